From an optimization exercise on the open Yosys and OpenROAD flow, aimed at a short achievable clock period and few clock cycles per item; shortcuts taken in it are not production practice.
At most, simulation tests tie the RTL to the original design; equivalence was not proved.
Order is by start time. A run may have started before the one above it ended, and the first run may already hold edits.
The series may have gaps, and a smaller design here may also do less where the tests do not look.
Only the layout flow was run in runs 2 and 3; the RTL was not checked for function there.
The flow treats the clock pin as an ideal source, which a real chip does not have.

===== flow/run.sh =====
#!/bin/bash
# synth_recipe.tcl (not shown) runs the flow's synth.tcl, then flattens the netlist and writes it again
# the make line also repeats each setting of config.mk as NAME=value (left out here)
make -C /OpenROAD-flow-scripts/flow DESIGN_CONFIG=/design/flow/config.mk WORK_HOME=/design/flow/orfs CLKGATE_MAP_FILE= SYNTH_SCRIPT=/design/flow/synth_recipe.tcl finish

===== flow/config.mk =====
export PLATFORM = sky130hd
export DESIGN_NAME = rvv_backend
export DESIGN_NICKNAME = rvv_backend
export VERILOG_FILES = /design/flow/design.v
export SDC_FILE = /design/flow/constraint.sdc
export NUM_CORES = 8
export LEC_CHECK = 0
export CAP_MARGIN = 20
export CORE_MARGIN = 2
export CORE_UTILIZATION = 25
export SLEW_MARGIN = 20

===== flow/constraint.sdc =====
create_clock -name core_clock -period 6.0 [get_ports {clk}]
set_input_delay 1.2000 -clock core_clock [delete_from_list [all_inputs] [get_ports {clk}]]
set_output_delay 1.2000 -clock core_clock [all_outputs]
set_load 0.01 [all_outputs]

===== flow/design.v =====
`default_nettype none
package rvv_arch_pkg;
    localparam int VLEN       = 128;
    localparam int SEW        = 8;
    localparam int NUM_ELEM   = VLEN / SEW;
    localparam int NUM_VREG   = 32;
    localparam int VREG_IDX_W = 5;
    localparam int XLEN       = 32;
    localparam int INST_W     = 32;
    typedef logic [VLEN-1:0]       vreg_t;
    typedef logic [VREG_IDX_W-1:0] vidx_t;
    typedef enum logic [2:0] {
        ALU_ADD,
        ALU_SUB,
        ALU_AND,
        ALU_OR,
        ALU_XOR,
        ALU_MV,
        ALU_VID
    } alu_op_e;
    localparam logic [6:0] OPCODE_V = 7'b1010111;
    localparam logic [2:0] F3_OPIVV = 3'b000;
    localparam logic [2:0] F3_OPIVX = 3'b100;
    localparam logic [2:0] F3_OPMVV = 3'b010;
    localparam logic [5:0] F6_VADD  = 6'b000000;
    localparam logic [5:0] F6_VSUB  = 6'b000010;
    localparam logic [5:0] F6_VAND  = 6'b001001;
    localparam logic [5:0] F6_VOR   = 6'b001010;
    localparam logic [5:0] F6_VXOR  = 6'b001011;
    localparam logic [5:0] F6_VMV   = 6'b010111;
    localparam logic [5:0] F6_VMUNARY0 = 6'b010100;
    localparam logic [4:0] VS1_VID     = 5'b10001;
endpackage
`default_nettype wire
`default_nettype none
package rvv_pipe_pkg;
    localparam int P_INST_W = 32;
    localparam int P_XLEN   = 32;
    localparam int P_VLEN   = 128;
    localparam int P_VIDX_W = 5;
    localparam int P_OP_W   = 3;
    localparam int CQ_DEPTH = 8;
    localparam int UQ_DEPTH = 4;
    localparam int CQ_CNT_W = $clog2(CQ_DEPTH) + 1;
    typedef struct packed {
        logic [P_INST_W-1:0] inst;
        logic [P_XLEN-1:0]   scalar;
    } rvv_cmd_t;
    localparam int CMD_W = P_INST_W + P_XLEN;
    typedef struct packed {
        logic [P_OP_W-1:0]              op;
        logic [P_VIDX_W-1:0]           vd;
        logic [P_VIDX_W-1:0]           vs_a;
        logic [P_VIDX_W-1:0]           vs_b;
        logic                          scalar_en;
        logic [P_XLEN-1:0] scalar;
        logic                          illegal;
    } rvv_uop_t;
    localparam int UOP_W = P_OP_W + 3 * P_VIDX_W + 1 + P_XLEN + 1;
    typedef struct packed {
        logic [P_OP_W-1:0] op;
        logic [P_VIDX_W-1:0]   vd;
        logic [P_VLEN-1:0]   src_a;
        logic [P_VLEN-1:0]   src_b;
        logic                  illegal;
    } alu_req_t;
    typedef struct packed {
        logic [P_VIDX_W-1:0] vd;
        logic [P_VLEN-1:0] data;
        logic                illegal;
    } rt_res_t;
endpackage
`default_nettype wire
`timescale 1ns/1ps
`default_nettype none
module rvv_fifo #(
    parameter int WIDTH = 1,
    parameter int DEPTH = 4
) (
    input  logic                   clk,
    input  logic                   rst_n,
    input  logic                   push,
    input  logic [WIDTH-1:0]       din,
    input  logic                   pop,
    output logic [WIDTH-1:0]       dout,
    output logic                   full,
    output logic                   empty,
    output logic [$clog2(DEPTH):0] count
);
    localparam int PTR_W = $clog2(DEPTH);
    logic [WIDTH-1:0] mem [DEPTH];
    logic [PTR_W-1:0] wr_ptr;
    logic [PTR_W-1:0] rd_ptr;
    logic             do_push;
    logic             do_pop;
    assign do_push = push & ~full;
    assign do_pop  = pop & ~empty;
    assign full  = (count == ($clog2(DEPTH)+1)'(DEPTH));
    assign empty = (count == '0);
    assign dout  = mem[rd_ptr];
    always_ff @(posedge clk) begin
        if (do_push) begin
            mem[wr_ptr] <= din;
        end
    end
    always_ff @(posedge clk) begin
        if (!rst_n) begin
            wr_ptr <= '0;
            rd_ptr <= '0;
            count  <= '0;
        end else begin
            if (do_push) begin
                wr_ptr <= (wr_ptr == PTR_W'(DEPTH-1)) ? '0 : wr_ptr + 1'b1;
            end
            if (do_pop) begin
                rd_ptr <= (rd_ptr == PTR_W'(DEPTH-1)) ? '0 : rd_ptr + 1'b1;
            end
            if (do_push && !do_pop) begin
                count <= count + 1'b1;
            end else if (do_pop && !do_push) begin
                count <= count - 1'b1;
            end
        end
    end
endmodule
`default_nettype wire
`timescale 1ns/1ps
`default_nettype none
module rvv_decode (
    input  rvv_pipe_pkg::rvv_cmd_t cmd,
    input  logic                   cmd_valid,
    output logic                   cmd_pop,
    output rvv_pipe_pkg::rvv_uop_t uop,
    output logic                   uop_push,
    input  logic                   uq_full
);
    logic [5:0] funct6;
    logic       vm;
    logic [2:0] funct3;
    logic [6:0] opcode;
    assign funct6 = cmd.inst[31:26];
    assign vm     = cmd.inst[25];
    assign funct3 = cmd.inst[14:12];
    assign opcode = cmd.inst[6:0];
    assign cmd_pop  = cmd_valid & ~uq_full;
    assign uop_push = cmd_pop;
    always_comb begin
        uop.vd        = cmd.inst[11:7];
        uop.vs_a      = cmd.inst[24:20];
        uop.vs_b      = cmd.inst[19:15];
        uop.scalar    = cmd.scalar;
        uop.op        = rvv_arch_pkg::ALU_ADD;
        uop.scalar_en = 1'b0;
        uop.illegal   = 1'b0;
        case (funct3)
            rvv_arch_pkg::F3_OPIVV: begin
                case (funct6)
                    rvv_arch_pkg::F6_VADD: uop.op = rvv_arch_pkg::ALU_ADD;
                    rvv_arch_pkg::F6_VSUB: uop.op = rvv_arch_pkg::ALU_SUB;
                    rvv_arch_pkg::F6_VAND: uop.op = rvv_arch_pkg::ALU_AND;
                    rvv_arch_pkg::F6_VOR:  uop.op = rvv_arch_pkg::ALU_OR;
                    rvv_arch_pkg::F6_VXOR: uop.op = rvv_arch_pkg::ALU_XOR;
                    default: uop.illegal = 1'b1;
                endcase
            end
            rvv_arch_pkg::F3_OPIVX: begin
                uop.scalar_en = 1'b1;
                case (funct6)
                    rvv_arch_pkg::F6_VADD: uop.op = rvv_arch_pkg::ALU_ADD;
                    rvv_arch_pkg::F6_VMV:  uop.op = rvv_arch_pkg::ALU_MV;
                    default: uop.illegal = 1'b1;
                endcase
            end
            rvv_arch_pkg::F3_OPMVV: begin
                uop.scalar_en = 1'b1;
                if (funct6 == rvv_arch_pkg::F6_VMUNARY0 && cmd.inst[19:15] == rvv_arch_pkg::VS1_VID) begin
                    uop.op = rvv_arch_pkg::ALU_VID;
                end else begin
                    uop.illegal = 1'b1;
                end
            end
            default: uop.illegal = 1'b1;
        endcase
        if (opcode != rvv_arch_pkg::OPCODE_V || !vm) begin
            uop.illegal = 1'b1;
        end
    end
endmodule
`default_nettype wire
`timescale 1ns/1ps
`default_nettype none
module rvv_dispatch (
    input  logic                   clk,
    input  logic                   rst_n,
    input  rvv_pipe_pkg::rvv_uop_t uop,
    input  logic                   uop_valid,
    output logic                   uop_ready,
    output rvv_arch_pkg::vidx_t    rd_idx_a,
    output rvv_arch_pkg::vidx_t    rd_idx_b,
    input  rvv_arch_pkg::vreg_t    rd_data_a,
    input  rvv_arch_pkg::vreg_t    rd_data_b,
    output rvv_pipe_pkg::alu_req_t req,
    output logic                   req_valid,
    input  logic                   req_ready,
    input  logic                   clr_valid,
    input  rvv_arch_pkg::vidx_t    clr_idx,
    output logic                   busy_any
);
    logic [rvv_arch_pkg::NUM_VREG-1:0] busy;
    logic [rvv_arch_pkg::NUM_VREG-1:0] busy_nxt;
    logic                hazard;
    logic                accept;
    rvv_arch_pkg::vreg_t               src_b;
    assign rd_idx_a = uop.vs_a;
    assign rd_idx_b = uop.vs_b;
    assign hazard = busy[uop.vs_a]
                  | (~uop.scalar_en & busy[uop.vs_b])
                  | (~uop.illegal & busy[uop.vd]);
    assign uop_ready = ~hazard & (~req_valid | req_ready);
    assign accept    = uop_valid & uop_ready;
    assign busy_any  = |busy;
    assign src_b = uop.scalar_en ? {rvv_arch_pkg::NUM_ELEM{uop.scalar[rvv_arch_pkg::SEW-1:0]}} : rd_data_b;
    always_comb begin
        busy_nxt = busy;
        if (clr_valid) begin
            busy_nxt[clr_idx] = 1'b0;
        end
        if (accept && !uop.illegal) begin
            busy_nxt[uop.vd] = 1'b1;
        end
    end
    always_ff @(posedge clk) begin
        if (!rst_n) begin
            req_valid <= 1'b0;
            busy      <= '0;
        end else begin
            busy <= busy_nxt;
            if (accept) begin
                req_valid <= 1'b1;
            end else if (req_ready) begin
                req_valid <= 1'b0;
            end
        end
    end
    always_ff @(posedge clk) begin
        if (accept) begin
            req.op      <= uop.op;
            req.vd      <= uop.vd;
            req.src_a   <= rd_data_a;
            req.src_b   <= src_b;
            req.illegal <= uop.illegal;
        end
    end
endmodule
`default_nettype wire
`timescale 1ns/1ps
`default_nettype none
module rvv_vrf (
    input  logic                clk,
    input  logic                rst_n,
    input  rvv_arch_pkg::vidx_t rd_idx_a,
    input  rvv_arch_pkg::vidx_t rd_idx_b,
    output rvv_arch_pkg::vreg_t rd_data_a,
    output rvv_arch_pkg::vreg_t rd_data_b,
    input  logic                wr_en,
    input  rvv_arch_pkg::vidx_t wr_idx,
    input  rvv_arch_pkg::vreg_t wr_data
);
    rvv_arch_pkg::vreg_t regs [rvv_arch_pkg::NUM_VREG];
    assign rd_data_a = regs[rd_idx_a];
    assign rd_data_b = regs[rd_idx_b];
    always_ff @(posedge clk) begin
        if (!rst_n) begin
            for (int i = 0; i < rvv_arch_pkg::NUM_VREG; i++) begin
                regs[i] <= '0;
            end
        end else if (wr_en) begin
            regs[wr_idx] <= wr_data;
        end
    end
endmodule
`default_nettype wire
`timescale 1ns/1ps
`default_nettype none
module rvv_alu (
    input  logic                   clk,
    input  logic                   rst_n,
    input  rvv_pipe_pkg::alu_req_t req,
    input  logic                   req_valid,
    output logic                   req_ready,
    output rvv_pipe_pkg::rt_res_t  res,
    output logic                   res_valid,
    input  logic                   res_ready
);
    logic [rvv_arch_pkg::SEW-1:0] a_e;
    logic [rvv_arch_pkg::SEW-1:0] b_e;
    rvv_arch_pkg::vreg_t          result;
    assign req_ready = ~res_valid | res_ready;
    always_comb begin
        result = '0;
        for (int i = 0; i < rvv_arch_pkg::NUM_ELEM; i++) begin
            a_e = req.src_a[i*rvv_arch_pkg::SEW +: rvv_arch_pkg::SEW];
            b_e = req.src_b[i*rvv_arch_pkg::SEW +: rvv_arch_pkg::SEW];
            case (req.op)
                rvv_arch_pkg::ALU_ADD: result[i*rvv_arch_pkg::SEW +: rvv_arch_pkg::SEW] = a_e + b_e;
                rvv_arch_pkg::ALU_SUB: result[i*rvv_arch_pkg::SEW +: rvv_arch_pkg::SEW] = a_e - b_e;
                rvv_arch_pkg::ALU_AND: result[i*rvv_arch_pkg::SEW +: rvv_arch_pkg::SEW] = a_e & b_e;
                rvv_arch_pkg::ALU_OR:  result[i*rvv_arch_pkg::SEW +: rvv_arch_pkg::SEW] = a_e | b_e;
                rvv_arch_pkg::ALU_XOR: result[i*rvv_arch_pkg::SEW +: rvv_arch_pkg::SEW] = a_e ^ b_e;
                rvv_arch_pkg::ALU_VID: result[i*rvv_arch_pkg::SEW +: rvv_arch_pkg::SEW] = rvv_arch_pkg::SEW'(i);
                default: result[i*rvv_arch_pkg::SEW +: rvv_arch_pkg::SEW] = b_e;
            endcase
        end
        if (req.illegal) begin
            result = '0;
        end
    end
    always_ff @(posedge clk) begin
        if (!rst_n) begin
            res_valid <= 1'b0;
        end else if (req_ready) begin
            res_valid <= req_valid;
        end
    end
    always_ff @(posedge clk) begin
        if (req_valid && req_ready) begin
            res.vd      <= req.vd;
            res.data    <= result;
            res.illegal <= req.illegal;
        end
    end
endmodule
`default_nettype wire
`timescale 1ns/1ps
`default_nettype none
module rvv_retire (
    input  logic                  clk,
    input  logic                  rst_n,
    input  rvv_pipe_pkg::rt_res_t res,
    input  logic                  res_valid,
    output logic                  res_ready,
    output logic                  rt_valid,
    output rvv_arch_pkg::vidx_t   rt_vd,
    output rvv_arch_pkg::vreg_t   rt_data,
    output logic                  rt_illegal,
    input  logic                  rt_ready,
    output logic                  wr_en,
    output rvv_arch_pkg::vidx_t   wr_idx,
    output rvv_arch_pkg::vreg_t   wr_data,
    output logic                  clr_valid,
    output rvv_arch_pkg::vidx_t   clr_idx
);
    logic commit;
    assign res_ready = ~rt_valid | rt_ready;
    assign commit    = rt_valid & rt_ready & ~rt_illegal;
    assign wr_en     = commit;
    assign wr_idx    = rt_vd;
    assign wr_data   = rt_data;
    assign clr_valid = commit;
    assign clr_idx   = rt_vd;
    always_ff @(posedge clk) begin
        if (!rst_n) begin
            rt_valid <= 1'b0;
        end else if (res_ready) begin
            rt_valid <= res_valid;
        end
    end
    always_ff @(posedge clk) begin
        if (res_valid && res_ready) begin
            rt_vd      <= res.vd;
            rt_data    <= res.data;
            rt_illegal <= res.illegal;
        end
    end
endmodule
`default_nettype wire
`timescale 1ns/1ps
`default_nettype none
module rvv_backend (
    input  logic                                 clk,
    input  logic                                 rst_n,
    input  logic                                 insts_valid,
    input  logic [rvv_arch_pkg::INST_W-1:0]      insts,
    input  logic [rvv_arch_pkg::XLEN-1:0]        insts_scalar,
    output logic                                 insts_ready,
    output logic [rvv_pipe_pkg::CQ_CNT_W-1:0]    remaining_count,
    output logic                                 rt_valid,
    output rvv_arch_pkg::vidx_t                  rt_vd,
    output rvv_arch_pkg::vreg_t                  rt_data,
    output logic                                 rt_illegal,
    input  logic                                 rt_ready,
    output logic                                 rvv_idle
);
    localparam int CQ_CNT_W = rvv_pipe_pkg::CQ_CNT_W;
    localparam int CQ_DEPTH = rvv_pipe_pkg::CQ_DEPTH;
    rvv_pipe_pkg::rvv_cmd_t              cmd_in;
    rvv_pipe_pkg::rvv_cmd_t              cmd_cq2de;
    logic                  cq_full;
    logic                  cq_empty;
    logic [rvv_pipe_pkg::CQ_CNT_W-1:0]   cq_count;
    logic                  pop_de2cq;
    rvv_pipe_pkg::rvv_uop_t              uop_de2uq;
    logic                  push_de2uq;
    logic                  uq_full;
    logic                  uq_empty;
    rvv_pipe_pkg::rvv_uop_t              uop_uq2dp;
    logic                  uop_ready_dp2uq;
    rvv_arch_pkg::vidx_t                 rd_idx_a;
    rvv_arch_pkg::vidx_t                 rd_idx_b;
    rvv_arch_pkg::vreg_t                 rd_data_a;
    rvv_arch_pkg::vreg_t                 rd_data_b;
    rvv_pipe_pkg::alu_req_t              req_dp2alu;
    logic                  req_valid_dp2alu;
    logic                  req_ready_alu2dp;
    rvv_pipe_pkg::rt_res_t               res_alu2rt;
    logic                  res_valid_alu2rt;
    logic                  res_ready_rt2alu;
    logic                  wr_en;
    rvv_arch_pkg::vidx_t                 wr_idx;
    rvv_arch_pkg::vreg_t                 wr_data;
    logic                  clr_valid;
    rvv_arch_pkg::vidx_t                 clr_idx;
    logic                  busy_any;
    assign cmd_in          = {insts, insts_scalar};
    assign insts_ready     = ~cq_full;
    assign remaining_count = CQ_CNT_W'(CQ_DEPTH) - cq_count;
    rvv_fifo #(.WIDTH(rvv_pipe_pkg::CMD_W), .DEPTH(rvv_pipe_pkg::CQ_DEPTH)) u_cmd_queue (
        .clk(clk), .rst_n(rst_n),
        .push(insts_valid & insts_ready), .din(cmd_in),
        .pop(pop_de2cq), .dout(cmd_cq2de),
        .full(cq_full), .empty(cq_empty), .count(cq_count)
    );
    rvv_decode u_decode (
        .cmd(cmd_cq2de), .cmd_valid(~cq_empty), .cmd_pop(pop_de2cq),
        .uop(uop_de2uq), .uop_push(push_de2uq), .uq_full(uq_full)
    );
    rvv_fifo #(.WIDTH(rvv_pipe_pkg::UOP_W), .DEPTH(rvv_pipe_pkg::UQ_DEPTH)) u_uop_queue (
        .clk(clk), .rst_n(rst_n),
        .push(push_de2uq), .din(uop_de2uq),
        .pop(~uq_empty & uop_ready_dp2uq), .dout(uop_uq2dp),
        .full(uq_full), .empty(uq_empty), .count()
    );
    rvv_dispatch u_dispatch (
        .clk(clk), .rst_n(rst_n),
        .uop(uop_uq2dp), .uop_valid(~uq_empty), .uop_ready(uop_ready_dp2uq),
        .rd_idx_a(rd_idx_a), .rd_idx_b(rd_idx_b),
        .rd_data_a(rd_data_a), .rd_data_b(rd_data_b),
        .req(req_dp2alu), .req_valid(req_valid_dp2alu), .req_ready(req_ready_alu2dp),
        .clr_valid(clr_valid), .clr_idx(clr_idx), .busy_any(busy_any)
    );
    rvv_vrf u_vrf (
        .clk(clk), .rst_n(rst_n),
        .rd_idx_a(rd_idx_a), .rd_idx_b(rd_idx_b),
        .rd_data_a(rd_data_a), .rd_data_b(rd_data_b),
        .wr_en(wr_en), .wr_idx(wr_idx), .wr_data(wr_data)
    );
    rvv_alu u_alu (
        .clk(clk), .rst_n(rst_n),
        .req(req_dp2alu), .req_valid(req_valid_dp2alu), .req_ready(req_ready_alu2dp),
        .res(res_alu2rt), .res_valid(res_valid_alu2rt), .res_ready(res_ready_rt2alu)
    );
    rvv_retire u_retire (
        .clk(clk), .rst_n(rst_n),
        .res(res_alu2rt), .res_valid(res_valid_alu2rt), .res_ready(res_ready_rt2alu),
        .rt_valid(rt_valid), .rt_vd(rt_vd), .rt_data(rt_data),
        .rt_illegal(rt_illegal), .rt_ready(rt_ready),
        .wr_en(wr_en), .wr_idx(wr_idx), .wr_data(wr_data),
        .clr_valid(clr_valid), .clr_idx(clr_idx)
    );
    assign rvv_idle = cq_empty & uq_empty & ~req_valid_dp2alu & ~res_valid_alu2rt
                    & ~rt_valid & ~busy_any;
endmodule
`default_nettype wire

==> impl_results.md, run 1 <==
* Worst path bufs/invs at 3
* Sequence of cells on the critical path: buf_4, mux4_4, buf_4, buf_4, mux4_2, and2_1, a211oi_1, a311oi_1, a21oi_1, o21ai_0
* Avg Cell Area, Syn at 14.8 µm²
* Critical path data required time at 6.68 ns
* Status: no timing/DRC/antenna violations
* Chip height at 1.04 mm
* Root Driver: clkbuf_16
* Clock Sinks at 5,118
* Cell count after synthesis at 18,118
* Xor/xnor share of the synthesized area at 0.637%
* Row count at 380
* Share of the synthesized area in the top cell type at 56.7%
* MaxCap Viol Count at 0
* Worst Tran Pin Value at 1.26 ns
* Vias post-DR at 173,401
* Crit path DAT at 5.68 ns
* TritonCTS Buffers at 588
* Post-synth EDFFs at 5,061
* Crit-path most repeated cell: buf_4
* Number of hold violations in the final report at 0
* Ratio of cells with drive above 1 in the final layout at 21.6%
* Most common cell after layout, fill and taps aside: edfxtp_1
* Adder-cell area share of the yosys netlist at 2.03%
* Clk_skew at 0.139 ns
* Number of global-route vias before repair at 173,672
* Synth warn at 7
* Starting DRT DRC Count at 27,751
* Die area at 1,080,000 µm²
* Fmax at 200 MHz
* Commonest cells after routing, fill and taps aside: 5,061 x edfxtp_1, 4,356 x and2_1, 2,389 x mux4_2
* Total negative slack at 0 ns
* Prevailing post-synth register cell: edfxtp_1
* Flop-to-flop setup slack at 1.00 ns
* Worst skew pair latency at 1.12 ns
* Kind of critical path: register to register
* Mapped Nets at 18,610
* Io pins at 209
* Total core area at 1,070,000 µm²
* Initial core utilization at 25.1%
* First-pass GRT wire length at 1370 mm
* Async SR Flop Fraction at 0%
* Final core utilization at 28.7%
* DRC at 0
* Hold path start: u_alu.res[39]
* Crit share post-route at 83.3%
* Largest family of logic cells by synthesized area: multiplexers
* Wire per inst at 30.5 µm
* Number of antenna violations at the first check in global routing at 119
* Post-CTS sizing at 0
* RePlAce Congestion at 0.830
* CTS Buffer Depth at 5
* Routed Antenna Nets at 0
* Die Wd at 1.04 mm
* Startpoint types: register
* CP Capture Type: register
* HPWL Detailed at 544 mm
* Final Instance Area at 307,000 µm²
* RSZ-0062 raised after global routing: no
* Synth Cell Area at 268,000 µm²
* CP delay by family, top: multiplexers
* Simple-gate share of the synthesized area at 12.9%
* Drt via density at 5.36
* Synth area leaders: edfxtp_1 57%, mux4_2 20%, and2_1 10%
* Distinct cells, synth at 62
* Min cycle time layout at 5.00 ns
* GRT overflow at 0
* Mux cell area share after synthesis at 20.6%
* DRT Pass-1 Iters at 6
* Total GRT Usage at 17.7%
* Clk pin slew, worst setup/hold paths at 0.06 ns
* Synth-to-Final Area Change at 14.5%
* Postcts setup bufs at 0
* Compound-Gate Fraction of Synth Area at 3.63%
* Layout Nets at 18,222
* Hold_buf cts at 0
* WL final at 985 mm
* Max FO, Critical Path at 36
* Critical-path top delay cell: mux4_4
* Setup violators final at 0
* Relative slew margins at 15.8%
* CTS tree: done
* FF+latch count, synth at 5,118
* Sequential element share of the synthesized area at 57.1%
* # fillers at 106,099
* H-tree levels at 6
* Pin count of the biggest net entering global routing at 127
* Synth area leader: edfxtp_1
* DP Area at 289,000 µm²
* Critical Path Max Stage Delay at 1.02 ns
* Slew Limit Fails at 0
* I/O Buffers at 184
* Hold WC Path Type: register to register
* Worst Hold Slack at 0.376 ns
[stage by stage]
stage | setup slack, ns | std cells
floorplan | -6.77 | 18118
global placement | 0.989 | 31262
detailed placement | 1.03 | 31266
CTS | 1.03 | 32239
global route | 0.730 | 32257
finish | 1.00 | 32350
[synth_stat cells, types with 12 or more instances]
| library cell | n |
|---|---|
| a21oi_1 | 363 |
| a21boi_0 | 32 |
| nand4b_1 | 12 |
| nand3_1 | 47 |
| edfxtp_1 | 5061 |
| xor2_1 | 57 |
| a311oi_1 | 138 |
| a31oi_1 | 164 |
| nand2_1 | 1172 |
| a21o_1 | 21 |
| nor3_1 | 140 |
| nor2b_1 | 34 |
| a221oi_1 | 74 |
| o22ai_1 | 36 |
| and2_1 | 4356 |
| fa_1 | 18 |
| nor2_1 | 345 |
| buf_2 | 38 |
| xnor2_1 | 138 |
| ha_1 | 406 |
| mux4_2 | 2394 |
| mux2_2 | 37 |
| a211o_1 | 16 |
| clkbuf_1 | 1515 |
| o21ai_0 | 325 |
| buf_1 | 228 |
| a211oi_1 | 272 |
| dfxtp_1 | 57 |
| inv_1 | 400 |
| mux2i_1 | 79 |
| nor4_1 | 15 |
[sequential cells by signal (all words and copies together), names as in the netlist, 2 cells and up, named ones only]
register and flops:
u_alu.res 134, u_cmd_queue.count 4, u_cmd_queue.mem 320, u_cmd_queue.rd_ptr 3, u_cmd_queue.wr_ptr 3, u_dispatch.busy 32
u_dispatch.req 265, u_retire.rt_data 128, u_retire.rt_vd 5, u_uop_queue.count 3, u_uop_queue.mem 112, u_uop_queue.rd_ptr 2
u_uop_queue.wr_ptr 2, u_vrf.regs 4096
[path summary, 6_finish.rpt]
kind	endpoint	depth (start not counted)
worst max-delay path	u_dispatch.req[17]	10
worst min-delay path	u_retire.rt_data[38]	0
worst max register to register	u_dispatch.req[17]	10
worst min register to register	u_retire.rt_data[38]	0
[per-layer routing]
metal  up-vias  wire length [µm]  global-route usage, %
met4        34             42400                   7.19
met2     12275            451000                   28.0
met1     91018            370000                   23.0
met3      2211            122000                   4.78
li1      67863                 -                      -
met5         -               231                      0
[kinds of logic (layout without fill, tap and decap cells)]
group,Yosys count,count (layout)
muxes,2511,2511
adders and majority gates,424,424
xor gates and xnor gates,195,195
and+or+nand+nor,6171,6171
other,0,103
DFF,5118,5118
AOI/OAI and AO/OA,1515,1515
buffers and inverters,2184,2179
[final cells by class]
type / instances / area, µm² / area share (%)
Timing Repair Buffer: 806 / 9460 / 3.08
Clock inverter: 246 / 2010 / 0.653
Clock buffer: 727 / 15400 / 5.02
Multi-Input combinational cell: 10816 / 108000 / 35.0
Antenna cell: 103 / 258 / 0.0839
Sequential cell: 5118 / 153000 / 49.9
Inverter: 400 / 1510 / 0.491
Tap cell: 14134 / 17700 / 5.76
Testbench counts, summed over its fixed seeds: cycles 6,559, items 3,200.
Power of run 1 is not shown: the default activity estimate is doubtful for this run.
==> run 2: changes to the inputs <==
==> flow/design.v (replaced) <==
`default_nettype none
package rvv_arch_pkg;
    localparam int VLEN       = 128;
    localparam int SEW        = 8;
    localparam int NUM_ELEM   = VLEN / SEW;
    localparam int NUM_VREG   = 32;
    localparam int VREG_IDX_W = 5;
    localparam int XLEN       = 32;
    localparam int INST_W     = 32;
    typedef logic [VLEN-1:0]       vreg_t;
    typedef logic [VREG_IDX_W-1:0] vidx_t;
    typedef enum logic [2:0] {
        ALU_ADD,
        ALU_SUB,
        ALU_AND,
        ALU_OR,
        ALU_XOR,
        ALU_MV,
        ALU_VID
    } alu_op_e;
    localparam logic [6:0] OPCODE_V = 7'b1010111;
    localparam logic [2:0] F3_OPIVV = 3'b000;
    localparam logic [2:0] F3_OPIVX = 3'b100;
    localparam logic [2:0] F3_OPMVV = 3'b010;
    localparam logic [5:0] F6_VADD  = 6'b000000;
    localparam logic [5:0] F6_VSUB  = 6'b000010;
    localparam logic [5:0] F6_VAND  = 6'b001001;
    localparam logic [5:0] F6_VOR   = 6'b001010;
    localparam logic [5:0] F6_VXOR  = 6'b001011;
    localparam logic [5:0] F6_VMV   = 6'b010111;
    localparam logic [5:0] F6_VMUNARY0 = 6'b010100;
    localparam logic [4:0] VS1_VID     = 5'b10001;
endpackage
`default_nettype wire
`default_nettype none
package rvv_pipe_pkg;
    localparam int P_VLEN   = 128;
    localparam int P_VIDX_W = 5;
    localparam int CQ_DEPTH = 8;
    localparam int CQ_CNT_W = $clog2(CQ_DEPTH) + 1;
    localparam int RQ_DEPTH = 8;
    localparam logic [2:0] OP_ADD  = 3'd0;
    localparam logic [2:0] OP_SUB  = 3'd1;
    localparam logic [2:0] OP_AND  = 3'd2;
    localparam logic [2:0] OP_OR   = 3'd3;
    localparam logic [2:0] OP_XOR  = 3'd4;
    localparam logic [2:0] OP_PASS = 3'd5;
    localparam int RT_W = P_VIDX_W + P_VLEN + 1;
endpackage
`default_nettype wire
`timescale 1ns/1ps
`default_nettype none
module rvv_fifo #(
    parameter int WIDTH = 1,
    parameter int DEPTH = 8
) (
    input  logic             clk,
    input  logic             rst_n,
    input  logic             push,
    input  logic [WIDTH-1:0] din,
    input  logic             pop,
    output logic [WIDTH-1:0] dout,
    output logic             empty
);
    localparam int PTR_W = $clog2(DEPTH);
    logic [WIDTH-1:0] mem [DEPTH];
    logic [PTR_W-1:0] wr_ptr;
    logic [PTR_W-1:0] rd_ptr;
    logic [PTR_W:0]   count;
    assign empty = (count == '0);
    assign dout  = mem[rd_ptr];
    always_ff @(posedge clk) begin
        if (push) begin
            mem[wr_ptr] <= din;
        end
    end
    always_ff @(posedge clk) begin
        if (!rst_n) begin
            wr_ptr <= '0;
            rd_ptr <= '0;
            count  <= '0;
        end else begin
            if (push) begin
                wr_ptr <= wr_ptr + 1'b1;
            end
            if (pop) begin
                rd_ptr <= rd_ptr + 1'b1;
            end
            if (push && !pop) begin
                count <= count + 1'b1;
            end else if (pop && !push) begin
                count <= count - 1'b1;
            end
        end
    end
endmodule
`default_nettype wire
`timescale 1ns/1ps
`default_nettype none
module rvv_decode (
    input  logic [31:0] inst,
    output logic [2:0]  op,
    output logic        legal,
    output logic        use_a,     
    output logic        use_b,     
    output logic        b_scalar,  
    output logic        b_vid      
);
    logic [5:0] funct6;
    logic [2:0] funct3;
    assign funct6 = inst[31:26];
    assign funct3 = inst[14:12];
    always_comb begin
        op       = rvv_pipe_pkg::OP_PASS;
        legal    = 1'b1;
        use_a    = 1'b0;
        use_b    = 1'b0;
        b_scalar = 1'b0;
        b_vid    = 1'b0;
        case (funct3)
            rvv_arch_pkg::F3_OPIVV: begin
                use_a = 1'b1;
                use_b = 1'b1;
                case (funct6)
                    rvv_arch_pkg::F6_VADD: op = rvv_pipe_pkg::OP_ADD;
                    rvv_arch_pkg::F6_VSUB: op = rvv_pipe_pkg::OP_SUB;
                    rvv_arch_pkg::F6_VAND: op = rvv_pipe_pkg::OP_AND;
                    rvv_arch_pkg::F6_VOR:  op = rvv_pipe_pkg::OP_OR;
                    rvv_arch_pkg::F6_VXOR: op = rvv_pipe_pkg::OP_XOR;
                    default: legal = 1'b0;
                endcase
            end
            rvv_arch_pkg::F3_OPIVX: begin
                b_scalar = 1'b1;
                case (funct6)
                    rvv_arch_pkg::F6_VADD: begin
                        op    = rvv_pipe_pkg::OP_ADD;
                        use_a = 1'b1;
                    end
                    rvv_arch_pkg::F6_VMV: op = rvv_pipe_pkg::OP_PASS;
                    default: legal = 1'b0;
                endcase
            end
            rvv_arch_pkg::F3_OPMVV: begin
                b_vid = 1'b1;
                if (funct6 != rvv_arch_pkg::F6_VMUNARY0 || inst[19:15] != rvv_arch_pkg::VS1_VID) begin
                    legal = 1'b0;
                end
            end
            default: legal = 1'b0;
        endcase
        if (inst[6:0] != rvv_arch_pkg::OPCODE_V || !inst[25]) begin
            legal = 1'b0;
        end
        if (!legal) begin
            op       = rvv_pipe_pkg::OP_PASS;
            use_a    = 1'b0;
            use_b    = 1'b0;
            b_scalar = 1'b0;
            b_vid    = 1'b0;
        end
    end
endmodule
`default_nettype wire
`timescale 1ns/1ps
`default_nettype none
module rvv_dispatch (
    input  logic                clk,
    input  logic                rst_n,
    input  logic                c_valid,
    input  logic [31:0]         c_inst,
    input  logic [7:0]          c_scalar,
    output rvv_arch_pkg::vidx_t rd_idx_a,
    output rvv_arch_pkg::vidx_t rd_idx_b,
    input  rvv_arch_pkg::vreg_t rd_data_a,
    input  rvv_arch_pkg::vreg_t rd_data_b,
    input  logic                w_en,
    input  rvv_arch_pkg::vidx_t w_vd,
    input  rvv_arch_pkg::vreg_t w_data,
    output logic                x_valid,
    output logic                x_legal,
    output rvv_arch_pkg::vidx_t x_vd,
    output logic [2:0]          x_op,
    output logic                x_fwd_a,
    output logic                x_fwd_b,
    output rvv_arch_pkg::vreg_t x_a,
    output rvv_arch_pkg::vreg_t x_b
);
    logic [2:0]          op;
    logic                legal;
    logic                use_a;
    logic                use_b;
    logic                b_scalar;
    logic                b_vid;
    rvv_arch_pkg::vidx_t vs2;
    rvv_arch_pkg::vidx_t vs1;
    rvv_arch_pkg::vreg_t a;
    rvv_arch_pkg::vreg_t b;
    rvv_arch_pkg::vreg_t vid;
    rvv_decode u_dec (
        .inst(c_inst), .op(op), .legal(legal), .use_a(use_a), .use_b(use_b),
        .b_scalar(b_scalar), .b_vid(b_vid)
    );
    assign vs2      = c_inst[24:20];
    assign vs1      = c_inst[19:15];
    assign rd_idx_a = vs2;
    assign rd_idx_b = vs1;
    always_comb begin
        for (int i = 0; i < rvv_arch_pkg::NUM_ELEM; i++) begin
            vid[i*8 +: 8] = 8'(i);
        end
    end
    assign a = (w_en && w_vd == vs2) ? w_data : rd_data_a;
    always_comb begin
        if (b_scalar) begin
            b = {rvv_arch_pkg::NUM_ELEM{c_scalar}};
        end else if (b_vid) begin
            b = vid;
        end else if (use_b) begin
            b = (w_en && w_vd == vs1) ? w_data : rd_data_b;
        end else begin
            b = '0;
        end
    end
    always_ff @(posedge clk) begin
        if (!rst_n) begin
            x_valid <= 1'b0;
        end else begin
            x_valid <= c_valid;
        end
    end
    always_ff @(posedge clk) begin
        x_legal <= legal;
        x_vd    <= c_inst[11:7];
        x_op    <= op;
        x_a     <= a;
        x_b     <= b;
        x_fwd_a <= use_a & x_valid & x_legal & (x_vd == vs2);
        x_fwd_b <= use_b & x_valid & x_legal & (x_vd == vs1);
    end
endmodule
`default_nettype wire
`timescale 1ns/1ps
`default_nettype none
module rvv_vrf (
    input  logic                clk,
    input  logic                rst_n,
    input  rvv_arch_pkg::vidx_t rd_idx_a,
    input  rvv_arch_pkg::vidx_t rd_idx_b,
    output rvv_arch_pkg::vreg_t rd_data_a,
    output rvv_arch_pkg::vreg_t rd_data_b,
    input  logic [31:0]         wr_sel,
    input  rvv_arch_pkg::vreg_t wr_data
);
    rvv_arch_pkg::vreg_t regs [rvv_arch_pkg::NUM_VREG];
    assign rd_data_a = regs[rd_idx_a];
    assign rd_data_b = regs[rd_idx_b];
    always_ff @(posedge clk) begin
        for (int i = 0; i < rvv_arch_pkg::NUM_VREG; i++) begin
            if (!rst_n) begin
                regs[i] <= '0;
            end else if (wr_sel[i]) begin
                regs[i] <= wr_data;
            end
        end
    end
endmodule
`default_nettype wire
`timescale 1ns/1ps
`default_nettype none
module rvv_alu (
    input  logic [2:0]                op,
    input  rvv_arch_pkg::vreg_t       a,
    input  rvv_arch_pkg::vreg_t       b,
    output rvv_arch_pkg::vreg_t       y
);
    always_comb begin
        for (int i = 0; i < rvv_arch_pkg::NUM_ELEM; i++) begin
            case (op)
                rvv_pipe_pkg::OP_ADD: y[i*8 +: 8] = a[i*8 +: 8] + b[i*8 +: 8];
                rvv_pipe_pkg::OP_SUB: y[i*8 +: 8] = a[i*8 +: 8] - b[i*8 +: 8];
                rvv_pipe_pkg::OP_AND: y[i*8 +: 8] = a[i*8 +: 8] & b[i*8 +: 8];
                rvv_pipe_pkg::OP_OR:  y[i*8 +: 8] = a[i*8 +: 8] | b[i*8 +: 8];
                rvv_pipe_pkg::OP_XOR: y[i*8 +: 8] = a[i*8 +: 8] ^ b[i*8 +: 8];
                default:              y[i*8 +: 8] = b[i*8 +: 8];
            endcase
        end
    end
endmodule
`default_nettype wire
`timescale 1ns/1ps
`default_nettype none
module rvv_retire (
    input  logic                  clk,
    input  logic                  rst_n,
    input  logic                  res_valid,
    input  rvv_arch_pkg::vidx_t   res_vd,
    input  rvv_arch_pkg::vreg_t   res_data,
    input  logic                  res_illegal,
    output logic                  rt_valid,
    output rvv_arch_pkg::vidx_t   rt_vd,
    output rvv_arch_pkg::vreg_t   rt_data,
    output logic                  rt_illegal,
    input  logic                  rt_ready
);
    localparam int W = rvv_pipe_pkg::RT_W;
    logic         load;
    logic         q_empty;
    logic         q_push;
    logic         q_pop;
    logic [W-1:0] q_dout;
    logic [W-1:0] res_ent;
    assign res_ent = {res_vd, res_data, res_illegal};
    assign load    = ~rt_valid | rt_ready;
    assign q_pop   = load & ~q_empty;
    assign q_push  = res_valid & ~(load & q_empty);
    rvv_fifo #(.WIDTH(W), .DEPTH(rvv_pipe_pkg::RQ_DEPTH)) u_queue (
        .clk(clk), .rst_n(rst_n),
        .push(q_push), .din(res_ent),
        .pop(q_pop), .dout(q_dout), .empty(q_empty)
    );
    always_ff @(posedge clk) begin
        if (!rst_n) begin
            rt_valid <= 1'b0;
        end else if (load) begin
            rt_valid <= ~q_empty | res_valid;
        end
    end
    always_ff @(posedge clk) begin
        if (load) begin
            {rt_vd, rt_data, rt_illegal} <= q_empty ? res_ent : q_dout;
        end
    end
endmodule
`default_nettype wire
`timescale 1ns/1ps
`default_nettype none
module rvv_backend (
    input  logic                                 clk,
    input  logic                                 rst_n,
    input  logic                                 insts_valid,
    input  logic [rvv_arch_pkg::INST_W-1:0]      insts,
    input  logic [rvv_arch_pkg::XLEN-1:0]        insts_scalar,
    output logic                                 insts_ready,
    output logic [rvv_pipe_pkg::CQ_CNT_W-1:0]    remaining_count,
    output logic                                 rt_valid,
    output rvv_arch_pkg::vidx_t                  rt_vd,
    output rvv_arch_pkg::vreg_t                  rt_data,
    output logic                                 rt_illegal,
    input  logic                                 rt_ready,
    output logic                                 rvv_idle
);
    localparam int CQ_CNT_W = rvv_pipe_pkg::CQ_CNT_W;
    localparam int CQ_DEPTH = rvv_pipe_pkg::CQ_DEPTH;
    logic                c_valid;
    logic [31:0]         c_inst;
    logic [7:0]          c_scalar;
    rvv_arch_pkg::vidx_t rd_idx_a;
    rvv_arch_pkg::vidx_t rd_idx_b;
    rvv_arch_pkg::vreg_t rd_data_a;
    rvv_arch_pkg::vreg_t rd_data_b;
    logic                x_valid;
    logic                x_legal;
    rvv_arch_pkg::vidx_t x_vd;
    logic [2:0]          x_op;
    logic                x_fwd_a;
    logic                x_fwd_b;
    rvv_arch_pkg::vreg_t x_a;
    rvv_arch_pkg::vreg_t x_b;
    rvv_arch_pkg::vreg_t alu_a;
    rvv_arch_pkg::vreg_t alu_b;
    rvv_arch_pkg::vreg_t alu_y;
    logic                w_en;
    rvv_arch_pkg::vidx_t w_vd;
    logic [31:0]         w_sel;
    rvv_arch_pkg::vreg_t w_data;
    logic [CQ_CNT_W-1:0] outstanding;
    logic [CQ_CNT_W-1:0] outstanding_nxt;
    logic                accept;
    logic                taken;
    assign accept = insts_valid & insts_ready;
    assign taken  = rt_valid & rt_ready;
    always_comb begin
        outstanding_nxt = outstanding;
        if (accept && !taken) begin
            outstanding_nxt = outstanding + 1'b1;
        end else if (taken && !accept) begin
            outstanding_nxt = outstanding - 1'b1;
        end
    end
    always_ff @(posedge clk) begin
        if (!rst_n) begin
            outstanding     <= '0;
            insts_ready     <= 1'b1;
            remaining_count <= CQ_CNT_W'(CQ_DEPTH);
            rvv_idle        <= 1'b1;
            c_valid         <= 1'b0;
        end else begin
            outstanding     <= outstanding_nxt;
            insts_ready     <= (outstanding_nxt != CQ_CNT_W'(CQ_DEPTH));
            remaining_count <= CQ_CNT_W'(CQ_DEPTH) - outstanding_nxt;
            rvv_idle        <= (outstanding_nxt == '0);
            c_valid         <= accept;
        end
    end
    always_ff @(posedge clk) begin
        c_inst   <= insts;
        c_scalar <= insts_scalar[7:0];
    end
    rvv_dispatch u_dispatch (
        .clk(clk), .rst_n(rst_n),
        .c_valid(c_valid), .c_inst(c_inst), .c_scalar(c_scalar),
        .rd_idx_a(rd_idx_a), .rd_idx_b(rd_idx_b),
        .rd_data_a(rd_data_a), .rd_data_b(rd_data_b),
        .w_en(w_en), .w_vd(w_vd), .w_data(w_data),
        .x_valid(x_valid), .x_legal(x_legal), .x_vd(x_vd), .x_op(x_op),
        .x_fwd_a(x_fwd_a), .x_fwd_b(x_fwd_b), .x_a(x_a), .x_b(x_b)
    );
    rvv_vrf u_vrf (
        .clk(clk), .rst_n(rst_n),
        .rd_idx_a(rd_idx_a), .rd_idx_b(rd_idx_b),
        .rd_data_a(rd_data_a), .rd_data_b(rd_data_b),
        .wr_sel(w_sel), .wr_data(w_data)
    );
    assign alu_a = x_fwd_a ? w_data : x_a;
    assign alu_b = x_fwd_b ? w_data : x_b;
    rvv_alu u_alu (.op(x_op), .a(alu_a), .b(alu_b), .y(alu_y));
    always_ff @(posedge clk) begin
        if (!rst_n) begin
            w_en  <= 1'b0;
            w_sel <= '0;
        end else begin
            w_en <= x_valid & x_legal;
            for (int i = 0; i < rvv_arch_pkg::NUM_VREG; i++) begin
                w_sel[i] <= x_valid & x_legal & (x_vd == 5'(i));
            end
        end
    end
    always_ff @(posedge clk) begin
        if (x_valid) begin
            w_vd   <= x_vd;
            w_data <= alu_y;
        end
    end
    rvv_retire u_retire (
        .clk(clk), .rst_n(rst_n),
        .res_valid(x_valid), .res_vd(x_vd), .res_data(alu_y), .res_illegal(~x_legal),
        .rt_valid(rt_valid), .rt_vd(rt_vd), .rt_data(rt_data),
        .rt_illegal(rt_illegal), .rt_ready(rt_ready)
    );
endmodule
`default_nettype wire
==> run 2 against run 1 <==
Flip-flop and latch count is 682 higher. Synthesized area rose by 7.0%. Synthesized cell count increased by 55%. Worst hold slack worse by 0.050 ns. Non-clock buffer count up 453. Register-to-register slack lost 0.02 ns. The layout now fails its checks (antenna violations, max-capacitance violations, max-slew violations). Clock skew down 0.033 ns.
==> impl_results.md, run 2 <==
* Routed Antenna Nets at 7
* Synth warn at 8
* Synth Cell Area at 287,000 µm²
* RSZ-0062 raised after global routing: no
* Share of the synthesized area in the top cell type at 31.1%
* Met2 WL post-DR at 567 mm
* Clk_skew at 0.106 ns
* Final Non-Filler Cells at 43,144
* Chip height at 1.08 mm
* Worst skew pair latency at 1.25 ns
* Post-Place Setup Slack at 1.21 ns
* Ratio of cells with drive above 1 in the final layout at 9.65%
* Top Layer Used: met5
* Leading registers by flop count: u_vrf.regs (4096), u_retire.u_queue.mem (1072)
* CTS tree: done
* CP Capture Type: register
* Total GRT Usage at 24.3%
* Top cells by count, synth: 4,507 x mux2i_1, 4,461 x dfxtp_1, 4,163 x nor2b_1
* Starting DRT DRC Count at 57,058
* Layout Nets at 27,567
* Commonest cells after routing, fill and taps aside: 4,504 x mux2i_1, 4,410 x dfxtp_1, 4,159 x nor2b_1
* Vias post-DR at 264,876
* Register area at 130,000 µm²
* Initial core utilization at 25.1%
* Clock Sinks at 5,800
* Setup violators final at 0
* Relative slew margins at -13.2%
* Wire per inst at 34.7 µm
* Drt via density at 6.14
* Hold WC Path Type: register to register
* Final setup margin at 0.983 ns
* Crit share post-route at 83.6%
* Row count at 393
* First-pass GRT wire length at 2010 mm
* Total core area at 1,140,000 µm²
* Most common cell in the netlist: mux2i_1
* Synth area leaders: dfxtp_1 31%, mux2i_1 16%, edfxtp_1 14%
* MaxCap Viol Count at 3
* Critical Path Max Stage Delay at 1.35 ns
* Metal3 WL at 257 mm
* Io pins at 209
* Mapped Nets at 28,643
* Biggest register: u_vrf.regs
* Sequential element share of the synthesized area at 45.1%
* Prevailing post-synth register cell: dfxtp_1
* Post-CTS sizing at 0
* Postcts setup bufs at 0
* Number of hold violations in the final report at 0
* Synth area leader: dfxtp_1
* Crit path DAT at 5.99 ns
* Startpoint types: register
* Fmax at 199 MHz
* Synth-to-Final Area Change at 15.4%
* RePlAce Congestion at 0.957
* Number of global-route vias before repair at 240,165
* Status: complete, but fails checks
* H-tree levels at 6
* Die area at 1,160,000 µm²
* TritonCTS Buffers at 620
* Violated checks: antenna violations, max-capacitance violations, max-slew violations
* Root Driver: clkbuf_16
* # fillers at 117,706
* Inst Count DP at 41,658
* Avg Cell Area, Syn at 10.2 µm²
* Post-synth EDFFs at 1,339
* Cell count after synthesis at 28,167
* Met1 WL at 535 mm
* Area of the multi-input gates at 147,000 µm²
* Die Wd at 1.08 mm
* Max FO, Critical Path at 50
* I/O Buffers at 184
* CTS Buffer Depth at 4
* WL final at 1500 mm
* Final core utilization at 28.9%
* Min cycle time layout at 5.02 ns
* Async SR Flop Fraction at 0%
* Pin count of the biggest net entering global routing at 261
* GRT overflow at 0
* Clk pin slew, worst setup/hold paths at 0.06 ns
* FF+latch count, synth at 5,800
* DRT Pass-1 Iters at 22
* Most common cell after layout, fill and taps aside: mux2i_1
* Sequence of cells on the critical path: buf_4, nor3b_2, buf_12, and2_4, buf_12, a2111oi_0, nand3_1, nor4_2, o21ai_0
* Distinct cells, synth at 80
* HPWL Detailed at 867 mm
* Critical path data required time at 6.97 ns
* Slew Limit Fails at 8
* DRC at 0
* Worst Tran Pin Value at 1.68 ns
* Kind of critical path: register to register
* Crit-path most repeated cell: buf_12
* Number of antenna violations at the first check in global routing at 258
* Max FFs per register at 4,096
* Critical-path top delay cell: nor4_2
* Hold_buf cts at 0
==> run 2: critical path: cells and delay by family (launching register included) <==
kind	cells	cell delay (ns)
buffers and inverters	3	1.00
DFF	1	0.61
and+or+nand+nor	4	2.12
AOI/OAI and AO/OA	2	0.83
==> run 2: cell families after synthesis <==
logic type	synth area share, %
compound gates	12.1
flops	45.1
buf+inv	4.34
xor+xnor	0.568
simple gates	18.1
mux	17.9
fa+ha+maj	1.83
==> run 2: final timing paths <==
path,startpoint,end,slack [ns],depth (start not counted)
hold / removal,c_inst[9],u_dispatch.x_vd[2],0.33,0
setup / recovery,c_inst[21],u_dispatch.x_a[7],0.98,9
setup reg to reg,c_inst[21],u_dispatch.x_a[7],0.98,9
hold reg to reg,c_inst[9],u_dispatch.x_vd[2],0.33,0
==> run 2: area by class of cell <==
class,count,area share (%)
timing repair buffer,1259,3.97
antenna,353,0.267
tap,15207,5.75
sequential,5800,39.2
multi-input combinational,19080,44.3
clock inverter,232,0.784
clock buffer,883,5.36
inverter,330,0.376
==> run 2: metal layers <==
metal,global-route usage (%),vias to the layer above
met2,32.7,26950
met5,1.15,-
met3,12.3,8558
met1,29.5,127675
li1,-,101549
met4,17.6,144
==> run 2: stage by stage <==
| step | hold slack (ns) | cell area [µm²] | TNS (ns) |
|---|---|---|---|
| floorplan | 0.310 | 287000 | -1458.83 |
| global placement | 0.324 | 309000 | 0 |
| global route | 0.340 | 330000 | 0 |
| CTS | 0.329 | 330000 | 0 |
| finish | 0.326 | 331000 | 0 |
| detailed placement | 0.320 | 309000 | 0 |
Power of run 2 is not shown: the default activity estimate is doubtful for this run.
==> run 3: changes to the inputs <==
--- a/flow/design.v
+++ b/flow/design.v
@@ -57,4 +57,5 @@
     input  logic             clk,
     input  logic             rst_n,
+    input  logic             din_en,
     input  logic             push,
     input  logic [WIDTH-1:0] din,
@@ -71,6 +72,8 @@
     assign dout  = mem[rd_ptr];
     always_ff @(posedge clk) begin
-        if (push) begin
-            mem[wr_ptr] <= din;
+        for (int i = 0; i < DEPTH; i++) begin
+            if (din_en && wr_ptr == PTR_W'(i)) begin
+                mem[i] <= din;
+            end
         end
     end
@@ -168,7 +171,7 @@
     input  logic                clk,
     input  logic                rst_n,
-    input  logic                c_valid,
-    input  logic [31:0]         c_inst,
-    input  logic [7:0]          c_scalar,
+    input  logic                accept,
+    input  logic [31:0]         inst,
+    input  logic [7:0]          scalar,
     output rvv_arch_pkg::vidx_t rd_idx_a,
     output rvv_arch_pkg::vidx_t rd_idx_b,
@@ -181,9 +184,10 @@
     output logic                x_legal,
     output rvv_arch_pkg::vidx_t x_vd,
-    output logic [2:0]          x_op,
-    output logic                x_fwd_a,
-    output logic                x_fwd_b,
+    output logic [3:0]          x_op,     
+    output logic                x_sub,
+    output logic [7:0]          x_src,    
     output rvv_arch_pkg::vreg_t x_a,
-    output rvv_arch_pkg::vreg_t x_b
+    output rvv_arch_pkg::vreg_t x_b,
+    output rvv_arch_pkg::vreg_t x_pass
 );
     logic [2:0]          op;
@@ -193,17 +197,23 @@
     logic                b_scalar;
     logic                b_vid;
+    logic                pass;
+    logic                fwd_a;
+    logic                fwd_b;
+    logic                sub;
     rvv_arch_pkg::vidx_t vs2;
     rvv_arch_pkg::vidx_t vs1;
-    rvv_arch_pkg::vreg_t a;
-    rvv_arch_pkg::vreg_t b;
+    rvv_arch_pkg::vreg_t ra;
+    rvv_arch_pkg::vreg_t rb;
+    rvv_arch_pkg::vreg_t splat;
     rvv_arch_pkg::vreg_t vid;
     rvv_decode u_dec (
-        .inst(c_inst), .op(op), .legal(legal), .use_a(use_a), .use_b(use_b),
+        .inst(inst), .op(op), .legal(legal), .use_a(use_a), .use_b(use_b),
         .b_scalar(b_scalar), .b_vid(b_vid)
     );
-    assign vs2      = c_inst[24:20];
-    assign vs1      = c_inst[19:15];
+    assign vs2      = inst[24:20];
+    assign vs1      = inst[19:15];
     assign rd_idx_a = vs2;
     assign rd_idx_b = vs1;
+    assign splat    = {rvv_arch_pkg::NUM_ELEM{scalar}};
     always_comb begin
         for (int i = 0; i < rvv_arch_pkg::NUM_ELEM; i++) begin
@@ -211,31 +221,31 @@
         end
     end
-    assign a = (w_en && w_vd == vs2) ? w_data : rd_data_a;
-    always_comb begin
-        if (b_scalar) begin
-            b = {rvv_arch_pkg::NUM_ELEM{c_scalar}};
-        end else if (b_vid) begin
-            b = vid;
-        end else if (use_b) begin
-            b = (w_en && w_vd == vs1) ? w_data : rd_data_b;
-        end else begin
-            b = '0;
-        end
-    end
+    assign ra = (w_en && w_vd == vs2) ? w_data : rd_data_a;
+    assign rb = (w_en && w_vd == vs1) ? w_data : rd_data_b;
+    assign pass  = (op == rvv_pipe_pkg::OP_PASS);
+    assign sub   = (op == rvv_pipe_pkg::OP_SUB);
+    assign fwd_a = use_a & x_valid & x_legal & (x_vd == vs2);
+    assign fwd_b = use_b & x_valid & x_legal & (x_vd == vs1);
     always_ff @(posedge clk) begin
         if (!rst_n) begin
             x_valid <= 1'b0;
         end else begin
-            x_valid <= c_valid;
+            x_valid <= accept;
         end
     end
     always_ff @(posedge clk) begin
         x_legal <= legal;
-        x_vd    <= c_inst[11:7];
-        x_op    <= op;
-        x_a     <= a;
-        x_b     <= b;
-        x_fwd_a <= use_a & x_valid & x_legal & (x_vd == vs2);
-        x_fwd_b <= use_b & x_valid & x_legal & (x_vd == vs1);
+        x_vd    <= inst[11:7];
+        x_op    <= {op == rvv_pipe_pkg::OP_XOR, op == rvv_pipe_pkg::OP_OR,
+                    op == rvv_pipe_pkg::OP_AND,
+                    op == rvv_pipe_pkg::OP_ADD || op == rvv_pipe_pkg::OP_SUB};
+        x_sub   <= sub;
+        x_src   <= {pass, ~pass & fwd_a & fwd_b,
+                    ~pass & ~fwd_a & fwd_b & sub, ~pass & ~fwd_a & fwd_b & ~sub,
+                    ~pass & fwd_a & ~fwd_b & sub, ~pass & fwd_a & ~fwd_b & ~sub,
+                    ~pass & ~fwd_a & ~fwd_b & sub, ~pass & ~fwd_a & ~fwd_b & ~sub};
+        x_a     <= ra;
+        x_b     <= inst[14] ? splat : rb;
+        x_pass  <= b_scalar ? splat : (b_vid ? vid : '0);
     end
 endmodule
@@ -254,11 +264,17 @@
 );
     rvv_arch_pkg::vreg_t regs [rvv_arch_pkg::NUM_VREG];
-    assign rd_data_a = regs[rd_idx_a];
-    assign rd_data_b = regs[rd_idx_b];
+    logic [31:0]         written;
+    assign rd_data_a = written[rd_idx_a] ? regs[rd_idx_a] : '0;
+    assign rd_data_b = written[rd_idx_b] ? regs[rd_idx_b] : '0;
+    always_ff @(posedge clk) begin
+        if (!rst_n) begin
+            written <= '0;
+        end else begin
+            written <= written | wr_sel;
+        end
+    end
     always_ff @(posedge clk) begin
         for (int i = 0; i < rvv_arch_pkg::NUM_VREG; i++) begin
-            if (!rst_n) begin
-                regs[i] <= '0;
-            end else if (wr_sel[i]) begin
+            if (wr_sel[i]) begin
                 regs[i] <= wr_data;
             end
@@ -270,5 +286,6 @@
 `default_nettype none
 module rvv_alu (
-    input  logic [2:0]                op,
+    input  logic [3:0]                sel,    
+    input  logic                      cin,
     input  rvv_arch_pkg::vreg_t       a,
     input  rvv_arch_pkg::vreg_t       b,
@@ -277,12 +294,29 @@
     always_comb begin
         for (int i = 0; i < rvv_arch_pkg::NUM_ELEM; i++) begin
-            case (op)
-                rvv_pipe_pkg::OP_ADD: y[i*8 +: 8] = a[i*8 +: 8] + b[i*8 +: 8];
-                rvv_pipe_pkg::OP_SUB: y[i*8 +: 8] = a[i*8 +: 8] - b[i*8 +: 8];
-                rvv_pipe_pkg::OP_AND: y[i*8 +: 8] = a[i*8 +: 8] & b[i*8 +: 8];
-                rvv_pipe_pkg::OP_OR:  y[i*8 +: 8] = a[i*8 +: 8] | b[i*8 +: 8];
-                rvv_pipe_pkg::OP_XOR: y[i*8 +: 8] = a[i*8 +: 8] ^ b[i*8 +: 8];
-                default:              y[i*8 +: 8] = b[i*8 +: 8];
-            endcase
+            logic [7:0] ae, be, g, p, x, s;
+            logic [8:0] gg, pp, g1, p1, g2, p2, g3;
+            ae = a[i*8 +: 8];
+            be = b[i*8 +: 8];
+            g  = ae & be;
+            x  = ae ^ be;
+            p  = ae | be;
+            gg = {g, cin};
+            pp = {p, 1'b0};
+            for (int k = 0; k < 9; k++) begin
+                g1[k] = (k >= 1) ? (gg[k] | (pp[k] & gg[k-1])) : gg[k];
+                p1[k] = (k >= 1) ? (pp[k] & pp[k-1]) : pp[k];
+            end
+            for (int k = 0; k < 9; k++) begin
+                g2[k] = (k >= 2) ? (g1[k] | (p1[k] & g1[k-2])) : g1[k];
+                p2[k] = (k >= 2) ? (p1[k] & p1[k-2]) : p1[k];
+            end
+            for (int k = 0; k < 9; k++) begin
+                g3[k] = (k >= 4) ? (g2[k] | (p2[k] & g2[k-4])) : g2[k];
+            end
+            s = x ^ g3[7:0];
+            y[i*8 +: 8] = ({8{sel[0]}} & s)
+                        | ({8{sel[1]}} & g)
+                        | ({8{sel[2]}} & p)
+                        | ({8{sel[3]}} & x);
         end
     end
@@ -317,5 +351,5 @@
     rvv_fifo #(.WIDTH(W), .DEPTH(rvv_pipe_pkg::RQ_DEPTH)) u_queue (
         .clk(clk), .rst_n(rst_n),
-        .push(q_push), .din(res_ent),
+        .din_en(res_valid), .push(q_push), .din(res_ent),
         .pop(q_pop), .dout(q_dout), .empty(q_empty)
     );
@@ -353,7 +387,4 @@
     localparam int CQ_CNT_W = rvv_pipe_pkg::CQ_CNT_W;
     localparam int CQ_DEPTH = rvv_pipe_pkg::CQ_DEPTH;
-    logic                c_valid;
-    logic [31:0]         c_inst;
-    logic [7:0]          c_scalar;
     rvv_arch_pkg::vidx_t rd_idx_a;
     rvv_arch_pkg::vidx_t rd_idx_b;
@@ -363,16 +394,26 @@
     logic                x_legal;
     rvv_arch_pkg::vidx_t x_vd;
-    logic [2:0]          x_op;
-    logic                x_fwd_a;
-    logic                x_fwd_b;
+    logic [3:0]          x_op;
+    logic                x_sub;
+    logic [7:0]          x_src;
     rvv_arch_pkg::vreg_t x_a;
     rvv_arch_pkg::vreg_t x_b;
-    rvv_arch_pkg::vreg_t alu_a;
-    rvv_arch_pkg::vreg_t alu_b;
+    rvv_arch_pkg::vreg_t x_pass;
+    rvv_arch_pkg::vreg_t y_00;
+    rvv_arch_pkg::vreg_t y_00s;
+    rvv_arch_pkg::vreg_t y_10;
+    rvv_arch_pkg::vreg_t y_10s;
+    rvv_arch_pkg::vreg_t y_01;
+    rvv_arch_pkg::vreg_t y_01s;
+    rvv_arch_pkg::vreg_t y_11;
     rvv_arch_pkg::vreg_t alu_y;
+    rvv_arch_pkg::vreg_t y_prev;
+    logic                w_valid;
     logic                w_en;
+    logic                w_ill;
     rvv_arch_pkg::vidx_t w_vd;
     logic [31:0]         w_sel;
     rvv_arch_pkg::vreg_t w_data;
+    rvv_arch_pkg::vreg_t w_data_n;
     logic [CQ_CNT_W-1:0] outstanding;
     logic [CQ_CNT_W-1:0] outstanding_nxt;
@@ -395,5 +436,4 @@
             remaining_count <= CQ_CNT_W'(CQ_DEPTH);
             rvv_idle        <= 1'b1;
-            c_valid         <= 1'b0;
         end else begin
             outstanding     <= outstanding_nxt;
@@ -401,19 +441,15 @@
             remaining_count <= CQ_CNT_W'(CQ_DEPTH) - outstanding_nxt;
             rvv_idle        <= (outstanding_nxt == '0);
-            c_valid         <= accept;
         end
     end
-    always_ff @(posedge clk) begin
-        c_inst   <= insts;
-        c_scalar <= insts_scalar[7:0];
-    end
     rvv_dispatch u_dispatch (
         .clk(clk), .rst_n(rst_n),
-        .c_valid(c_valid), .c_inst(c_inst), .c_scalar(c_scalar),
+        .accept(accept), .inst(insts), .scalar(insts_scalar[7:0]),
         .rd_idx_a(rd_idx_a), .rd_idx_b(rd_idx_b),
         .rd_data_a(rd_data_a), .rd_data_b(rd_data_b),
         .w_en(w_en), .w_vd(w_vd), .w_data(w_data),
-        .x_valid(x_valid), .x_legal(x_legal), .x_vd(x_vd), .x_op(x_op),
-        .x_fwd_a(x_fwd_a), .x_fwd_b(x_fwd_b), .x_a(x_a), .x_b(x_b)
+        .x_valid(x_valid), .x_legal(x_legal), .x_vd(x_vd),
+        .x_op(x_op), .x_sub(x_sub), .x_src(x_src),
+        .x_a(x_a), .x_b(x_b), .x_pass(x_pass)
     );
     rvv_vrf u_vrf (
@@ -423,13 +459,35 @@
         .wr_sel(w_sel), .wr_data(w_data)
     );
-    assign alu_a = x_fwd_a ? w_data : x_a;
-    assign alu_b = x_fwd_b ? w_data : x_b;
-    rvv_alu u_alu (.op(x_op), .a(alu_a), .b(alu_b), .y(alu_y));
+    rvv_alu u_alu_00  (.sel(x_op),    .cin(1'b0), .a(x_a),    .b(x_b),     .y(y_00));
+    rvv_alu u_alu_00s (.sel(4'b0001), .cin(1'b1), .a(x_a),    .b(~x_b),    .y(y_00s));
+    rvv_alu u_alu_10  (.sel(x_op),    .cin(1'b0), .a(y_prev), .b(x_b),     .y(y_10));
+    rvv_alu u_alu_10s (.sel(4'b0001), .cin(1'b1), .a(y_prev), .b(~x_b),    .y(y_10s));
+    rvv_alu u_alu_01  (.sel(x_op),    .cin(1'b0), .a(x_a),    .b(y_prev),  .y(y_01));
+    rvv_alu u_alu_01s (.sel(4'b0001), .cin(1'b1), .a(x_a),    .b(~y_prev), .y(y_01s));
+    always_comb begin
+        for (int i = 0; i < rvv_arch_pkg::NUM_ELEM; i++) begin
+            y_11[i*8 +: 8] = ({8{x_op[0] & ~x_sub}} & {y_prev[i*8 +: 7], 1'b0})
+                           | ({8{x_op[1] | x_op[2]}} & y_prev[i*8 +: 8]);
+        end
+    end
+    assign alu_y = ({rvv_arch_pkg::VLEN{x_src[0]}} & y_00)
+                 | ({rvv_arch_pkg::VLEN{x_src[1]}} & y_00s)
+                 | ({rvv_arch_pkg::VLEN{x_src[2]}} & y_10)
+                 | ({rvv_arch_pkg::VLEN{x_src[3]}} & y_10s)
+                 | ({rvv_arch_pkg::VLEN{x_src[4]}} & y_01)
+                 | ({rvv_arch_pkg::VLEN{x_src[5]}} & y_01s)
+                 | ({rvv_arch_pkg::VLEN{x_src[6]}} & y_11)
+                 | ({rvv_arch_pkg::VLEN{x_src[7]}} & x_pass);
+    always_ff @(posedge clk) begin
+        y_prev <= alu_y;
+    end
     always_ff @(posedge clk) begin
         if (!rst_n) begin
-            w_en  <= 1'b0;
-            w_sel <= '0;
+            w_valid <= 1'b0;
+            w_en    <= 1'b0;
+            w_sel   <= '0;
         end else begin
-            w_en <= x_valid & x_legal;
+            w_valid <= x_valid;
+            w_en    <= x_valid & x_legal;
             for (int i = 0; i < rvv_arch_pkg::NUM_VREG; i++) begin
                 w_sel[i] <= x_valid & x_legal & (x_vd == 5'(i));
@@ -438,12 +496,12 @@
     end
     always_ff @(posedge clk) begin
-        if (x_valid) begin
-            w_vd   <= x_vd;
-            w_data <= alu_y;
-        end
+        w_vd     <= x_vd;
+        w_ill    <= ~x_legal;
+        w_data_n <= ~alu_y;
     end
+    assign w_data = ~w_data_n;
     rvv_retire u_retire (
         .clk(clk), .rst_n(rst_n),
-        .res_valid(x_valid), .res_vd(x_vd), .res_data(alu_y), .res_illegal(~x_legal),
+        .res_valid(w_valid), .res_vd(w_vd), .res_data(w_data), .res_illegal(w_ill),
         .rt_valid(rt_valid), .rt_vd(rt_vd), .rt_data(rt_data),
         .rt_illegal(rt_illegal), .rt_ready(rt_ready)
--- a/flow/config.mk
+++ b/flow/config.mk
@@ -6,6 +6,10 @@
 export NUM_CORES = 8
 export LEC_CHECK = 0
+export ABC_CLOCK_PERIOD_IN_PS = 1500
 export CAP_MARGIN = 20
 export CORE_MARGIN = 2
-export CORE_UTILIZATION = 25
+export CORE_UTILIZATION = 30
+export PLACE_DENSITY = 0.45
+export SETUP_SLACK_MARGIN = 3.4
 export SLEW_MARGIN = 20
+export TNS_END_PERCENT = 100
==> run 3 against run 2 <==
Fails layout checks on antenna violations. Via count increased by 1.1%. Global-route usage rose by 13 points. Sequential share of layout area rose by 6.6 points. Worst setup slack better by 1.5 ns. Critical path depth up 3. Clock-buffer cell count is 9 higher. Critical path type is now primary input to register. Critical endpoint is now u_dispatch.x_b[6].
==> impl_results.md, run 3 <==
* Status: complete, but fails checks
* Violated checks: antenna violations
* Hold WC Path Type: primary input to register
* Max FFs per register at 4,096
* Synth area leaders: edfxtp_1 56%, a22oi_1 9.8%, ha_1 6.7%
* Sequence of cells on the critical path: buf_16, buf_12, nand3b_1, buf_6, buf_4, nor2_4, buf_12, a222oi_1, nand3_1, nor3_2, nand4_1, a31o_2
* Number of hold violations in the final report at 0
* Number of global-route vias before repair at 235,866
* Inst Count DP at 35,092
* CP delay by family, top: simple AND/OR/NAND/NOR gates
* Clk pin slew, worst setup/hold paths at 0.06 ns
* Routed Antenna Nets at 1
* Die Wd at 978 µm
* Critical-path top delay cell: nand4_1
* Slew Limit Fails at 0
* Pin count of the biggest net entering global routing at 123
* TritonCTS Buffers at 687
* Root Driver: clkbuf_16
* Initial core utilization at 30.1%
* Most common cell after layout, fill and taps aside: edfxtp_1
* Chip height at 978 µm
* Io pins at 209
* Prevailing post-synth register cell: edfxtp_1
* Most common cell in the netlist: edfxtp_1
* Total negative slack at 0 ns
* Mapped Nets at 24,195
* Relative slew margins at 7.73%
* Die area at 956,000 µm²
* Biggest register: u_vrf.regs
* Row count at 357
* Drt via density at 6.93
* CTS tree: done
* FF+latch count, synth at 5,938
* Total GRT Usage at 37.6%
* Clk_skew at 0.114 ns
* Max FO, Critical Path at 4
* Worst path bufs/invs at 5
* Startpoint types: primary input
* First-pass GRT wire length at 2390 mm
* # fillers at 88,341
* Critical Path Max Stage Delay at 0.75 ns
* CP Capture Type: register
* Min cycle time layout at 3.47 ns
* Synth-to-Final Area Change at 32.6%
* HPWL Detailed at 1060 mm
* Synth area leader: edfxtp_1
* Crit share post-route at 57.9%
* Vias post-DR at 267,787
* Synth Cell Area at 285,000 µm²
* WL final at 1930 mm
* Commonest cells after routing, fill and taps aside: 5,302 x edfxtp_1, 3,267 x a22oi_1, 1,675 x buf_4
* MaxCap Viol Count at 0
* Number of antenna violations at the first check in global routing at 242
* GRT overflow at 0
* Distinct cells, synth at 89
* Fmax at 288 MHz
* Cell count after synthesis at 22,559
* RePlAce Congestion at 0.958
* Starting DRT DRC Count at 56,941
* I/O Buffers at 184
* Leading registers by flop count: u_vrf.regs (4096), u_retire.u_queue.mem (1072)
* Post-synth EDFFs at 5,302
* Top cells by count, synth: 5,302 x edfxtp_1, 3,704 x a22oi_1, 1,519 x ha_1
* Avg Cell Area, Syn at 12.6 µm²
* Register area at 173,000 µm²
* DRT Pass-1 Iters at 17
* Async SR Flop Fraction at 0%
* Final Instance Area at 377,000 µm²
* Layout Nets at 26,936
* Synth warn at 9
* Flop-to-flop setup slack at 3.05 ns
* Sequential element share of the synthesized area at 60.4%
* Final Non-Filler Cells at 38,640
* DP Area at 313,000 µm²
* Crit path DAT at 4.49 ns
* Setup violators final at 0
* Crit-path most repeated cell: buf_12
* Critical path data required time at 7.01 ns
* RSZ-0062 raised after global routing: yes
* Hold_buf cts at 0
* H-tree levels at 6
* Clock Sinks at 5,938
* Wire per inst at 49.8 µm
* Worst skew pair latency at 1.20 ns
* Total core area at 945,000 µm²
* Kind of critical path: primary input to register
* Worst Tran Pin Value at 1.38 ns
* Share of the synthesized area in the top cell type at 55.9%
* Area of the multi-input gates at 116,000 µm²
* Ratio of cells with drive above 1 in the final layout at 27.5%
* CTS Buffer Depth at 5
* DRC at 0
-- run 3: cell types whose count changed in the layout (fill, tap and decap cells not counted), sizes merged, moves of 429 or more --
cell / previous run / this run
a2111oi: 461 / 32
a22oi: 2647 / 3704
and3: 1397 / 108
buf: 1074 / 3362
dfxtp: 4461 / 636
edfxtp: 1339 / 5302
ha: 391 / 1519
inv: 361 / 958
mux2i: 4507 / 67
nand2: 341 / 1313
nand3: 1023 / 289
nor2b: 4163 / 167
-- run 3: cell families (layout without fill, tap and decap cells) --
| family | after synthesis | in the layout | synth area share [%] |
|---|---|---|---|
| other cells | 0 | 272 | 0 |
| simple gates | 4329 | 4357 | 7.58 |
| compound gates | 7480 | 7480 | 19.1 |
| fa+ha+maj | 1568 | 1568 | 7.02 |
| buf+inv | 2507 | 5723 | 3.43 |
| flops | 5938 | 5938 | 60.4 |
| xor+xnor | 499 | 499 | 1.54 |
| mux | 238 | 238 | 0.944 |
-- run 3: timing repair --
| action | 4_1_cts | 5_1_grt |
|---|---|---|
| cloned | 200 | 73 |
| endpoints found under the setup margin | 1061 | 785 |
| endpoints found under the hold margin | 0 | 0 |
| setup buffers | 1219 | 591 |
| resized for setup | 3140 | 1562 |
| pin swaps | 557 | 821 |
-- run 3: worst reg2reg max path, stage by stage (launching register included) --
cell       delay (ns)
dfxtp_4          0.43
buf_4            0.16
inv_1            0.10
ha_1             0.27
nor2b_1          0.16
o211ai_1         0.21
a31oi_1          0.16
o21ai_1          0.20
xor2_1           0.16
nor2_1           0.09
a2111oi_4        0.78
-- run 3: area by class of cell --
class	instances	area share [%]
Timing Repair inverter	2	0.00464
Clock buffer	892	4.91
Timing Repair Buffer	3528	12.3
Clock inverter	300	0.720
Inverter	1001	1.07
Multi-Input combinational cell	14142	30.8
Tap cell	12565	4.17
Antenna cell	272	0.180
Sequential cell	5938	45.8
-- run 3: path summary, 6_finish.rpt --
check | cells after the start | to | startpoint
min reg2reg | 1 | u_vrf.written[15] | u_vrf.written[15]
max reg2reg | 10 | w_data_n[46] | u_dispatch.x_a[40]
min | 3 | remaining_count[3] | rst_n
max | 12 | u_dispatch.x_b[6] | insts[18]
-- run 3: through the flow --
stage / util (%) / worst slack [ns] / hold WS [ns]
final: 39.9 / 2.53 / 0.477
after global routing: 39.9 / 2.82 / 0.487
after CTS: 38.3 / 2.82 / 0.448
after detailed placement: 33.1 / 0.827 / 0.457
after global placement: 33.1 / 0.560 / 0.455
after floorplan: - / 2.17 / 0.326
-- run 3: metal layers --
metal,GRT usage [%],routed length (µm),up-vias
met4,29.2,199000,119
met3,17.0,307000,8778
met1,45.1,658000,134593
met5,1.90,4060,-
met2,52.0,757000,28532
li1,-,-,95765
Power of run 3 is not shown: the default activity estimate is doubtful for this run.
==> run 4: changes to the inputs <==
--- a/flow/design.v
+++ b/flow/design.v
@@ -64,15 +64,20 @@
     output logic             empty
 );
-    localparam int PTR_W = $clog2(DEPTH);
     logic [WIDTH-1:0] mem [DEPTH];
-    logic [PTR_W-1:0] wr_ptr;
-    logic [PTR_W-1:0] rd_ptr;
-    logic [PTR_W:0]   count;
-    assign empty = (count == '0);
-    assign dout  = mem[rd_ptr];
+    logic [DEPTH:0]   fill;      
+    logic [DEPTH-1:0] put;       
+    assign empty = fill[0];
+    assign dout  = mem[0];
+    always_comb begin
+        for (int i = 0; i < DEPTH; i++) begin
+            put[i] = din_en & (pop ? fill[i + 1] : fill[i]);
+        end
+    end
     always_ff @(posedge clk) begin
         for (int i = 0; i < DEPTH; i++) begin
-            if (din_en && wr_ptr == PTR_W'(i)) begin
+            if (put[i]) begin
                 mem[i] <= din;
+            end else if (pop) begin
+                mem[i] <= (i + 1 < DEPTH) ? mem[(i + 1) % DEPTH] : mem[i];
             end
         end
@@ -80,19 +85,9 @@
     always_ff @(posedge clk) begin
         if (!rst_n) begin
-            wr_ptr <= '0;
-            rd_ptr <= '0;
-            count  <= '0;
-        end else begin
-            if (push) begin
-                wr_ptr <= wr_ptr + 1'b1;
-            end
-            if (pop) begin
-                rd_ptr <= rd_ptr + 1'b1;
-            end
-            if (push && !pop) begin
-                count <= count + 1'b1;
-            end else if (pop && !push) begin
-                count <= count - 1'b1;
-            end
+            fill <= (DEPTH+1)'(1);
+        end else if (push && !pop) begin
+            fill <= {fill[DEPTH-1:0], 1'b0};
+        end else if (pop && !push) begin
+            fill <= {1'b0, fill[DEPTH:1]};
         end
     end
@@ -174,8 +169,9 @@
     input  logic [31:0]         inst,
     input  logic [7:0]          scalar,
-    output rvv_arch_pkg::vidx_t rd_idx_a,
-    output rvv_arch_pkg::vidx_t rd_idx_b,
-    input  rvv_arch_pkg::vreg_t rd_data_a,
-    input  rvv_arch_pkg::vreg_t rd_data_b,
+    input  logic [rvv_arch_pkg::NUM_VREG*rvv_arch_pkg::VLEN-1:0] regs,
+    input  logic [31:0]         written,
+    input  logic                y_en,
+    input  rvv_arch_pkg::vidx_t y_vd,
+    input  rvv_arch_pkg::vreg_t y_data,
     input  logic                w_en,
     input  rvv_arch_pkg::vidx_t w_vd,
@@ -191,4 +187,11 @@
     output rvv_arch_pkg::vreg_t x_pass
 );
+    logic [2:0]          d_op;
+    logic                d_legal;
+    logic                d_use_a;
+    logic                d_use_b;
+    logic                d_b_scalar;
+    logic                d_b_vid;
+    logic                r_valid;
     logic [2:0]          op;
     logic                legal;
@@ -197,4 +200,9 @@
     logic                b_scalar;
     logic                b_vid;
+    logic                vx;
+    rvv_arch_pkg::vidx_t vd;
+    logic [7:0]          scalar_q;
+    logic [31:0]         oh_a;
+    logic [31:0]         oh_b;
     logic                pass;
     logic                fwd_a;
@@ -205,15 +213,41 @@
     rvv_arch_pkg::vreg_t ra;
     rvv_arch_pkg::vreg_t rb;
+    logic [31:0]         sel_a;
+    logic [31:0]         sel_b;
+    logic                byp_a;
+    logic                byp_b;
+    logic                bypy_a;
+    logic                bypy_b;
     rvv_arch_pkg::vreg_t splat;
     rvv_arch_pkg::vreg_t vid;
     rvv_decode u_dec (
-        .inst(inst), .op(op), .legal(legal), .use_a(use_a), .use_b(use_b),
-        .b_scalar(b_scalar), .b_vid(b_vid)
+        .inst(inst), .op(d_op), .legal(d_legal), .use_a(d_use_a), .use_b(d_use_b),
+        .b_scalar(d_b_scalar), .b_vid(d_b_vid)
     );
-    assign vs2      = inst[24:20];
-    assign vs1      = inst[19:15];
-    assign rd_idx_a = vs2;
-    assign rd_idx_b = vs1;
-    assign splat    = {rvv_arch_pkg::NUM_ELEM{scalar}};
+    always_ff @(posedge clk) begin
+        if (!rst_n) begin
+            r_valid <= 1'b0;
+        end else begin
+            r_valid <= accept;
+        end
+    end
+    always_ff @(posedge clk) begin
+        op       <= d_op;
+        legal    <= d_legal;
+        use_a    <= d_use_a;
+        use_b    <= d_use_b;
+        b_scalar <= d_b_scalar;
+        b_vid    <= d_b_vid;
+        vx       <= inst[14];
+        vs2      <= inst[24:20];
+        vs1      <= inst[19:15];
+        vd       <= inst[11:7];
+        scalar_q <= scalar;
+        for (int k = 0; k < rvv_arch_pkg::NUM_VREG; k++) begin
+            oh_a[k] <= (inst[24:20] == 5'(k));
+            oh_b[k] <= (inst[19:15] == 5'(k)) & ~inst[14];
+        end
+    end
+    assign splat    = {rvv_arch_pkg::NUM_ELEM{scalar_q}};
     always_comb begin
         for (int i = 0; i < rvv_arch_pkg::NUM_ELEM; i++) begin
@@ -221,6 +255,20 @@
         end
     end
-    assign ra = (w_en && w_vd == vs2) ? w_data : rd_data_a;
-    assign rb = (w_en && w_vd == vs1) ? w_data : rd_data_b;
+    assign byp_a  = w_en & (w_vd == vs2);
+    assign byp_b  = w_en & (w_vd == vs1) & ~vx;
+    assign bypy_a = y_en & (y_vd == vs2);
+    assign bypy_b = y_en & (y_vd == vs1) & ~vx;
+    always_comb begin
+        for (int k = 0; k < rvv_arch_pkg::NUM_VREG; k++) begin
+            sel_a[k] = oh_a[k] & written[k];
+            sel_b[k] = oh_b[k] & written[k];
+        end
+        ra = '0;
+        rb = {rvv_arch_pkg::VLEN{vx}} & splat;
+        for (int k = 0; k < rvv_arch_pkg::NUM_VREG; k++) begin
+            ra = ra | ({rvv_arch_pkg::VLEN{sel_a[k]}} & regs[k*rvv_arch_pkg::VLEN +: rvv_arch_pkg::VLEN]);
+            rb = rb | ({rvv_arch_pkg::VLEN{sel_b[k]}} & regs[k*rvv_arch_pkg::VLEN +: rvv_arch_pkg::VLEN]);
+        end
+    end
     assign pass  = (op == rvv_pipe_pkg::OP_PASS);
     assign sub   = (op == rvv_pipe_pkg::OP_SUB);
@@ -231,10 +279,10 @@
             x_valid <= 1'b0;
         end else begin
-            x_valid <= accept;
+            x_valid <= r_valid;
         end
     end
     always_ff @(posedge clk) begin
         x_legal <= legal;
-        x_vd    <= inst[11:7];
+        x_vd    <= vd;
         x_op    <= {op == rvv_pipe_pkg::OP_XOR, op == rvv_pipe_pkg::OP_OR,
                     op == rvv_pipe_pkg::OP_AND,
@@ -245,6 +293,6 @@
                     ~pass & fwd_a & ~fwd_b & sub, ~pass & fwd_a & ~fwd_b & ~sub,
                     ~pass & ~fwd_a & ~fwd_b & sub, ~pass & ~fwd_a & ~fwd_b & ~sub};
-        x_a     <= ra;
-        x_b     <= inst[14] ? splat : rb;
+        x_a     <= bypy_a ? y_data : (byp_a ? w_data : ra);
+        x_b     <= bypy_b ? y_data : (byp_b ? w_data : rb);
         x_pass  <= b_scalar ? splat : (b_vid ? vid : '0);
     end
@@ -256,15 +304,9 @@
     input  logic                clk,
     input  logic                rst_n,
-    input  rvv_arch_pkg::vidx_t rd_idx_a,
-    input  rvv_arch_pkg::vidx_t rd_idx_b,
-    output rvv_arch_pkg::vreg_t rd_data_a,
-    output rvv_arch_pkg::vreg_t rd_data_b,
     input  logic [31:0]         wr_sel,
-    input  rvv_arch_pkg::vreg_t wr_data
+    input  rvv_arch_pkg::vreg_t wr_data,
+    output logic [rvv_arch_pkg::NUM_VREG*rvv_arch_pkg::VLEN-1:0] regs,
+    output logic [31:0]         written
 );
-    rvv_arch_pkg::vreg_t regs [rvv_arch_pkg::NUM_VREG];
-    logic [31:0]         written;
-    assign rd_data_a = written[rd_idx_a] ? regs[rd_idx_a] : '0;
-    assign rd_data_b = written[rd_idx_b] ? regs[rd_idx_b] : '0;
     always_ff @(posedge clk) begin
         if (!rst_n) begin
@@ -277,5 +319,5 @@
         for (int i = 0; i < rvv_arch_pkg::NUM_VREG; i++) begin
             if (wr_sel[i]) begin
-                regs[i] <= wr_data;
+                regs[i*rvv_arch_pkg::VLEN +: rvv_arch_pkg::VLEN] <= wr_data;
             end
         end
@@ -294,29 +336,17 @@
     always_comb begin
         for (int i = 0; i < rvv_arch_pkg::NUM_ELEM; i++) begin
-            logic [7:0] ae, be, g, p, x, s;
-            logic [8:0] gg, pp, g1, p1, g2, p2, g3;
-            ae = a[i*8 +: 8];
-            be = b[i*8 +: 8];
-            g  = ae & be;
-            x  = ae ^ be;
-            p  = ae | be;
-            gg = {g, cin};
-            pp = {p, 1'b0};
-            for (int k = 0; k < 9; k++) begin
-                g1[k] = (k >= 1) ? (gg[k] | (pp[k] & gg[k-1])) : gg[k];
-                p1[k] = (k >= 1) ? (pp[k] & pp[k-1]) : pp[k];
-            end
-            for (int k = 0; k < 9; k++) begin
-                g2[k] = (k >= 2) ? (g1[k] | (p1[k] & g1[k-2])) : g1[k];
-                p2[k] = (k >= 2) ? (p1[k] & p1[k-2]) : p1[k];
-            end
-            for (int k = 0; k < 9; k++) begin
-                g3[k] = (k >= 4) ? (g2[k] | (p2[k] & g2[k-4])) : g2[k];
-            end
-            s = x ^ g3[7:0];
+            logic [7:0] ae, be, s;
+            logic [4:0] lo;
+            logic [3:0] hi0, hi1;
+            ae  = a[i*8 +: 8];
+            be  = b[i*8 +: 8];
+            lo  = {1'b0, ae[3:0]} + {1'b0, be[3:0]} + {4'b0, cin};
+            hi0 = ae[7:4] + be[7:4];
+            hi1 = ae[7:4] + be[7:4] + 4'd1;
+            s   = {lo[4] ? hi1 : hi0, lo[3:0]};
             y[i*8 +: 8] = ({8{sel[0]}} & s)
-                        | ({8{sel[1]}} & g)
-                        | ({8{sel[2]}} & p)
-                        | ({8{sel[3]}} & x);
+                        | ({8{sel[1]}} & (ae & be))
+                        | ({8{sel[2]}} & (ae | be))
+                        | ({8{sel[3]}} & (ae ^ be));
         end
     end
@@ -336,5 +366,6 @@
     output rvv_arch_pkg::vreg_t   rt_data,
     output logic                  rt_illegal,
-    input  logic                  rt_ready
+    input  logic                  rt_ready,
+    output logic                  taken
 );
     localparam int W = rvv_pipe_pkg::RT_W;
@@ -345,6 +376,11 @@
     logic [W-1:0] q_dout;
     logic [W-1:0] res_ent;
+    logic [W-1:0] nxt;
+    logic [W-1:0] held;
+    logic         valid;
     assign res_ent = {res_vd, res_data, res_illegal};
-    assign load    = ~rt_valid | rt_ready;
+    assign load    = ~valid | rt_ready;
+    assign nxt     = q_empty ? res_ent : q_dout;
+    assign taken   = valid & rt_ready;
     assign q_pop   = load & ~q_empty;
     assign q_push  = res_valid & ~(load & q_empty);
@@ -356,12 +392,21 @@
     always_ff @(posedge clk) begin
         if (!rst_n) begin
-            rt_valid <= 1'b0;
+            valid <= 1'b0;
         end else if (load) begin
-            rt_valid <= ~q_empty | res_valid;
+            valid <= ~q_empty | res_valid;
         end
     end
     always_ff @(posedge clk) begin
         if (load) begin
-            {rt_vd, rt_data, rt_illegal} <= q_empty ? res_ent : q_dout;
+            held <= nxt;
+        end
+    end
+    always_ff @(posedge clk) begin
+        if (!rst_n) begin
+            rt_valid <= 1'b0;
+            {rt_vd, rt_data, rt_illegal} <= '0;
+        end else begin
+            rt_valid <= load ? (~q_empty | res_valid) : valid;
+            {rt_vd, rt_data, rt_illegal} <= load ? nxt : held;
         end
     end
@@ -387,8 +432,6 @@
     localparam int CQ_CNT_W = rvv_pipe_pkg::CQ_CNT_W;
     localparam int CQ_DEPTH = rvv_pipe_pkg::CQ_DEPTH;
-    rvv_arch_pkg::vidx_t rd_idx_a;
-    rvv_arch_pkg::vidx_t rd_idx_b;
-    rvv_arch_pkg::vreg_t rd_data_a;
-    rvv_arch_pkg::vreg_t rd_data_b;
+    logic [rvv_arch_pkg::NUM_VREG*rvv_arch_pkg::VLEN-1:0] regs;
+    logic [31:0]         written;
     logic                x_valid;
     logic                x_legal;
@@ -408,4 +451,8 @@
     rvv_arch_pkg::vreg_t y_11;
     rvv_arch_pkg::vreg_t alu_y;
+    logic                y_valid;
+    logic                y_en;
+    logic                y_ill;
+    rvv_arch_pkg::vidx_t y_vd;
     rvv_arch_pkg::vreg_t y_prev;
     logic                w_valid;
@@ -415,11 +462,11 @@
     logic [31:0]         w_sel;
     rvv_arch_pkg::vreg_t w_data;
-    rvv_arch_pkg::vreg_t w_data_n;
     logic [CQ_CNT_W-1:0] outstanding;
     logic [CQ_CNT_W-1:0] outstanding_nxt;
     logic                accept;
     logic                taken;
-    assign accept = insts_valid & insts_ready;
-    assign taken  = rt_valid & rt_ready;
+    logic                rt_taken;
+    assign accept = insts_valid & (outstanding != CQ_CNT_W'(CQ_DEPTH));
+    assign taken  = rt_taken;
     always_comb begin
         outstanding_nxt = outstanding;
@@ -446,6 +493,6 @@
         .clk(clk), .rst_n(rst_n),
         .accept(accept), .inst(insts), .scalar(insts_scalar[7:0]),
-        .rd_idx_a(rd_idx_a), .rd_idx_b(rd_idx_b),
-        .rd_data_a(rd_data_a), .rd_data_b(rd_data_b),
+        .regs(regs), .written(written),
+        .y_en(y_en), .y_vd(y_vd), .y_data(y_prev),
         .w_en(w_en), .w_vd(w_vd), .w_data(w_data),
         .x_valid(x_valid), .x_legal(x_legal), .x_vd(x_vd),
@@ -455,7 +502,6 @@
     rvv_vrf u_vrf (
         .clk(clk), .rst_n(rst_n),
-        .rd_idx_a(rd_idx_a), .rd_idx_b(rd_idx_b),
-        .rd_data_a(rd_data_a), .rd_data_b(rd_data_b),
-        .wr_sel(w_sel), .wr_data(w_data)
+        .wr_sel(w_sel), .wr_data(w_data),
+        .regs(regs), .written(written)
     );
     rvv_alu u_alu_00  (.sel(x_op),    .cin(1'b0), .a(x_a),    .b(x_b),     .y(y_00));
@@ -480,30 +526,33 @@
                  | ({rvv_arch_pkg::VLEN{x_src[7]}} & x_pass);
     always_ff @(posedge clk) begin
-        y_prev <= alu_y;
-    end
-    always_ff @(posedge clk) begin
         if (!rst_n) begin
+            y_valid <= 1'b0;
+            y_en    <= 1'b0;
             w_valid <= 1'b0;
             w_en    <= 1'b0;
             w_sel   <= '0;
         end else begin
-            w_valid <= x_valid;
-            w_en    <= x_valid & x_legal;
+            y_valid <= x_valid;
+            y_en    <= x_valid & x_legal;
+            w_valid <= y_valid;
+            w_en    <= y_en;
             for (int i = 0; i < rvv_arch_pkg::NUM_VREG; i++) begin
-                w_sel[i] <= x_valid & x_legal & (x_vd == 5'(i));
+                w_sel[i] <= y_en & (y_vd == 5'(i));
             end
         end
     end
     always_ff @(posedge clk) begin
-        w_vd     <= x_vd;
-        w_ill    <= ~x_legal;
-        w_data_n <= ~alu_y;
+        y_prev <= alu_y;
+        y_vd   <= x_vd;
+        y_ill  <= ~x_legal;
+        w_data <= y_prev;
+        w_vd   <= y_vd;
+        w_ill  <= y_ill;
     end
-    assign w_data = ~w_data_n;
     rvv_retire u_retire (
         .clk(clk), .rst_n(rst_n),
         .res_valid(w_valid), .res_vd(w_vd), .res_data(w_data), .res_illegal(w_ill),
         .rt_valid(rt_valid), .rt_vd(rt_vd), .rt_data(rt_data),
-        .rt_illegal(rt_illegal), .rt_ready(rt_ready)
+        .rt_illegal(rt_illegal), .rt_ready(rt_ready), .taken(rt_taken)
     );
 endmodule
==> flow/config.mk (replaced) <==
export PLATFORM = sky130hd
export DESIGN_NAME = rvv_backend
export DESIGN_NICKNAME = rvv_backend
export VERILOG_FILES = /design/flow/design.v
export SDC_FILE = /design/flow/constraint.sdc
export NUM_CORES = 8
export LEC_CHECK = 0
export CAP_MARGIN = 50
export CORE_MARGIN = 2
export CORE_UTILIZATION = 42
export PLACE_DENSITY = 0.45
export SETUP_SLACK_MARGIN = 3.3
export SLEW_MARGIN = 65
export TNS_END_PERCENT = 100
==> run 4 against run 3 <==
Now clean on timing, DRC and antenna. Fmax up 12%. Clock-buffer cell count up 78. Worst setup slack better by 0.37 ns. Sequential share of layout area up 4.6 points. Routed wire length down 17%. Flip-flop and latch count up 238. Cell area down 7.1%.
==> impl_results.md, run 4 <==
* Clock Sinks at 6,176
* MaxCap Viol Count at 0
* Fmax at 322 MHz
* Top cells by count, synth: 5,168 x edfxtp_1, 1,998 x a22oi_1, 1,266 x a221oi_1
* Final core utilization at 51.1%
* GRT overflow at 0
* Starting DRT DRC Count at 45,319
* Total GRT Usage at 43.9%
* # fillers at 58,288
* Mapped Nets at 23,018
* Startpoint types: register
* Total core area at 685,000 µm²
* Total negative slack at 0 ns
* Sequence of cells on the critical path: buf_6
* RSZ-0062 raised after global routing: yes
* Number of global-route vias before repair at 216,383
* RePlAce Congestion at 0.928
* Synth area leader: edfxtp_1
* Io pins at 209
* Commonest cells after routing, fill and taps aside: 5,168 x edfxtp_1, 1,974 x a22oi_1, 1,234 x a221oi_1
* Crit path DAT at 1.91 ns
* Number of hold violations in the final report at 0
* Cell count after synthesis at 21,554
* Post-synth EDFFs at 5,168
* I/O Buffers at 184
* DRT Pass-1 Iters at 10
* Drt via density at 7.28
* Async SR Flop Fraction at 0%
* Clk pin slew, worst setup/hold paths at 0.06 ns
* Critical-path top delay cell: dfxtp_4
* CP Capture Type: primary output
* CP delay by family, top: flip-flops
* CTS tree: done
* Worst path bufs/invs at 1
* Die Wd at 834 µm
* Kind of critical path: register to primary output
* Critical Path Max Stage Delay at 0.58 ns
* WL final at 1600 mm
* Clk_skew at 0.0511 ns
* Row count at 304
* Critical path data required time at 4.80 ns
* Sequential element share of the synthesized area at 60.7%
* Most common cell in the netlist: edfxtp_1
* FF+latch count, synth at 6,176
* Max FFs per register at 4,096
* TritonCTS Buffers at 690
* Status: no timing/DRC/antenna violations
* Wire per inst at 49.4 µm
* Worst Tran Pin Value at 0.872 ns
* HPWL Detailed at 1010 mm
* Die area at 695,000 µm²
* Setup violators final at 0
* Crit share post-route at 51.8%
* CTS Buffer Depth at 4
* Avg Cell Area, Syn at 13.4 µm²
* Layout Nets at 23,857
* Leading registers by flop count: u_vrf.regs (4096), u_retire.u_queue.mem (1072), u_retire.held (134)
* Chip height at 834 µm
* Vias post-DR at 235,088
* Prevailing post-synth register cell: edfxtp_1
* Number of antenna violations at the first check in global routing at 159
* Biggest register: u_vrf.regs
* Share of the synthesized area in the top cell type at 53.7%
* Worst skew pair latency at 1.20 ns
* Pin count of the biggest net entering global routing at 120
* Hold WC Path Type: primary input to register
* Distinct cells, synth at 87
* DRC at 0
* Inst Count DP at 30,543
* Max FO, Critical Path at 1
* Ratio of cells with drive above 1 in the final layout at 21.5%
* Slew Limit Fails at 0
* First-pass GRT wire length at 2050 mm
* Root Driver: clkbuf_16
* H-tree levels at 6
* Synth-to-Final Area Change at 21.3%
* Initial core utilization at 42.2%
* Min cycle time layout at 3.11 ns
* Synth area leaders: edfxtp_1 54%, dfxtp_1 7.0%, ha_1 5.2%
* Routed Antenna Nets at 0
* Synth Cell Area at 289,000 µm²
* Synth warn at 8
* Most common cell after layout, fill and taps aside: edfxtp_1
* Relative slew margins at 41.9%
* Final Non-Filler Cells at 32,294
* Hold_buf cts at 0
[run 4: cell count changes after synthesis, sizes merged, moves of 368 or more]
cell    before   now
a221oi     251  1266
mux2       163   960
dfxtp      636  1008
a22oi     3704  1998
nor2       807   421
nand2     1307   939
a22o       147  1173
[run 4: area by class of cell]
| class | count | area [µm²] | share of cell area (%) |
|---|---|---|---|
| tap | 9180 | 11500 | 3.28 |
| clock buffer | 970 | 19300 | 5.50 |
| antenna | 123 | 308 | 0.0878 |
| inverter | 650 | 2610 | 0.744 |
| timing repair buffer | 1818 | 28400 | 8.10 |
| sequential | 6176 | 177000 | 50.4 |
| multi-input combinational | 13057 | 108000 | 30.9 |
| clock inverter | 320 | 3620 | 1.03 |
[run 4: timing repair]
item | 4_1_cts | 5_1_grt
setup buffers | 146 | 131
setup endpoints to repair | 619 | 785
gates resized for setup | 1274 | 519
cloned | 16 | 17
pin swaps | 85 | 134
[run 4: logic make-up after synthesis]
group | count (synthesis) | share of synthesized area [%]
AO/OA/AOI/OAI | 6732 | 17.5
flip-flops | 6176 | 60.7
AND/OR/NAND/NOR | 3127 | 5.61
buffers and inverters | 2321 | 3.16
adder cells (fa/ha/maj) | 1397 | 6.55
multiplexers | 1147 | 4.39
XOR/XNOR | 654 | 2.14
[run 4: routing by layer]
layer / GRT usage (%) / up-vias / part of all wire [%]
li1: - / 88057 / -
met1: 56.1 / 118659 / 36
met2: 63.0 / 22239 / 41
met3: 15.9 / 6044 / 14
met4: 27.8 / 89 / 8.0
met5: 0.0273 / - / 0.043
[run 4: worst paths after layout]
path                   endpoint  cells after the start             startpoint  slack (ns)
max                rt_data[122]                      1  u_retire.rt_data[122]        2.89
min           u_dispatch.vs1[4]                      1              insts[19]        0.30
max reg2reg  u_dispatch.x_b[27]                      8       u_vrf.written[7]        3.15
min reg2reg  u_dispatch.x_vd[3]                      0       u_dispatch.vd[3]        0.33
[run 4: metrics by stage]
stage | instance area (µm²) | worst slack, ns | hold slack (ns)
after detailed placement | 319000 | 1.82 | 0.312
after CTS | 346000 | 2.90 | 0.238
after global routing | 350000 | 2.92 | 0.283
final | 350000 | 2.89 | 0.302
after global placement | 306000 | 1.72 | 0.311
after floorplan | 289000 | 1.55 | 0.310
Testbench counts for the RTL of run 4, summed over its fixed seeds: cycles 3,240, items 3,200.
Power of run 4 is not shown: the default activity estimate is doubtful for this run.
==> run 5: changes to the inputs <==
==> flow/flow/run.sh (new file) <==
#!/bin/bash
# The standard layout (standard.sh), with the ports placed on the die's
# edges by flow/io.tcl (read by ORFS's floorplan step as IO_CONSTRAINTS).
# The ORFS run's whole output goes to standard_finish.log in this folder;
# each ORFS step also keeps its own log under orfs/logs/.
set -o pipefail
here=$(pwd)
bash "$here/standard.sh" IO_CONSTRAINTS="$here/flow/io.tcl" finish > "$here/standard_finish.log" 2>&1
==> flow/flow/io.tcl (new file) <==
# Ports on the die's edges in the order the data flows: commands in on the
# left edge, results out along the bottom edge, each bus spread evenly in
# bit order; the clock in the middle of the top edge.
set die [[ord::get_db_block] getDieArea]
set dbu [[ord::get_db_block] getDbUnitsPerMicron]
set w [expr {double([$die dx]) / $dbu}]
set h [expr {double([$die dy]) / $dbu}]

proc spread {names edge len} {
  set n [llength $names]
  set lo [expr {0.1 * $len}]
  set step [expr {0.8 * $len / $n}]
  for {set i 0} {$i < $n} {incr i} {
    set a [expr {$lo + $i * $step}]
    set b [expr {$a + $step}]
    set_io_pin_constraint -pin_names [list [lindex $names $i]] -region $edge:[format %.2f $a]-[format %.2f $b]
  }
}

set outs {}
for {set i 0} {$i < 128} {incr i} { lappend outs "rt_data\[$i\]" }
for {set i 0} {$i < 5} {incr i} { lappend outs "rt_vd\[$i\]" }
lappend outs rt_illegal rt_valid rt_ready
spread $outs bottom $w

set ins {}
lappend ins rst_n insts_valid insts_ready rvv_idle
for {set i 0} {$i < 4} {incr i} { lappend ins "remaining_count\[$i\]" }
for {set i 0} {$i < 32} {incr i} { lappend ins "insts\[$i\]" }
for {set i 0} {$i < 32} {incr i} { lappend ins "insts_scalar\[$i\]" }
spread $ins left $h

set_io_pin_constraint -pin_names {clk} -region top:[format %.2f [expr {0.48 * $w}]]-[format %.2f [expr {0.52 * $w}]]
==> flow/standard.sh (new file) <==
#!/bin/bash
# synth_recipe.tcl (not shown) runs the flow's synth.tcl, then flattens the netlist and writes it again
# the make line also repeats each setting of config.mk as NAME=value (left out here)
make -C /OpenROAD-flow-scripts/flow DESIGN_CONFIG=/design/flow/config.mk WORK_HOME=/design/flow/orfs CLKGATE_MAP_FILE= SYNTH_SCRIPT=/design/flow/synth_recipe.tcl "${@:-finish}"
removed: flow/run.sh
==> run 5 against run 4 <==
Still clean on timing, DRC and antenna. Fmax increased by 1.4%. Non-clock buffer count increased by 289. Synthesized cell count unchanged. Via count increased by 0.38%. Synthesized area unchanged. Clock skew increased by 0.016 ns. Critical endpoint is now rt_vd[1].
==> impl_results.md, run 5 <==
* Status: no timing/DRC/antenna violations
* Initial core utilization at 42.2%
* Root Driver: clkbuf_16
* Biggest register: u_vrf.regs
* Worst path bufs/invs at 1
* WL final at 1570 mm
* Routed Antenna Nets at 0
* GRT overflow at 0
* Worst Hold Slack at 0.305 ns
* DRC at 0
* Total negative slack at 0 ns
* Ratio of cells with drive above 1 in the final layout at 23.1%
* RSZ-0062 raised after global routing: yes
* Vias post-DR at 235,979
* Worst skew pair latency at 1.18 ns
* Critical Path Max Stage Delay at 0.53 ns
* Most common cell after layout, fill and taps aside: edfxtp_1
* Prevailing post-synth register cell: edfxtp_1
* Share of the synthesized area in the top cell type at 53.7%
* Worst Tran Pin Value at 0.916 ns
* Row count at 304
* Critical-path top delay cell: dfxtp_4
* Commonest cells after routing, fill and taps aside: 5,168 x edfxtp_1, 1,949 x a22oi_1, 1,197 x a221oi_1
* Number of hold violations in the final report at 0
* Clk pin slew, worst setup/hold paths at 0.06 ns
* Kind of critical path: register to primary output
* Max FFs per register at 4,096
* Synth area leaders: edfxtp_1 54%, dfxtp_1 7.0%, ha_1 5.2%
* Max FO, Critical Path at 1
* Sequential element share of the synthesized area at 60.7%
* Die Wd at 834 µm
* Crit share post-route at 51.1%
* Number of antenna violations at the first check in global routing at 133
* Die area at 695,000 µm²
* Final Non-Filler Cells at 32,649
* Starting DRT DRC Count at 45,211
* CTS tree: done
* DRT Pass-1 Iters at 10
* Post-synth EDFFs at 5,168
* Drt via density at 7.23
* Crit path DAT at 1.86 ns
* Layout Nets at 24,148
* TritonCTS Buffers at 689
* Fmax at 326 MHz
* Hold_buf cts at 0
* Critical path data required time at 4.80 ns
* Synth area leader: edfxtp_1
* Total core area at 685,000 µm²
* Inst Count DP at 30,619
* Synth Cell Area at 289,000 µm²
* Total GRT Usage at 43.2%
* HPWL Detailed at 990 mm
* Setup violators final at 0
* Sequence of cells on the critical path: buf_6
* Startpoint types: register
* Clk_skew at 0.0675 ns
* Min cycle time layout at 3.06 ns
* Top cells by count, synth: 5,168 x edfxtp_1, 1,998 x a22oi_1, 1,266 x a221oi_1
* Leading registers by flop count: u_vrf.regs (4096), u_retire.u_queue.mem (1072), u_retire.held (134)
* Avg Cell Area, Syn at 13.4 µm²
* CP delay by family, top: flip-flops
* Number of global-route vias before repair at 220,738
* MaxCap Viol Count at 0
* First-pass GRT wire length at 2040 mm
* H-tree levels at 6
* Synth-to-Final Area Change at 22.6%
* Async SR Flop Fraction at 0%
* Chip height at 834 µm
* Most common cell in the netlist: edfxtp_1
* Slew Limit Fails at 0
* I/O Buffers at 184
* Clock Sinks at 6,176
* Cell count after synthesis at 21,554
* Distinct cells, synth at 87
* FF+latch count, synth at 6,176
* RePlAce Congestion at 0.930
* CTS Buffer Depth at 4
* CP Capture Type: primary output
* Wire per inst at 48.1 µm
* Pin count of the biggest net entering global routing at 93
* Relative slew margins at 38.9%
* Mapped Nets at 23,018
* Hold WC Path Type: register to register
* Io pins at 209
* Final core utilization at 51.7%
* Synth warn at 8
[run 5: changes by cell type in the layout (fill, tap and decap cells not counted), moves of 50 or more]
cell / change
dfxtp_2: +51
buf_6: +53
buf_4: +217
mux2i_1: +50
diode_2: +63
[run 5: worst paths after layout]
path,to,slack [ns],from,cells past startpoint
worst max register to register,u_dispatch.x_a[72],3.00,u_vrf.written[21],8
worst min register to register,u_dispatch.x_vd[2],0.30,u_dispatch.vd[2],0
worst min-delay path,u_dispatch.x_vd[2],0.30,u_dispatch.vd[2],0
worst max-delay path,rt_vd[1],2.94,u_retire.rt_vd[1],1
[run 5: cell families (layout without fill, tap and decap cells)]
family / Yosys count / in the layout / synth area share, %
compound gates: 6732 / 6732 / 17.5
xor+xnor: 654 / 654 / 2.14
fa+ha+maj: 1397 / 1397 / 6.55
buf+inv: 2321 / 4050 / 3.16
flops: 6176 / 6176 / 60.7
mux: 1147 / 1147 / 4.39
other cells: 0 / 186 / 0
simple gates: 3127 / 3127 / 5.61
[run 5: metrics by stage]
stage	worst slack [ns]	instance area, µm²
final	2.94	354000
after global routing	2.96	354000
after CTS	2.91	348000
after detailed placement	1.66	319000
after global placement	1.46	306000
after floorplan	1.55	289000
[run 5: layer usage]
layer | vias up | global-route usage, % | wire length, µm | share of wire [%]
met5 | - | 0 | 484 | 0.031
met1 | 119870 | 56.0 | 579000 | 37
li1 | 88713 | - | - | -
met4 | 58 | 29.4 | 137000 | 8.7
met3 | 5725 | 13.8 | 212000 | 13
met2 | 21613 | 61.6 | 644000 | 41
[run 5: timing repair]
item                       in CTS  in global routing
pin swaps                     161                205
gates cloned                   37                 28
setup endpoints to repair    1367                522
gates resized for setup      1423                622
setup buffers                 259                203
[run 5: final cells by class]
class | instances | area [µm²]
Fill cell | 58400 | 331000
Sequential cell | 6176 | 176000
Multi-Input combinational cell | 13057 | 109000
Timing Repair Buffer | 2107 | 31300
Clock buffer | 946 | 19300
Tap cell | 9180 | 11500
Clock inverter | 344 | 3640
Inverter | 650 | 2690
Antenna cell | 186 | 465
Timing Repair inverter | 3 | 28.8
Power of run 5 is not shown: the default activity estimate is doubtful for this run.
==> run 6: changes to the inputs <==
--- a/flow/design.v
+++ b/flow/design.v
@@ -171,9 +171,8 @@
     input  logic [rvv_arch_pkg::NUM_VREG*rvv_arch_pkg::VLEN-1:0] regs,
     input  logic [31:0]         written,
+    input  logic [31:0]         w_sel,
     input  logic                y_en,
     input  rvv_arch_pkg::vidx_t y_vd,
     input  rvv_arch_pkg::vreg_t y_data,
-    input  logic                w_en,
-    input  rvv_arch_pkg::vidx_t w_vd,
     input  rvv_arch_pkg::vreg_t w_data,
     output logic                x_valid,
@@ -196,6 +195,4 @@
     logic [2:0]          op;
     logic                legal;
-    logic                use_a;
-    logic                use_b;
     logic                b_scalar;
     logic                b_vid;
@@ -203,12 +200,9 @@
     rvv_arch_pkg::vidx_t vd;
     logic [7:0]          scalar_q;
-    logic [31:0]         oh_a;
-    logic [31:0]         oh_b;
-    logic                pass;
-    logic                fwd_a;
-    logic                fwd_b;
-    logic                sub;
-    rvv_arch_pkg::vidx_t vs2;
-    rvv_arch_pkg::vidx_t vs1;
+    logic                d_pass;
+    logic                d_sub;
+    logic                d_fwd_a;
+    logic                d_fwd_b;
+    logic [7:0]          src;
     rvv_arch_pkg::vreg_t ra;
     rvv_arch_pkg::vreg_t rb;
@@ -235,18 +229,26 @@
         op       <= d_op;
         legal    <= d_legal;
-        use_a    <= d_use_a;
-        use_b    <= d_use_b;
         b_scalar <= d_b_scalar;
         b_vid    <= d_b_vid;
         vx       <= inst[14];
-        vs2      <= inst[24:20];
-        vs1      <= inst[19:15];
         vd       <= inst[11:7];
         scalar_q <= scalar;
         for (int k = 0; k < rvv_arch_pkg::NUM_VREG; k++) begin
-            oh_a[k] <= (inst[24:20] == 5'(k));
-            oh_b[k] <= (inst[19:15] == 5'(k)) & ~inst[14];
+            sel_a[k] <= (inst[24:20] == 5'(k)) & (written[k] | w_sel[k]);
+            sel_b[k] <= (inst[19:15] == 5'(k)) & (written[k] | w_sel[k]) & ~inst[14];
         end
-    end
+        bypy_a   <= x_valid & x_legal & (x_vd == inst[24:20]);
+        bypy_b   <= x_valid & x_legal & (x_vd == inst[19:15]) & ~inst[14];
+        byp_a    <= y_en & (y_vd == inst[24:20]);
+        byp_b    <= y_en & (y_vd == inst[19:15]) & ~inst[14];
+        src      <= {d_pass, ~d_pass & d_fwd_a & d_fwd_b,
+                     ~d_pass & ~d_fwd_a & d_fwd_b & d_sub, ~d_pass & ~d_fwd_a & d_fwd_b & ~d_sub,
+                     ~d_pass & d_fwd_a & ~d_fwd_b & d_sub, ~d_pass & d_fwd_a & ~d_fwd_b & ~d_sub,
+                     ~d_pass & ~d_fwd_a & ~d_fwd_b & d_sub, ~d_pass & ~d_fwd_a & ~d_fwd_b & ~d_sub};
+    end
+    assign d_pass  = (d_op == rvv_pipe_pkg::OP_PASS);
+    assign d_sub   = (d_op == rvv_pipe_pkg::OP_SUB);
+    assign d_fwd_a = d_use_a & r_valid & legal & (vd == inst[24:20]);
+    assign d_fwd_b = d_use_b & r_valid & legal & (vd == inst[19:15]);
     assign splat    = {rvv_arch_pkg::NUM_ELEM{scalar_q}};
     always_comb begin
@@ -255,13 +257,5 @@
         end
     end
-    assign byp_a  = w_en & (w_vd == vs2);
-    assign byp_b  = w_en & (w_vd == vs1) & ~vx;
-    assign bypy_a = y_en & (y_vd == vs2);
-    assign bypy_b = y_en & (y_vd == vs1) & ~vx;
     always_comb begin
-        for (int k = 0; k < rvv_arch_pkg::NUM_VREG; k++) begin
-            sel_a[k] = oh_a[k] & written[k];
-            sel_b[k] = oh_b[k] & written[k];
-        end
         ra = '0;
         rb = {rvv_arch_pkg::VLEN{vx}} & splat;
@@ -271,8 +265,4 @@
         end
     end
-    assign pass  = (op == rvv_pipe_pkg::OP_PASS);
-    assign sub   = (op == rvv_pipe_pkg::OP_SUB);
-    assign fwd_a = use_a & x_valid & x_legal & (x_vd == vs2);
-    assign fwd_b = use_b & x_valid & x_legal & (x_vd == vs1);
     always_ff @(posedge clk) begin
         if (!rst_n) begin
@@ -288,9 +278,6 @@
                     op == rvv_pipe_pkg::OP_AND,
                     op == rvv_pipe_pkg::OP_ADD || op == rvv_pipe_pkg::OP_SUB};
-        x_sub   <= sub;
-        x_src   <= {pass, ~pass & fwd_a & fwd_b,
-                    ~pass & ~fwd_a & fwd_b & sub, ~pass & ~fwd_a & fwd_b & ~sub,
-                    ~pass & fwd_a & ~fwd_b & sub, ~pass & fwd_a & ~fwd_b & ~sub,
-                    ~pass & ~fwd_a & ~fwd_b & sub, ~pass & ~fwd_a & ~fwd_b & ~sub};
+        x_sub   <= (op == rvv_pipe_pkg::OP_SUB);
+        x_src   <= src;
         x_a     <= bypy_a ? y_data : (byp_a ? w_data : ra);
         x_b     <= bypy_b ? y_data : (byp_b ? w_data : rb);
@@ -493,7 +480,7 @@
         .clk(clk), .rst_n(rst_n),
         .accept(accept), .inst(insts), .scalar(insts_scalar[7:0]),
-        .regs(regs), .written(written),
+        .regs(regs), .written(written), .w_sel(w_sel),
         .y_en(y_en), .y_vd(y_vd), .y_data(y_prev),
-        .w_en(w_en), .w_vd(w_vd), .w_data(w_data),
+        .w_data(w_data),
         .x_valid(x_valid), .x_legal(x_legal), .x_vd(x_vd),
         .x_op(x_op), .x_sub(x_sub), .x_src(x_src),
==> flow/flow/run.sh (replaced) <==
#!/bin/bash
# The standard layout (standard.sh), with the ports placed on the die's
# edges by flow/io.tcl (read by ORFS's floorplan step as IO_CONSTRAINTS) and
# the flip-flop driving each output port held next to its pin during global
# placement (flow/pre_gp.tcl and flow/post_gp.tcl, ORFS's hooks around that
# step). The ORFS run's whole output goes to standard_finish.log in this
# folder; each ORFS step also keeps its own log under orfs/logs/.
set -o pipefail
here=$(pwd)
bash "$here/standard.sh" \
    IO_CONSTRAINTS="$here/flow/io.tcl" \
    PRE_GLOBAL_PLACE_TCL="$here/flow/pre_gp.tcl" \
    POST_GLOBAL_PLACE_TCL="$here/flow/post_gp.tcl" \
    finish > "$here/standard_finish.log" 2>&1
==> flow/flow/post_gp.tcl (new file) <==
# After global placement: release the output flip-flops held by pre_gp.tcl
set block [ord::get_db_block]
set f [open $::env(RESULTS_DIR)/pinned_flops.txt r]
set names [split [string trim [read $f]] "\n"]
close $f
set n 0
foreach name $names {
  if {$name eq ""} { continue }
  set inst [$block findInst $name]
  if {$inst ne "NULL"} { $inst setPlacementStatus PLACED; incr n }
}
puts "post_gp: released $n output flip-flops"
==> flow/flow/pre_gp.tcl (new file) <==
# Before global placement: put the flip-flop driving each output port right
# inside the die next to its pin, held in place while the other cells are
# placed around it (post_gp.tcl releases it for legalisation).
set block [ord::get_db_block]
set core [$block getCoreArea]
set ::my_pinned {}
foreach bterm [$block getBTerms] {
  if {[$bterm getIoType] ne "OUTPUT"} { continue }
  set net [$bterm getNet]
  if {$net eq "NULL"} { continue }
  set drv ""
  foreach it [$net getITerms] {
    if {[$it isOutputSignal]} { set drv [$it getInst] }
  }
  if {$drv eq ""} { continue }
  if {![[$drv getMaster] isSequential]} { continue }
  set pins [$bterm getBPins]
  if {[llength $pins] == 0} { continue }
  set bb [[lindex $pins 0] getBBox]
  set px [expr {([$bb xMin] + [$bb xMax]) / 2}]
  set py [expr {([$bb yMin] + [$bb yMax]) / 2}]
  set w [[$drv getMaster] getWidth]
  set h [[$drv getMaster] getHeight]
  set x [expr {min(max($px - $w / 2, [$core xMin]), [$core xMax] - $w)}]
  set y [expr {min(max($py - $h / 2, [$core yMin]), [$core yMax] - $h)}]
  $drv setLocation $x $y
  $drv setPlacementStatus FIRM
  lappend ::my_pinned [$drv getName]
}
puts "pre_gp: held [llength $::my_pinned] output flip-flops at their pins"
set f [open $::env(RESULTS_DIR)/pinned_flops.txt w]
puts $f [join $::my_pinned "\n"]
close $f
==> run 6 against run 5 <==
Die area shrank 0.31%. Register-to-register slack gained 0.16 ns. Clock-buffer cell count shrank 27. Cell area shrank 2.1%. Flip-flop and latch count shrank 1. Synthesized area shrank 0.31%. Largest cell class unchanged. Highest routed layer unchanged.
==> impl_results.md, run 6 <==
* Die Wd at 832 µm
* Final Non-Filler Cells at 32,512
* Synth area leaders: edfxtp_1 54%, a22oi_1 8.4%, dfxtp_1 7.0%
* Biggest register: u_vrf.regs
* Sequence of cells on the critical path: buf_12, buf_6
* Most common cell after layout, fill and taps aside: edfxtp_1
* Hold WC Path Type: register to register
* H-tree levels at 6
* Row count at 304
* HPWL Detailed at 961 mm
* Pin count of the biggest net entering global routing at 100
* Number of antenna violations at the first check in global routing at 135
* Vias post-DR at 232,179
* Min cycle time layout at 2.92 ns
* Relative slew margins at 56.4%
* MaxCap Viol Count at 0
* CTS Buffer Depth at 4
* Status: no timing/DRC/antenna violations
* CP delay by family, top: flip-flops
* Drt via density at 7.14
* Distinct cells, synth at 78
* # fillers at 58,568
* Crit share post-route at 48.6%
* Compound-Gate Fraction of Synth Area at 17.0%
* DRC at 0
* Crit path DAT at 1.72 ns
* DRT Pass-1 Iters at 10
* Number of hold violations in the final report at 0
* Synth warn at 8
* Mux cell area share after synthesis at 4.45%
* Sequential element share of the synthesized area at 60.9%
* Leading registers by flop count: u_vrf.regs (4096), u_retire.u_queue.mem (1072), u_retire.held (134)
* Chip height at 832 µm
* Inst Count DP at 30,655
* Wire per inst at 46.6 µm
* Simple-gate share of the synthesized area at 5.80%
* Most common cell in the netlist: edfxtp_1
* Worst Tran Pin Value at 0.653 ns
* Adder-cell area share of the yosys netlist at 6.56%
* Initial core utilization at 42.1%
* Fmax at 343 MHz
* Io pins at 209
* Layout Nets at 24,129
* Die area at 693,000 µm²
* Number of global-route vias before repair at 221,528
* Slew Limit Fails at 0
* WL final at 1510 mm
* Starting DRT DRC Count at 44,138
* First-pass GRT wire length at 1990 mm
* Post-synth EDFFs at 5,168
* Largest family of logic cells by synthesized area: compound AO/OA/AOI/OAI gates
* Cell count after synthesis at 21,834
* Total GRT Usage at 42.0%
* RSZ-0062 raised after global routing: yes
* Worst skew pair latency at 1.17 ns
* CP Capture Type: primary output
* GRT overflow at 0
* Total core area at 684,000 µm²
* Hold_buf cts at 0
* Area of the multi-input gates at 107,000 µm²
* Clock Sinks at 6,175
* FF+latch count, synth at 6,175
* Top cells by count, synth: 5,168 x edfxtp_1, 3,222 x a22oi_1, 1,264 x clkbuf_1
* Register area at 177,000 µm²
* Synth area leader: edfxtp_1
* Ratio of cells with drive above 1 in the final layout at 21.1%
* Max FFs per register at 4,096
* Total negative slack at 0 ns
* Worst path bufs/invs at 2
* Startpoint types: register
* Synth-to-Final Area Change at 20.4%
* Async SR Flop Fraction at 0%
* Prevailing post-synth register cell: edfxtp_1
* Setup violators final at 0
* Root Driver: clkbuf_16
* Xor/xnor share of the synthesized area at 2.11%
* Avg Cell Area, Syn at 13.2 µm²
* TritonCTS Buffers at 688
* Kind of critical path: register to primary output
* Post-Place Setup Slack at 2.01 ns
* CTS tree: done
* Mapped Nets at 23,298
* Critical path data required time at 4.80 ns
* Final setup margin at 3.08 ns
* Critical Path Max Stage Delay at 0.36 ns
* Routed Antenna Nets at 0
* Share of the synthesized area in the top cell type at 53.9%
* Critical-path top delay cell: dfxtp_4
* Commonest cells after routing, fill and taps aside: 5,168 x edfxtp_1, 3,217 x a22oi_1, 1,134 x ha_1
* Synth Cell Area at 288,000 µm²
* Clk_skew at 0.0581 ns
* Max FO, Critical Path at 2
* Clk pin slew, worst setup/hold paths at 0.06 ns
* I/O Buffers at 184
==> run 6: timing repair <==
| action | in CTS | in global routing |
|---|---|---|
| setup endpoints to repair | 1121 | 851 |
| setup buffers | 146 | 130 |
| pin swaps | 57 | 142 |
| gates cloned | 25 | 8 |
| resized for setup | 1019 | 487 |
==> run 6: final timing paths <==
| path | startpoint | end | slack (ns) | cells past startpoint |
|---|---|---|---|---|
| setup / recovery | u_retire.valid | rt_valid | 3.08 | 2 |
| hold / removal | u_dispatch.src[1] | u_dispatch.x_src[1] | 0.33 | 0 |
| hold reg to reg | u_dispatch.src[1] | u_dispatch.x_src[1] | 0.33 | 0 |
| setup reg to reg | u_dispatch.sel_a[23] | u_dispatch.x_a[5] | 3.16 | 7 |
==> run 6: routing by layer <==
layer	up-vias	share of wire, %	track usage [%]	wire, µm
met5	-	0.018	0	271
met4	42	9.7	32.1	147000
met3	5644	12	9.87	176000
met2	20001	42	62.3	642000
met1	117730	36	53.3	550000
li1	88762	-	-	-
==> run 6: kinds of logic (layout without fill, tap and decap cells) <==
logic type | Yosys count | count (layout)
AO/OA/AOI/OAI | 6767 | 6767
XOR/XNOR | 647 | 647
adder cells (fa/ha/maj) | 1396 | 1396
buffers and inverters | 2416 | 3834
flip-flops | 6175 | 6175
multiplexers | 1163 | 1163
other | 0 | 233
AND/OR/NAND/NOR | 3270 | 3270
==> run 6: worst reg2reg max path, delay by kind of cell (launching register included) <==
kind                   cells  cell delay (ns)
and+or+nand+nor            3             0.95
AOI/OAI and AO/OA          3             0.87
DFF                        1             0.52
buffers and inverters      1             0.37
==> run 6: through the flow <==
step | hold slack [ns] | area (µm²) | utilization [%]
after floorplan | 0.310 | 288000 | -
after global placement | 0.312 | 304000 | 44.5
after detailed placement | 0.312 | 317000 | 46.3
after CTS | 0.324 | 342000 | 50.0
after global routing | 0.335 | 347000 | 50.7
final | 0.325 | 347000 | 50.7
==> run 6: final cells by class <==
cell class | count | share of cell area [%]
Clock buffer | 919 | 5.50
Antenna cell | 233 | 0.168
Sequential cell | 6175 | 50.9
Multi-Input combinational cell | 13243 | 30.9
Timing Repair Buffer | 1821 | 7.38
Tap cell | 9027 | 3.26
Clock inverter | 358 | 1.01
Timing Repair inverter | 1 | 0.00325
Inverter | 735 | 0.858
Testbench counts for the RTL of run 6, summed over its fixed seeds: cycles 3,240, items 3,200.
Power of run 6 is not shown: the default activity estimate is doubtful for this run.
==> run 7: changes to the inputs <==
--- a/flow/design.v
+++ b/flow/design.v
@@ -366,4 +366,5 @@
     logic [W-1:0] held;
     logic         valid;
+    logic         valid_n;
     assign res_ent = {res_vd, res_data, res_illegal};
     assign load    = ~valid | rt_ready;
@@ -379,9 +380,10 @@
     always_ff @(posedge clk) begin
         if (!rst_n) begin
-            valid <= 1'b0;
+            valid_n <= 1'b1;
         end else if (load) begin
-            valid <= ~q_empty | res_valid;
+            valid_n <= q_empty & ~res_valid;
         end
     end
+    assign valid = ~valid_n;
     always_ff @(posedge clk) begin
         if (load) begin
@@ -443,7 +445,5 @@
     rvv_arch_pkg::vidx_t y_vd;
     rvv_arch_pkg::vreg_t y_prev;
-    logic                w_valid;
     logic                w_en;
-    logic                w_ill;
     rvv_arch_pkg::vidx_t w_vd;
     logic [31:0]         w_sel;
@@ -516,5 +516,4 @@
             y_valid <= 1'b0;
             y_en    <= 1'b0;
-            w_valid <= 1'b0;
             w_en    <= 1'b0;
             w_sel   <= '0;
@@ -522,5 +521,4 @@
             y_valid <= x_valid;
             y_en    <= x_valid & x_legal;
-            w_valid <= y_valid;
             w_en    <= y_en;
             for (int i = 0; i < rvv_arch_pkg::NUM_VREG; i++) begin
@@ -535,9 +533,8 @@
         w_data <= y_prev;
         w_vd   <= y_vd;
-        w_ill  <= y_ill;
     end
     rvv_retire u_retire (
         .clk(clk), .rst_n(rst_n),
-        .res_valid(w_valid), .res_vd(w_vd), .res_data(w_data), .res_illegal(w_ill),
+        .res_valid(y_valid), .res_vd(y_vd), .res_data(y_prev), .res_illegal(y_ill),
         .rt_valid(rt_valid), .rt_vd(rt_vd), .rt_data(rt_data),
         .rt_illegal(rt_illegal), .rt_ready(rt_ready), .taken(rt_taken)
==> run 7 against run 6 <==
Still clean. Synthesized area down 0.13%. First-iteration DRC count increased by 0.11%. Non-clock buffer count rose by 196. Routed wire length rose by 1.3%. Sequential share of layout area decreased by 0.52 points. Critical endpoint is now u_dispatch.x_a[121].
==> impl_results.md, run 7 <==
* CTS tree: done
* Flop-to-flop setup slack at 3.10 ns
* H-tree levels at 6
* Avg Cell Area, Syn at 13.1 µm²
* MaxCap Viol Count at 0
* Min cycle time layout at 2.90 ns
* Worst Tran Pin Value at 0.712 ns
* Number of antenna violations at the first check in global routing at 136
* Wire per inst at 46.6 µm
* Kind of critical path: register to register
* CTS Buffer Depth at 4
* Share of the synthesized area in the top cell type at 53.9%
* Sequential element share of the synthesized area at 60.9%
* Routed Antenna Nets at 0
* Io pins at 209
* Slew Limit Fails at 0
* Layout Nets at 24,452
* Worst skew pair latency at 1.17 ns
* Hold path start: u_dispatch.src[0]
* HPWL Detailed at 960 mm
* Crit path launch: u_dispatch.sel_a[14]
* Synth area leaders: edfxtp_1 54%, a22oi_1 8.5%, dfxtp_1 7.0%
* Final setup margin at 3.10 ns
* Clock Sinks at 6,169
* Worst r2r src: u_dispatch.sel_a[14]
* TritonCTS Buffers at 689
* Cell count after synthesis at 21,975
* Ratio of cells with drive above 1 in the final layout at 21.0%
* Clk pin slew, worst setup/hold paths at 0.06 ns
* Post-synth EDFFs at 5,168
* Die area at 692,000 µm²
* Number of hold violations in the final report at 0
* Hold_buf cts at 0
* Relative slew margins at 52.5%
* Pin count of the biggest net entering global routing at 98
* Root Driver: clkbuf_16
* Total negative slack at 0 ns
* Crit path DAT at 3.88 ns
* Fmax at 345 MHz
* Synth area leader: edfxtp_1
* Synth-to-Final Area Change at 21.7%
* Top cells by count, synth: 5,168 x edfxtp_1, 3,270 x a22oi_1, 1,333 x clkbuf_1
* # fillers at 58,812
* DRC at 0
* First-pass GRT wire length at 2010 mm
* Row count at 304
* Post-Place Setup Slack at 1.49 ns
* Status: no timing/DRC/antenna violations
* Synth warn at 8
* Hold WC Path Type: register to register
* RSZ-0062 raised after global routing: yes
* Starting DRT DRC Count at 44,186
* CP Capture Type: register
* Mapped Nets at 23,439
* Area of the multi-input gates at 108,000 µm²
* Leading registers by flop count: u_vrf.regs (4096), u_retire.u_queue.mem (1072), u_retire.held (134)
* Number of global-route vias before repair at 220,702
* Max FO, Critical Path at 16
* Most common cell in the netlist: edfxtp_1
* Distinct cells, synth at 75
* Drt via density at 7.10
* I/O Buffers at 184
* Register area at 176,000 µm²
* Prevailing post-synth register cell: edfxtp_1
* Total GRT Usage at 42.4%
* Die Wd at 832 µm
* Commonest cells after routing, fill and taps aside: 5,168 x edfxtp_1, 3,263 x a22oi_1, 1,179 x nand2_1
* WL final at 1530 mm
* FF+latch count, synth at 6,169
* Chip height at 832 µm
* Total core area at 684,000 µm²
* Max FFs per register at 4,096
* Setup violators final at 0
* Crit share post-route at 48.3%
* Biggest register: u_vrf.regs
* Initial core utilization at 42.1%
* Async SR Flop Fraction at 0%
* Final core utilization at 51.2%
* Vias post-DR at 234,014
* DRT Pass-1 Iters at 10
* Clk_skew at 0.135 ns
* Most common cell after layout, fill and taps aside: edfxtp_1
* Synth Cell Area at 288,000 µm²
* GRT overflow at 0
* Startpoint types: register
* Critical path data required time at 6.98 ns
run 7: cell types whose count changed in the layout (fill, tap and decap cells not counted), sizes merged, moves of 30 or more:
| cell | previous run | this run |
|---|---|---|
| o21ai | 749 | 885 |
| buf | 1757 | 1928 |
| clkinvlp | 46 | 76 |
| inv | 746 | 683 |
| nand2 | 1044 | 1190 |
| clkbuf | 933 | 975 |
| diode | 233 | 351 |
| mux2 | 945 | 816 |
| a22oi | 3222 | 3270 |
run 7: per-layer routing:
layer  vias to the layer above  global-route usage (%)  routed length, µm
li1                      89604                       -                  -
met1                    119338                    55.0             565000
met2                     20168                    62.6             653000
met3                      4866                    9.60             178000
met4                        38                    30.5             138000
met5                         -                       0                271
run 7: final timing paths:
path	endpoint	cells past startpoint
hold / removal	u_dispatch.x_src[0]	0
hold reg to reg	u_dispatch.x_src[0]	0
setup reg to reg	u_dispatch.x_a[121]	9
setup / recovery	u_dispatch.x_a[121]	9
run 7: cells by family after synthesis:
group | after synthesis | synth area share [%]
compound gates | 6893 | 17.2
xor+xnor | 652 | 2.14
fa+ha+maj | 1396 | 6.57
buf+inv | 2428 | 3.27
flops | 6169 | 60.9
mux | 1024 | 3.92
simple gates | 3413 | 5.99
run 7: through the flow:
step | cells | cell area (µm²) | hold slack, ns
floorplan | 21975 | 288000 | 0.310
global placement | 30359 | 304000 | 0.312
detailed placement | 30822 | 318000 | 0.312
CTS | 32363 | 345000 | 0.323
global route | 32897 | 350000 | 0.331
finish | 32951 | 350000 | 0.324
run 7: repair_timing:
item,4_1_cts,5_1_grt
setup buffers,236,186
gates resized for setup,1197,491
pin swaps,110,178
gates cloned,29,21
endpoints found under the setup margin,1401,582
run 7: critical path: stages, from the launching register on:
cell and delay (ns):
dfxtp_4 0.36, buf_16 0.18, buf_12 0.21, buf_8 0.20
buf_4 0.45, a22oi_1 0.22, nand3_1 0.15, nor4_2 0.06
a221oi_1 0.46, a21o_4 0.35
run 7: cell type report:
| type | count | area share (%) |
|---|---|---|
| Sequential cell | 6169 | 50.4 |
| Tap cell | 9027 | 3.23 |
| Clock inverter | 329 | 0.971 |
| Clock buffer | 947 | 5.44 |
| Timing Repair Buffer | 2017 | 8.10 |
| Inverter | 732 | 0.898 |
| Multi-Input combinational cell | 13379 | 30.7 |
| Antenna cell | 351 | 0.251 |
Testbench counts for the RTL of run 7, summed over its fixed seeds: cycles 3,232, items 3,200.
Power of run 7 is not shown: the default activity estimate is doubtful for this run.
==> run 8: changes to the inputs <==
--- a/flow/design.v
+++ b/flow/design.v
@@ -207,6 +207,10 @@
     rvv_arch_pkg::vreg_t ra;
     rvv_arch_pkg::vreg_t rb;
-    logic [31:0]         sel_a;
-    logic [31:0]         sel_b;
+    logic [31:0]         dec_a;
+    logic [31:0]         dec_b;
+    logic [31:0]         sel_a [4];
+    logic [31:0]         sel_b [4];
+    logic [31:0]         sel_a0, sel_a1_n, sel_a2, sel_a3_n;
+    logic [31:0]         sel_b0, sel_b1_n, sel_b2, sel_b3_n;
     logic                byp_a;
     logic                byp_b;
@@ -234,8 +238,8 @@
         vd       <= inst[11:7];
         scalar_q <= scalar;
-        for (int k = 0; k < rvv_arch_pkg::NUM_VREG; k++) begin
-            sel_a[k] <= (inst[24:20] == 5'(k)) & (written[k] | w_sel[k]);
-            sel_b[k] <= (inst[19:15] == 5'(k)) & (written[k] | w_sel[k]) & ~inst[14];
-        end
+        sel_a0   <= dec_a;
+        sel_a1_n <= ~dec_a;
+        sel_b0   <= dec_b;
+        sel_b1_n <= ~dec_b;
         bypy_a   <= x_valid & x_legal & (x_vd == inst[24:20]);
         bypy_b   <= x_valid & x_legal & (x_vd == inst[19:15]) & ~inst[14];
@@ -251,4 +255,31 @@
     assign d_fwd_a = d_use_a & r_valid & legal & (vd == inst[24:20]);
     assign d_fwd_b = d_use_b & r_valid & legal & (vd == inst[19:15]);
+    always_comb begin
+        for (int k = 0; k < rvv_arch_pkg::NUM_VREG; k++) begin
+            dec_a[k] = (inst[24:20] == 5'(k)) & (written[k] | w_sel[k]);
+            dec_b[k] = (inst[19:15] == 5'(k)) & (written[k] | w_sel[k]) & ~inst[14];
+        end
+    end
+    always_ff @(posedge clk) begin
+        if (!rst_n) begin
+            sel_a2   <= '0;
+            sel_a3_n <= '1;
+            sel_b2   <= '0;
+            sel_b3_n <= '1;
+        end else begin
+            sel_a2   <= dec_a;
+            sel_a3_n <= ~dec_a;
+            sel_b2   <= dec_b;
+            sel_b3_n <= ~dec_b;
+        end
+    end
+    assign sel_a[0] = sel_a0;
+    assign sel_a[1] = ~sel_a1_n;
+    assign sel_a[2] = sel_a2;
+    assign sel_a[3] = ~sel_a3_n;
+    assign sel_b[0] = sel_b0;
+    assign sel_b[1] = ~sel_b1_n;
+    assign sel_b[2] = sel_b2;
+    assign sel_b[3] = ~sel_b3_n;
     assign splat    = {rvv_arch_pkg::NUM_ELEM{scalar_q}};
     always_comb begin
@@ -261,6 +292,10 @@
         rb = {rvv_arch_pkg::VLEN{vx}} & splat;
         for (int k = 0; k < rvv_arch_pkg::NUM_VREG; k++) begin
-            ra = ra | ({rvv_arch_pkg::VLEN{sel_a[k]}} & regs[k*rvv_arch_pkg::VLEN +: rvv_arch_pkg::VLEN]);
-            rb = rb | ({rvv_arch_pkg::VLEN{sel_b[k]}} & regs[k*rvv_arch_pkg::VLEN +: rvv_arch_pkg::VLEN]);
+            for (int g = 0; g < 4; g++) begin
+                ra[g*32 +: 32] = ra[g*32 +: 32]
+                               | ({32{sel_a[g][k]}} & regs[k*rvv_arch_pkg::VLEN + g*32 +: 32]);
+                rb[g*32 +: 32] = rb[g*32 +: 32]
+                               | ({32{sel_b[g][k]}} & regs[k*rvv_arch_pkg::VLEN + g*32 +: 32]);
+            end
         end
     end
==> run 8 against run 7 <==
Register-to-register slack got worse by 0.24 ns. Final cell count up 3.5%. Synthesized cell count grew 3.8%. Critical path depth unchanged. Non-clock buffer count fell by 27. Synthesized area rose by 2.6%.
==> impl_results.md, run 8 <==
* Min cycle time layout at 3.14 ns
* Crit path DAT at 4.17 ns
* Hold_buf cts at 0
* Crit path to: u_dispatch.x_b[49]
* Final setup margin at 2.86 ns
* WL final at 1630 mm
* Wire per inst at 47.7 µm
* Async SR Flop Fraction at 0%
* Chip height at 843 µm
* Io pins at 209
* Number of antenna violations at the first check in global routing at 188
* Vias post-DR at 242,292
* MaxCap Viol Count at 0
* H-tree levels at 6
* Cell count after synthesis at 22,808
* Post-Place Setup Slack at 1.76 ns
* Final Non-Filler Cells at 34,107
* Kind of critical path: register to register
* TritonCTS Buffers at 703
* # fillers at 60,622
* Synth-to-Final Area Change at 20.7%
* Number of hold violations in the final report at 0
* Startpoint types: register
* CTS tree: done
* Starting DRT DRC Count at 48,828
* Routing usage on met1 at 55.1%
* Flop-to-flop setup slack at 2.86 ns
* Area of the multi-input gates at 109,000 µm²
* R2R cell count at 9
* Worst skew pair latency at 1.26 ns
* I/O Buffers at 184
* Ratio of cells with drive above 1 in the final layout at 21.6%
* DRC at 0
* Total GRT Usage at 43.8%
* FF+latch count, synth at 6,361
* Met2 usage at 63.0%
* DRT Pass-1 Iters at 14
* Crit path launch: u_dispatch.sel_b1_n[4]
* Synth area leader: edfxtp_1
* GRT overflow at 0
* Crit share post-route at 52.3%
* Number of global-route vias before repair at 223,825
* Row count at 308
* CP Capture Type: register
* Status: no timing/DRC/antenna violations
* Inst Count DP at 32,156
* CTS Buffer Depth at 4
* Drt via density at 7.10
* Total negative slack at 0 ns
* Share of the synthesized area in the top cell type at 52.5%
* Commonest cells after routing, fill and taps aside: 5,168 x edfxtp_1, 1,652 x a22oi_1, 1,306 x inv_1
* Worst Hold Slack at 0.327 ns
* Worst r2r src: u_dispatch.sel_b1_n[4]
* Max FFs per register at 4,096
* Routed Antenna Nets at 0
* Slew Limit Fails at 0
* Distinct cells, synth at 81
* Clk pin slew, worst setup/hold paths at 0.06 ns
* Hold WC Path Type: register to register
* Max FO, Critical Path at 18
* Initial core utilization at 42.1%
* First-pass GRT wire length at 2110 mm
* Prevailing post-synth register cell: edfxtp_1
* Mapped Nets at 24,272
* Leading registers by flop count: u_vrf.regs (4096), u_retire.u_queue.mem (1072), u_retire.held (134)
* HPWL Detailed at 1040 mm
* Worst Tran Pin Value at 0.644 ns
* Critical path data required time at 7.04 ns
* Biggest register: u_vrf.regs
* Post-synth EDFFs at 5,168
* Relative slew margins at 57.1%
* RSZ-0062 raised after global routing: yes
* Layout Nets at 25,444
* Total core area at 702,000 µm²
* Clk_skew at 0.0983 ns
* Clock Sinks at 6,361
* Fmax at 319 MHz
* Synth area leaders: edfxtp_1 53%, dfxtp_1 8.1%, ha_1 5.1%
* Busiest layer in global routing: met2
* GR Util met3 at 14.4%
* Root Driver: clkbuf_16
* Die area at 710,000 µm²
* Worst reg2reg endpoint: u_dispatch.x_b[49]
* Avg Cell Area, Syn at 12.9 µm²
* Top cells by count, synth: 5,168 x edfxtp_1, 1,656 x a22oi_1, 1,487 x inv_1
* Most common cell after layout, fill and taps aside: edfxtp_1
* Setup violators final at 0
* Synth warn at 10
* Die Wd at 843 µm
* Synth Cell Area at 295,000 µm²
* Pin count of the biggest net entering global routing at 99
* Register area at 181,000 µm²
* Sequential element share of the synthesized area at 60.6%
* Most common cell in the netlist: edfxtp_1
[run 8: cell count changes after synthesis, sizes merged, moves of 60 or more]
cell,delta
a221oi,+202
buf,-91
o22ai,+455
dfxtp,+192
a21oi,-60
a22o,+780
a2111oi,+104
inv,+773
nor2b,+176
a22oi,-1614
nor4,+157
clkbuf,-82
nand4,-318
[run 8: critical path: stages (launching register included)]
cell	delay, ns
dfxtp_1	0.43
clkinvlp_4	0.36
buf_6	0.38
a22o_1	0.30
nor4_2	0.32
nand4_1	0.27
o22ai_1	0.19
buf_4	0.21
o21ai_2	0.18
buf_4	0.24
[run 8: kinds of logic after synthesis]
| logic type | Yosys count | synth area share [%] |
|---|---|---|
| fa+ha+maj | 1396 | 6.40 |
| simple gates | 3445 | 5.97 |
| xor+xnor | 656 | 2.09 |
| buf+inv | 3065 | 4.04 |
| flops | 6361 | 60.6 |
| mux | 1013 | 3.79 |
| compound gates | 6872 | 17.1 |
[run 8: cell type report]
| class | instances | area share, % |
|---|---|---|
| repair buffers | 1990 | 6.97 |
| clock inverters | 392 | 1.16 |
| clock buffers | 928 | 5.42 |
| diodes | 212 | 0.149 |
| multi-input cells | 13382 | 30.6 |
| well taps | 9300 | 3.26 |
| inverters | 1542 | 1.78 |
| flip-flops and latches | 6361 | 50.7 |
[run 8: layer usage]
| metal | routed length (µm) | vias to the layer above |
|---|---|---|
| li1 | - | 91843 |
| met3 | 214000 | 6233 |
| met5 | 943 | - |
| met4 | 157000 | 110 |
| met2 | 671000 | 22181 |
| met1 | 586000 | 121925 |
[run 8: through the flow]
step                      util [%]  area [µm²]
after global routing          50.7      356000
after global placement        44.5      313000
after floorplan                  -      295000
after CTS                     50.1      352000
final                         50.8      356000
after detailed placement      46.2      324000
[run 8: timing repair]
| action | CTS | global route |
|---|---|---|
| setup buffers | 235 | 137 |
| cloned | 13 | 6 |
| pin swaps | 90 | 143 |
| endpoints found under the setup margin | 608 | 572 |
| endpoints found under the hold margin | 0 | 0 |
| resized for setup | 1279 | 604 |
[run 8: how the worst min path moves through the flow]
stage                       from                   to  slack (ns)  cells after the start
2_1_floorplan  u_dispatch.src[0]  u_dispatch.x_src[0]        0.31                      0
3_3_place_gp   u_dispatch.src[6]  u_dispatch.x_src[6]        0.31                      0
3_5_place_dp   u_dispatch.src[3]  u_dispatch.x_src[3]        0.32                      0
4_1_cts                    rst_n             rvv_idle        0.32                      2
5_1_grt        u_dispatch.src[5]  u_dispatch.x_src[5]        0.33                      0
6_report       u_dispatch.src[2]  u_dispatch.x_src[2]        0.33                      0
Testbench counts for the RTL of run 8, summed over its fixed seeds: cycles 3,232, items 3,200.
Power of run 8 is not shown: the default activity estimate is doubtful for this run.
==> run 9: changes to the inputs <==
--- a/flow/design.v
+++ b/flow/design.v
@@ -172,4 +172,7 @@
     input  logic [31:0]         written,
     input  logic [31:0]         w_sel,
+    input  logic                h_en,
+    input  rvv_arch_pkg::vidx_t h_vd,
+    input  logic [63:0]         h_lo,
     input  logic                y_en,
     input  rvv_arch_pkg::vidx_t y_vd,
@@ -184,6 +187,11 @@
     output rvv_arch_pkg::vreg_t x_a,
     output rvv_arch_pkg::vreg_t x_b,
-    output rvv_arch_pkg::vreg_t x_pass
+    output rvv_arch_pkg::vreg_t x_bn,     
+    output rvv_arch_pkg::vreg_t x_pass,
+    output logic                x_xfa,
+    output logic                x_xfb
 );
+    localparam int NV = rvv_arch_pkg::NUM_VREG;
+    localparam int VL = rvv_arch_pkg::VLEN;
     logic [2:0]          d_op;
     logic                d_legal;
@@ -192,4 +200,14 @@
     logic                d_b_scalar;
     logic                d_b_vid;
+    logic                d_pass;
+    logic                d_sub;
+    logic                d_fwd_a;
+    logic                d_fwd_b;
+    logic                vx_in;
+    logic                dh_a, dy_a, dw_a;
+    logic                dh_b, dy_b, dw_b;
+    logic [NV-1:0]       dec_a;
+    logic [NV-1:0]       dec_b;
+    logic [NV-1:0]       dlo_a, dhi_a, dlo_b, dhi_b;
     logic                r_valid;
     logic [2:0]          op;
@@ -197,30 +215,42 @@
     logic                b_scalar;
     logic                b_vid;
-    logic                vx;
     rvv_arch_pkg::vidx_t vd;
     logic [7:0]          scalar_q;
-    logic                d_pass;
-    logic                d_sub;
-    logic                d_fwd_a;
-    logic                d_fwd_b;
     logic [7:0]          src;
-    rvv_arch_pkg::vreg_t ra;
-    rvv_arch_pkg::vreg_t rb;
-    logic [31:0]         dec_a;
-    logic [31:0]         dec_b;
-    logic [31:0]         sel_a [4];
-    logic [31:0]         sel_b [4];
-    logic [31:0]         sel_a0, sel_a1_n, sel_a2, sel_a3_n;
-    logic [31:0]         sel_b0, sel_b1_n, sel_b2, sel_b3_n;
-    logic                byp_a;
-    logic                byp_b;
-    logic                bypy_a;
-    logic                bypy_b;
+    logic                xf_a, xf_b;
+    logic [NV-1:0]       slo_a0, slo_a1_n, shi_a0, shi_a1_n;
+    logic [NV-1:0]       slo_b0, slo_b1_n, shi_b0, shi_b1_n;
+    logic                lo_h_a, lo_y_a, lo_w_a, hi_y_a, hi_w_a;
+    logic                lo_h_b, lo_y_b, lo_w_b, hi_y_b, hi_w_b;
+    logic                s_b;     
     rvv_arch_pkg::vreg_t splat;
     rvv_arch_pkg::vreg_t vid;
+    rvv_arch_pkg::vreg_t na;
+    rvv_arch_pkg::vreg_t nb;
     rvv_decode u_dec (
         .inst(inst), .op(d_op), .legal(d_legal), .use_a(d_use_a), .use_b(d_use_b),
         .b_scalar(d_b_scalar), .b_vid(d_b_vid)
     );
+    assign vx_in   = inst[14];
+    assign d_pass  = (d_op == rvv_pipe_pkg::OP_PASS);
+    assign d_sub   = (d_op == rvv_pipe_pkg::OP_SUB);
+    assign d_fwd_a = d_use_a & r_valid & legal & (vd == inst[24:20]);
+    assign d_fwd_b = d_use_b & r_valid & legal & (vd == inst[19:15]);
+    assign dh_a = x_valid & x_legal & (x_vd == inst[24:20]);
+    assign dy_a = h_en & (h_vd == inst[24:20]);
+    assign dw_a = y_en & (y_vd == inst[24:20]);
+    assign dh_b = x_valid & x_legal & (x_vd == inst[19:15]) & ~vx_in;
+    assign dy_b = h_en & (h_vd == inst[19:15]) & ~vx_in;
+    assign dw_b = y_en & (y_vd == inst[19:15]) & ~vx_in;
+    always_comb begin
+        for (int k = 0; k < NV; k++) begin
+            dec_a[k] = (inst[24:20] == 5'(k)) & (written[k] | w_sel[k]);
+            dec_b[k] = (inst[19:15] == 5'(k)) & (written[k] | w_sel[k]) & ~vx_in;
+        end
+        dhi_a = dec_a & {NV{~dy_a & ~dw_a}};
+        dlo_a = dhi_a & {NV{~dh_a}};
+        dhi_b = dec_b & {NV{~dy_b & ~dw_b}};
+        dlo_b = dhi_b & {NV{~dh_b}};
+    end
     always_ff @(posedge clk) begin
         if (!rst_n) begin
@@ -235,15 +265,27 @@
         b_scalar <= d_b_scalar;
         b_vid    <= d_b_vid;
-        vx       <= inst[14];
         vd       <= inst[11:7];
         scalar_q <= scalar;
-        sel_a0   <= dec_a;
-        sel_a1_n <= ~dec_a;
-        sel_b0   <= dec_b;
-        sel_b1_n <= ~dec_b;
-        bypy_a   <= x_valid & x_legal & (x_vd == inst[24:20]);
-        bypy_b   <= x_valid & x_legal & (x_vd == inst[19:15]) & ~inst[14];
-        byp_a    <= y_en & (y_vd == inst[24:20]);
-        byp_b    <= y_en & (y_vd == inst[19:15]) & ~inst[14];
+        xf_a     <= dh_a;
+        xf_b     <= dh_b;
+        slo_a0   <= dlo_a;
+        slo_a1_n <= ~dlo_a;
+        shi_a0   <= dhi_a;
+        shi_a1_n <= ~dhi_a;
+        slo_b0   <= dlo_b;
+        slo_b1_n <= ~dlo_b;
+        shi_b0   <= dhi_b;
+        shi_b1_n <= ~dhi_b;
+        lo_h_a   <= dh_a;
+        lo_y_a   <= dy_a & ~dh_a;
+        lo_w_a   <= dw_a & ~dy_a & ~dh_a;
+        hi_y_a   <= dy_a;
+        hi_w_a   <= dw_a & ~dy_a;
+        lo_h_b   <= dh_b;
+        lo_y_b   <= dy_b & ~dh_b;
+        lo_w_b   <= dw_b & ~dy_b & ~dh_b;
+        hi_y_b   <= dy_b;
+        hi_w_b   <= dw_b & ~dy_b;
+        s_b      <= vx_in;
         src      <= {d_pass, ~d_pass & d_fwd_a & d_fwd_b,
                      ~d_pass & ~d_fwd_a & d_fwd_b & d_sub, ~d_pass & ~d_fwd_a & d_fwd_b & ~d_sub,
@@ -251,36 +293,5 @@
                      ~d_pass & ~d_fwd_a & ~d_fwd_b & d_sub, ~d_pass & ~d_fwd_a & ~d_fwd_b & ~d_sub};
     end
-    assign d_pass  = (d_op == rvv_pipe_pkg::OP_PASS);
-    assign d_sub   = (d_op == rvv_pipe_pkg::OP_SUB);
-    assign d_fwd_a = d_use_a & r_valid & legal & (vd == inst[24:20]);
-    assign d_fwd_b = d_use_b & r_valid & legal & (vd == inst[19:15]);
-    always_comb begin
-        for (int k = 0; k < rvv_arch_pkg::NUM_VREG; k++) begin
-            dec_a[k] = (inst[24:20] == 5'(k)) & (written[k] | w_sel[k]);
-            dec_b[k] = (inst[19:15] == 5'(k)) & (written[k] | w_sel[k]) & ~inst[14];
-        end
-    end
-    always_ff @(posedge clk) begin
-        if (!rst_n) begin
-            sel_a2   <= '0;
-            sel_a3_n <= '1;
-            sel_b2   <= '0;
-            sel_b3_n <= '1;
-        end else begin
-            sel_a2   <= dec_a;
-            sel_a3_n <= ~dec_a;
-            sel_b2   <= dec_b;
-            sel_b3_n <= ~dec_b;
-        end
-    end
-    assign sel_a[0] = sel_a0;
-    assign sel_a[1] = ~sel_a1_n;
-    assign sel_a[2] = sel_a2;
-    assign sel_a[3] = ~sel_a3_n;
-    assign sel_b[0] = sel_b0;
-    assign sel_b[1] = ~sel_b1_n;
-    assign sel_b[2] = sel_b2;
-    assign sel_b[3] = ~sel_b3_n;
-    assign splat    = {rvv_arch_pkg::NUM_ELEM{scalar_q}};
+    assign splat = {rvv_arch_pkg::NUM_ELEM{scalar_q}};
     always_comb begin
         for (int i = 0; i < rvv_arch_pkg::NUM_ELEM; i++) begin
@@ -289,13 +300,31 @@
     end
     always_comb begin
-        ra = '0;
-        rb = {rvv_arch_pkg::VLEN{vx}} & splat;
-        for (int k = 0; k < rvv_arch_pkg::NUM_VREG; k++) begin
-            for (int g = 0; g < 4; g++) begin
-                ra[g*32 +: 32] = ra[g*32 +: 32]
-                               | ({32{sel_a[g][k]}} & regs[k*rvv_arch_pkg::VLEN + g*32 +: 32]);
-                rb[g*32 +: 32] = rb[g*32 +: 32]
-                               | ({32{sel_b[g][k]}} & regs[k*rvv_arch_pkg::VLEN + g*32 +: 32]);
+        for (int i = 0; i < rvv_arch_pkg::NUM_ELEM; i++) begin
+            logic [NV-1:0] slo_a, shi_a, slo_b, shi_b;
+            logic [3:0]    alo, ahi, blo, bhi;
+            slo_a = (i < 8) ? slo_a0 : ~slo_a1_n;
+            shi_a = (i < 8) ? shi_a0 : ~shi_a1_n;
+            slo_b = (i < 8) ? slo_b0 : ~slo_b1_n;
+            shi_b = (i < 8) ? shi_b0 : ~shi_b1_n;
+            alo = ({4{lo_h_a}} & h_lo[i*4 +: 4])
+                | ({4{lo_y_a}} & y_data[i*8 +: 4])
+                | ({4{lo_w_a}} & w_data[i*8 +: 4]);
+            ahi = ({4{hi_y_a}} & y_data[i*8 + 4 +: 4])
+                | ({4{hi_w_a}} & w_data[i*8 + 4 +: 4]);
+            blo = ({4{lo_h_b}} & h_lo[i*4 +: 4])
+                | ({4{lo_y_b}} & y_data[i*8 +: 4])
+                | ({4{lo_w_b}} & w_data[i*8 +: 4])
+                | ({4{s_b}} & splat[i*8 +: 4]);
+            bhi = ({4{hi_y_b}} & y_data[i*8 + 4 +: 4])
+                | ({4{hi_w_b}} & w_data[i*8 + 4 +: 4])
+                | ({4{s_b}} & splat[i*8 + 4 +: 4]);
+            for (int k = 0; k < NV; k++) begin
+                alo = alo | ({4{slo_a[k]}} & regs[k*VL + i*8 +: 4]);
+                ahi = ahi | ({4{shi_a[k]}} & regs[k*VL + i*8 + 4 +: 4]);
+                blo = blo | ({4{slo_b[k]}} & regs[k*VL + i*8 +: 4]);
+                bhi = bhi | ({4{shi_b[k]}} & regs[k*VL + i*8 + 4 +: 4]);
             end
+            na[i*8 +: 8] = {ahi, alo};
+            nb[i*8 +: 8] = {bhi, blo};
         end
     end
@@ -315,6 +344,9 @@
         x_sub   <= (op == rvv_pipe_pkg::OP_SUB);
         x_src   <= src;
-        x_a     <= bypy_a ? y_data : (byp_a ? w_data : ra);
-        x_b     <= bypy_b ? y_data : (byp_b ? w_data : rb);
+        x_a     <= na;
+        x_b     <= nb;
+        x_bn    <= ~nb;
+        x_xfa   <= xf_a;
+        x_xfb   <= xf_b;
         x_pass  <= b_scalar ? splat : (b_vid ? vid : '0);
     end
@@ -350,25 +382,23 @@
 `default_nettype none
 module rvv_alu (
-    input  logic [3:0]                sel,    
-    input  logic                      cin,
-    input  rvv_arch_pkg::vreg_t       a,
-    input  rvv_arch_pkg::vreg_t       b,
-    output rvv_arch_pkg::vreg_t       y
+    input  logic [3:0]  sel,    
+    input  logic [15:0] cin,
+    input  logic [63:0] a,
+    input  logic [63:0] b,
+    output logic [63:0] y,
+    output logic [15:0] cout
 );
     always_comb begin
-        for (int i = 0; i < rvv_arch_pkg::NUM_ELEM; i++) begin
-            logic [7:0] ae, be, s;
-            logic [4:0] lo;
-            logic [3:0] hi0, hi1;
-            ae  = a[i*8 +: 8];
-            be  = b[i*8 +: 8];
-            lo  = {1'b0, ae[3:0]} + {1'b0, be[3:0]} + {4'b0, cin};
-            hi0 = ae[7:4] + be[7:4];
-            hi1 = ae[7:4] + be[7:4] + 4'd1;
-            s   = {lo[4] ? hi1 : hi0, lo[3:0]};
-            y[i*8 +: 8] = ({8{sel[0]}} & s)
-                        | ({8{sel[1]}} & (ae & be))
-                        | ({8{sel[2]}} & (ae | be))
-                        | ({8{sel[3]}} & (ae ^ be));
+        for (int i = 0; i < 16; i++) begin
+            logic [3:0] ae, be;
+            logic [4:0] s;
+            ae = a[i*4 +: 4];
+            be = b[i*4 +: 4];
+            s  = {1'b0, ae} + {1'b0, be} + {4'b0, cin[i]};
+            y[i*4 +: 4] = ({4{sel[0]}} & s[3:0])
+                        | ({4{sel[1]}} & (ae & be))
+                        | ({4{sel[2]}} & (ae | be))
+                        | ({4{sel[3]}} & (ae ^ be));
+            cout[i] = s[4];
         end
     end
@@ -466,22 +496,39 @@
     rvv_arch_pkg::vreg_t x_a;
     rvv_arch_pkg::vreg_t x_b;
+    rvv_arch_pkg::vreg_t x_bn;
     rvv_arch_pkg::vreg_t x_pass;
-    rvv_arch_pkg::vreg_t y_00;
-    rvv_arch_pkg::vreg_t y_00s;
-    rvv_arch_pkg::vreg_t y_10;
-    rvv_arch_pkg::vreg_t y_10s;
-    rvv_arch_pkg::vreg_t y_01;
-    rvv_arch_pkg::vreg_t y_01s;
-    rvv_arch_pkg::vreg_t y_11;
-    rvv_arch_pkg::vreg_t alu_y;
+    logic                x_xfa;
+    logic                x_xfb;
+    logic [63:0]         xa_lo, xb_lo, xbn_lo, xp_lo;
+    logic [63:0]         l_00, l_00s, l_10, l_10s, l_01, l_01s, l_11;
+    logic [15:0]         c_00, c_00s, c_10, c_10s, c_01, c_01s, c_11;
+    logic [63:0]         lo_y;
+    logic [15:0]         lo_c;
+    logic [63:0]         yl;         
+    logic [63:0]         yl_n;       
+    logic [15:0]         c4;         
+    logic                h_valid;
+    logic                h_en;
+    logic                h_ill;
+    rvv_arch_pkg::vidx_t h_vd;
+    logic [3:0]          h_op;
+    logic                h_sub;
+    logic [7:0]          h_src;
+    logic [63:0]         h_a, h_b, h_bn, h_pass;
+    logic [63:0]         u_00, u_00s, u_10, u_10s, u_01, u_01s, u_11;
+    logic [63:0]         hi_y;
+    logic [63:0]         yh;         
+    logic [63:0]         yh_n;       
+    logic [63:0]         yl_d;       
     logic                y_valid;
     logic                y_en;
     logic                y_ill;
     rvv_arch_pkg::vidx_t y_vd;
-    rvv_arch_pkg::vreg_t y_prev;
+    rvv_arch_pkg::vreg_t y_data;
     logic                w_en;
     rvv_arch_pkg::vidx_t w_vd;
     logic [31:0]         w_sel;
     rvv_arch_pkg::vreg_t w_data;
+    logic [CQ_CNT_W-1:0] outstanding_n;
     logic [CQ_CNT_W-1:0] outstanding;
     logic [CQ_CNT_W-1:0] outstanding_nxt;
@@ -489,4 +536,5 @@
     logic                taken;
     logic                rt_taken;
+    assign outstanding = ~outstanding_n;
     assign accept = insts_valid & (outstanding != CQ_CNT_W'(CQ_DEPTH));
     assign taken  = rt_taken;
@@ -501,10 +549,10 @@
     always_ff @(posedge clk) begin
         if (!rst_n) begin
-            outstanding     <= '0;
+            outstanding_n   <= '1;
             insts_ready     <= 1'b1;
             remaining_count <= CQ_CNT_W'(CQ_DEPTH);
             rvv_idle        <= 1'b1;
         end else begin
-            outstanding     <= outstanding_nxt;
+            outstanding_n   <= ~outstanding_nxt;
             insts_ready     <= (outstanding_nxt != CQ_CNT_W'(CQ_DEPTH));
             remaining_count <= CQ_CNT_W'(CQ_DEPTH) - outstanding_nxt;
@@ -516,9 +564,11 @@
         .accept(accept), .inst(insts), .scalar(insts_scalar[7:0]),
         .regs(regs), .written(written), .w_sel(w_sel),
-        .y_en(y_en), .y_vd(y_vd), .y_data(y_prev),
+        .h_en(h_en), .h_vd(h_vd), .h_lo(yl),
+        .y_en(y_en), .y_vd(y_vd), .y_data(y_data),
         .w_data(w_data),
         .x_valid(x_valid), .x_legal(x_legal), .x_vd(x_vd),
         .x_op(x_op), .x_sub(x_sub), .x_src(x_src),
-        .x_a(x_a), .x_b(x_b), .x_pass(x_pass)
+        .x_a(x_a), .x_b(x_b), .x_bn(x_bn), .x_pass(x_pass),
+        .x_xfa(x_xfa), .x_xfb(x_xfb)
     );
     rvv_vrf u_vrf (
@@ -527,24 +577,81 @@
         .regs(regs), .written(written)
     );
-    rvv_alu u_alu_00  (.sel(x_op),    .cin(1'b0), .a(x_a),    .b(x_b),     .y(y_00));
-    rvv_alu u_alu_00s (.sel(4'b0001), .cin(1'b1), .a(x_a),    .b(~x_b),    .y(y_00s));
-    rvv_alu u_alu_10  (.sel(x_op),    .cin(1'b0), .a(y_prev), .b(x_b),     .y(y_10));
-    rvv_alu u_alu_10s (.sel(4'b0001), .cin(1'b1), .a(y_prev), .b(~x_b),    .y(y_10s));
-    rvv_alu u_alu_01  (.sel(x_op),    .cin(1'b0), .a(x_a),    .b(y_prev),  .y(y_01));
-    rvv_alu u_alu_01s (.sel(4'b0001), .cin(1'b1), .a(x_a),    .b(~y_prev), .y(y_01s));
     always_comb begin
         for (int i = 0; i < rvv_arch_pkg::NUM_ELEM; i++) begin
-            y_11[i*8 +: 8] = ({8{x_op[0] & ~x_sub}} & {y_prev[i*8 +: 7], 1'b0})
-                           | ({8{x_op[1] | x_op[2]}} & y_prev[i*8 +: 8]);
+            xa_lo[i*4 +: 4]  = x_a[i*8 +: 4];
+            xb_lo[i*4 +: 4]  = x_b[i*8 +: 4];
+            xbn_lo[i*4 +: 4] = x_bn[i*8 +: 4];
+            xp_lo[i*4 +: 4]  = x_pass[i*8 +: 4];
+        end
+    end
+    rvv_alu u_lo_00  (.sel(x_op),    .cin(16'h0000), .a(xa_lo), .b(xb_lo),  .y(l_00),  .cout(c_00));
+    rvv_alu u_lo_00s (.sel(4'b0001), .cin(16'hffff), .a(xa_lo), .b(xbn_lo), .y(l_00s), .cout(c_00s));
+    rvv_alu u_lo_10  (.sel(x_op),    .cin(16'h0000), .a(yl),    .b(xb_lo),  .y(l_10),  .cout(c_10));
+    rvv_alu u_lo_10s (.sel(4'b0001), .cin(16'hffff), .a(yl),    .b(xbn_lo), .y(l_10s), .cout(c_10s));
+    rvv_alu u_lo_01  (.sel(x_op),    .cin(16'h0000), .a(xa_lo), .b(yl),     .y(l_01),  .cout(c_01));
+    rvv_alu u_lo_01s (.sel(4'b0001), .cin(16'hffff), .a(xa_lo), .b(yl_n),   .y(l_01s), .cout(c_01s));
+    always_comb begin
+        for (int i = 0; i < rvv_arch_pkg::NUM_ELEM; i++) begin
+            l_11[i*4 +: 4] = ({4{x_op[0] & ~x_sub}} & {yl[i*4 +: 3], 1'b0})
+                           | ({4{x_op[1] | x_op[2]}} & yl[i*4 +: 4]);
+            c_11[i]        = yl[i*4 + 3];
+            u_11[i*4 +: 4] = ({4{h_op[0] & ~h_sub}} & {yh[i*4 +: 3], c4[i]})
+                           | ({4{h_op[1] | h_op[2]}} & yh[i*4 +: 4]);
+        end
+    end
+    assign lo_y = ({64{x_src[0]}} & l_00)
+                | ({64{x_src[1]}} & l_00s)
+                | ({64{x_src[2]}} & l_10)
+                | ({64{x_src[3]}} & l_10s)
+                | ({64{x_src[4]}} & l_01)
+                | ({64{x_src[5]}} & l_01s)
+                | ({64{x_src[6]}} & l_11)
+                | ({64{x_src[7]}} & xp_lo);
+    assign lo_c = ({16{x_src[0]}} & c_00)
+                | ({16{x_src[1]}} & c_00s)
+                | ({16{x_src[2]}} & c_10)
+                | ({16{x_src[3]}} & c_10s)
+                | ({16{x_src[4]}} & c_01)
+                | ({16{x_src[5]}} & c_01s)
+                | ({16{x_src[6]}} & c_11);
+    always_ff @(posedge clk) begin
+        if (!rst_n) begin
+            h_valid <= 1'b0;
+            h_en    <= 1'b0;
+        end else begin
+            h_valid <= x_valid;
+            h_en    <= x_valid & x_legal;
         end
     end
-    assign alu_y = ({rvv_arch_pkg::VLEN{x_src[0]}} & y_00)
-                 | ({rvv_arch_pkg::VLEN{x_src[1]}} & y_00s)
-                 | ({rvv_arch_pkg::VLEN{x_src[2]}} & y_10)
-                 | ({rvv_arch_pkg::VLEN{x_src[3]}} & y_10s)
-                 | ({rvv_arch_pkg::VLEN{x_src[4]}} & y_01)
-                 | ({rvv_arch_pkg::VLEN{x_src[5]}} & y_01s)
-                 | ({rvv_arch_pkg::VLEN{x_src[6]}} & y_11)
-                 | ({rvv_arch_pkg::VLEN{x_src[7]}} & x_pass);
+    always_ff @(posedge clk) begin
+        yl     <= lo_y;
+        yl_n   <= ~lo_y;
+        c4     <= lo_c;
+        h_vd   <= x_vd;
+        h_ill  <= ~x_legal;
+        h_op   <= x_op;
+        h_sub  <= x_sub;
+        h_src  <= x_src;
+        for (int i = 0; i < rvv_arch_pkg::NUM_ELEM; i++) begin
+            h_a[i*4 +: 4]    <= x_xfa ? yh[i*4 +: 4] : x_a[i*8 + 4 +: 4];
+            h_b[i*4 +: 4]    <= x_xfb ? yh[i*4 +: 4] : x_b[i*8 + 4 +: 4];
+            h_bn[i*4 +: 4]   <= x_xfb ? yh_n[i*4 +: 4] : x_bn[i*8 + 4 +: 4];
+            h_pass[i*4 +: 4] <= x_pass[i*8 + 4 +: 4];
+        end
+    end
+    rvv_alu u_hi_00  (.sel(h_op),    .cin(c4), .a(h_a), .b(h_b),  .y(u_00),  .cout());
+    rvv_alu u_hi_00s (.sel(4'b0001), .cin(c4), .a(h_a), .b(h_bn), .y(u_00s), .cout());
+    rvv_alu u_hi_10  (.sel(h_op),    .cin(c4), .a(yh),  .b(h_b),  .y(u_10),  .cout());
+    rvv_alu u_hi_10s (.sel(4'b0001), .cin(c4), .a(yh),  .b(h_bn), .y(u_10s), .cout());
+    rvv_alu u_hi_01  (.sel(h_op),    .cin(c4), .a(h_a), .b(yh),   .y(u_01),  .cout());
+    rvv_alu u_hi_01s (.sel(4'b0001), .cin(c4), .a(h_a), .b(yh_n), .y(u_01s), .cout());
+    assign hi_y = ({64{h_src[0]}} & u_00)
+                | ({64{h_src[1]}} & u_00s)
+                | ({64{h_src[2]}} & u_10)
+                | ({64{h_src[3]}} & u_10s)
+                | ({64{h_src[4]}} & u_01)
+                | ({64{h_src[5]}} & u_01s)
+                | ({64{h_src[6]}} & u_11)
+                | ({64{h_src[7]}} & h_pass);
     always_ff @(posedge clk) begin
         if (!rst_n) begin
@@ -554,6 +661,6 @@
             w_sel   <= '0;
         end else begin
-            y_valid <= x_valid;
-            y_en    <= x_valid & x_legal;
+            y_valid <= h_valid;
+            y_en    <= h_en;
             w_en    <= y_en;
             for (int i = 0; i < rvv_arch_pkg::NUM_VREG; i++) begin
@@ -563,13 +670,20 @@
     end
     always_ff @(posedge clk) begin
-        y_prev <= alu_y;
-        y_vd   <= x_vd;
-        y_ill  <= ~x_legal;
-        w_data <= y_prev;
+        yh     <= hi_y;
+        yh_n   <= ~hi_y;
+        yl_d   <= yl;
+        y_vd   <= h_vd;
+        y_ill  <= h_ill;
+        w_data <= y_data;
         w_vd   <= y_vd;
     end
+    always_comb begin
+        for (int i = 0; i < rvv_arch_pkg::NUM_ELEM; i++) begin
+            y_data[i*8 +: 8] = {yh[i*4 +: 4], yl_d[i*4 +: 4]};
+        end
+    end
     rvv_retire u_retire (
         .clk(clk), .rst_n(rst_n),
-        .res_valid(y_valid), .res_vd(y_vd), .res_data(y_prev), .res_illegal(y_ill),
+        .res_valid(y_valid), .res_vd(y_vd), .res_data(y_data), .res_illegal(y_ill),
         .rt_valid(rt_valid), .rt_vd(rt_vd), .rt_data(rt_data),
         .rt_illegal(rt_illegal), .rt_ready(rt_ready), .taken(rt_taken)
==> run 9 against run 8 <==
Non-clock buffer count shrank 421. Cell area grew 1.6%. Clock-buffer cell count grew 158. Synthesized area grew 3.3%. Synthesized cell count shrank 0.60%. Sequential share of layout area grew 2.2 points. Utilization shrank 0.85 points. Flip-flop and latch count grew 562. Critical endpoint is now u_dispatch.x_a[83]. Final cell count grew 0.65%. Via count shrank 0.40%. Die area grew 3.3%. Still clean on timing, DRC and antenna. Global-route usage shrank 2.5 points.
==> impl_results.md, run 9 <==
* DP Area at 333,000 µm²
* Worst Tran Pin Value at 0.635 ns
* Crit path launch: u_dispatch.slo_a1_n[0]
* Startpoint types: register
* Setup violators final at 0
* Crit path DAT at 3.83 ns
* Critical Path Stages at 8
* Total core area at 725,000 µm²
* Total GRT Usage at 41.3%
* Final Non-Filler Cells at 34,327
* Synth warn at 8
* Kind of critical path: register to register
* HPWL Detailed at 1000 mm
* Root Driver: clkbuf_16
* Sequential element share of the synthesized area at 62.4%
* R2R cell count at 8
* Wire per inst at 46.2 µm
* Critical path data required time at 6.93 ns
* DRC at 0
* Biggest register: u_vrf.regs
* Worst r2r src: u_dispatch.slo_a1_n[0]
* Final Instance Area at 362,000 µm²
* Hold path start: u_dispatch.src[1]
* Most common cell after layout, fill and taps aside: edfxtp_1
* Status: no timing/DRC/antenna violations
* Chip height at 856 µm
* Slew Limit Fails at 0
* Most common cell in the netlist: edfxtp_1
* Inst Count DP at 32,296
* H-tree levels at 6
* # fillers at 62,599
* MaxCap Viol Count at 0
* Clock Sinks at 6,923
* Synth area leader: edfxtp_1
* Ratio of cells with drive above 1 in the final layout at 19.2%
* Number of antenna violations at the first check in global routing at 213
* Routed Antenna Nets at 0
* CP delay by family, top: simple AND/OR/NAND/NOR gates
* TritonCTS Buffers at 763
* Pin count of the biggest net entering global routing at 102
* Critical Path Max Stage Delay at 0.35 ns
* Relative slew margins at 57.3%
* Post-synth EDFFs at 5,168
* Critical-path top delay cell: nand2_1
* CTS Buffer Depth at 4
* Max FO, Critical Path at 23
* Share of the synthesized area in the top cell type at 50.9%
* Die area at 733,000 µm²
* Cell count after synthesis at 22,672
* Synth area leaders: edfxtp_1 51%, dfxtp_1 12%, a22oi_1 4.4%
* DRT Pass-1 Iters at 13
* Top cells by count, synth: 5,168 x edfxtp_1, 1,789 x a22oi_1, 1,755 x dfxtp_1
* RSZ-0062 raised after global routing: yes
* Hold WC Path Type: register to register
* Layout Nets at 24,952
* Clk_skew at 0.0604 ns
* Number of hold violations in the final report at 0
* Sequence of cells on the critical path: buf_4, clkinv_4, buf_8, a22o_1, a221oi_1, nand4_1, nor4_1, nand2_1
* Synth Cell Area at 305,000 µm²
* WL final at 1590 mm
* Worst path bufs/invs at 3
* Initial core utilization at 42.1%
* Prevailing post-synth register cell: edfxtp_1
* Row count at 313
* Commonest cells after routing, fill and taps aside: 5,168 x edfxtp_1, 1,789 x a22oi_1, 1,281 x dfxtp_1
* First-pass GRT wire length at 2070 mm
* Distinct cells, synth at 78
* Avg Cell Area, Syn at 13.5 µm²
* Io pins at 209
* CP Capture Type: register
* Async SR Flop Fraction at 0%
* Die Wd at 856 µm
* Total negative slack at 0 ns
* Clk pin slew, worst setup/hold paths at 0.06 ns
* Synth-to-Final Area Change at 18.6%
* Starting DRT DRC Count at 45,980
* Worst hold path depth at 0
* Vias post-DR at 241,331
* Fmax at 344 MHz
* Leading registers by flop count: u_vrf.regs (4096), u_retire.u_queue.mem (1072), u_retire.held (134)
* I/O Buffers at 184
* Number of global-route vias before repair at 224,983
* Min cycle time layout at 2.90 ns
* Mapped Nets at 24,088
* Drt via density at 7.03
* CTS tree: done
* Max FFs per register at 4,096
* Crit share post-route at 48.4%
* Worst skew pair latency at 1.20 ns
* FF+latch count, synth at 6,923
* GRT overflow at 0
## run 9: cell types whose count changed after synthesis, moves of 234 or more
cell      change
inv_1       -263
dfxtp_1     +562
xnor2_1     -255
mux2_2      +234
o22ai_1     -455
a21oi_1     -261
a221oi_1    +345
## run 9: logic make-up (layout without fill, tap and decap cells)
family                     count (synthesis)  after routing  synth area share [%]
DFF                                     6923           6923                  62.4
AOI/OAI and AO/OA                       6537           6537                  16.3
and+or+nand+nor                         3478           3478                  5.99
buffers and inverters                   2749           4282                  3.46
adders and majority gates               1348           1348                  6.24
muxes                                   1207           1207                  4.40
xor gates and xnor gates                 430            430                  1.23
other                                      0            515                     0
## run 9: per-layer routing
layer	GRT usage (%)	share of wire, %	up-vias
met1	54.1	37	122074
met2	57.8	40	21793
li1	-	-	91797
met3	14.0	14	5558
met4	28.0	8.5	109
met5	0.458	0.070	-
## run 9: per-stage QoR
| step | hold slack [ns] | setup slack [ns] | utilization [%] |
|---|---|---|---|
| finish | 0.324 | 3.10 | 49.9 |
| floorplan | 0.310 | 1.65 | - |
| detailed placement | 0.312 | 1.46 | 46.0 |
| CTS | 0.241 | 3.09 | 49.5 |
| global placement | 0.314 | 1.27 | 44.4 |
| global route | 0.305 | 3.11 | 49.9 |
## run 9: path summary, 6_finish.rpt
| path | endpoint | slack (ns) |
|---|---|---|
| worst max-delay path | u_dispatch.x_a[83] | 3.10 |
| worst min-delay path | u_dispatch.x_src[1] | 0.32 |
| worst min register to register | u_dispatch.x_src[1] | 0.32 |
| worst max register to register | u_dispatch.x_a[83] | 3.10 |
## run 9: repair_timing
item,CTS,global route
hold buffers,0,0
resized for setup,691,146
gates cloned,14,7
pin swaps,14,14
setup buffers,23,22
setup endpoints to repair,1072,608
endpoints found under the hold margin,0,0
## run 9: worst reg2reg max path, stage by stage, from the launching register on
cell and delay, ns:
dfxtp_1 0.31, buf_4 0.27, clkinv_4 0.29, buf_8 0.26, a22o_1 0.50, a221oi_1 0.21
nand4_1 0.18, nor4_1 0.28, nand2_1 0.35
## run 9: layout make-up
class                   count  area, µm²  share of cell area, %
diodes                    515       1290                  0.356
clock buffers            1086      22000                   6.09
clock inverters           348       3500                  0.967
inverters                1279       5130                   1.42
multi-input cells       13000     106000                   29.3
flip-flops and latches   6923     191000                   52.9
well taps                9607      12000                   3.32
repair buffers           1569      20700                   5.71
Testbench counts for the RTL of run 9, summed over its fixed seeds: cycles 3,240, items 3,200.
Power of run 9 is not shown: the default activity estimate is doubtful for this run.
==> run 10: changes to the inputs <==
--- a/flow/design.v
+++ b/flow/design.v
@@ -219,6 +219,5 @@
     logic [7:0]          src;
     logic                xf_a, xf_b;
-    logic [NV-1:0]       slo_a0, slo_a1_n, shi_a0, shi_a1_n;
-    logic [NV-1:0]       slo_b0, slo_b1_n, shi_b0, shi_b1_n;
+    logic [NV-1:0]       slo_a, shi_a, slo_b, shi_b;
     logic                lo_h_a, lo_y_a, lo_w_a, hi_y_a, hi_w_a;
     logic                lo_h_b, lo_y_b, lo_w_b, hi_y_b, hi_w_b;
@@ -269,12 +268,8 @@
         xf_a     <= dh_a;
         xf_b     <= dh_b;
-        slo_a0   <= dlo_a;
-        slo_a1_n <= ~dlo_a;
-        shi_a0   <= dhi_a;
-        shi_a1_n <= ~dhi_a;
-        slo_b0   <= dlo_b;
-        slo_b1_n <= ~dlo_b;
-        shi_b0   <= dhi_b;
-        shi_b1_n <= ~dhi_b;
+        slo_a    <= dlo_a;
+        shi_a    <= dhi_a;
+        slo_b    <= dlo_b;
+        shi_b    <= dhi_b;
         lo_h_a   <= dh_a;
         lo_y_a   <= dy_a & ~dh_a;
@@ -301,10 +296,5 @@
     always_comb begin
         for (int i = 0; i < rvv_arch_pkg::NUM_ELEM; i++) begin
-            logic [NV-1:0] slo_a, shi_a, slo_b, shi_b;
             logic [3:0]    alo, ahi, blo, bhi;
-            slo_a = (i < 8) ? slo_a0 : ~slo_a1_n;
-            shi_a = (i < 8) ? shi_a0 : ~shi_a1_n;
-            slo_b = (i < 8) ? slo_b0 : ~slo_b1_n;
-            shi_b = (i < 8) ? shi_b0 : ~shi_b1_n;
             alo = ({4{lo_h_a}} & h_lo[i*4 +: 4])
                 | ({4{lo_y_a}} & y_data[i*8 +: 4])
==> run 10 against run 9 <==
Clock-buffer cell count down 61. Synthesized cell count down 2.4%. Final cell count down 3.2%. Sequential share of layout area down 0.17 points. Global-route usage down 0.65 points. Flip-flop and latch count down 128. Die area down 1.6%. Utilization up 0.35 points. Cell area down 1.1%. Largest cell class unchanged. Routed wire length down 3.1%. First-iteration DRC count up 4.7%.
==> impl_results.md, run 10 <==
* Worst Hold Slack at 0.320 ns
* Min cycle time layout at 2.81 ns
* Crit share post-route at 46.9%
* Number of global-route vias before repair at 222,426
* Commonest cells after routing, fill and taps aside: 5,168 x edfxtp_1, 2,690 x a22oi_1, 1,272 x dfxtp_1
* Largest family of logic cells by synthesized area: compound AO/OA/AOI/OAI gates
* Simple-gate share of the synthesized area at 5.55%
* Critical-path top delay cell: dfxtp_2
* Most common cell in the netlist: edfxtp_1
* HPWL Detailed at 980 mm
* Total core area at 713,000 µm²
* Total negative slack at 0 ns
* Row count at 310
* CP Capture Type: primary output
* Avg Cell Area, Syn at 13.6 µm²
* Hold_buf cts at 0
* Mux cell area share after synthesis at 4.47%
* Synth Cell Area at 300,000 µm²
* Post-Place Setup Slack at 1.97 ns
* Worst skew pair latency at 1.20 ns
* Synth-to-Final Area Change at 19.3%
* Synth area leaders: edfxtp_1 52%, dfxtp_1 11%, a22oi_1 6.7%
* R2R cell count at 10
* Starting DRT DRC Count at 48,163
* Setup violators final at 0
* Max FO, Critical Path at 1
* Mapped Nets at 23,546
* Async SR Flop Fraction at 0%
* Distinct cells, synth at 79
* Vias post-DR at 237,094
* Adder-cell area share of the yosys netlist at 6.34%
* Clock Sinks at 6,795
* Cell count after synthesis at 22,130
* Layout Nets at 24,234
* H-tree levels at 6
* Io pins at 209
* Critical path data required time at 4.80 ns
* Critical Path Stages at 1
* Pin count of the biggest net entering global routing at 107
* Relative slew margins at 51.4%
* Crit path DAT at 1.61 ns
* # fillers at 61,121
* Post-synth EDFFs at 5,168
* TritonCTS Buffers at 746
* Hold WC Path Type: register to register
* Prevailing post-synth register cell: edfxtp_1
* First-pass GRT wire length at 2010 mm
* Clk pin slew, worst setup/hold paths at 0.06 ns
* Top cells by count, synth: 5,168 x edfxtp_1, 2,690 x a22oi_1, 1,627 x dfxtp_1
* CTS tree: done
* CP delay by family, top: flip-flops
* Share of the synthesized area in the top cell type at 51.7%
* Critical Path Max Stage Delay at 0.32 ns
* Synth area leader: edfxtp_1
* Xor/xnor share of the synthesized area at 1.28%
* FF+latch count, synth at 6,795
* MaxCap Viol Count at 0
* RSZ-0062 raised after global routing: yes
* CTS Buffer Depth at 4
* Max FFs per register at 4,096
* Number of antenna violations at the first check in global routing at 133
* GRT overflow at 0
* Leading registers by flop count: u_vrf.regs (4096), u_retire.u_queue.mem (1072), u_retire.held (134)
* Sequential element share of the synthesized area at 62.5%
* Compound-Gate Fraction of Synth Area at 16.6%
* Wire per inst at 46.3 µm
* Slew Limit Fails at 0
* DP Area at 331,000 µm²
* I/O Buffers at 184
* Fmax at 356 MHz
* Synth warn at 8
* DRT Pass-1 Iters at 12
* Final setup margin at 3.19 ns
* Clk_skew at 0.0564 ns
* Die area at 722,000 µm²
* Root Driver: clkbuf_16
* Most common cell after layout, fill and taps aside: edfxtp_1
* Worst path bufs/invs at 1
* Routed Antenna Nets at 0
* Sequence of cells on the critical path: buf_6
* Biggest register: u_vrf.regs
* WL final at 1540 mm
* Number of hold violations in the final report at 0
* Startpoint types: register
* Final Instance Area at 358,000 µm²
* DRC at 0
* Drt via density at 7.14
* Initial core utilization at 42.1%
* Die Wd at 850 µm
* Chip height at 850 µm
* Total GRT Usage at 40.7%
* Ratio of cells with drive above 1 in the final layout at 18.4%
* Worst Tran Pin Value at 0.730 ns
* Worst hold path depth at 0
* Status: no timing/DRC/antenna violations
* Kind of critical path: register to primary output
## run 10: cell types whose count changed after synthesis, sizes merged, moves of 157 or more
cell | previous run | this run
a22oi | 1789 | 2690
buf | 378 | 558
o22ai | 190 | 33
nand4 | 503 | 810
a22o | 1279 | 948
a221oi | 1122 | 873
inv | 1249 | 832
## run 10: timing repair
action | CTS | global route
pin swaps | 1 | 12
endpoints found under the setup margin | 228 | 403
cloned | 1 | 14
gates resized for setup | 595 | 88
setup buffers | 2 | 19
## run 10: layer usage
layer	global-route usage (%)	wire (µm)	part of all wire [%]	up-vias
li1	-	-	-	89573
met1	54.3	585000	38	120653
met2	57.4	627000	41	21657
met3	14.3	216000	14	5106
met4	22.9	108000	7.0	105
met5	0.584	1340	0.087	-
## run 10: through the flow
stage,utilization (%),instances
global placement,44.4,30980
detailed placement,46.5,31521
finish,50.3,33229
CTS,50.0,32932
global route,50.2,33122
floorplan,-,22130
## run 10: cell type report
| type | instances | area, µm² | share of cell area (%) |
|---|---|---|---|
| clock inverters | 383 | 3920 | 1.09 |
| flip-flops and latches | 6795 | 189000 | 52.7 |
| diodes | 235 | 588 | 0.164 |
| multi-input cells | 12841 | 103000 | 28.9 |
| clock buffers | 1025 | 21200 | 5.92 |
| inverters | 838 | 3190 | 0.892 |
| well taps | 9516 | 11900 | 3.32 |
| repair buffers | 1596 | 25000 | 6.99 |
## run 10: cell families after synthesis
logic type      after synthesis
flops                      6795
mux                        1207
simple gates               3215
buf+inv                    2495
compound gates             6630
xor+xnor                    440
fa+ha+maj                  1348
## run 10: path summary, 6_finish.rpt
check,from,end,slack [ns]
worst min-delay path,u_dispatch.src[7],u_dispatch.x_src[7],0.32
worst max-delay path,u_retire.rt_data[121],rt_data[121],3.19
worst min register to register,u_dispatch.src[7],u_dispatch.x_src[7],0.32
worst max register to register,u_dispatch.shi_b[14],u_dispatch.x_b[109],3.20
Testbench counts for the RTL of run 10, summed over its fixed seeds: cycles 3,240, items 3,200.
Power of run 10 is not shown: the default activity estimate is doubtful for this run.
==> run 11: changes to the inputs <==
--- a/flow/design.v
+++ b/flow/design.v
@@ -57,19 +57,30 @@
     input  logic             clk,
     input  logic             rst_n,
-    input  logic             din_en,
     input  logic             push,
     input  logic [WIDTH-1:0] din,
     input  logic             pop,
-    output logic [WIDTH-1:0] dout,
-    output logic             empty
+    output logic             nonempty,
+    output logic [WIDTH-1:0] head,
+    output logic             nonempty_nxt,
+    output logic [WIDTH-1:0] head_nxt
 );
     logic [WIDTH-1:0] mem [DEPTH];
     logic [DEPTH:0]   fill;      
+    logic [DEPTH:0]   fill_nxt;
     logic [DEPTH-1:0] put;       
-    assign empty = fill[0];
-    assign dout  = mem[0];
+    assign nonempty     = ~fill[0];
+    assign nonempty_nxt = ~fill_nxt[0];
+    assign head         = mem[0];
+    assign head_nxt     = put[0] ? din : (pop ? mem[(DEPTH > 1) ? 1 : 0] : mem[0]);
     always_comb begin
         for (int i = 0; i < DEPTH; i++) begin
-            put[i] = din_en & (pop ? fill[i + 1] : fill[i]);
+            put[i] = push & (pop ? fill[i + 1] : fill[i]);
+        end
+        if (push && !pop) begin
+            fill_nxt = {fill[DEPTH-1:0], 1'b0};
+        end else if (pop && !push) begin
+            fill_nxt = {1'b0, fill[DEPTH:1]};
+        end else begin
+            fill_nxt = fill;
         end
     end
@@ -86,8 +97,6 @@
         if (!rst_n) begin
             fill <= (DEPTH+1)'(1);
-        end else if (push && !pop) begin
-            fill <= {fill[DEPTH-1:0], 1'b0};
-        end else if (pop && !push) begin
-            fill <= {1'b0, fill[DEPTH:1]};
+        end else begin
+            fill <= fill_nxt;
         end
     end
@@ -412,45 +421,22 @@
 );
     localparam int W = rvv_pipe_pkg::RT_W;
-    logic         load;
-    logic         q_empty;
-    logic         q_push;
-    logic         q_pop;
-    logic [W-1:0] q_dout;
-    logic [W-1:0] res_ent;
-    logic [W-1:0] nxt;
-    logic [W-1:0] held;
     logic         valid;
-    logic         valid_n;
-    assign res_ent = {res_vd, res_data, res_illegal};
-    assign load    = ~valid | rt_ready;
-    assign nxt     = q_empty ? res_ent : q_dout;
-    assign taken   = valid & rt_ready;
-    assign q_pop   = load & ~q_empty;
-    assign q_push  = res_valid & ~(load & q_empty);
+    logic         valid_nxt;
+    logic [W-1:0] head;
+    logic [W-1:0] head_nxt;
+    assign taken = valid & rt_ready;
     rvv_fifo #(.WIDTH(W), .DEPTH(rvv_pipe_pkg::RQ_DEPTH)) u_queue (
         .clk(clk), .rst_n(rst_n),
-        .din_en(res_valid), .push(q_push), .din(res_ent),
-        .pop(q_pop), .dout(q_dout), .empty(q_empty)
+        .push(res_valid), .din({res_vd, res_data, res_illegal}), .pop(taken),
+        .nonempty(valid), .head(head),
+        .nonempty_nxt(valid_nxt), .head_nxt(head_nxt)
     );
     always_ff @(posedge clk) begin
         if (!rst_n) begin
-            valid_n <= 1'b1;
-        end else if (load) begin
-            valid_n <= q_empty & ~res_valid;
-        end
-    end
-    assign valid = ~valid_n;
-    always_ff @(posedge clk) begin
-        if (load) begin
-            held <= nxt;
-        end
-    end
-    always_ff @(posedge clk) begin
-        if (!rst_n) begin
             rt_valid <= 1'b0;
             {rt_vd, rt_data, rt_illegal} <= '0;
         end else begin
-            rt_valid <= load ? (~q_empty | res_valid) : valid;
-            {rt_vd, rt_data, rt_illegal} <= load ? nxt : held;
+            rt_valid <= valid_nxt;
+            {rt_vd, rt_data, rt_illegal} <= head_nxt;
         end
     end
==> flow/flow/run.sh (replaced) <==
#!/bin/bash
# The standard layout (standard.sh) with four additions through ORFS's
# step hooks:
#  - the ports placed on the die's edges by flow/io.tcl (IO_CONSTRAINTS,
#    read by the floorplan step);
#  - the flip-flop driving each output port held next to its pin during
#    global placement (flow/pre_gp.tcl and flow/post_gp.tcl);
#  - more passes of ORFS's own timing repair after the clock tree and
#    global routing steps (flow/post_cts.tcl and flow/post_grt.tcl).
# The ORFS run's whole output goes to standard_finish.log in this folder;
# each ORFS step also keeps its own log under orfs/logs/.
set -o pipefail
here=$(pwd)
bash "$here/standard.sh" \
    IO_CONSTRAINTS="$here/flow/io.tcl" \
    PRE_GLOBAL_PLACE_TCL="$here/flow/pre_gp.tcl" \
    POST_GLOBAL_PLACE_TCL="$here/flow/post_gp.tcl" \
    POST_CTS_TCL="$here/flow/post_cts.tcl" \
    POST_GLOBAL_ROUTE_TCL="$here/flow/post_grt.tcl" \
    finish > "$here/standard_finish.log" 2>&1
==> flow/flow/post_cts.tcl (new file) <==
# After ORFS's clock tree step has repaired timing once: more passes of the
# same repair, which the first pass leaves undone when it stops at the
# worst path (a path to an output that no repair can speed up), then
# legalise the placement as ORFS's step does.
estimate_parasitics -placement
foreach phases {LEGACY LEGACY} {
  repair_timing -setup -setup_margin $::env(SETUP_SLACK_MARGIN) \
    -repair_tns 100 -match_cell_footprint -phases $phases -verbose
}
repair_timing -hold -hold_margin 0.05 -match_cell_footprint -verbose
detailed_placement
check_placement -verbose
estimate_parasitics -placement
report_worst_slack -max
report_worst_slack -min
==> flow/flow/post_grt.tcl (new file) <==
# After ORFS's global routing step has repaired timing once: more passes of
# the same repair, which the first pass leaves undone when it stops at the
# worst path (a path to an output that no repair can speed up), then
# legalise and reroute the changed nets as ORFS's step does.
estimate_parasitics -global_routing
global_route -start_incremental
foreach phases {LEGACY ENDPOINT_FANIN LEGACY} {
  repair_timing -setup -setup_margin $::env(SETUP_SLACK_MARGIN) \
    -repair_tns 100 -match_cell_footprint -phases $phases -verbose
}
repair_timing -hold -hold_margin 0.05 -match_cell_footprint -verbose
detailed_placement
global_route -end_incremental
estimate_parasitics -global_routing
report_worst_slack -max
report_worst_slack -min
--- a/flow/config.mk
+++ b/flow/config.mk
@@ -10,5 +10,5 @@
 export CORE_UTILIZATION = 42
 export PLACE_DENSITY = 0.45
-export SETUP_SLACK_MARGIN = 3.3
+export SETUP_SLACK_MARGIN = 3.4
 export SLEW_MARGIN = 65
 export TNS_END_PERCENT = 100
==> run 11 against run 10 <==
Final cell count is 1.7% lower. Routed wire length is 4.2% lower. Via count is 2.5% lower.
==> impl_results.md, run 11 <==
* Number of global-route vias before repair at 219,151
* Avg Cell Area, Syn at 13.5 µm²
* Top cells by count, synth: 5,034 x edfxtp_1, 3,124 x a22oi_1, 1,626 x dfxtp_1
* Status: no timing/DRC/antenna violations
* HPWL Detailed at 946 mm
* FF+latch count, synth at 6,660
* Worst skew pair latency at 1.19 ns
* MaxCap Viol Count at 0
* Leading registers by flop count: u_vrf.regs (4096), u_retire.u_queue.mem (1072)
* Number of antenna violations at the first check in global routing at 115
* Most common cell in the netlist: edfxtp_1
* Total negative slack at 0 ns
* Share of the synthesized area in the top cell type at 51.4%
* Starting DRT DRC Count at 43,570
* Die Wd at 841 µm
* Worst path bufs/invs at 1
* Hold path start: u_dispatch.src[6]
* Sequence of cells on the critical path: buf_2
* Cell count after synthesis at 21,762
* Hold WC Path Type: register to register
* Flop-to-flop setup slack at 3.29 ns
* Startpoint types: register
* CP Capture Type: primary output
* Biggest register: u_vrf.regs
* Crit path DAT at 1.58 ns
* Max FFs per register at 4,096
* WL final at 1470 mm
* Pin count of the biggest net entering global routing at 85
* Met2 usage at 56.1%
* Mapped Nets at 23,179
* Setup violators final at 0
* CTS tree: done
* Initial core utilization at 42.1%
* Async SR Flop Fraction at 0%
* Commonest cells after routing, fill and taps aside: 5,034 x edfxtp_1, 3,122 x a22oi_1, 1,246 x dfxtp_1
* Layout Nets at 23,963
* GRT overflow at 0
* R2R cell count at 6
* Row count at 307
* Synth warn at 8
* Routing usage on met1 at 54.1%
* Worst hold path depth at 0
* Total GRT Usage at 39.9%
* DRC at 0
* Critical-path top delay cell: dfxtp_1
* Synth Cell Area at 294,000 µm²
* Sequential element share of the synthesized area at 62.5%
* Critical Path Max Stage Delay at 0.31 ns
* Die area at 707,000 µm²
* Post-synth EDFFs at 5,034
* Io pins at 209
* DRT Pass-1 Iters at 10
* Worst r2r src: u_dispatch.shi_a[3]
* Synth area leader: edfxtp_1
* GR Util met3 at 12.8%
* Critical Path Stages at 1
* Kind of critical path: register to primary output
* Worst Tran Pin Value at 0.633 ns
* Slew Limit Fails at 0
* Wire per inst at 45.1 µm
* Relative slew margins at 57.8%
* Synth area leaders: edfxtp_1 51%, dfxtp_1 11%, a22oi_1 8.0%
* First-pass GRT wire length at 1940 mm
* Most common cell after layout, fill and taps aside: edfxtp_1
* Busiest layer in global routing: met2
* CP delay by family, top: flip-flops
* Distinct cells, synth at 72
* Ratio of cells with drive above 1 in the final layout at 17.8%
* Clk pin slew, worst setup/hold paths at 0.06 ns
* Clock Sinks at 6,660
* Clk_skew at 0.0714 ns
* Crit share post-route at 46.3%
* Vias post-DR at 231,275
* Fmax at 360 MHz
* Number of hold violations in the final report at 0
* Chip height at 841 µm
* Crit path launch: u_retire.rt_data[114]
* Hold Crit Endpoint: u_dispatch.x_src[6]
* Total core area at 698,000 µm²
* Worst reg2reg endpoint: u_dispatch.x_a[93]
* Max FO, Critical Path at 1
* Drt via density at 7.08
* Critical path data required time at 4.80 ns
* Prevailing post-synth register cell: edfxtp_1
* I/O Buffers at 184
* # fillers at 60,010
* Min cycle time layout at 2.78 ns
* Synth-to-Final Area Change at 19.3%
* Routed Antenna Nets at 0
==> run 11: cell types whose count changed in the layout (fill, tap and decap cells not counted), sizes merged, moves of 41 or more <==
| cell | before | now |
|---|---|---|
| a221o | 154 | 99 |
| a221oi | 873 | 710 |
| a22oi | 2690 | 3124 |
| a22o | 948 | 775 |
| nand3 | 217 | 311 |
| o21a | 77 | 122 |
| nand2 | 930 | 823 |
| mux2 | 1066 | 996 |
| o211ai | 96 | 2 |
| edfxtp | 5168 | 5034 |
| o21ai | 754 | 713 |
| a21oi | 506 | 440 |
| and3 | 143 | 209 |
| o221ai | 12 | 64 |
==> run 11: logic make-up (layout without fill, tap and decap cells) <==
group | Yosys count | after routing | synth area share [%]
AO/OA/AOI/OAI | 6500 | 6500 | 16.5
adder cells (fa/ha/maj) | 1349 | 1349 | 6.47
AND/OR/NAND/NOR | 3319 | 3319 | 5.91
XOR/XNOR | 430 | 430 | 1.28
buffers and inverters | 2367 | 3797 | 3.07
multiplexers | 1137 | 1137 | 4.29
flip-flops | 6660 | 6660 | 62.5
other | 0 | 201 | 0
==> run 11: how the worst max path moves through the flow <==
stage / to / slack (ns)
after global placement: u_retire.u_queue.mem[3][118] / 1.57
after floorplan: u_retire.u_queue.mem[7][0] / 1.65
final: rt_data[114] / 3.22
after detailed placement: u_retire.u_queue.mem[6][133] / 2.05
==> run 11: stage by stage <==
step,hold slack [ns],utilization [%],setup slack [ns],instances,instance area [µm²]
2_1_floorplan,0.310,-,1.65,21762,294000
3_3_place_gp,0.310,44.4,1.57,30472,310000
3_5_place_dp,0.312,46.4,2.05,31001,324000
6_report,0.283,50.3,3.22,32663,351000
==> run 11: layout make-up <==
type | instances | area [µm²] | share of cell area (%)
timing repair buffer | 1590 | 24000 | 6.82
multi-input combinational | 12735 | 102000 | 29.1
antenna | 201 | 503 | 0.143
clock buffer | 1038 | 21100 | 6.00
tap | 9270 | 11600 | 3.30
sequential | 6660 | 185000 | 52.6
clock inverter | 349 | 3940 | 1.12
inverter | 819 | 3130 | 0.892
timing repair inverter | 1 | 11.3 | 0.00321
==> run 11: per-layer routing <==
layer,wire [µm],vias up,share of wire [%]
met2,596000,20382,41
met3,204000,4663,14
met5,844,-,0.057
li1,-,88352,-
met1,565000,117812,38
met4,106000,66,7.2
Testbench counts for the RTL of run 11, summed over its fixed seeds: cycles 3,240, items 3,200.
Power of run 11 is not shown: the default activity estimate is doubtful for this run.
==> run 12: changes to the inputs <==
--- a/flow/flow/post_cts.tcl
+++ b/flow/flow/post_cts.tcl
@@ -4,5 +4,5 @@
 # legalise the placement as ORFS's step does.
 estimate_parasitics -placement
-foreach phases {LEGACY LEGACY} {
+foreach phases {LEGACY ENDPOINT_FANIN LEGACY} {
   repair_timing -setup -setup_margin $::env(SETUP_SLACK_MARGIN) \
     -repair_tns 100 -match_cell_footprint -phases $phases -verbose
--- a/flow/flow/post_grt.tcl
+++ b/flow/flow/post_grt.tcl
@@ -5,5 +5,5 @@
 estimate_parasitics -global_routing
 global_route -start_incremental
-foreach phases {LEGACY ENDPOINT_FANIN LEGACY} {
+foreach phases {LEGACY ENDPOINT_FANIN LEGACY LEGACY} {
   repair_timing -setup -setup_margin $::env(SETUP_SLACK_MARGIN) \
     -repair_tns 100 -match_cell_footprint -phases $phases -verbose
--- a/flow/config.mk
+++ b/flow/config.mk
@@ -10,5 +10,5 @@
 export CORE_UTILIZATION = 42
 export PLACE_DENSITY = 0.45
-export SETUP_SLACK_MARGIN = 3.4
+export SETUP_SLACK_MARGIN = 3.5
 export SLEW_MARGIN = 65
 export TNS_END_PERCENT = 100
==> run 12 against run 11 <==
Highest routed layer unchanged. Routed wire length increased by 0.59%. Clock skew about the same. Non-clock buffer count increased by 37.
==> impl_results.md, run 12 <==
* Critical path data required time at 4.80 ns
* Worst hold path depth at 0
* Number of hold violations in the final report at 0
* Sequence of cells on the critical path: buf_2
* Max FO, Critical Path at 1
* Die Wd at 841 µm
* DRC at 0
* Worst Tran Pin Value at 0.641 ns
* Row count at 307
* Biggest register: u_vrf.regs
* Drt via density at 7.08
* Commonest cells after routing, fill and taps aside: 5,034 x edfxtp_1, 3,122 x a22oi_1, 1,231 x dfxtp_1
* Avg Cell Area, Syn at 13.5 µm²
* Synth Cell Area at 294,000 µm²
* Setup violators final at 0
* Io pins at 209
* Slew Limit Fails at 0
* Total negative slack at 0 ns
* Number of global-route vias before repair at 219,211
* GRT overflow at 0
* Starting DRT DRC Count at 43,483
* CTS tree: done
* First-pass GRT wire length at 1940 mm
* Crit share post-route at 46.4%
* I/O Buffers at 184
* Clock Sinks at 6,660
* Worst path bufs/invs at 1
* R2R cell count at 9
* Fmax at 359 MHz
* Mapped Nets at 23,179
* Critical Path Max Stage Delay at 0.31 ns
* Kind of critical path: register to primary output
* Clk pin slew, worst setup/hold paths at 0.06 ns
* Max FFs per register at 4,096
* Synth area leader: edfxtp_1
* Synth warn at 8
* Final core utilization at 50.4%
* Synth area leaders: edfxtp_1 51%, dfxtp_1 11%, a22oi_1 8.0%
* Pin count of the biggest net entering global routing at 85
* Die area at 707,000 µm²
* Share of the synthesized area in the top cell type at 51.4%
* Most common cell after layout, fill and taps aside: edfxtp_1
* FF+latch count, synth at 6,660
* MaxCap Viol Count at 0
* Chip height at 841 µm
* Critical Path Stages at 1
* Min cycle time layout at 2.78 ns
* Crit path DAT at 1.58 ns
* Wire per inst at 45.3 µm
* Clk_skew at 0.0712 ns
* Layout Nets at 24,000
* Critical-path top delay cell: dfxtp_1
* Sequential element share of the synthesized area at 62.5%
* Synth-to-Final Area Change at 19.7%
* DRT Pass-1 Iters at 13
* Number of antenna violations at the first check in global routing at 108
* HPWL Detailed at 946 mm
* Status: no timing/DRC/antenna violations
* Most common cell in the netlist: edfxtp_1
* Post-Place Setup Slack at 2.05 ns
* Async SR Flop Fraction at 0%
* Total GRT Usage at 39.9%
* Top cells by count, synth: 5,034 x edfxtp_1, 3,124 x a22oi_1, 1,626 x dfxtp_1
* Relative slew margins at 57.3%
* Prevailing post-synth register cell: edfxtp_1
* Distinct cells, synth at 72
* Total core area at 698,000 µm²
* Ratio of cells with drive above 1 in the final layout at 18.2%
* Startpoint types: register
* Final setup margin at 3.22 ns
* Initial core utilization at 42.1%
* CP delay by family, top: flip-flops
* CP Capture Type: primary output
* Post-synth EDFFs at 5,034
* Routed Antenna Nets at 0
* Cell count after synthesis at 21,762
* Leading registers by flop count: u_vrf.regs (4096), u_retire.u_queue.mem (1072)
* WL final at 1480 mm
* Worst skew pair latency at 1.20 ns
* Vias post-DR at 231,389
* Hold WC Path Type: register to register
[run 12: cell counts after synthesis]
Identical to the previous run, type by type.
[run 12: area by class of cell]
type / count / area, µm²
fillers: 59915 / 346000
multi-input cells: 12735 / 102000
clock buffers: 1038 / 21100
repair inverters: 1 / 8.76
diodes: 199 / 498
clock inverters: 349 / 3940
well taps: 9270 / 11600
inverters: 819 / 3130
repair buffers: 1627 / 24600
flip-flops and latches: 6660 / 185000
[run 12: cell families after synthesis]
group                      count (synthesis)  share of synthesized area [%]
adders and majority gates               1349                           6.47
xor gates and xnor gates                 430                           1.28
DFF                                     6660                           62.5
AOI/OAI and AO/OA                       6500                           16.5
buffers and inverters                   2367                           3.07
and+or+nand+nor                         3319                           5.91
muxes                                   1137                           4.29
[run 12: path summary, 6_finish.rpt]
check                        start                   to  slack [ns]
max          u_retire.rt_data[125]         rt_data[125]        3.22
max reg2reg   u_dispatch.shi_b[27]   u_dispatch.x_b[84]        3.37
min              u_dispatch.src[6]  u_dispatch.x_src[6]        0.29
min reg2reg      u_dispatch.src[6]  u_dispatch.x_src[6]        0.29
[run 12: metrics by stage]
stage / hold WS [ns] / instance area, µm² / cells
6_report: 0.286 / 352000 / 32698
3_5_place_dp: 0.312 / 324000 / 31001
3_3_place_gp: 0.310 / 310000 / 30472
2_1_floorplan: 0.310 / 294000 / 21762
[run 12: layer usage]
metal | up-vias | part of all wire (%) | GRT usage (%)
met5 | - | 0.063 | 0.542
li1 | 88445 | - | -
met2 | 20332 | 40 | 56.0
met1 | 117894 | 38 | 54.2
met3 | 4642 | 14 | 12.9
met4 | 76 | 7.3 | 23.1
Power of run 12 is not shown: the default activity estimate is doubtful for this run.
==> run 13: changes to the inputs <==
--- a/flow/flow/run.sh
+++ b/flow/flow/run.sh
@@ -4,6 +4,7 @@
 #  - the ports placed on the die's edges by flow/io.tcl (IO_CONSTRAINTS,
 #    read by the floorplan step);
-#  - the flip-flop driving each output port held next to its pin during
-#    global placement (flow/pre_gp.tcl and flow/post_gp.tcl);
+#  - the flip-flop driving each output port held next to its pin, and the
+#    read stage's register file selects held in the middle of the core,
+#    during global placement (flow/pre_gp.tcl and flow/post_gp.tcl);
 #  - more passes of ORFS's own timing repair after the clock tree and
 #    global routing steps (flow/post_cts.tcl and flow/post_grt.tcl).
==> flow/flow/post_gp.tcl (replaced) <==
# After global placement: release the flip-flops held by pre_gp.tcl
set block [ord::get_db_block]
set f [open $::env(RESULTS_DIR)/pinned_flops.txt r]
set names [split [string trim [read $f]] "\n"]
close $f
set n 0
foreach name $names {
  if {$name eq ""} { continue }
  set inst [$block findInst $name]
  if {$inst ne "NULL"} { $inst setPlacementStatus PLACED; incr n }
}
puts "post_gp: released $n flip-flops"
==> flow/flow/pre_gp.tcl (replaced) <==
# Before global placement, hold some flip-flops in place while the other
# cells are placed around them (post_gp.tcl releases them for
# legalisation):
#  - the flip-flop driving each output port, right inside the die next to
#    its pin;
#  - the read stage's register file selects, which each reach every bit of
#    the register file, in the middle of the core.
set block [ord::get_db_block]
set core [$block getCoreArea]
set ::my_pinned {}

proc my_hold {inst x y} {
  set core [[ord::get_db_block] getCoreArea]
  set w [[$inst getMaster] getWidth]
  set h [[$inst getMaster] getHeight]
  set x [expr {min(max($x - $w / 2, [$core xMin]), [$core xMax] - $w)}]
  set y [expr {min(max($y - $h / 2, [$core yMin]), [$core yMax] - $h)}]
  $inst setLocation $x $y
  $inst setPlacementStatus FIRM
  lappend ::my_pinned [$inst getName]
}

foreach bterm [$block getBTerms] {
  if {[$bterm getIoType] ne "OUTPUT"} { continue }
  set net [$bterm getNet]
  if {$net eq "NULL"} { continue }
  set drv ""
  foreach it [$net getITerms] {
    if {[$it isOutputSignal]} { set drv [$it getInst] }
  }
  if {$drv eq ""} { continue }
  if {![[$drv getMaster] isSequential]} { continue }
  set pins [$bterm getBPins]
  if {[llength $pins] == 0} { continue }
  set bb [[lindex $pins 0] getBBox]
  my_hold $drv [expr {([$bb xMin] + [$bb xMax]) / 2}] [expr {([$bb yMin] + [$bb yMax]) / 2}]
}
set n_out [llength $::my_pinned]

set cx [expr {([$core xMin] + [$core xMax]) / 2}]
set cy [expr {([$core yMin] + [$core yMax]) / 2}]
foreach inst [$block getInsts] {
  if {![[$inst getMaster] isSequential]} { continue }
  if {[regexp {^u_dispatch\.(slo|shi|sr)_[ab]} [$inst getName]]} {
    my_hold $inst $cx $cy
  }
}
puts "pre_gp: held $n_out output flip-flops at their pins and [expr {[llength $::my_pinned] - $n_out}] read selects in the middle"
set f [open $::env(RESULTS_DIR)/pinned_flops.txt w]
puts $f [join $::my_pinned "\n"]
close $f
==> run 13 against run 12 <==
Final cell count is 0.51% higher. Cell area is 0.17% higher. Utilization is 0.086 points higher. Still clean. Worst hold slack better by 0.038 ns. Sequential share of layout area is 0.054 points lower. Highest routed layer unchanged. Via count is 1.2% higher. Fmax is 1.3% lower. Global-route usage is 2.9 points higher. Die area stayed put. Synthesized area stayed put. Register-to-register slack worse by 0.07 ns.
==> impl_results.md, run 13 <==
* Status: no timing/DRC/antenna violations
* Initial core utilization at 42.1%
* Cell count after synthesis at 21,762
* Drt via density at 7.12
* Compound-Gate Fraction of Synth Area at 16.5%
* Routing usage on met1 at 54.0%
* Prevailing post-synth register cell: edfxtp_1
* Number of antenna violations at the first check in global routing at 148
* WL final at 1570 mm
* GRT overflow at 0
* Die Wd at 841 µm
* # fillers at 59,731
* Chip height at 841 µm
* Synth area leader: edfxtp_1
* Critical-path top delay cell: dfxtp_2
* CTS tree: done
* CP Capture Type: primary output
* DRT Pass-1 Iters at 8
* Pin count of the biggest net entering global routing at 107
* Relative slew margins at 58.3%
* Async SR Flop Fraction at 0%
* Total core area at 698,000 µm²
* Fmax at 354 MHz
* Worst path bufs/invs at 1
* Distinct cells, synth at 72
* Row count at 307
* Clk pin slew, worst setup/hold paths at 0.06 ns
* Max FFs per register at 4,096
* Routed Antenna Nets at 0
* Largest family of logic cells by synthesized area: compound AO/OA/AOI/OAI gates
* Xor/xnor share of the synthesized area at 1.28%
* Layout Nets at 24,049
* Synth area leaders: edfxtp_1 51%, dfxtp_1 11%, a22oi_1 8.0%
* Clock Sinks at 6,660
* Worst Tran Pin Value at 0.625 ns
* Inst Count DP at 31,057
* CP delay by family, top: flip-flops
* Crit share post-route at 47.0%
* Setup violators final at 0
* MaxCap Viol Count at 0
* Avg Cell Area, Syn at 13.5 µm²
* DRC at 0
* Synth Cell Area at 294,000 µm²
* Clk_skew at 0.120 ns
* Wire per inst at 47.9 µm
* FF+latch count, synth at 6,660
* Crit path DAT at 1.62 ns
* Critical Path Max Stage Delay at 0.32 ns
* Adder-cell area share of the yosys netlist at 6.47%
* HPWL Detailed at 1000 mm
* Commonest cells after routing, fill and taps aside: 5,034 x edfxtp_1, 3,120 x a22oi_1, 1,166 x dfxtp_1
* First-pass GRT wire length at 2050 mm
* Slew Limit Fails at 0
* Hold WC Path Type: register to register
* Mux cell area share after synthesis at 4.29%
* Biggest register: u_vrf.regs
* Share of the synthesized area in the top cell type at 51.4%
* Leading registers by flop count: u_vrf.regs (4096), u_retire.u_queue.mem (1072)
* GR Util met3 at 12.8%
* Worst skew pair latency at 1.24 ns
* Sequential element share of the synthesized area at 62.5%
* Mapped Nets at 23,179
* Number of global-route vias before repair at 220,402
* Simple-gate share of the synthesized area at 5.91%
* Kind of critical path: register to primary output
* Final Non-Filler Cells at 32,865
* Synth-to-Final Area Change at 19.9%
* Top cells by count, synth: 5,034 x edfxtp_1, 3,124 x a22oi_1, 1,626 x dfxtp_1
* Most common cell in the netlist: edfxtp_1
* Critical path data required time at 4.80 ns
* Met2 usage at 61.6%
* Final core utilization at 50.5%
* Total negative slack at 0 ns
* Vias post-DR at 234,084
* Io pins at 209
* Die area at 707,000 µm²
* Most common cell after layout, fill and taps aside: edfxtp_1
* Startpoint types: register
* Synth warn at 8
* Number of hold violations in the final report at 0
* Min cycle time layout at 2.82 ns
* Sequence of cells on the critical path: buf_6
* Starting DRT DRC Count at 44,846
* Post-synth EDFFs at 5,034
* Busiest layer in global routing: met2
* Max FO, Critical Path at 1
* Total GRT Usage at 42.9%
* Ratio of cells with drive above 1 in the final layout at 19.0%
* I/O Buffers at 184
## run 13: final timing paths
kind,from,to,slack [ns],cells past startpoint
min reg2reg,u_dispatch.src[4],u_dispatch.x_src[4],0.32,0
max,u_retire.rt_data[37],rt_data[37],3.18,1
min,u_dispatch.src[4],u_dispatch.x_src[4],0.32,0
max reg2reg,u_dispatch.shi_b[15],u_dispatch.x_b[102],3.30,9
## run 13: per-stage QoR
stage / hold slack, ns / area, µm² / worst slack (ns)
detailed placement: 0.312 / 325000 / 1.53
global placement: 0.311 / 311000 / 1.16
floorplan: 0.310 / 294000 / 1.65
finish: 0.324 / 353000 / 3.18
## run 13: cell type report
cell class / count / area, µm² / share of cell area (%)
repair buffers: 1675 / 25000 / 7.08
clock inverters: 330 / 3380 / 0.959
inverters: 819 / 3170 / 0.898
diodes: 316 / 791 / 0.224
well taps: 9270 / 11600 / 3.29
clock buffers: 1058 / 21000 / 5.94
repair inverters: 2 / 20.0 / 0.00568
multi-input cells: 12735 / 103000 / 29.2
flip-flops and latches: 6660 / 185000 / 52.4
## run 13: cell families after synthesis
logic type               count (synthesis)
buffers and inverters                 2367
multiplexers                          1137
XOR/XNOR                               430
AND/OR/NAND/NOR                       3319
AO/OA/AOI/OAI                         6500
flip-flops                            6660
adder cells (fa/ha/maj)               1349
## run 13: routing by layer
metal | vias to the layer above | part of all wire [%]
met5 | - | 0.068
met4 | 95 | 9.8
met3 | 5842 | 13
met2 | 20896 | 41
met1 | 118614 | 36
li1 | 88637 | -
Power of run 13 is not shown: the default activity estimate is doubtful for this run.
==> run 14: changes to the inputs <==
--- a/flow/design.v
+++ b/flow/design.v
@@ -196,5 +196,4 @@
     output rvv_arch_pkg::vreg_t x_a,
     output rvv_arch_pkg::vreg_t x_b,
-    output rvv_arch_pkg::vreg_t x_bn,     
     output rvv_arch_pkg::vreg_t x_pass,
     output logic                x_xfa,
@@ -345,5 +344,4 @@
         x_a     <= na;
         x_b     <= nb;
-        x_bn    <= ~nb;
         x_xfa   <= xf_a;
         x_xfb   <= xf_b;
@@ -472,9 +470,8 @@
     rvv_arch_pkg::vreg_t x_a;
     rvv_arch_pkg::vreg_t x_b;
-    rvv_arch_pkg::vreg_t x_bn;
     rvv_arch_pkg::vreg_t x_pass;
     logic                x_xfa;
     logic                x_xfb;
-    logic [63:0]         xa_lo, xb_lo, xbn_lo, xp_lo;
+    logic [63:0]         xa_lo, xb_lo, xp_lo;
     logic [63:0]         l_00, l_00s, l_10, l_10s, l_01, l_01s, l_11;
     logic [15:0]         c_00, c_00s, c_10, c_10s, c_01, c_01s, c_11;
@@ -482,5 +479,4 @@
     logic [15:0]         lo_c;
     logic [63:0]         yl;         
-    logic [63:0]         yl_n;       
     logic [15:0]         c4;         
     logic                h_valid;
@@ -491,9 +487,8 @@
     logic                h_sub;
     logic [7:0]          h_src;
-    logic [63:0]         h_a, h_b, h_bn, h_pass;
+    logic [63:0]         h_a, h_b, h_pass;
     logic [63:0]         u_00, u_00s, u_10, u_10s, u_01, u_01s, u_11;
     logic [63:0]         hi_y;
     logic [63:0]         yh;         
-    logic [63:0]         yh_n;       
     logic [63:0]         yl_d;       
     logic                y_valid;
@@ -545,5 +540,5 @@
         .x_valid(x_valid), .x_legal(x_legal), .x_vd(x_vd),
         .x_op(x_op), .x_sub(x_sub), .x_src(x_src),
-        .x_a(x_a), .x_b(x_b), .x_bn(x_bn), .x_pass(x_pass),
+        .x_a(x_a), .x_b(x_b), .x_pass(x_pass),
         .x_xfa(x_xfa), .x_xfb(x_xfb)
     );
@@ -557,14 +552,13 @@
             xa_lo[i*4 +: 4]  = x_a[i*8 +: 4];
             xb_lo[i*4 +: 4]  = x_b[i*8 +: 4];
-            xbn_lo[i*4 +: 4] = x_bn[i*8 +: 4];
             xp_lo[i*4 +: 4]  = x_pass[i*8 +: 4];
         end
     end
     rvv_alu u_lo_00  (.sel(x_op),    .cin(16'h0000), .a(xa_lo), .b(xb_lo),  .y(l_00),  .cout(c_00));
-    rvv_alu u_lo_00s (.sel(4'b0001), .cin(16'hffff), .a(xa_lo), .b(xbn_lo), .y(l_00s), .cout(c_00s));
+    rvv_alu u_lo_00s (.sel(4'b0001), .cin(16'hffff), .a(xa_lo), .b(~xb_lo), .y(l_00s), .cout(c_00s));
     rvv_alu u_lo_10  (.sel(x_op),    .cin(16'h0000), .a(yl),    .b(xb_lo),  .y(l_10),  .cout(c_10));
-    rvv_alu u_lo_10s (.sel(4'b0001), .cin(16'hffff), .a(yl),    .b(xbn_lo), .y(l_10s), .cout(c_10s));
+    rvv_alu u_lo_10s (.sel(4'b0001), .cin(16'hffff), .a(yl),    .b(~xb_lo), .y(l_10s), .cout(c_10s));
     rvv_alu u_lo_01  (.sel(x_op),    .cin(16'h0000), .a(xa_lo), .b(yl),     .y(l_01),  .cout(c_01));
-    rvv_alu u_lo_01s (.sel(4'b0001), .cin(16'hffff), .a(xa_lo), .b(yl_n),   .y(l_01s), .cout(c_01s));
+    rvv_alu u_lo_01s (.sel(4'b0001), .cin(16'hffff), .a(xa_lo), .b(~yl),    .y(l_01s), .cout(c_01s));
     always_comb begin
         for (int i = 0; i < rvv_arch_pkg::NUM_ELEM; i++) begin
@@ -602,5 +596,4 @@
     always_ff @(posedge clk) begin
         yl     <= lo_y;
-        yl_n   <= ~lo_y;
         c4     <= lo_c;
         h_vd   <= x_vd;
@@ -612,14 +605,13 @@
             h_a[i*4 +: 4]    <= x_xfa ? yh[i*4 +: 4] : x_a[i*8 + 4 +: 4];
             h_b[i*4 +: 4]    <= x_xfb ? yh[i*4 +: 4] : x_b[i*8 + 4 +: 4];
-            h_bn[i*4 +: 4]   <= x_xfb ? yh_n[i*4 +: 4] : x_bn[i*8 + 4 +: 4];
             h_pass[i*4 +: 4] <= x_pass[i*8 + 4 +: 4];
         end
     end
     rvv_alu u_hi_00  (.sel(h_op),    .cin(c4), .a(h_a), .b(h_b),  .y(u_00),  .cout());
-    rvv_alu u_hi_00s (.sel(4'b0001), .cin(c4), .a(h_a), .b(h_bn), .y(u_00s), .cout());
+    rvv_alu u_hi_00s (.sel(4'b0001), .cin(c4), .a(h_a), .b(~h_b), .y(u_00s), .cout());
     rvv_alu u_hi_10  (.sel(h_op),    .cin(c4), .a(yh),  .b(h_b),  .y(u_10),  .cout());
-    rvv_alu u_hi_10s (.sel(4'b0001), .cin(c4), .a(yh),  .b(h_bn), .y(u_10s), .cout());
+    rvv_alu u_hi_10s (.sel(4'b0001), .cin(c4), .a(yh),  .b(~h_b), .y(u_10s), .cout());
     rvv_alu u_hi_01  (.sel(h_op),    .cin(c4), .a(h_a), .b(yh),   .y(u_01),  .cout());
-    rvv_alu u_hi_01s (.sel(4'b0001), .cin(c4), .a(h_a), .b(yh_n), .y(u_01s), .cout());
+    rvv_alu u_hi_01s (.sel(4'b0001), .cin(c4), .a(h_a), .b(~yh),  .y(u_01s), .cout());
     assign hi_y = ({64{h_src[0]}} & u_00)
                 | ({64{h_src[1]}} & u_00s)
@@ -647,5 +639,4 @@
     always_ff @(posedge clk) begin
         yh     <= hi_y;
-        yh_n   <= ~hi_y;
         yl_d   <= yl;
         y_vd   <= h_vd;
--- a/flow/flow/run.sh
+++ b/flow/flow/run.sh
@@ -4,7 +4,6 @@
 #  - the ports placed on the die's edges by flow/io.tcl (IO_CONSTRAINTS,
 #    read by the floorplan step);
-#  - the flip-flop driving each output port held next to its pin, and the
-#    read stage's register file selects held in the middle of the core,
-#    during global placement (flow/pre_gp.tcl and flow/post_gp.tcl);
+#  - the flip-flop driving each output port held next to its pin during
+#    global placement (flow/pre_gp.tcl and flow/post_gp.tcl);
 #  - more passes of ORFS's own timing repair after the clock tree and
 #    global routing steps (flow/post_cts.tcl and flow/post_grt.tcl).
==> flow/flow/post_gp.tcl (replaced) <==
# After global placement: release the output flip-flops held by pre_gp.tcl
set block [ord::get_db_block]
set f [open $::env(RESULTS_DIR)/pinned_flops.txt r]
set names [split [string trim [read $f]] "\n"]
close $f
set n 0
foreach name $names {
  if {$name eq ""} { continue }
  set inst [$block findInst $name]
  if {$inst ne "NULL"} { $inst setPlacementStatus PLACED; incr n }
}
puts "post_gp: released $n output flip-flops"
==> flow/flow/pre_gp.tcl (replaced) <==
# Before global placement: put the flip-flop driving each output port right
# inside the die next to its pin, held in place while the other cells are
# placed around it (post_gp.tcl releases it for legalisation).
set block [ord::get_db_block]
set core [$block getCoreArea]
set ::my_pinned {}
foreach bterm [$block getBTerms] {
  if {[$bterm getIoType] ne "OUTPUT"} { continue }
  set net [$bterm getNet]
  if {$net eq "NULL"} { continue }
  set drv ""
  foreach it [$net getITerms] {
    if {[$it isOutputSignal]} { set drv [$it getInst] }
  }
  if {$drv eq ""} { continue }
  if {![[$drv getMaster] isSequential]} { continue }
  set pins [$bterm getBPins]
  if {[llength $pins] == 0} { continue }
  set bb [[lindex $pins 0] getBBox]
  set px [expr {([$bb xMin] + [$bb xMax]) / 2}]
  set py [expr {([$bb yMin] + [$bb yMax]) / 2}]
  set w [[$drv getMaster] getWidth]
  set h [[$drv getMaster] getHeight]
  set x [expr {min(max($px - $w / 2, [$core xMin]), [$core xMax] - $w)}]
  set y [expr {min(max($py - $h / 2, [$core yMin]), [$core yMax] - $h)}]
  $drv setLocation $x $y
  $drv setPlacementStatus FIRM
  lappend ::my_pinned [$drv getName]
}
puts "pre_gp: held [llength $::my_pinned] output flip-flops at their pins"
set f [open $::env(RESULTS_DIR)/pinned_flops.txt w]
puts $f [join $::my_pinned "\n"]
close $f
==> run 14 against run 13 <==
Still clean on timing, DRC and antenna. Synthesized area fell by 3.3%. Via count down 2.2%. Fmax is 1.4% higher. Synthesized cell count down 3.7%. Critical path depth did not move. Routed wire length down 5.7%. First-iteration DRC count increased by 4.3%.
==> impl_results.md, run 14 <==
* Clock Sinks at 6,340
* MaxCap Viol Count at 0
* Post-synth EDFFs at 5,034
* Kind of critical path: register to primary output
* Worst skew pair latency at 1.16 ns
* Total GRT Usage at 41.5%
* Layout Nets at 23,265
* Commonest cells after routing, fill and taps aside: 5,034 x edfxtp_1, 3,082 x a22oi_1, 1,052 x ha_1
* Slew Limit Fails at 0
* DRC at 0
* Mapped Nets at 22,372
* Worst path bufs/invs at 1
* Biggest register: u_vrf.regs
* Final core utilization at 50.5%
* Ratio of cells with drive above 1 in the final layout at 20.0%
* Most common cell after layout, fill and taps aside: edfxtp_1
* Max FFs per register at 4,096
* Vias post-DR at 228,950
* First-pass GRT wire length at 1940 mm
* Critical path data required time at 4.80 ns
* Leading registers by flop count: u_vrf.regs (4096), u_retire.u_queue.mem (1072)
* Number of global-route vias before repair at 215,764
* HPWL Detailed at 951 mm
* Max FO, Critical Path at 1
* Setup violators final at 0
* Pin count of the biggest net entering global routing at 95
* WL final at 1480 mm
* Io pins at 209
* Synth warn at 8
* Crit share post-route at 46.4%
* Crit path DAT at 1.58 ns
* GRT overflow at 0
* CP delay by family, top: flip-flops
* Clk pin slew, worst setup/hold paths at 0.06 ns
* Startpoint types: register
* Clk_skew at 0.0638 ns
* Fmax at 359 MHz
* Die Wd at 827 µm
* Relative slew margins at 54.2%
* Worst Tran Pin Value at 0.687 ns
* Synth Cell Area at 284,000 µm²
* CTS tree: done
* Final setup margin at 3.22 ns
* Sequential element share of the synthesized area at 62.4%
* Top cells by count, synth: 5,034 x edfxtp_1, 3,090 x a22oi_1, 1,306 x dfxtp_1
* Async SR Flop Fraction at 0%
* Avg Cell Area, Syn at 13.6 µm²
* FF+latch count, synth at 6,340
* Status: no timing/DRC/antenna violations
* Initial core utilization at 42.1%
* Number of antenna violations at the first check in global routing at 120
* Drt via density at 7.26
* Synth area leader: edfxtp_1
* Post-Place Setup Slack at 1.66 ns
* Sequence of cells on the critical path: buf_6
* Synth-to-Final Area Change at 20.1%
* Share of the synthesized area in the top cell type at 53.2%
* I/O Buffers at 184
* Total core area at 676,000 µm²
* Number of hold violations in the final report at 0
* Min cycle time layout at 2.78 ns
* Row count at 302
* Distinct cells, synth at 71
* Routed Antenna Nets at 0
* Starting DRT DRC Count at 46,795
* Chip height at 827 µm
* CP Capture Type: primary output
* # fillers at 57,681
* Critical-path top delay cell: dfxtp_2
* Most common cell in the netlist: edfxtp_1
* Critical Path Max Stage Delay at 0.32 ns
* Hold WC Path Type: register to register
* DRT Pass-1 Iters at 10
* Total negative slack at 0 ns
* Synth area leaders: edfxtp_1 53%, dfxtp_1 9.2%, a22oi_1 8.2%
* Die area at 684,000 µm²
* Prevailing post-synth register cell: edfxtp_1
* Wire per inst at 47.0 µm
* Cell count after synthesis at 20,955
run 14: cell type report:
class	instances	area, µm²	area share (%)
diodes	105	263	0.0769
clock buffers	982	20100	5.88
clock inverters	344	3630	1.06
inverters	599	2420	0.707
multi-input cells	12470	99800	29.2
flip-flops and latches	6340	179000	52.3
well taps	8968	11200	3.29
repair buffers	1730	25500	7.46
repair inverters	1	8.76	0.00256
run 14: per-stage QoR:
step	instances	cell area, µm²	hold WS, ns
after floorplan	20955	284000	0.310
after global placement	29402	301000	0.313
after detailed placement	29925	314000	0.312
final	31539	342000	0.324
run 14: metal layers:
metal | global-route usage (%) | share of wire, % | vias to the layer above | wire, µm
met4 | 25.3 | 7.8 | 97 | 116000
li1 | - | - | 85841 | -
met3 | 14.3 | 14 | 5012 | 214000
met2 | 57.2 | 40 | 21447 | 589000
met1 | 56.1 | 38 | 116553 | 563000
met5 | 0.336 | 0.053 | - | 781
run 14: final timing paths:
kind	start	endpoint	slack, ns	cells after the start
worst max-delay path	u_retire.rt_data[62]	rt_data[62]	3.22	1
worst min-delay path	u_dispatch.src[6]	u_dispatch.x_src[6]	0.32	0
worst max register to register	u_dispatch.slo_a[26]	u_dispatch.x_a[122]	3.29	8
worst min register to register	u_dispatch.src[6]	u_dispatch.x_src[6]	0.32	0
run 14: logic make-up after synthesis:
kind of cell             count (synthesis)  synth area share [%]
AND/OR/NAND/NOR                       3179                  5.74
XOR/XNOR                               359                  1.11
flip-flops                            6340                  62.4
adder cells (fa/ha/maj)               1349                  6.70
multiplexers                          1080                  4.21
AO/OA/AOI/OAI                         6503                  17.0
buffers and inverters                 2145                  2.90
Testbench counts for the RTL of run 14, summed over its fixed seeds: cycles 3,240, items 3,200.
Power of run 14 is not shown: the default activity estimate is doubtful for this run.
==> run 15: changes to the inputs <==
==> flow/design.v: back to that of run 11 <==
--- a/flow/config.mk
+++ b/flow/config.mk
@@ -8,6 +8,6 @@
 export CAP_MARGIN = 50
 export CORE_MARGIN = 2
-export CORE_UTILIZATION = 42
-export PLACE_DENSITY = 0.45
+export CORE_UTILIZATION = 48
+export PLACE_DENSITY = 0.5
 export SETUP_SLACK_MARGIN = 3.5
 export SLEW_MARGIN = 65
==> run 15 against run 14 <==
Sequential share of layout area increased by 0.78 points. Critical path depth unchanged. Final cell count decreased by 0.75%. Critical endpoint is now remaining_count[0]. Global-route usage increased by 1.9 points. Worst hold slack got worse by 0.00076 ns. First-iteration DRC count increased by 0.39%. Synthesized cell count increased by 3.9%.
==> impl_results.md, run 15 <==
* Slew Limit Fails at 0
* Worst hold path depth at 0
* Hold WC Path Type: register to register
* Die Wd at 787 µm
* I/O Buffers at 184
* Distinct cells, synth at 72
* Max FFs per register at 4,096
* Sequential element share of the synthesized area at 62.5%
* FF+latch count, synth at 6,660
* Prevailing post-synth register cell: edfxtp_1
* Flop-to-flop setup slack at 3.36 ns
* # fillers at 49,044
* Critical-path top delay cell: dfxtp_1
* Top cells by count, synth: 5,034 x edfxtp_1, 3,124 x a22oi_1, 1,626 x dfxtp_1
* Biggest register: u_vrf.regs
* Total GRT Usage at 43.5%
* Leading registers by flop count: u_vrf.regs (4096), u_retire.u_queue.mem (1072)
* R2R cell count at 7
* Synth area leaders: edfxtp_1 51%, dfxtp_1 11%, a22oi_1 8.0%
* Kind of critical path: register to primary output
* First-pass GRT wire length at 1860 mm
* Drt via density at 7.43
* Cell count after synthesis at 21,762
* Avg Cell Area, Syn at 13.5 µm²
* Crit share post-route at 45.9%
* MaxCap Viol Count at 0
* Startpoint types: register
* Worst reg2reg endpoint: u_dispatch.x_a[91]
* Sequence of cells on the critical path: buf_2
* Hold path start: u_dispatch.src[6]
* Io pins at 209
* Ratio of cells with drive above 1 in the final layout at 17.9%
* Worst Tran Pin Value at 0.689 ns
* Worst skew pair latency at 1.16 ns
* Mapped Nets at 23,179
* Register area at 185,000 µm²
* Routed Antenna Nets at 0
* Synth-to-Final Area Change at 18.4%
* DRC at 0
* Total negative slack at 0 ns
* Worst path bufs/invs at 1
* Async SR Flop Fraction at 0%
* Pin count of the biggest net entering global routing at 89
* Max FO, Critical Path at 1
* Clk_skew at 0.0742 ns
* Hold Crit Endpoint: u_dispatch.x_src[6]
* Synth warn at 8
* Starting DRT DRC Count at 46,977
* Synth Cell Area at 294,000 µm²
* Critical Path Max Stage Delay at 0.31 ns
* WL final at 1410 mm
* Most common cell after layout, fill and taps aside: edfxtp_1
* Clock Sinks at 6,660
* Min cycle time layout at 2.76 ns
* Initial core utilization at 48.2%
* Worst r2r src: u_dispatch.slo_a[7]
* Post-synth EDFFs at 5,034
* CP delay by family, top: flip-flops
* Row count at 287
* Die area at 619,000 µm²
* Wire per inst at 45.1 µm
* Chip height at 787 µm
* CTS tree: done
* HPWL Detailed at 882 mm
* Share of the synthesized area in the top cell type at 51.4%
* Most common cell in the netlist: edfxtp_1
* Vias post-DR at 232,525
* Relative slew margins at 54.1%
* Synth area leader: edfxtp_1
* Commonest cells after routing, fill and taps aside: 5,034 x edfxtp_1, 3,122 x a22oi_1, 1,201 x dfxtp_1
* Layout Nets at 23,867
* CP Capture Type: primary output
* Critical path data required time at 4.80 ns
* Setup violators final at 0
* GRT overflow at 0
* Total core area at 611,000 µm²
* DRT Pass-1 Iters at 12
* Fmax at 363 MHz
* Status: no timing/DRC/antenna violations
* Number of global-route vias before repair at 218,493
* Clk pin slew, worst setup/hold paths at 0.06 ns
* Number of antenna violations at the first check in global routing at 98
* Crit path DAT at 1.56 ns
* Area of the multi-input gates at 102,000 µm²
* Number of hold violations in the final report at 0
[run 15: changes by cell type after synthesis, moves of 73 or more]
cell / previous run / this run
nor2b_1: 54 / 137
o21bai_1: 106 / 0
inv_1: 595 / 809
nand2_1: 1016 / 823
dfxtp_1: 1306 / 1626
nor2_1: 332 / 457
and4_1: 2 / 94
and3_1: 16 / 209
o21a_1: 35 / 122
a21o_1: 85 / 201
o21ai_1: 0 / 122
mux2_1: 0 / 73
nand4_1: 885 / 777
o21ai_0: 781 / 590
[run 15: worst max path at each step]
stage	cells past startpoint	start	slack, ns	to
finish	1	remaining_count[0]	3.24	remaining_count[0]
detailed placement	9	rt_ready	1.84	u_retire.u_queue.mem[6][9]
floorplan	6	rt_ready	1.65	u_retire.u_queue.mem[7][0]
global placement	7	rt_ready	1.44	u_retire.u_queue.mem[6][3]
[run 15: cell type report]
| cell class | instances | share of cell area (%) |
|---|---|---|
| Clock buffer | 1012 | 5.88 |
| Antenna cell | 136 | 0.0977 |
| Timing Repair inverter | 2 | 0.00503 |
| Sequential cell | 6660 | 53.1 |
| Multi-Input combinational cell | 12735 | 29.4 |
| Clock inverter | 331 | 0.952 |
| Inverter | 819 | 0.907 |
| Timing Repair Buffer | 1515 | 6.80 |
| Tap cell | 8092 | 2.91 |
[run 15: layer usage]
metal	global-route usage, %	wire length [µm]	vias up
met3	16.7	222000	5490
met1	57.7	515000	116554
li1	-	-	88047
met4	28.6	120000	90
met5	0.369	911	-
met2	59.0	553000	22344
[run 15: kinds of logic (layout without fill, tap and decap cells)]
kind of cell / Yosys count / count (layout) / synth area share (%)
buf+inv: 2367 / 3679 / 3.07
compound gates: 6500 / 6500 / 16.5
simple gates: 3319 / 3319 / 5.91
fa+ha+maj: 1349 / 1349 / 6.47
mux: 1137 / 1137 / 4.29
flops: 6660 / 6660 / 62.5
other cells: 0 / 136 / 0
xor+xnor: 430 / 430 / 1.28
[run 15: through the flow]
step           cells  hold slack (ns)  worst slack (ns)  area (µm²)  util (%)
3_5_place_dp   29755            0.312              1.84      322000      52.8
2_1_floorplan  21762            0.310              1.65      294000         -
6_report       31302            0.324              3.24      348000      57.0
3_3_place_gp   29237            0.311              1.44      309000      50.6
Testbench counts for the RTL of run 15, summed over its fixed seeds: cycles 3,240, items 3,200.
Power of run 15 is not shown: the default activity estimate is doubtful for this run.
==> run 16: changes to the inputs <==
--- a/flow/config.mk
+++ b/flow/config.mk
@@ -8,6 +8,6 @@
 export CAP_MARGIN = 50
 export CORE_MARGIN = 2
-export CORE_UTILIZATION = 48
-export PLACE_DENSITY = 0.5
+export CORE_UTILIZATION = 54
+export PLACE_DENSITY = 0.56
 export SETUP_SLACK_MARGIN = 3.5
 export SLEW_MARGIN = 65
==> run 16 against run 15 <==
Synthesized cell count unchanged. Cell area decreased by 0.79%. Still clean on timing, DRC and antenna. Die area decreased by 11%. Register-to-register slack about the same. Global-route usage increased by 3.4 points. Synthesized area unchanged. Routed wire length decreased by 4.9%.
==> impl_results.md, run 16 <==
* Crit path DAT at 1.58 ns
* Fmax at 360 MHz
* Synth area leaders: edfxtp_1 51%, dfxtp_1 11%, a22oi_1 8.0%
* Critical-path top delay cell: dfxtp_2
* Worst hold path depth at 0
* Min cycle time layout at 2.78 ns
* Number of hold violations in the final report at 0
* Status: no timing/DRC/antenna violations
* Setup violators final at 0
* Number of antenna violations at the first check in global routing at 77
* Total negative slack at 0 ns
* Chip height at 742 µm
* CTS tree: done
* Critical Path Max Stage Delay at 0.32 ns
* Avg Cell Area, Syn at 13.5 µm²
* FF+latch count, synth at 6,660
* Simple-gate share of the synthesized area at 5.91%
* Largest family of logic cells by synthesized area: compound AO/OA/AOI/OAI gates
* HPWL Detailed at 829 mm
* Sequence of cells on the critical path: buf_6
* Synth-to-Final Area Change at 17.5%
* Crit share post-route at 46.3%
* Most common cell in the netlist: edfxtp_1
* Leading registers by flop count: u_vrf.regs (4096), u_retire.u_queue.mem (1072)
* Sequential element share of the synthesized area at 62.5%
* Post-synth EDFFs at 5,034
* I/O Buffers at 184
* Biggest register: u_vrf.regs
* First-pass GRT wire length at 1790 mm
* Share of the synthesized area in the top cell type at 51.4%
* Worst skew pair latency at 1.20 ns
* Clock Sinks at 6,660
* Vias post-DR at 234,363
* Commonest cells after routing, fill and taps aside: 5,034 x edfxtp_1, 3,122 x a22oi_1, 1,193 x dfxtp_1
* Startpoint types: register
* Worst Tran Pin Value at 0.719 ns
* Die Wd at 742 µm
* Synth warn at 8
* Adder-cell area share of the yosys netlist at 6.47%
* Io pins at 209
* MaxCap Viol Count at 0
* Wire per inst at 44.3 µm
* Routed Antenna Nets at 0
* Synth area leader: edfxtp_1
* Post-Place Setup Slack at 1.67 ns
* Slew Limit Fails at 0
* Max FFs per register at 4,096
* Total GRT Usage at 46.8%
* Drt via density at 7.73
* Critical path data required time at 4.80 ns
* Top cells by count, synth: 5,034 x edfxtp_1, 3,124 x a22oi_1, 1,626 x dfxtp_1
* Pin count of the biggest net entering global routing at 95
* Final setup margin at 3.22 ns
* Initial core utilization at 54.1%
* Xor/xnor share of the synthesized area at 1.28%
* Compound-Gate Fraction of Synth Area at 16.5%
* Synth Cell Area at 294,000 µm²
* Hold WC Path Type: register to register
* Most common cell after layout, fill and taps aside: edfxtp_1
* Mapped Nets at 23,179
* Total core area at 544,000 µm²
* Distinct cells, synth at 72
* GRT overflow at 0
* WL final at 1340 mm
* Layout Nets at 23,757
* Final core utilization at 63.6%
* Kind of critical path: register to primary output
* Mux cell area share after synthesis at 4.29%
* Row count at 271
* Relative slew margins at 52.1%
* DRT Pass-1 Iters at 12
* Prevailing post-synth register cell: edfxtp_1
* Number of global-route vias before repair at 220,277
* Async SR Flop Fraction at 0%
* CP Capture Type: primary output
* R2R cell count at 7
* Clk_skew at 0.0920 ns
* CP delay by family, top: flip-flops
* Die area at 551,000 µm²
* Worst path bufs/invs at 1
* Cell count after synthesis at 21,762
* Clk pin slew, worst setup/hold paths at 0.06 ns
* Max FO, Critical Path at 1
* Ratio of cells with drive above 1 in the final layout at 17.4%
* DRC at 0
* Starting DRT DRC Count at 54,562
* Critical Path Stages at 1
run 16: cell counts after synthesis:
No cell type changed its count.
run 16: worst reg2reg max path, cell delays in order (launching register included):
cell	delay, ns
dfxtp_4	0.44
buf_12	0.22
buf_8	0.23
buf_16	0.25
a221oi_1	0.37
nand4_1	0.17
nor3_1	0.23
nand4_1	0.40
run 16: cell type report:
type	instances	area, µm²
Clock buffer	1010	19900
Timing Repair Buffer	1428	22600
Sequential cell	6660	185000
Multi-Input combinational cell	12735	102000
Inverter	819	3150
Fill cell	40505	198000
Clock inverter	297	3300
Antenna cell	142	355
Tap cell	7234	9050
Timing Repair inverter	2	17.5
run 16: worst paths after layout:
kind | from | endpoint | slack [ns]
worst min register to register | u_dispatch.src[5] | u_dispatch.x_src[5] | 0.33
worst max-delay path | u_retire.rt_data[47] | rt_data[47] | 3.22
worst min-delay path | u_dispatch.src[5] | u_dispatch.x_src[5] | 0.33
worst max register to register | u_dispatch.shi_a[19] | u_dispatch.x_a[103] | 3.36
run 16: layer usage:
layer	wire length [µm]	part of all wire [%]	GRT usage, %	vias to the layer above
met4	121000	9.0	31.8	74
met2	519000	39	62.4	24714
met1	462000	34	60.7	115409
li1	-	-	-	87819
met3	239000	18	21.0	6347
met5	1540	0.11	1.61	-
run 16: cell families after synthesis:
group,count (synthesis)
mux,1137
buf+inv,2367
fa+ha+maj,1349
xor+xnor,430
flops,6660
compound gates,6500
simple gates,3319
run 16: per-stage QoR:
step	hold slack (ns)	instances	cell area, µm²
floorplan	0.310	21762	294000
global placement	0.311	28302	307000
detailed placement	0.312	28797	320000
finish	0.325	30327	346000
Power of run 16 is not shown: the default activity estimate is doubtful for this run.
==> run 17: changes to the inputs <==
--- a/flow/config.mk
+++ b/flow/config.mk
@@ -8,6 +8,6 @@
 export CAP_MARGIN = 50
 export CORE_MARGIN = 2
-export CORE_UTILIZATION = 54
-export PLACE_DENSITY = 0.56
+export CORE_UTILIZATION = 51
+export PLACE_DENSITY = 0.53
 export SETUP_SLACK_MARGIN = 3.5
 export SLEW_MARGIN = 65
==> run 17 against run 16 <==
Still clean. Global-route usage is 1.9 points lower. Routed wire length is 1.5% higher. Non-clock buffer count down 10. Register-to-register slack lost 0.05 ns. Critical path depth stayed put. Flip-flop and latch count stayed put. Worst hold slack got worse by 0.027 ns. Critical path type unchanged. Highest routed layer unchanged.
==> impl_results.md, run 17 <==
* Layout Nets at 23,758
* R2R cell count at 7
* Worst Tran Pin Value at 0.636 ns
* CP delay by family, top: flip-flops
* Total negative slack at 0 ns
* WL final at 1360 mm
* Ratio of cells with drive above 1 in the final layout at 17.5%
* Critical path data required time at 4.80 ns
* Async SR Flop Fraction at 0%
* MaxCap Viol Count at 0
* Slew Limit Fails at 0
* Flop-to-flop setup slack at 3.31 ns
* Total GRT Usage at 44.9%
* Worst skew pair latency at 1.19 ns
* Max FO, Critical Path at 1
* Crit share post-route at 46.1%
* Metal3 WL at 229 mm
* Worst reg2reg endpoint: u_dispatch.x_bn[124]
* Xor/xnor share of the synthesized area at 1.28%
* Most common cell after layout, fill and taps aside: edfxtp_1
* Most common cell in the netlist: edfxtp_1
* GRT overflow at 0
* Relative slew margins at 57.6%
* HPWL Detailed at 847 mm
* Sequential element share of the synthesized area at 62.5%
* Clk_skew at 0.0848 ns
* Clk pin slew, worst setup/hold paths at 0.06 ns
* Largest family of logic cells by synthesized area: compound AO/OA/AOI/OAI gates
* Wire per inst at 44.4 µm
* Mapped Nets at 23,179
* Compound-Gate Fraction of Synth Area at 16.5%
* Leading registers by flop count: u_vrf.regs (4096), u_retire.u_queue.mem (1072)
* Distinct cells, synth at 72
* CP Capture Type: primary output
* Number of antenna violations at the first check in global routing at 113
* Share of the synthesized area in the top cell type at 51.4%
* Adder-cell area share of the yosys netlist at 6.47%
* Biggest register: u_vrf.regs
* Starting DRT DRC Count at 51,168
* Synth area leaders: edfxtp_1 51%, dfxtp_1 11%, a22oi_1 8.0%
* Initial core utilization at 51.3%
* Worst r2r src: u_dispatch.shi_b[19]
* Critical Path Max Stage Delay at 0.32 ns
* Mux cell area share after synthesis at 4.29%
* DRC at 0
* Worst path bufs/invs at 1
* Min cycle time layout at 2.77 ns
* DRT Pass-1 Iters at 13
* Cell count after synthesis at 21,762
* Number of hold violations in the final report at 0
* Routed Antenna Nets at 0
* Number of global-route vias before repair at 218,848
* Synth area leader: edfxtp_1
* Top cells by count, synth: 5,034 x edfxtp_1, 3,124 x a22oi_1, 1,626 x dfxtp_1
* Chip height at 763 µm
* Kind of critical path: register to primary output
* Row count at 278
* Max FFs per register at 4,096
* Drt via density at 7.59
* Clock Sinks at 6,660
* Synth warn at 8
* Post-synth EDFFs at 5,034
* Io pins at 209
* Met2 WL post-DR at 533 mm
* Die Wd at 763 µm
* Hold WC Path Type: register to register
* FF+latch count, synth at 6,660
* Simple-gate share of the synthesized area at 5.91%
* Avg Cell Area, Syn at 13.5 µm²
* Commonest cells after routing, fill and taps aside: 5,034 x edfxtp_1, 3,124 x a22oi_1, 1,202 x dfxtp_1
* Hold Crit Endpoint: u_dispatch.x_src[7]
* Crit path DAT at 1.57 ns
* Critical-path top delay cell: dfxtp_2
* Startpoint types: register
* Top Layer Used: met5
* # fillers at 44,468
* Vias post-DR at 232,870
* Pin count of the biggest net entering global routing at 98
* Worst hold path depth at 0
* Sequence of cells on the critical path: buf_6
* Prevailing post-synth register cell: edfxtp_1
* First-pass GRT wire length at 1820 mm
* CTS tree: done
* I/O Buffers at 184
* Status: no timing/DRC/antenna violations
* Setup violators final at 0
* Die area at 583,000 µm²
* Met1 WL at 479 mm
* Fmax at 361 MHz
* Synth Cell Area at 294,000 µm²
* Synth-to-Final Area Change at 17.6%
* Total core area at 574,000 µm²
* Final core utilization at 60.3%
* Hold path start: u_dispatch.src[7]
==> run 17: final cells by class <==
cell class                      instances  area [µm²]  share of cell area, %
Sequential cell                      6660      185000                   53.5
Multi-Input combinational cell      12736      102000                   29.6
Timing Repair Buffer                 1418       22200                   6.42
Clock buffer                          984       20000                   5.79
Tap cell                             7560        9460                   2.73
Clock inverter                        325        3250                  0.941
Inverter                              819        3160                  0.913
Antenna cell                          191         478                  0.138
Timing Repair inverter                  3        26.3                0.00760
==> run 17: worst max-delay path by stage <==
stage,from,endpoint,slack [ns],cells after the start
after floorplan,rt_ready,u_retire.u_queue.mem[7][0],1.65,6
after global placement,rt_ready,u_retire.u_queue.mem[1][124],1.24,7
after detailed placement,rt_ready,u_retire.u_queue.mem[4][13],1.51,9
final,u_retire.rt_data[112],rt_data[112],3.23,1
==> run 17: kinds of logic after synthesis <==
kind of cell | Yosys count
buffers and inverters | 2367
adders and majority gates | 1349
and+or+nand+nor | 3319
DFF | 6660
muxes | 1137
AOI/OAI and AO/OA | 6500
xor gates and xnor gates | 430
==> run 17: routing by layer <==
metal | vias to the layer above | global-route usage (%)
met5 | - | 1.54
met4 | 88 | 30.1
met3 | 5981 | 18.3
li1 | 87873 | -
met2 | 23683 | 60.8
met1 | 115245 | 58.7
==> run 17: metrics by stage <==
stage	area, µm²	worst slack, ns	hold slack (ns)	std cells
floorplan	294000	1.65	0.310	21762
global placement	308000	1.24	0.310	28640
detailed placement	320000	1.51	0.312	29130
finish	346000	3.23	0.298	30696
Power of run 17 is not shown: the default activity estimate is doubtful for this run.

-- re-timing with driven ports --
No port has a modelled driver above. Below, the same layouts with a new extraction and two added sets of constraints.
Step 1: set_driving_cell puts a clkbuf_16 on clk and a buf_2 on each other input, an assumption about the parent block.
Step 2 adds t to the input delays and takes it off the output delays; t is the mean of the earliest and latest rising clock arrival at the registers after step 1. Input paths then give back, and output paths get back, about the clock's delay inside the block.
a / b / c = ideal / step 1 / step 2; a / b = the first two.
| run | t, ns | slack for setup (ns) | hold slack, ns | worst register clock-pin slew, ns | worst slew at a driven data input, ns |
|---|---|---|---|---|---|
| run 1 | 1.193 | 1.001 / 1.001 / 0.869 | 0.376 / 0.376 / 0.376 | 0.07 / 0.07 | 0.21 |
| run 2 | 1.319 | 0.983 / 0.983 / 0.983 | 0.326 / 0.326 / 0.326 | 0.07 / 0.07 | 0.09 |
| run 3 | 1.312 | 2.526 / 2.288 / 0.976 | 0.477 / 0.327 / 0.478 | 0.07 / 0.07 | 0.67 |
| run 4 | 1.327 | 2.894 / 2.743 / 2.103 | 0.302 / 0.177 / 0.328 | 0.07 / 0.07 | 0.25 |
| run 5 | 1.240 | 2.936 / 2.837 / 1.773 | 0.305 / 0.259 / 0.305 | 0.07 / 0.07 | 0.57 |
| run 6 | 1.246 | 3.085 / 2.978 / 2.242 | 0.325 / 0.325 / 0.325 | 0.07 / 0.07 | 0.24 |
| run 7 | 1.206 | 3.100 / 3.100 / 2.030 | 0.324 / 0.324 / 0.324 | 0.07 / 0.07 | 0.26 |
| run 8 | 1.308 | 2.862 / 2.862 / 2.166 | 0.327 / 0.289 / 0.327 | 0.07 / 0.07 | 0.17 |
| run 9 | 1.288 | 3.097 / 3.063 / 2.249 | 0.324 / 0.246 / 0.324 | 0.07 / 0.07 | 0.13 |
| run 10 | 1.286 | 3.188 / 3.082 / 2.332 | 0.320 / 0.268 / 0.320 | 0.07 / 0.07 | 0.08 |
| run 11 | 1.253 | 3.223 / 3.124 / 2.176 | 0.283 / 0.283 / 0.283 | 0.07 / 0.07 | 0.12 |
| run 12 | 1.261 | 3.215 / 3.116 / 2.238 | 0.286 / 0.283 / 0.286 | 0.07 / 0.07 | 0.12 |
| run 13 | 1.283 | 3.179 / 3.076 / 2.243 | 0.324 / 0.266 / 0.324 | 0.07 / 0.07 | 0.07 |
| run 14 | 1.228 | 3.217 / 3.118 / 2.414 | 0.324 / 0.286 / 0.324 | 0.07 / 0.07 | 0.07 |
| run 15 | 1.222 | 3.244 / 3.150 / 2.441 | 0.324 / 0.322 / 0.324 | 0.07 / 0.07 | 0.08 |
| run 16 | 1.246 | 3.223 / 3.128 / 2.398 | 0.325 / 0.325 / 0.325 | 0.07 / 0.07 | 0.08 |
| run 17 | 1.240 | 3.231 / 3.137 / 2.375 | 0.298 / 0.298 / 0.298 | 0.07 / 0.07 | 0.09 |
For run 3, which loses most, drivers alone change the setup slack by -0.238 ns; drivers and shift together by -1.550 ns.
